This design comes from an exercise in tuning for small area on the open sky130 flow, not from production work.
Only simulation tests tie the RTL to the original design; equivalence was not proved.
Runs are listed by start time; runs that overlapped did not see each other's results, and the first one shown may already differ from the original design.
Some runs may be left out. An edit can pass the tests and still lose a function that they never use.

<file path="flow/config.mk">
export PLATFORM = sky130hd
export DESIGN_NAME = invaders_top
export DESIGN_NICKNAME = invaders_top
export VERILOG_FILES = /design/flow/design.v
export SDC_FILE = /design/flow/constraint.sdc
export NUM_CORES = 4
export LEC_CHECK = 0
export CAP_MARGIN = 20
export CORE_MARGIN = 2
export CORE_UTILIZATION = 40
export SLEW_MARGIN = 20
</file>
<file path="flow/design.v">
`default_nettype none
package invaders_pkg;
    typedef logic [9:0] coord_t;
    typedef struct packed {
        coord_t x;
        coord_t y;
    } pos_t;
    typedef struct packed {
        logic       game_over;
        logic       game_win;
        logic [1:0] lives;
    } status_t;
    localparam int SCREEN_WIDTH  = 640;
    localparam int SCREEN_HEIGHT = 480;
    localparam int   ALIEN_W         = 16;
    localparam int   ALIEN_H         = 16;
    localparam int   ALIEN_H_SPACING = 60;
    localparam int   ALIEN_V_SPACING = 45;
    localparam pos_t ALIEN_START     = {10'd50, 10'd50};
    localparam int   ALIEN_STEP      = 2;
    localparam int   ALIEN_DROP      = 20;
    localparam int     SHIP_W       = 16;
    localparam int     SHIP_H       = 30;
    localparam coord_t SHIP_Y       = 10'd440;
    localparam coord_t SHIP_START_X = 10'd320;
    localparam int     ROCKET_W     = 7;
    localparam int     ROCKET_H     = 3;
    localparam int     ROCKET_SPEED = 2;
    localparam int     LASER_W      = 7;
    localparam int     LASER_H      = 3;
    localparam int     LASER_SPEED  = 1;
    localparam logic [5:0]  EXPLOSION_TICKS = 6'd35;
    localparam logic [1:0]  START_LIVES     = 2'd3;
    localparam logic [7:0]  POINTS_PER_KILL = 8'd10;
    localparam logic [7:0]  START_PERIOD    = 8'd8;
    localparam logic [15:0] LFSR_SEED       = 16'hACE1;
    localparam logic [2:0] REG_CONTROL    = 3'd0;
    localparam logic [2:0] REG_STATUS     = 3'd1;
    localparam logic [2:0] REG_SCORE      = 3'd2;
    localparam logic [2:0] REG_HIGH_SCORE = 3'd3;
    localparam logic [2:0] REG_SHIP_X     = 3'd4;
    localparam logic [2:0] REG_ALIVE      = 3'd5;
endpackage
`default_nettype wire
`timescale 1ns/1ps
`default_nettype none
import invaders_pkg::*;
module alien_fleet #(
    parameter int ALIEN_COLS = 6,
    parameter int ALIEN_ROWS = 3
) (
    input  wire logic                             clk,
    input  wire logic                             reset,
    input  wire logic                             step,
    input  wire logic                             restart,
    input  wire logic                             kill,
    input  wire logic [4:0]                       kill_index,
    input  wire logic                             period_dec,
    output invaders_pkg::pos_t                    fleet_origin,
    output logic [ALIEN_COLS*ALIEN_ROWS-1:0]      alive,
    output logic                                  bottom_reached
);
    logic                  dir_right;
    logic [7:0]            period;
    logic [7:0]            count;
    logic [ALIEN_COLS-1:0] col_live;
    logic [ALIEN_ROWS-1:0] row_live;
    int                    left_col;
    int                    right_col;
    int                    low_row;
    invaders_pkg::coord_t                left_edge;
    invaders_pkg::coord_t                right_edge;
    invaders_pkg::coord_t                bottom_edge;
    logic                  hit_edge;
    always_comb begin
        col_live = '0;
        row_live = '0;
        for (int r = 0; r < ALIEN_ROWS; r++) begin
            for (int c = 0; c < ALIEN_COLS; c++) begin
                if (alive[r*ALIEN_COLS + c]) begin
                    col_live[c] = 1'b1;
                    row_live[r] = 1'b1;
                end
            end
        end
    end
    always_comb begin
        left_col  = 0;
        right_col = 0;
        low_row   = 0;
        for (int c = ALIEN_COLS - 1; c >= 0; c--) begin
            if (col_live[c]) left_col = c;
        end
        for (int c = 0; c < ALIEN_COLS; c++) begin
            if (col_live[c]) right_col = c;
        end
        for (int r = 0; r < ALIEN_ROWS; r++) begin
            if (row_live[r]) low_row = r;
        end
    end
    assign left_edge   = fleet_origin.x + invaders_pkg::coord_t'(left_col * ALIEN_H_SPACING);
    assign right_edge  = fleet_origin.x + invaders_pkg::coord_t'(right_col * ALIEN_H_SPACING + ALIEN_W);
    assign bottom_edge = fleet_origin.y + invaders_pkg::coord_t'(low_row * ALIEN_V_SPACING + ALIEN_H);
    assign hit_edge = dir_right ? (right_edge + ALIEN_STEP > SCREEN_WIDTH)
                                : (left_edge < ALIEN_STEP);
    assign bottom_reached = (|alive) && (bottom_edge >= SHIP_Y - 50);
    always_ff @(posedge clk or posedge reset) begin
        if (reset) begin
            fleet_origin <= ALIEN_START;
            dir_right    <= 1'b1;
            period       <= START_PERIOD;
            count        <= '0;
            alive        <= '1;
        end else if (restart) begin
            fleet_origin <= ALIEN_START;
            dir_right    <= 1'b1;
            period       <= START_PERIOD;
            count        <= '0;
            alive        <= '1;
        end else if (step) begin
            if (kill) begin
                alive[kill_index] <= 1'b0;
            end
            if (period_dec && period > 8'd1) begin
                period <= period - 8'd1;
            end
            if (count + 8'd1 >= period) begin
                count <= '0;
                if (hit_edge) begin
                    dir_right      <= !dir_right;
                    fleet_origin.y <= fleet_origin.y + invaders_pkg::coord_t'(ALIEN_DROP);
                end else if (dir_right) begin
                    fleet_origin.x <= fleet_origin.x + invaders_pkg::coord_t'(ALIEN_STEP);
                end else begin
                    fleet_origin.x <= fleet_origin.x - invaders_pkg::coord_t'(ALIEN_STEP);
                end
            end else begin
                count <= count + 8'd1;
            end
        end
    end
endmodule
`default_nettype wire
`timescale 1ns/1ps
`default_nettype none
import invaders_pkg::*;
module rocket_unit #(
    parameter int ALIEN_COLS = 6,
    parameter int ALIEN_ROWS = 3
) (
    input  wire logic                             clk,
    input  wire logic                             reset,
    input  wire logic                             step,
    input  wire logic                             restart,
    input  wire logic                             fire,
    input  wire logic                             left,
    input  wire logic                             right,
    input  wire logic                             ship_hit,
    input  wire invaders_pkg::pos_t               fleet_origin,
    input  wire logic [ALIEN_COLS*ALIEN_ROWS-1:0] alive,
    output invaders_pkg::pos_t                    ship_pos,
    output logic                                  kill,
    output logic [4:0]                            kill_index
);
    invaders_pkg::coord_t     ship_x;
    logic [5:0] explode_timer;
    logic       rocket_active;
    invaders_pkg::pos_t       rocket;
    logic       hit;
    assign ship_pos = {ship_x, SHIP_Y};
    always_comb begin
        invaders_pkg::coord_t ax;
        invaders_pkg::coord_t ay;
        hit        = 1'b0;
        kill_index = '0;
        for (int i = ALIEN_COLS*ALIEN_ROWS - 1; i >= 0; i--) begin
            ax = fleet_origin.x + invaders_pkg::coord_t'((i % ALIEN_COLS) * ALIEN_H_SPACING);
            ay = fleet_origin.y + invaders_pkg::coord_t'((i / ALIEN_COLS) * ALIEN_V_SPACING);
            if (alive[i] && rocket.x < ax + ALIEN_W && rocket.x + ROCKET_W > ax
                    && rocket.y < ay + ALIEN_H && rocket.y + ROCKET_H > ay) begin
                hit        = 1'b1;
                kill_index = 5'(i);
            end
        end
    end
    assign kill = step && rocket_active && hit;
    always_ff @(posedge clk or posedge reset) begin
        if (reset) begin
            ship_x        <= SHIP_START_X;
            explode_timer <= '0;
            rocket_active <= 1'b0;
            rocket        <= '0;
        end else if (restart) begin
            ship_x        <= SHIP_START_X;
            explode_timer <= '0;
            rocket_active <= 1'b0;
            rocket        <= '0;
        end else if (step) begin
            if (right) begin
                if (ship_x < SCREEN_WIDTH - SHIP_W - 1) ship_x <= ship_x + 1'b1;
            end else if (left && ship_x > 1) begin
                ship_x <= ship_x - 1'b1;
            end
            if (ship_hit) begin
                explode_timer <= EXPLOSION_TICKS;
            end else if (explode_timer != '0) begin
                explode_timer <= explode_timer - 1'b1;
            end
            if (kill) begin
                rocket_active <= 1'b0;
            end else if (rocket_active) begin
                if (rocket.y < ROCKET_SPEED) begin
                    rocket_active <= 1'b0;
                end else begin
                    rocket.y <= rocket.y - invaders_pkg::coord_t'(ROCKET_SPEED);
                end
            end else if (fire && explode_timer == '0) begin
                rocket_active <= 1'b1;
                rocket.x      <= ship_x + invaders_pkg::coord_t'((SHIP_W - ROCKET_W) / 2);
                rocket.y      <= SHIP_Y - invaders_pkg::coord_t'(ROCKET_H);
            end
        end
    end
endmodule
`default_nettype wire
`timescale 1ns/1ps
`default_nettype none
import invaders_pkg::*;
module alien_laser #(
    parameter int ALIEN_COLS = 6,
    parameter int ALIEN_ROWS = 3
) (
    input  wire logic                             clk,
    input  wire logic                             reset,
    input  wire logic                             step,
    input  wire logic                             restart,
    input  wire invaders_pkg::pos_t               fleet_origin,
    input  wire logic [ALIEN_COLS*ALIEN_ROWS-1:0] alive,
    input  wire invaders_pkg::pos_t               ship_pos,
    output logic                                  ship_hit
);
    localparam int CW = $clog2(ALIEN_COLS + 1);
    localparam int RW = $clog2(ALIEN_ROWS + 1);
    logic [15:0]   lfsr;
    logic          laser_active;
    invaders_pkg::pos_t          laser;
    logic [CW-1:0] scan_col;
    logic [RW-1:0] scan_row;
    logic          can_shoot;
    invaders_pkg::coord_t        shoot_x;
    invaders_pkg::coord_t        shoot_y;
    logic          overlap;
    always_ff @(posedge clk or posedge reset) begin
        if (reset) begin
            lfsr <= LFSR_SEED;
        end else if (restart) begin
            lfsr <= LFSR_SEED;
        end else begin
            lfsr <= {lfsr[14:0], lfsr[15] ^ lfsr[13] ^ lfsr[12] ^ lfsr[10]};
        end
    end
    always_comb begin
        can_shoot = alive[int'(scan_row) * ALIEN_COLS + int'(scan_col)];
        for (int r = 0; r < ALIEN_ROWS; r++) begin
            if (r > int'(scan_row) && alive[r*ALIEN_COLS + int'(scan_col)]) begin
                can_shoot = 1'b0;
            end
        end
    end
    assign shoot_x = fleet_origin.x
                   + invaders_pkg::coord_t'(int'(scan_col) * ALIEN_H_SPACING + (ALIEN_W - LASER_W) / 2);
    assign shoot_y = fleet_origin.y + invaders_pkg::coord_t'(int'(scan_row) * ALIEN_V_SPACING + ALIEN_H);
    assign overlap = laser.x < ship_pos.x + SHIP_W && laser.x + LASER_W > ship_pos.x
                  && laser.y < ship_pos.y + SHIP_H && laser.y + LASER_H > ship_pos.y;
    assign ship_hit = step && laser_active && overlap;
    always_ff @(posedge clk or posedge reset) begin
        if (reset) begin
            laser_active <= 1'b0;
            laser        <= '0;
            scan_col     <= '0;
            scan_row     <= '0;
        end else if (restart) begin
            laser_active <= 1'b0;
            laser        <= '0;
            scan_col     <= '0;
            scan_row     <= '0;
        end else if (step) begin
            if (ship_hit) begin
                laser_active <= 1'b0;
            end else if (laser_active) begin
                if (laser.y + LASER_H >= SCREEN_HEIGHT) begin
                    laser_active <= 1'b0;
                end else begin
                    laser.y <= laser.y + invaders_pkg::coord_t'(LASER_SPEED);
                end
            end else begin
                if (can_shoot && lfsr[0]) begin
                    laser_active <= 1'b1;
                    laser        <= {shoot_x, shoot_y};
                end
                if (scan_col == CW'(ALIEN_COLS - 1)) begin
                    scan_col <= '0;
                    scan_row <= (scan_row == RW'(ALIEN_ROWS - 1)) ? '0 : scan_row + 1'b1;
                end else begin
                    scan_col <= scan_col + 1'b1;
                end
            end
        end
    end
endmodule
`default_nettype wire
`timescale 1ns/1ps
`default_nettype none
import invaders_pkg::*;
module game_status #(
    parameter int ALIEN_COLS = 6,
    parameter int ALIEN_ROWS = 3
) (
    input  wire logic                             clk,
    input  wire logic                             reset,
    input  wire logic                             step,
    input  wire logic                             restart,
    input  wire logic                             kill,
    input  wire logic                             ship_hit,
    input  wire logic                             bottom_reached,
    input  wire logic [ALIEN_COLS*ALIEN_ROWS-1:0] alive,
    output invaders_pkg::status_t                 status,
    output logic [7:0]                            score,
    output logic [7:0]                            high_score,
    output logic                                  period_dec
);
    logic [1:0] kill_count;
    assign period_dec = step && kill && kill_count == 2'd2;
    always_ff @(posedge clk or posedge reset) begin
        if (reset) begin
            status     <= {1'b0, 1'b0, START_LIVES};
            score      <= '0;
            high_score <= '0;
            kill_count <= '0;
        end else begin
            if (score > high_score) high_score <= score;
            if (restart) begin
                status     <= {1'b0, 1'b0, START_LIVES};
                score      <= '0;
                kill_count <= '0;
            end else begin
                if (step && kill) begin
                    score      <= score + POINTS_PER_KILL;
                    kill_count <= (kill_count == 2'd2) ? 2'd0 : kill_count + 2'd1;
                end
                if (step && ship_hit && status.lives != 2'd0) begin
                    status.lives <= status.lives - 2'd1;
                end
                if (status.lives == 2'd0 || bottom_reached) status.game_over <= 1'b1;
                if (alive == '0) status.game_win <= 1'b1;
            end
        end
    end
endmodule
`default_nettype wire
`timescale 1ns/1ps
`default_nettype none
import invaders_pkg::*;
module invaders_regs #(
    parameter int ALIEN_COLS = 6,
    parameter int ALIEN_ROWS = 3
) (
    input  wire logic                             clk,
    input  wire logic                             reset,
    input  wire logic                             frame_tick,
    input  wire logic                             wb_cyc,
    input  wire logic                             wb_stb,
    input  wire logic                             wb_we,
    input  wire logic [2:0]                       wb_adr,
    input  wire logic [31:0]                      wb_dat_w,
    output logic [31:0]                           wb_dat_r,
    output logic                                  wb_ack,
    input  wire invaders_pkg::status_t            status,
    input  wire logic [7:0]                       score,
    input  wire logic [7:0]                       high_score,
    input  wire invaders_pkg::pos_t               ship_pos,
    input  wire logic [ALIEN_COLS*ALIEN_ROWS-1:0] alive,
    output logic                                  step,
    output logic                                  restart
);
    logic        run;
    logic        req;
    logic [31:0] read_data;
    assign req  = wb_cyc && wb_stb && !wb_ack;
    assign step = frame_tick && run && !status.game_over && !status.game_win;
    always_comb begin
        case (wb_adr)
            REG_CONTROL:    read_data = {31'b0, run};
            REG_STATUS:     read_data = 32'(status);
            REG_SCORE:      read_data = 32'(score);
            REG_HIGH_SCORE: read_data = 32'(high_score);
            REG_SHIP_X:     read_data = 32'(ship_pos.x);
            REG_ALIVE:      read_data = 32'(alive);
            default:        read_data = '0;
        endcase
    end
    always_ff @(posedge clk or posedge reset) begin
        if (reset) begin
            run     <= 1'b0;
            wb_ack  <= 1'b0;
            restart <= 1'b0;
        end else begin
            wb_ack  <= req;
            restart <= 1'b0;
            if (req && wb_we && wb_adr == REG_CONTROL) begin
                run     <= wb_dat_w[0];
                restart <= wb_dat_w[1];
            end
        end
    end
    always_ff @(posedge clk) begin
        if (req) wb_dat_r <= read_data;
    end
endmodule
`default_nettype wire
`timescale 1ns/1ps
`default_nettype none
import invaders_pkg::*;
module invaders_top #(
    parameter int ALIEN_COLS = 6,
    parameter int ALIEN_ROWS = 3
) (
    input  wire logic        clk,
    input  wire logic        reset,
    input  wire logic        frame_tick,
    input  wire logic        fire,
    input  wire logic        left,
    input  wire logic        right,
    input  wire logic        wb_cyc,
    input  wire logic        wb_stb,
    input  wire logic        wb_we,
    input  wire logic [2:0]  wb_adr,
    input  wire logic [31:0] wb_dat_w,
    output logic [31:0]      wb_dat_r,
    output logic             wb_ack
);
    logic                             step;
    logic                             restart;
    invaders_pkg::pos_t                             fleet_origin;
    invaders_pkg::pos_t                             ship_pos;
    logic [ALIEN_COLS*ALIEN_ROWS-1:0] alive;
    logic                             bottom_reached;
    logic                             kill;
    logic [4:0]                       kill_index;
    logic                             ship_hit;
    logic                             fleet_period_dec;
    invaders_pkg::status_t                          status;
    logic [7:0]                       score;
    logic [7:0]                       high_score;
    invaders_regs #(.ALIEN_COLS(ALIEN_COLS), .ALIEN_ROWS(ALIEN_ROWS)) u_regs (
        .clk        (clk),
        .reset      (reset),
        .frame_tick (frame_tick),
        .wb_cyc     (wb_cyc),
        .wb_stb     (wb_stb),
        .wb_we      (wb_we),
        .wb_adr     (wb_adr),
        .wb_dat_w   (wb_dat_w),
        .wb_dat_r   (wb_dat_r),
        .wb_ack     (wb_ack),
        .status     (status),
        .score      (score),
        .high_score (high_score),
        .ship_pos   (ship_pos),
        .alive      (alive),
        .step       (step),
        .restart    (restart)
    );
    alien_fleet #(.ALIEN_COLS(ALIEN_COLS), .ALIEN_ROWS(ALIEN_ROWS)) u_fleet (
        .clk            (clk),
        .reset          (reset),
        .step           (step),
        .restart        (restart),
        .kill           (kill),
        .kill_index     (kill_index),
        .period_dec     (fleet_period_dec),
        .fleet_origin   (fleet_origin),
        .alive          (alive),
        .bottom_reached (bottom_reached)
    );
    rocket_unit #(.ALIEN_COLS(ALIEN_COLS), .ALIEN_ROWS(ALIEN_ROWS)) u_rocket (
        .clk          (clk),
        .reset        (reset),
        .step         (step),
        .restart      (restart),
        .fire         (fire),
        .left         (left),
        .right        (right),
        .ship_hit     (ship_hit),
        .fleet_origin (fleet_origin),
        .alive        (alive),
        .ship_pos     (ship_pos),
        .kill         (kill),
        .kill_index   (kill_index)
    );
    alien_laser #(.ALIEN_COLS(ALIEN_COLS), .ALIEN_ROWS(ALIEN_ROWS)) u_laser (
        .clk          (clk),
        .reset        (reset),
        .step         (step),
        .restart      (restart),
        .fleet_origin (fleet_origin),
        .alive        (alive),
        .ship_pos     (ship_pos),
        .ship_hit     (ship_hit)
    );
    game_status #(.ALIEN_COLS(ALIEN_COLS), .ALIEN_ROWS(ALIEN_ROWS)) u_status (
        .clk            (clk),
        .reset          (reset),
        .step           (step),
        .restart        (restart),
        .kill           (kill),
        .ship_hit       (ship_hit),
        .bottom_reached (bottom_reached),
        .alive          (alive),
        .status         (status),
        .score          (score),
        .high_score     (high_score),
        .period_dec     (fleet_period_dec)
    );
endmodule
`default_nettype wire
</file>
<file path="flow/run.sh">
#!/bin/bash
# synth_recipe.tcl (not shown) runs the flow's synth.tcl, then flattens the netlist and writes it again
# the make line also repeats each setting of config.mk as NAME=value (left out here)
make -C /OpenROAD-flow-scripts/flow DESIGN_CONFIG=/design/flow/config.mk WORK_HOME=/design/flow/orfs CLKGATE_MAP_FILE= SYNTH_SCRIPT=/design/flow/synth_recipe.tcl finish
</file>
<file path="flow/constraint.sdc">
create_clock -name core_clock -period 8.0 [get_ports {clk}]
set_input_delay 1.6000 -clock core_clock [delete_from_list [all_inputs] [get_ports {clk}]]
set_output_delay 1.6000 -clock core_clock [all_outputs]
set_load 0.01 [all_outputs]
</file>
==> results.txt, run 1 <==
DR pass1 iterations 19; Cells after Synth 2152; post-cts sizing count 0; count of inserted antenna diode cells 0; buffers from clock root to sink, at most 2; register-to-register path setup slack 1.26 ns; CTS clk-pin slew, worst paths 0.07 ns; Fin. Hold Viols 0; clk_skew 0.0121 ns; maximum net fanout on the critical path 22; status complete, no violations; part of the cycle the worst path needs a little over four fifths; DR DRC count 0; ANT nets after route 0; Yosys reg bits 173; post-CTS setup-driven buffer insertion count 0; average routed wire per standard cell 18.7 um; # port buffers 32; warnings from Yosys 5; worst-case headroom to the max-slew limit 25.7%; clock tree sinks 173; root buffer cell clkbuf_16; Post-Route Setup TNS 0 ns; proportion of synthesized chip area in sequential cells 23.6%; category of the worst setup path launch point flop; First DRT Iteration DRCs 1088; number of antenna violations at the first check in global routing 1; CTS HTree Levels 4; starting density of the core 40.6%; total global routing overflow 0; insertion delay of the later-clocked pin in the worst-skew pair 0.45 ns; aggregate routed wire length 51700 um; total via count in the routed design around 16k; std cell rows 79; adder-cell share of the synthesized area 23.3%; via count of the first global-routing pass 15.5k; clock tree from TritonCTS done; maxcap violations 0; top-level port count between 70 and 80; floorplan die height 222 um; largest net degree at the start of global routing 99; share of flip-flops with an asynchronous set or reset after synthesis 89.6%; die width 222 um; fraction of synthesized cell area in xor and xnor cells 8.17%; largest family of logic cells by synthesized area adder cells; distinct cell type count after synthesis 114; setup-violating endpoint count in the final report 0; Vias per Instance approximately 5.8; Max Slew Vio Count 0; most frequent cells in the layout ha_1 (324), inv_1 (161), nor2_1 (159); area grow syn2layout 7.13%; Critical Setup Path Class flop to flop; hold buffers post-CTS 0; Critical Path End Type flop; Hold/Removal Path Class flop to flop; arrival time at the worst endpoint 7.08 ns; die outline area about 49000 sq um; routability cong. approximately 0.89; setup repair after global routing missed its margin false; Placeable Area 46700 sq um; synthesized cell area 19000 sq um; fill cell total of the finished layout 4573; most common cell after layout, fill and taps aside ha_1; first-pass GRT wire length 83700 um; ys flop type dfrtp_1; GRT Total Usage 21.1%; mux share of post-synthesis cell area 3.25%; number of enable flip-flop cells after synthesis 18; fraction of final layout cells with drive strength greater than 1 7.31%; Min Clock Period, post-route 6.74 ns; Syn Area/Cell 8.81 sq um; number of buffers created by CTS 17; Simple-Gate Fraction of Synth Area between 10% and 20%; final layout net count 2533; timing-limited maximum frequency 148 MHz; share of the synthesized area in compound gates (AO/OA/AOI/OAI) between 10% and 20%; required time at the worst-slack endpoint 8.34 ns; HPWL Detailed 38900 um; Slew @ Worst Pin 1.11 ns
==> cells in the mapped netlist, drive strengths merged, types with 7 or more instances <==
| library cell | number | share of area [%] |
|---|---|---|
| a211o | 8 | 0.37 |
| a211oi | 34 | 1.4 |
| a21o | 35 | 1.4 |
| a21oi | 119 | 3.2 |
| a221oi | 7 | 0.36 |
| a31oi | 41 | 1.4 |
| and2 | 9 | 0.32 |
| and3 | 31 | 1.1 |
| and4 | 8 | 0.38 |
| buf | 30 | 1.0 |
| clkbuf | 52 | 1.1 |
| dfrtp | 117 | 15 |
| dfstp | 38 | 5.3 |
| edfxtp | 18 | 2.9 |
| fa | 18 | 1.9 |
| ha | 324 | 21 |
| inv | 166 | 3.3 |
| mux2 | 11 | 0.65 |
| mux2i | 29 | 1.5 |
| mux4 | 9 | 1.1 |
| nand2 | 118 | 2.3 |
| nand2b | 29 | 1.0 |
| nand3 | 66 | 1.7 |
| nand4 | 31 | 1.1 |
| nor2 | 160 | 3.2 |
| nor2b | 33 | 1.1 |
| nor3 | 60 | 1.6 |
| nor3b | 15 | 0.59 |
| nor4 | 20 | 0.73 |
| o211ai | 20 | 0.82 |
| o21a | 29 | 1.1 |
| o21ai | 99 | 2.7 |
| o21bai | 16 | 0.63 |
| o22ai | 12 | 0.43 |
| o31ai | 11 | 0.44 |
| or2 | 13 | 0.43 |
| or3 | 31 | 1.0 |
| xnor2 | 136 | 6.3 |
| xor2 | 40 | 1.8 |
==> kinds of logic (layout without fill, tap and decap cells) <==
logic type,count (synthesis),in the layout
simple gates,650,650
compound gates,507,507
fa+ha+maj,343,343
buf+inv,252,245
xor+xnor,176,176
flops,173,173
mux,49,49
other cells,2,17
==> metrics by stage <==
stage | instance area [sq um] | std cells | hold WS (ns) | util [%] | setup WS, ns
2_1_floorplan | 19000 | 2167 | 0.410 | - | 2.28
3_3_place_gp | 19800 | 2735 | 0.419 | 42.4 | 1.50
3_5_place_dp | 19800 | 2735 | 0.417 | 42.4 | 1.41
4_1_cts | 20300 | 2767 | 0.433 | 43.5 | 1.37
5_1_grt | 20300 | 2767 | 0.436 | 43.5 | 0.862
6_report | 20300 | 2767 | 0.430 | 43.5 | 1.26
==> layer usage <==
metal,GRT usage (%),wire length (um),vias up
met5,0,13,-
met1,28.2,22900,7698
met4,6.80,1420,2
li1,-,-,7751
met2,35.3,24400,388
met3,2.88,2990,92
==> flip-flops by register name, indices dropped and copies added (netlist names), 2 cells and up <==
signal	flops
u_rocket.ship_x	10
u_status.high_score	7
u_status.score	7
u_status.kill_count	2
u_fleet.count	8
u_rocket.rocket	20
u_fleet.alive	18
u_laser.scan_col	3
u_rocket.explode_timer	6
u_laser.scan_row	2
u_laser.lfsr	16
u_fleet.period	8
u_laser.laser	20
u_regs.wb_dat_r	18
u_fleet.fleet_origin	18
u_status.status	4
==> worst paths after layout <==
check / from / endpoint / cells past startpoint
min reg2reg: u_laser.lfsr[9]$_DFF_PP0_ / u_laser.lfsr[10]$_DFF_PP1_ / 1
max: u_fleet.fleet_origin[14]$_DFFE_PP1P_ / u_fleet.alive[6]$_DFFE_PP1P_ / 25
min: u_laser.lfsr[9]$_DFF_PP0_ / u_laser.lfsr[10]$_DFF_PP1_ / 1
max reg2reg: u_fleet.fleet_origin[14]$_DFFE_PP1P_ / u_fleet.alive[6]$_DFFE_PP1P_ / 25
min in group asynchronous: reset / u_regs.restart$_DFF_PP0_ / 2
max in group asynchronous: reset / u_fleet.fleet_origin[2]$_DFFE_PP0P_ / 3
==> worst max-delay path, cell delays in order (launching register included) <==
cell	delay, ns
dfstp_2	0.92
inv_1	0.39
ha_1	0.45
nand2b_1	0.17
xnor2_1	0.25
inv_1	0.12
nor3_1	0.33
nand3_1	0.14
xnor2_1	0.16
ha_1	0.28
o21a_1	0.11
nor2_1	0.04
a31oi_1	0.17
a32oi_1	0.30
nand2_1	0.27
o21ai_1	0.11
o21a_1	0.21
o32ai_1	0.48
nor2_1	0.20
inv_1	0.09
ha_1	0.23
nor3_1	0.08
and4_1	0.24
a2111o_1	0.41
a21oi_2	0.33
a31oi_1	0.15
==> area by class of cell <==
cell class                      count  area [sq um]  share of cell area (%)
Clock buffer                       20           437                    2.15
Inverter                          167           632                    3.11
Sequential cell                   173          4470                    22.0
Timing Repair Buffer               46           425                    2.09
Tap cell                          607           759                    3.74
Clock inverter                     12           105                   0.517
Multi-Input combinational cell   1742         13500                    66.4
Power of run 1 is not shown: the default activity estimate is doubtful for this run.
==> run 2, diff against run 1 <==
==> flow/design.v (replaced) <==
`timescale 1ns/1ps
`default_nettype none
module invaders_top #(
    parameter int ALIEN_COLS = 6,
    parameter int ALIEN_ROWS = 3
) (
    input  wire logic        clk,
    input  wire logic        reset,
    input  wire logic        frame_tick,
    input  wire logic        fire,
    input  wire logic        left,
    input  wire logic        right,
    input  wire logic        wb_cyc,
    input  wire logic        wb_stb,
    input  wire logic        wb_we,
    input  wire logic [2:0]  wb_adr,
    input  wire logic [31:0] wb_dat_w,
    output logic [31:0]      wb_dat_r,
    output logic             wb_ack
);
    logic        run;
    logic        restart;
    logic [17:0] dat_r;
    logic [8:0]  fx9;           
    logic [7:0]  fyq;           
    logic        dir_right;
    logic [2:0]  count;
    logic [17:0] alive;
    logic [2:0]  kq;            
    logic [1:0]  km;            
    logic [2:0]  hq;            
    logic [1:0]  hm;            
    logic [9:0]  ship_x;
    logic [5:0]  explode_timer;
    logic        rocket_active;
    logic [9:0]  rx;
    logic [7:0]  ryh;           
    logic [15:0] lfsr;
    logic        laser_active;
    logic [8:0]  lx9;           
    logic [8:0]  ly;
    logic [2:0]  scan_col;
    logic [1:0]  scan_row;
    logic        game_over;
    logic        game_win;
    logic [1:0]  lives;
    logic req;
    logic step;
    assign req  = wb_cyc && wb_stb && !wb_ack;
    assign step = frame_tick && run && !game_over && !game_win;
    logic [2:0] sel_q;
    logic [1:0] sel_m;
    logic [7:0] sel_score;
    assign sel_q = wb_adr[0] ? hq : kq;
    assign sel_m = wb_adr[0] ? hm : km;
    assign sel_score = {5'b0, sel_q} * 8'd30 + {6'b0, sel_m} * 8'd10;
    logic [17:0] read_data;
    always_comb begin
        case (wb_adr)
            3'd0:    read_data = {17'b0, run};
            3'd1:    read_data = {14'b0, game_over, game_win, lives};
            3'd2,
            3'd3:    read_data = {10'b0, sel_score};
            3'd4:    read_data = {8'b0, ship_x};
            3'd5:    read_data = alive;
            default: read_data = '0;
        endcase
    end
    always_ff @(posedge clk or posedge reset) begin
        if (reset) begin
            run     <= 1'b0;
            wb_ack  <= 1'b0;
            restart <= 1'b0;
        end else begin
            wb_ack  <= req;
            restart <= 1'b0;
            if (req && wb_we && wb_adr == 3'd0) begin
                run     <= wb_dat_w[0];
                restart <= wb_dat_w[1];
            end
        end
    end
    always_ff @(posedge clk) begin
        dat_r <= read_data;
    end
    assign wb_dat_r = {14'b0, dat_r};
    logic [5:0] col_live;
    logic [2:0] row_live;
    always_comb begin
        for (int c = 0; c < 6; c++)
            col_live[c] = alive[c] | alive[6 + c] | alive[12 + c];
        for (int r = 0; r < 3; r++)
            row_live[r] = |alive[r*6 +: 6];
    end
    logic fleet_gone;
    assign fleet_gone = kq[2] & kq[1];    
    logic hit_right;
    logic hit_left;
    always_comb begin
        hit_right = 1'b0;
        hit_left  = 1'b0;
        if (col_live[5])      hit_right = (fx9 == 9'd162);
        else if (col_live[4]) hit_right = (fx9 == 9'd192);
        else if (col_live[3]) hit_right = (fx9 == 9'd222);
        else if (col_live[2]) hit_right = (fx9 == 9'd252);
        else if (col_live[1]) hit_right = (fx9 == 9'd282);
        else                  hit_right = (fx9 == 9'd312);
        if (col_live[0])      hit_left = (fx9 == 9'd0);
        else if (col_live[1]) hit_left = (fx9 == 9'd482);
        else if (col_live[2]) hit_left = (fx9 == 9'd452);
        else if (col_live[3]) hit_left = (fx9 == 9'd422);
        else if (col_live[4]) hit_left = (fx9 == 9'd392);
        else                  hit_left = (fx9 == 9'd362);
    end
    logic hit_edge;
    assign hit_edge = dir_right ? hit_right : hit_left;
    logic bottom_reached;
    assign bottom_reached = !fleet_gone &&
        (row_live[2] ? (fyq >= 8'd71) :
         row_live[1] ? (fyq >= 8'd82) : (fyq >= 8'd93));
    logic move;
    assign move = ({1'b0, count} + {1'b0, kq}) >= 4'd7;
    logic [9:0] hdx;    
    logic [9:0] hdy;    
    assign hdx = rx - {fx9, 1'b0} + 10'd6;
    assign hdy = {1'b0, ryh, 1'b1} - {fyq, 2'b00};
    logic [5:0] col_hit;
    logic [2:0] row_hit;
    always_comb begin
        for (int c = 0; c < 6; c++)
            col_hit[c] = (hdx >= 10'(60 * c)) && (hdx <= 10'(60 * c + 21));
        for (int r = 0; r < 3; r++)
            row_hit[r] = (hdy >= 10'(45 * r)) && (hdy <= 10'(45 * r + 17));
    end
    logic [17:0] hit_vec;
    always_comb begin
        for (int r = 0; r < 3; r++)
            for (int c = 0; c < 6; c++)
                hit_vec[r*6 + c] = alive[r*6 + c] & col_hit[c] & row_hit[r];
    end
    logic kill;
    assign kill = step && rocket_active && (|hit_vec);
    logic can_shoot;
    always_comb begin
        case (scan_row)
            2'd0: can_shoot = alive[scan_col] & ~alive[6 + scan_col] & ~alive[12 + scan_col];
            2'd1: can_shoot = alive[6 + scan_col] & ~alive[12 + scan_col];
            2'd2: can_shoot = alive[12 + scan_col];
            default: can_shoot = 1'b0;
        endcase
    end
    logic [8:0] shoot_x9;
    logic [8:0] shoot_y;
    assign shoot_x9 = fx9 + 9'(30 * scan_col + 2);
    assign shoot_y  = {fyq[6:0], 2'b10} + 9'(45 * scan_row + 16);
    logic [9:0] ldx;    
    assign ldx = {lx9, 1'b0} - ship_x + 10'd6;
    logic overlap;
    assign overlap = (ldx < 10'd22) && (ly >= 9'd438) && (ly <= 9'd469);
    logic ship_hit;
    assign ship_hit = step && laser_active && overlap;
    always_ff @(posedge clk or posedge reset) begin
        if (reset) begin
            fx9       <= 9'd25;
            fyq       <= 8'd12;
            dir_right <= 1'b1;
            count     <= '0;
            alive     <= '1;
            kq        <= '0;
            km        <= '0;
        end else if (restart) begin
            fx9       <= 9'd25;
            fyq       <= 8'd12;
            dir_right <= 1'b1;
            count     <= '0;
            alive     <= '1;
            kq        <= '0;
            km        <= '0;
        end else if (step) begin
            if (rocket_active) alive <= alive & ~hit_vec;
            if (kill) begin
                if (km == 2'd2) begin
                    km <= 2'd0;
                    kq <= kq + 3'd1;
                end else begin
                    km <= km + 2'd1;
                end
            end
            if (move) begin
                count <= '0;
                if (hit_edge) begin
                    dir_right <= !dir_right;
                    fyq       <= fyq + 8'd5;
                end else if (dir_right) begin
                    fx9 <= fx9 + 9'd1;
                end else begin
                    fx9 <= fx9 - 9'd1;
                end
            end else begin
                count <= count + 3'd1;
            end
        end
    end
    always_ff @(posedge clk or posedge reset) begin
        if (reset) begin
            hq <= '0;
            hm <= '0;
        end else if ({kq, km} > {hq, hm}) begin
            hq <= kq;
            hm <= km;
        end
    end
    always_ff @(posedge clk or posedge reset) begin
        if (reset) begin
            game_over <= 1'b0;
            game_win  <= 1'b0;
            lives     <= 2'd3;
        end else if (restart) begin
            game_over <= 1'b0;
            game_win  <= 1'b0;
            lives     <= 2'd3;
        end else begin
            if (ship_hit && lives != 2'd0) lives <= lives - 2'd1;
            if (lives == 2'd0 || bottom_reached) game_over <= 1'b1;
            if (fleet_gone) game_win <= 1'b1;
        end
    end
    always_ff @(posedge clk or posedge reset) begin
        if (reset) begin
            ship_x        <= 10'd320;
            explode_timer <= '0;
            rocket_active <= 1'b0;
        end else if (restart) begin
            ship_x        <= 10'd320;
            explode_timer <= '0;
            rocket_active <= 1'b0;
        end else if (step) begin
            if (right) begin
                if (ship_x < 10'd623) ship_x <= ship_x + 10'd1;
            end else if (left && ship_x > 10'd1) begin
                ship_x <= ship_x - 10'd1;
            end
            if (ship_hit) begin
                explode_timer <= 6'd35;
            end else if (explode_timer != '0) begin
                explode_timer <= explode_timer - 6'd1;
            end
            if (kill) begin
                rocket_active <= 1'b0;
            end else if (rocket_active) begin
                if (ryh == 8'd0) rocket_active <= 1'b0;
            end else if (fire && explode_timer == '0) begin
                rocket_active <= 1'b1;
            end
        end
    end
    always_ff @(posedge clk) begin
        if (step) begin
            if (rocket_active) begin
                ryh <= ryh - 8'd1;
            end else begin
                rx  <= ship_x + 10'd4;
                ryh <= 8'd218;
            end
        end
    end
    always_ff @(posedge clk or posedge reset) begin
        if (reset) begin
            lfsr <= 16'hACE1;
        end else if (restart) begin
            lfsr <= 16'hACE1;
        end else begin
            lfsr <= {lfsr[14:0], lfsr[15] ^ lfsr[13] ^ lfsr[12] ^ lfsr[10]};
        end
    end
    always_ff @(posedge clk or posedge reset) begin
        if (reset) begin
            laser_active <= 1'b0;
            scan_col     <= '0;
            scan_row     <= '0;
        end else if (restart) begin
            laser_active <= 1'b0;
            scan_col     <= '0;
            scan_row     <= '0;
        end else if (step) begin
            if (ship_hit) begin
                laser_active <= 1'b0;
            end else if (laser_active) begin
                if (ly >= 9'd477) laser_active <= 1'b0;
            end else begin
                if (can_shoot && lfsr[0]) laser_active <= 1'b1;
                if (scan_col == 3'd5) begin
                    scan_col <= '0;
                    scan_row <= (scan_row == 2'd2) ? 2'd0 : scan_row + 2'd1;
                end else begin
                    scan_col <= scan_col + 3'd1;
                end
            end
        end
    end
    always_ff @(posedge clk) begin
        if (step) begin
            if (laser_active) begin
                ly <= ly + 9'd1;
            end else begin
                lx9 <= shoot_x9;
                ly  <= shoot_y;
            end
        end
    end
endmodule
`default_nettype wire
==> run 2 against run 1 <==
Net effect:
- count of clock-buffer cells in the layout is 3 lower
- utilization is 1.5 points higher
- sequential share of layout area is 9.5 points higher
- critical path type is now primary input to flop
- flip-flop and latch count is 25 lower
- die area is 41% lower
- maximum frequency is 42% higher
- wire length is 50% lower
- still clean
==> results.txt, run 2 <==
maximum net fanout on the critical path 27 (+23%); leading cell type by number of instances after synthesis ha_1; number of antenna violations at the first check in global routing 0 (-1); CTS HTree Levels 4 (unchanged); setup repair after global routing missed its margin false; status complete, no violations; post-cts sizing count 0 (unchanged); largest net degree at the start of global routing 80 (-19%); GRT Total Usage 18.7% (-2.4 points); fraction of final layout cells with drive strength greater than 1 9.34% (+2.0 points); ANT nets after route 0 (unchanged); DR pass1 iterations 5 (-14); length of routed met2 wiring 12100 um (-51%); fill cell total of the finished layout 2610 (-43%); worst-case headroom to the max-slew limit 41.3% (+16 points); Regs by FF count alive: 18 flops, dat_r: 18 flops, lfsr: 16 flops; buffers from clock root to sink, at most 2 (unchanged); Post-Route Setup TNS 0 ns (unchanged); total via count in the routed design 8458 (-47%); first-pass GRT wire length 43100 um (-49%); Placeable Area 27000 sq um (-42%); DR DRC count 0 (unchanged); slowest CP cell o21ai_0; kind of cell with the highest combined delay on the critical path adder cells; insertion delay of the later-clocked pin in the worst-skew pair 0.43 ns (-0.02 ns); Min Clock Period, post-route 4.76 ns (-1.98 ns); Critical Path End Type flop; floorplan die height 170 um (-23%); part of the cycle the worst path needs 59.5% (-25 points); most common cell after layout, fill and taps aside ha_1; CTS clk-pin slew, worst paths 0.08 ns (about the same); number of enable flip-flop cells after synthesis 35 (+17); Fin. Hold Viols 0 (unchanged); timing-limited maximum frequency 210 MHz (+42%); Syn Area/Cell 9.42 sq um (+6.9%); routability cong. 0.828 (-6.9%); Max stage delay on crit path 0.62 ns (-0.30 ns); capturing element of the worst setup path dat_r[6]$_DFF_P_; maxcap violations 0 (unchanged); HPWL Detailed 19000 um (-51%); met3 WL post-DR 904 um (-70%); root buffer cell clkbuf_16; ys flop type dfrtp_1; Vias per Instance 5.49 (-4.6%); Hold/Removal Path Class flop to flop; Critical Setup Path Class primary input to flop; die outline area 28900 sq um (-41%); average routed wire per standard cell 16.8 um (-10%); warnings from Yosys 1 (-4); top-level port count 77 (unchanged); required time at the worst-slack endpoint 8.30 ns (-0.04 ns); worst setup path startpoint wb_adr[0]; Bufs and invs on worst path 2 (-1); std cell rows 60 (-24%); Cells after Synth 1169 (-46%); area leader, netlist ha_1; die width 170 um (-23%); synthesized cell area 11000 sq um (-42%); final layout net count 1365 (-46%); setup-violating endpoint count in the final report 0 (unchanged); # port buffers 32 (unchanged); starting density of the core 40.7% (+0.090 points); most frequent cells in the layout ha_1 (119), inv_1 (89), a21oi_1 (82); Slew @ Worst Pin 0.881 ns (-0.226 ns); beginning of the worst register-to-register path ship_x[1]$_DFFE_PP0P_; proportion of synthesized chip area in sequential cells 34.8% (+11 points); arrival time at the worst endpoint 5.06 ns (-2.02 ns); aggregate routed wire length 25800 um (-50%); share of flip-flops with an asynchronous set or reset after synthesis 64.2% (-25 points); WL met1 12500 um (-45%); post-CTS setup-driven buffer insertion count 0 (unchanged); highest metal layer with signal wires met4; clock tree from TritonCTS done; leading cell types by total area after synthesis ha_1 (14%), dfrtp_1 (13%), edfxtp_1 (9.5%); category of the worst setup path launch point primary input; total global routing overflow 0 (unchanged); register-to-register path setup slack 3.55 ns (+2.29 ns); Critical R2R Capture explode_timer[3]$_DFFE_PP0P_; cells on worst reg2reg path 15 (-40%); area grow syn2layout 10.5%; top-area cell type share of the netlist area 13.5% (-7.9 points); First DRT Iteration DRCs 567 (-48%); clock tree sinks 148 (-14%); worst-path cell chain clkdlybuf4s50_1 > buf_4 > o21ai_0 > fa_1 > ha_1 > fa_1 > ha_1 > nor2b_1 > o21ai_0 > xor2_1 > o22ai_1; count of inserted antenna diode cells 0 (unchanged); distinct cell type count after synthesis 89 (-22%); Yosys reg bits 148 (-14%); Max Slew Vio Count 0 (unchanged); clk_skew 0.0146 ns (+0.00258 ns); number of buffers created by CTS 17 (unchanged); Stages on worst setup path 11 (-56%); via count of the first global-routing pass 8340 (-46%); top cell types by occurrence after synthesis ha_1 (119), inv_1 (90), a21oi_1 (82), nand2_1 (80), nor2_1 (66); hold buffers post-CTS 0 (unchanged)
-- run 2: cell types whose count changed in the layout (fill, tap and decap cells not counted), moves of 36 or more --
cell / change
ha_1: -205
o21ai_0: -37
nand2_1: -38
dfrtp_1: -58
xnor2_1: -86
a21oi_1: -36
nand3_1: -39
inv_1: -72
nor2_1: -94
-- run 2: worst min-delay path by stage --
| stage | startpoint | endpoint | cells past startpoint |
|---|---|---|---|
| finish | lfsr[9]$_DFF_PP0_ | lfsr[10]$_DFF_PP1_ | 1 |
| floorplan | lfsr[9]$_DFF_PP0_ | lfsr[10]$_DFF_PP1_ | 1 |
| CTS | lfsr[4]$_DFF_PP0_ | lfsr[5]$_DFF_PP1_ | 1 |
| detailed placement | lfsr[4]$_DFF_PP0_ | lfsr[5]$_DFF_PP1_ | 1 |
| global placement | lfsr[14]$_DFF_PP0_ | lfsr[15]$_DFF_PP1_ | 1 |
| global route | lfsr[9]$_DFF_PP0_ | lfsr[10]$_DFF_PP1_ | 1 |
-- run 2: cell type report --
class / count / area [sq um] / area share (%)
flip-flops and latches: 148 / 3830 / 31.5
repair buffers: 39 / 373 / 3.06
clock inverters: 15 / 148 / 1.21
clock buffers: 17 / 425 / 3.50
multi-input cells: 889 / 6620 / 54.4
well taps: 341 / 427 / 3.51
inverters: 91 / 344 / 2.83
-- run 2: cells by family after synthesis --
family	synth area share [%]
mux	3.30
fa+ha+maj	16.4
flops	34.8
xor+xnor	6.25
simple gates	16.6
other cells	0.0341
compound gates	17.1
buf+inv	5.53
-- run 2: per-layer routing --
metal,global-route usage [%],vias to the layer above
met5,0,-
met4,5.28,0
met3,2.63,18
met2,30.7,157
met1,25.8,4078
li1,-,4205
-- run 2: metrics by stage --
stage | std cells | utilization (%) | setup WS (ns) | hold WS, ns | instance area (sq um)
4_1_cts | 1540 | 45.0 | 3.23 | 0.432 | 12200
6_report | 1540 | 45.0 | 3.24 | 0.426 | 12200
3_5_place_dp | 1508 | 42.9 | 2.80 | 0.416 | 11600
5_1_grt | 1540 | 45.0 | 3.02 | 0.450 | 12200
3_3_place_gp | 1508 | 42.9 | 2.83 | 0.415 | 11600
2_1_floorplan | 1182 | - | 3.16 | 0.410 | 11100
Power of run 2 is not shown: the default activity estimate is doubtful for this run.
==> run 3, diff against run 2 <==
--- a/flow/config.mk
+++ b/flow/config.mk
@@ -7,5 +7,7 @@
 export LEC_CHECK = 0
 export CAP_MARGIN = 20
 export CORE_MARGIN = 2
-export CORE_UTILIZATION = 40
+export CORE_UTILIZATION = 60
+export CTS_BUF_LIST = sky130_fd_sc_hd__clkbuf_8
+export CTS_CLUSTER_SIZE = 40
 export SLEW_MARGIN = 20
==> run 3 against run 2 <==
Net effect:
- still clean
- non-clock buffer count did not move
- cell count decreased by 7.3%
- largest cell class unchanged
- utilization grew 21 points
- maximum frequency shrank 1.0%
- sequential share of layout area rose by 0.81 points
- critical endpoint unchanged
- highest routed layer unchanged
==> results.txt, run 3 <==
number of enable flip-flop cells after synthesis 35 (unchanged); Critical Path End Type flop; ys flop type dfrtp_1; Simple-Gate Fraction of Synth Area 16.6% (unchanged); hold buffers post-CTS 0 (unchanged); area occupied by multi-input gates 6620 sq um (about the same); Slew @ Worst Pin 0.905 ns (+0.0240 ns); area leader, netlist ha_1; total global routing overflow 0 (unchanged); post-cts sizing count 0 (unchanged); GRT Total Usage 26.6% (+7.9 points); count of inserted antenna diode cells 0 (unchanged); worst-case headroom to the max-slew limit 39.5% (-1.8 points); Min Clock Period, post-route 4.81 ns (+0.0500 ns); top-level port count 77 (unchanged); area of all placed cells without fillers 11900 sq um (-2.5%); proportion of synthesized chip area in sequential cells 34.8% (unchanged); Post-Route Setup TNS 0 ns (unchanged); Cells after Synth 1169 (unchanged); arrival time at the worst endpoint 5.15 ns (+0.09 ns); Yosys reg bits 148 (unchanged); warnings from Yosys 1 (unchanged); distinct cell type count after synthesis 89 (unchanged); clock tree sinks 148 (unchanged); Placeable Area 18000 sq um (-34%); most common cell after layout, fill and taps aside ha_1; number of antenna violations at the first check in global routing 0 (unchanged); CTS HTree Levels 4 (unchanged); top-area cell type share of the netlist area 13.5% (unchanged); adder-cell share of the synthesized area 16.4% (unchanged); share of the synthesized area in compound gates (AO/OA/AOI/OAI) 17.1% (unchanged); part of the cycle the worst path needs 60.1% (+0.63 points); Regs by FF count alive: 18 flops, dat_r: 18 flops, lfsr: 16 flops; average routed wire per standard cell 17.5 um (+4.4%); fraction of final layout cells with drive strength greater than 1 9.17% (-0.17 points); root buffer cell clkbuf_8; first-pass GRT wire length 41900 um (-2.6%); Hold/Removal Path Class flop to flop; floorplan die height 139 um (-18%); DR DRC count 0 (unchanged); Bufs and invs on worst path 2 (unchanged); DR pass1 iterations 5 (unchanged); top cell types by occurrence after synthesis ha_1 (119), inv_1 (90), a21oi_1 (82), nand2_1 (80), nor2_1 (66); die outline area 19400 sq um (-33%); CTS clk-pin slew, worst paths 0.09 ns (about the same); buffers from clock root to sink, at most 2 (unchanged); clock tree from TritonCTS done; aggregate routed wire length 25000 um (-3.2%); slowest CP cell o21ai_0; via count of the first global-routing pass 8159 (-2.2%); # port buffers 32 (unchanged); category of the worst setup path launch point primary input; starting density of the core 61.3% (+21 points); most frequent cells in the layout ha_1 (119), inv_1 (89), a21oi_1 (82); Critical Setup Path Class primary input to flop; synthesized cell area 11000 sq um (unchanged); mux share of post-synthesis cell area 3.30% (unchanged); total via count in the routed design 8528 (+0.83%); leading cell type by number of instances after synthesis ha_1; die width 139 um (-18%); clk_skew 0.0137 ns (-0.000932 ns); Syn Area/Cell 9.42 sq um (unchanged); setup-violating endpoint count in the final report 0 (unchanged); timing-limited maximum frequency 208 MHz (-1.0%); largest net degree at the start of global routing 80 (unchanged); leading cell types by total area after synthesis ha_1 (14%), dfrtp_1 (13%), edfxtp_1 (9.5%); std cell rows 49 (-18%); area grow syn2layout 7.76%; number of buffers created by CTS 17 (unchanged); Vias per Instance 5.97 (+8.7%); setup repair after global routing missed its margin false; final layout net count 1365 (unchanged); share of flip-flops with an asynchronous set or reset after synthesis 64.2% (unchanged); Fin. Hold Viols 0 (unchanged); insertion delay of the later-clocked pin in the worst-skew pair 0.46 ns (+0.03 ns); fraction of synthesized cell area in xor and xnor cells 6.25% (unchanged); post-CTS setup-driven buffer insertion count 0 (unchanged); ANT nets after route 0 (unchanged); placement-stage cell area 11500 sq um (-1.2%); required time at the worst-slack endpoint 8.34 ns (+0.04 ns); status complete, no violations; kind of cell with the highest combined delay on the critical path adder cells; First DRT Iteration DRCs 565 (-0.35%); sequential cell area 3830 sq um (unchanged); Max Slew Vio Count 0 (unchanged); routability cong. 0.858 (+3.6%); fill cell total of the finished layout 1509 (-42%); maximum net fanout on the critical path 27 (unchanged); worst-path cell chain clkdlybuf4s50_1 > buf_4 > o21ai_0 > fa_1 > ha_1 > fa_1 > ha_1 > nor2b_1 > o21ai_0 > xor2_1 > o22ai_1; Max stage delay on crit path 0.63 ns (about the same); HPWL Detailed 18600 um (-2.0%); largest family of logic cells by synthesized area compound AO/OA/AOI/OAI gates; maxcap violations 0 (unchanged)
run 3: cell counts after synthesis:
Identical to the previous run, type by type.
run 3: per-layer routing:
layer  part of all wire [%]  track usage (%)
met1                     47             37.6
met2                     47             43.4
met3                    4.4             3.72
met4                    1.6             6.80
met5                      0                0
run 3: worst paths after layout:
| path | slack, ns | end | cells after the start | start |
|---|---|---|---|---|
| worst max-delay path | 3.19 | dat_r[6]$_DFF_P_ | 11 | wb_adr[0] |
| worst min-delay path | 0.45 | lfsr[5]$_DFF_PP1_ | 1 | lfsr[4]$_DFF_PP0_ |
| worst max register to register | 3.39 | kq[0]$_DFFE_PP0P_ | 13 | fx9[4]$_DFFE_PP1P_ |
| worst min register to register | 0.45 | lfsr[5]$_DFF_PP1_ | 1 | lfsr[4]$_DFF_PP0_ |
| max in group asynchronous | 5.30 | restart$_DFF_PP0_ | 3 | reset |
| min in group asynchronous | 1.49 | explode_timer[5]$_DFFE_PP0P_ | 2 | reset |
run 3: through the flow:
stage,setup WS [ns],utilization [%],hold WS (ns),cells
after floorplan,3.16,-,0.410,1182
after global placement,2.84,63.8,0.419,1396
after detailed placement,2.71,63.8,0.426,1396
after CTS,3.21,66.0,0.452,1428
after global routing,3.02,66.0,0.456,1428
final,3.19,66.0,0.447,1428
run 3: kinds of logic after synthesis:
family | Yosys count
xor gates and xnor gates | 76
muxes | 28
other | 1
AOI/OAI and AO/OA | 285
DFF | 148
buffers and inverters | 145
and+or+nand+nor | 351
adders and majority gates | 135
run 3: worst reg2reg max path, stage by stage, from the launching register on:
cell	delay [ns]
dfstp_2	0.61
inv_1	0.14
ha_1	0.33
ha_1	0.44
a21o_4	0.28
a31o_1	0.22
nor3_1	0.38
o221ai_1	0.17
a211oi_1	0.75
a32oi_1	0.22
o2bb2ai_1	0.24
nor3_2	0.12
or4_1	0.48
a21oi_1	0.15
run 3: cell type report:
class	count	area share (%)
clock buffers	17	1.97
clock inverters	15	1.49
inverters	91	2.90
multi-input cells	889	55.8
flip-flops and latches	148	32.3
well taps	229	2.42
repair buffers	39	3.14
Power of run 3 is not shown: the default activity estimate is doubtful for this run.
==> run 4, diff against run 3 <==
--- a/flow/design.v
+++ b/flow/design.v
@@ -18,11 +18,19 @@
     output logic [31:0]      wb_dat_r,
     output logic             wb_ack
 );
+    function automatic logic [9:0] add10(input logic [9:0] a, input logic [9:0] b);
+        logic c;
+        c = 1'b0;
+        for (int i = 0; i < 10; i++) begin
+            add10[i] = a[i] ^ b[i] ^ c;
+            c = (a[i] & b[i]) | (a[i] & c) | (b[i] & c);
+        end
+    endfunction
     logic        run;
     logic        restart;
     logic [17:0] dat_r;
-    logic [8:0]  fx9;           
-    logic [7:0]  fyq;           
+    logic [8:0]  nfx;           
+    logic [7:0]  nfy;           
     logic        dir_right;
     logic [2:0]  count;
     logic [17:0] alive;
@@ -33,12 +41,12 @@
     logic [9:0]  ship_x;
     logic [5:0]  explode_timer;
     logic        rocket_active;
-    logic [9:0]  rx;
+    logic [9:0]  rx6;           
     logic [7:0]  ryh;           
     logic [15:0] lfsr;
     logic        laser_active;
-    logic [8:0]  lx9;           
-    logic [8:0]  ly;
+    logic [8:0]  nlx;           
+    logic [8:0]  nly;           
     logic [2:0]  scan_col;
     logic [1:0]  scan_row;
     logic        game_over;
@@ -53,7 +61,30 @@
     logic [7:0] sel_score;
     assign sel_q = wb_adr[0] ? hq : kq;
     assign sel_m = wb_adr[0] ? hm : km;
-    assign sel_score = {5'b0, sel_q} * 8'd30 + {6'b0, sel_m} * 8'd10;
+    always_comb begin
+        case ({sel_q, sel_m})
+            5'd0:    sel_score = 8'd0;
+            5'd1:    sel_score = 8'd10;
+            5'd2:    sel_score = 8'd20;
+            5'd4:    sel_score = 8'd30;
+            5'd5:    sel_score = 8'd40;
+            5'd6:    sel_score = 8'd50;
+            5'd8:    sel_score = 8'd60;
+            5'd9:    sel_score = 8'd70;
+            5'd10:   sel_score = 8'd80;
+            5'd12:   sel_score = 8'd90;
+            5'd13:   sel_score = 8'd100;
+            5'd14:   sel_score = 8'd110;
+            5'd16:   sel_score = 8'd120;
+            5'd17:   sel_score = 8'd130;
+            5'd18:   sel_score = 8'd140;
+            5'd20:   sel_score = 8'd150;
+            5'd21:   sel_score = 8'd160;
+            5'd22:   sel_score = 8'd170;
+            5'd24:   sel_score = 8'd180;
+            default: sel_score = 8'd0;
+        endcase
+    end
     logic [17:0] read_data;
     always_comb begin
         case (wb_adr)
@@ -97,41 +128,80 @@
     logic hit_right;
     logic hit_left;
     always_comb begin
-        hit_right = 1'b0;
-        hit_left  = 1'b0;
-        if (col_live[5])      hit_right = (fx9 == 9'd162);
-        else if (col_live[4]) hit_right = (fx9 == 9'd192);
-        else if (col_live[3]) hit_right = (fx9 == 9'd222);
-        else if (col_live[2]) hit_right = (fx9 == 9'd252);
-        else if (col_live[1]) hit_right = (fx9 == 9'd282);
-        else                  hit_right = (fx9 == 9'd312);
-        if (col_live[0])      hit_left = (fx9 == 9'd0);
-        else if (col_live[1]) hit_left = (fx9 == 9'd482);
-        else if (col_live[2]) hit_left = (fx9 == 9'd452);
-        else if (col_live[3]) hit_left = (fx9 == 9'd422);
-        else if (col_live[4]) hit_left = (fx9 == 9'd392);
-        else                  hit_left = (fx9 == 9'd362);
+        if (col_live[5])      hit_right = (nfx == 9'd350);
+        else if (col_live[4]) hit_right = (nfx == 9'd320);
+        else if (col_live[3]) hit_right = (nfx == 9'd290);
+        else if (col_live[2]) hit_right = (nfx == 9'd260);
+        else if (col_live[1]) hit_right = (nfx == 9'd230);
+        else                  hit_right = (nfx == 9'd200);
+        if (col_live[0])      hit_left = (nfx == 9'd0);
+        else if (col_live[1]) hit_left = (nfx == 9'd30);
+        else if (col_live[2]) hit_left = (nfx == 9'd60);
+        else if (col_live[3]) hit_left = (nfx == 9'd90);
+        else if (col_live[4]) hit_left = (nfx == 9'd120);
+        else                  hit_left = (nfx == 9'd150);
     end
     logic hit_edge;
     assign hit_edge = dir_right ? hit_right : hit_left;
     logic bottom_reached;
     assign bottom_reached = !fleet_gone &&
-        (row_live[2] ? (fyq >= 8'd71) :
-         row_live[1] ? (fyq >= 8'd82) : (fyq >= 8'd93));
+        (row_live[2] ? (nfy <= 8'd185) :
+         row_live[1] ? (nfy <= 8'd174) : (nfy <= 8'd163));
+    logic [9:0] nfy_drop;
+    logic [9:0] nfx_move;
+    assign nfy_drop = add10({2'b0, nfy}, 10'd251);
+    assign nfx_move = add10({1'b0, nfx}, {1'b0, {8{dir_right}}, 1'b1});
+    logic [9:0] kq_inc;
+    logic [9:0] count_inc;
+    assign kq_inc    = add10({7'b0, kq}, 10'd1);
+    assign count_inc = add10({7'b0, count}, 10'd1);
+    logic score_gt;
+    logic [4:0] cur_k;
+    logic [4:0] high_k;
+    assign cur_k  = {kq, km};
+    assign high_k = {hq, hm};
+    always_comb begin
+        logic eq;
+        score_gt = 1'b0;
+        eq       = 1'b1;
+        for (int i = 4; i >= 0; i--) begin
+            score_gt = score_gt | (eq & cur_k[i] & ~high_k[i]);
+            eq       = eq & (cur_k[i] == high_k[i]);
+        end
+    end
+    logic [9:0] ship_move;
+    logic [9:0] ship_x_p10;
+    logic [9:0] explode_dec;
+    logic [9:0] ryh_dec;
+    logic [9:0] nly_dec;
+    assign ship_move   = add10(ship_x, {{9{!right}}, 1'b1});
+    assign ship_x_p10  = add10(ship_x, 10'd10);
+    assign explode_dec = add10({4'b0, explode_timer}, 10'd63);
+    assign ryh_dec     = add10({2'b0, ryh}, 10'd255);
+    assign nly_dec     = add10({1'b0, nly}, 10'd511);
     logic move;
-    assign move = ({1'b0, count} + {1'b0, kq}) >= 4'd7;
+    always_comb begin
+        move = 1'b0;
+        for (int i = 0; i < 8; i++)
+            if (count == 3'(i)) move = ({1'b0, kq} >= 4'(7 - i));
+    end
     logic [9:0] hdx;    
-    logic [9:0] hdy;    
-    assign hdx = rx - {fx9, 1'b0} + 10'd6;
-    assign hdy = {1'b0, ryh, 1'b1} - {fyq, 2'b00};
+    logic [8:0] hdy;    
+    logic [9:0] hdx_s;
+    logic [9:0] hdy_s;
+    assign hdx_s = add10({1'b0, rx6[9:1]}, {1'b0, nfx});
+    assign hdy_s = add10({3'b0, ryh[7:1]}, {2'b0, nfy});
+    assign hdx = {hdx_s[8:0], rx6[0]};
+    assign hdy = {hdy_s[7:0], ryh[0]};
     logic [5:0] col_hit;
     logic [2:0] row_hit;
     always_comb begin
         for (int c = 0; c < 6; c++)
             col_hit[c] = (hdx >= 10'(60 * c)) && (hdx <= 10'(60 * c + 21));
-        for (int r = 0; r < 3; r++)
-            row_hit[r] = (hdy >= 10'(45 * r)) && (hdy <= 10'(45 * r + 17));
     end
+    assign row_hit[0] = (hdy <= 9'd8);
+    assign row_hit[1] = (hdy >= 9'd22) && (hdy <= 9'd30);
+    assign row_hit[2] = (hdy >= 9'd45) && (hdy <= 9'd53);
     logic [17:0] hit_vec;
     always_comb begin
         for (int r = 0; r < 3; r++)
@@ -149,28 +219,52 @@
             default: can_shoot = 1'b0;
         endcase
     end
-    logic [8:0] shoot_x9;
-    logic [8:0] shoot_y;
-    assign shoot_x9 = fx9 + 9'(30 * scan_col + 2);
-    assign shoot_y  = {fyq[6:0], 2'b10} + 9'(45 * scan_row + 16);
+    logic [8:0] col_off;
+    logic [6:0] row_off;
+    always_comb begin
+        case (scan_col)
+            3'd0:    col_off = 9'd507;
+            3'd1:    col_off = 9'd477;
+            3'd2:    col_off = 9'd447;
+            3'd3:    col_off = 9'd417;
+            3'd4:    col_off = 9'd387;
+            default: col_off = 9'd357;
+        endcase
+        case (scan_row)
+            2'd0:    row_off = 7'd123;    
+            2'd1:    row_off = 7'd112;    
+            default: row_off = 7'd101;    
+        endcase
+    end
+    logic [8:0] shoot_nlx;
+    logic [8:0] shoot_nly;
+    logic [9:0] shoot_nlx_s;
+    logic [9:0] shoot_nly_s;
+    assign shoot_nlx_s = add10({1'b0, nfx}, {1'b0, col_off});
+    assign shoot_nly_s = add10({3'b0, nfy[6:0]}, {3'b0, row_off});
+    assign shoot_nlx = shoot_nlx_s[8:0];
+    assign shoot_nly = {shoot_nly_s[6:0],
+                        (scan_row == 2'd0) ? 2'b10 : (scan_row == 2'd1) ? 2'b01 : 2'b00};
     logic [9:0] ldx;    
-    assign ldx = {lx9, 1'b0} - ship_x + 10'd6;
+    logic [9:0] ldx_s;
+    assign ldx_s = add10({1'b0, ship_x[9:1]}, {1'b0, nlx});
+    assign ldx = {ldx_s[8:0], ship_x[0]};
     logic overlap;
-    assign overlap = (ldx < 10'd22) && (ly >= 9'd438) && (ly <= 9'd469);
+    assign overlap = (ldx == 10'd0 || ldx >= 10'd1003) && (nly >= 9'd43) && (nly <= 9'd74);
     logic ship_hit;
     assign ship_hit = step && laser_active && overlap;
     always_ff @(posedge clk or posedge reset) begin
         if (reset) begin
-            fx9       <= 9'd25;
-            fyq       <= 8'd12;
+            nfx       <= 9'd487;
+            nfy       <= 8'd244;
             dir_right <= 1'b1;
             count     <= '0;
             alive     <= '1;
             kq        <= '0;
             km        <= '0;
         end else if (restart) begin
-            fx9       <= 9'd25;
-            fyq       <= 8'd12;
+            nfx       <= 9'd487;
+            nfy       <= 8'd244;
             dir_right <= 1'b1;
             count     <= '0;
             alive     <= '1;
@@ -181,23 +275,21 @@
             if (kill) begin
                 if (km == 2'd2) begin
                     km <= 2'd0;
-                    kq <= kq + 3'd1;
+                    kq <= kq_inc[2:0];
                 end else begin
-                    km <= km + 2'd1;
+                    km <= {km[0], ~km[0]};
                 end
             end
             if (move) begin
                 count <= '0;
                 if (hit_edge) begin
                     dir_right <= !dir_right;
-                    fyq       <= fyq + 8'd5;
-                end else if (dir_right) begin
-                    fx9 <= fx9 + 9'd1;
+                    nfy       <= nfy_drop[7:0];
                 end else begin
-                    fx9 <= fx9 - 9'd1;
+                    nfx <= nfx_move[8:0];
                 end
             end else begin
-                count <= count + 3'd1;
+                count <= count_inc[2:0];
             end
         end
     end
@@ -205,7 +297,7 @@
         if (reset) begin
             hq <= '0;
             hm <= '0;
-        end else if ({kq, km} > {hq, hm}) begin
+        end else if (score_gt) begin
             hq <= kq;
             hm <= km;
         end
@@ -236,14 +328,14 @@
             rocket_active <= 1'b0;
         end else if (step) begin
             if (right) begin
-                if (ship_x < 10'd623) ship_x <= ship_x + 10'd1;
+                if (ship_x < 10'd623) ship_x <= ship_move;
             end else if (left && ship_x > 10'd1) begin
-                ship_x <= ship_x - 10'd1;
+                ship_x <= ship_move;
             end
             if (ship_hit) begin
                 explode_timer <= 6'd35;
             end else if (explode_timer != '0) begin
-                explode_timer <= explode_timer - 6'd1;
+                explode_timer <= explode_dec[5:0];
             end
             if (kill) begin
                 rocket_active <= 1'b0;
@@ -257,9 +349,9 @@
     always_ff @(posedge clk) begin
         if (step) begin
             if (rocket_active) begin
-                ryh <= ryh - 8'd1;
+                ryh <= ryh_dec[7:0];
             end else begin
-                rx  <= ship_x + 10'd4;
+                rx6 <= ship_x_p10;
                 ryh <= 8'd218;
             end
         end
@@ -286,7 +378,7 @@
             if (ship_hit) begin
                 laser_active <= 1'b0;
             end else if (laser_active) begin
-                if (ly >= 9'd477) laser_active <= 1'b0;
+                if (nly <= 9'd35) laser_active <= 1'b0;
             end else begin
                 if (can_shoot && lfsr[0]) laser_active <= 1'b1;
                 if (scan_col == 3'd5) begin
@@ -301,10 +393,10 @@
     always_ff @(posedge clk) begin
         if (step) begin
             if (laser_active) begin
-                ly <= ly + 9'd1;
+                nly <= nly_dec[8:0];
             end else begin
-                lx9 <= shoot_x9;
-                ly  <= shoot_y;
+                nlx <= shoot_nlx;
+                nly <= shoot_nly;
             end
         end
     end
==> run 4 against run 3 <==
Net effect:
- cell count is 14% lower
- maximum frequency is 15% lower
- first-iteration DRC count is 21% lower
- hold slack worse by 0.0015 ns
- non-clock buffer count stayed put
- final area is 10% lower
- count of clock-buffer cells in the layout stayed put
- clock skew is 0.0037 ns lower
- global-route usage is 1.2 points higher
- via count is 14% lower
- die area is 10% lower
- critical path type is now flop to flop
==> results.txt, run 4 <==
ANT nets after route 0 (unchanged); total global routing overflow 0 (unchanged); cells on worst reg2reg path 16 (+3); distinct cell type count after synthesis 87 (-2.2%); HPWL Detailed 17200 um (-7.6%); Slew @ Worst Pin 0.883 ns (-0.0218 ns); status complete, no violations; timing-limited maximum frequency 176 MHz (-15%); clock tree sinks 148 (unchanged); share of flip-flops with an asynchronous set or reset after synthesis 64.2% (unchanged); Fin. Hold Viols 0 (unchanged); minimum setup slack after placement 2.29 ns (-0.421 ns); Vias per Instance 5.94 (-0.50%); Critical Setup Path Class flop to flop; number of enable flip-flop cells after synthesis 35 (unchanged); leading cell type by number of instances after synthesis inv_1; setup-violating endpoint count in the final report 0 (unchanged); Critical Path End Type flop; setup repair after global routing missed its margin false; part of the cycle the worst path needs 71.1% (+11 points); die width 132 um (-5.4%); top-area cell type share of the netlist area 13.2% (-0.28 points); hold buffers post-CTS 0 (unchanged); Regs by FF count alive: 18 flops, dat_r: 18 flops, lfsr: 16 flops; insertion delay of the later-clocked pin in the worst-skew pair 0.47 ns (about the same); synthesized cell area 9830 sq um (-11%); Max stage delay on crit path 0.61 ns (-0.02 ns); proportion of synthesized chip area in sequential cells 39.1% (+4.3 points); count of inserted antenna diode cells 0 (unchanged); buffers from clock root to sink, at most 2 (unchanged); aggregate routed wire length 23000 um (-7.8%); std cell rows 46 (-6.1%); floorplan die height 132 um (-5.4%); worst-case headroom to the max-slew limit 39.5% (about the same); clock tree from TritonCTS done; top cell types by occurrence after synthesis inv_1 (125), nand2_1 (100), ha_1 (55), dfrtp_1 (52), nor2_1 (52); starting density of the core 61.6% (+0.35 points); die outline area 17400 sq um (-10%); number of buffers created by CTS 17 (unchanged); average routed wire per standard cell 18.7 um (+7.0%); utilization of the core after routing 66.7% (+0.68 points); DR pass1 iterations 5 (unchanged); Hold/Removal Path Class flop to flop; final worst slack 2.31 ns (-0.879 ns); root buffer cell clkbuf_8; GRT Total Usage 27.8% (+1.2 points); most used cell along the critical path fa_1; largest net degree at the start of global routing 57 (-29%); fraction of final layout cells with drive strength greater than 1 12.6% (+3.4 points); DR DRC count 0 (unchanged); First DRT Iteration DRCs 445 (-21%); post-cts sizing count 0 (unchanged); via count of the first global-routing pass 7394 (-9.4%); area grow syn2layout 8.25%; total via count in the routed design 7315 (-14%); most common cell after layout, fill and taps aside inv_1; routability cong. 0.930 (+8.5%); warnings from Yosys 1 (unchanged); first-pass GRT wire length 38100 um (-9.2%); final layout net count 1147 (-16%); area leader, netlist dfrtp_1; clk_skew 0.00997 ns (-0.00374 ns); Placeable Area 15900 sq um (-11%); Min Clock Period, post-route 5.69 ns (+0.879 ns); # port buffers 32 (unchanged); Yosys reg bits 148 (unchanged); maximum net fanout on the critical path 10 (-63%); arrival time at the worst endpoint 6.08 ns (+0.93 ns); worst hold stages 1 (unchanged); slowest CP cell a21boi_0; Max Slew Vio Count 0 (unchanged); number of antenna violations at the first check in global routing 0 (unchanged); leading cell types by total area after synthesis dfrtp_1 (13%), dfstp_2 (11%), edfxtp_1 (11%); worst hold margin 0.445 ns (-0.00152 ns); CTS clk-pin slew, worst paths 0.08 ns (about the same); Cells after Synth 982 (-16%); top-level port count 77 (unchanged); Post-Route Setup TNS 0 ns (unchanged); CTS HTree Levels 4 (unchanged); post-CTS setup-driven buffer insertion count 0 (unchanged); worst-path cell chain inv_1 > fa_1 > fa_1 > fa_1 > fa_1 > fa_1 > inv_1 > fa_1 > and4b_1 > nand4_1 > a21boi_0 > a22oi_1 > o22ai_1 > o311ai_4 > or3_1 > a21oi_1; maxcap violations 0 (unchanged); required time at the worst-slack endpoint 8.40 ns (+0.06 ns); Syn Area/Cell 10.0 sq um (+6.3%); ys flop type dfrtp_1; most frequent cells in the layout inv_1 (124), nand2_1 (100), ha_1 (55); category of the worst setup path launch point flop
-- run 4: final cells by class --
| class | count | area (sq um) |
|---|---|---|
| inverter | 125 | 470 |
| fill | 1291 | 5310 |
| sequential | 148 | 3840 |
| timing repair buffer | 39 | 373 |
| multi-input combinational | 671 | 5300 |
| clock buffer | 17 | 234 |
| tap | 216 | 270 |
| clock inverter | 15 | 144 |
-- run 4: final timing paths --
check | startpoint | to | slack, ns
hold / removal | lfsr[14]$_DFF_PP0_ | lfsr[15]$_DFF_PP1_ | 0.45
setup / recovery | nfx[1]$_DFFE_PP1P_ | kq[0]$_DFFE_PP0P_ | 2.31
max in group asynchronous | reset | restart$_DFF_PP0_ | 5.27
hold reg to reg | lfsr[14]$_DFF_PP0_ | lfsr[15]$_DFF_PP1_ | 0.45
setup reg to reg | nfx[1]$_DFFE_PP1P_ | kq[0]$_DFFE_PP0P_ | 2.31
min in group asynchronous | reset | nfx[3]$_DFFE_PP0P_ | 1.52
-- run 4: routing by layer --
| metal | routed length [um] | vias up | GRT usage (%) | part of all wire (%) |
|---|---|---|---|---|
| met5 | 0 | - | 0 | 0 |
| met3 | 1430 | 40 | 5.50 | 6.2 |
| met4 | 466 | 0 | 8.76 | 2.0 |
| met2 | 11200 | 257 | 45.7 | 48 |
| met1 | 10000 | 3577 | 37.6 | 43 |
| li1 | - | 3441 | - | - |
-- run 4: cells by family (layout without fill, tap and decap cells) --
| logic type | count (synthesis) | count (layout) | share of synthesized area, % |
|---|---|---|---|
| other cells | 1 | 14 | 0.0382 |
| flops | 148 | 148 | 39.1 |
| buf+inv | 176 | 196 | 7.44 |
| xor+xnor | 16 | 16 | 1.72 |
| mux | 34 | 34 | 4.51 |
| compound gates | 198 | 198 | 14.5 |
| fa+ha+maj | 104 | 104 | 16.7 |
| simple gates | 305 | 305 | 16.0 |
-- run 4: worst max-delay path: cells and delay by family, from the launching register on --
kind                       cells  cell delay, ns
buffers and inverters          2            0.25
and+or+nand+nor                3            0.79
adders and majority gates      6            2.53
DFF                            1            0.58
AOI/OAI and AO/OA              5            1.46
-- run 4: metrics by stage --
step,area (sq um),std cells
5_1_grt,10600,1231
3_5_place_dp,10300,1199
6_report,10600,1231
3_3_place_gp,10300,1199
2_1_floorplan,9880,995
4_1_cts,10600,1231
Power of run 4 is not shown: the default activity estimate is doubtful for this run.
==> run 5, diff against run 4 <==
--- a/flow/design.v
+++ b/flow/design.v
@@ -33,7 +33,9 @@
     logic [7:0]  nfy;           
     logic        dir_right;
     logic [2:0]  count;
+    logic [17:0] dead;
     logic [17:0] alive;
+    assign alive = ~dead;
     logic [2:0]  kq;            
     logic [1:0]  km;            
     logic [2:0]  hq;            
@@ -259,7 +261,7 @@
             nfy       <= 8'd244;
             dir_right <= 1'b1;
             count     <= '0;
-            alive     <= '1;
+            dead      <= '0;
             kq        <= '0;
             km        <= '0;
         end else if (restart) begin
@@ -267,11 +269,11 @@
             nfy       <= 8'd244;
             dir_right <= 1'b1;
             count     <= '0;
-            alive     <= '1;
+            dead      <= '0;
             kq        <= '0;
             km        <= '0;
         end else if (step) begin
-            if (rocket_active) alive <= alive & ~hit_vec;
+            if (rocket_active) dead <= dead | hit_vec;
             if (kill) begin
                 if (km == 2'd2) begin
                     km <= 2'd0;
==> flow/flow/run.sh (new file) <==
#!/bin/bash
# Standard ORFS layout, with two changes:
#  * abc maps the logic for area (flow/abc.script) instead of ORFS's
#    delay-driven script; registers are mapped exactly as in the standard
#    synthesis, since only the abc step changes;
#  * ports are buffered with the smallest buffer.
# Each tool's output goes to the ORFS logs under orfs/logs and to flow_*.log here.
set -euo pipefail
HERE=$PWD
rm -rf "$HERE/scripts_mod"
cp -r "$FLOW_HOME/scripts" "$HERE/scripts_mod"
cp "$HERE/flow/abc.script" "$HERE/scripts_mod/abc_speed.script"
bash standard.sh SCRIPTS_DIR="$HERE/scripts_mod" \
    BUFFER_PORTS_ARGS="-buffer_cell sky130_fd_sc_hd__buf_1" \
    finish > "$HERE/flow_standard.log" 2>&1
==> flow/flow/abc.script (new file) <==
&get -n
&st
&dch -f
&nf -p -R 1000 -F 8 -A 8 -C 32
&st
&syn2
&if -g -K 6
&synch2
&nf -p -R 1000 -F 8 -A 8 -C 32
&st
&syn2
&if -g -K 6
&synch2
&nf -p -R 1000 -F 8 -A 8 -C 32
&st
&dch -f
&nf -p -R 1000 -F 8 -A 8 -C 32
&put
==> flow/standard.sh (new file) <==
#!/bin/bash
# synth_recipe.tcl (not shown) runs the flow's synth.tcl, then flattens the netlist and writes it again
# the make line also repeats each setting of config.mk as NAME=value (left out here)
make -C /OpenROAD-flow-scripts/flow DESIGN_CONFIG=/design/flow/config.mk WORK_HOME=/design/flow/orfs CLKGATE_MAP_FILE= SYNTH_SCRIPT=/design/flow/synth_recipe.tcl "${@:-finish}"
removed: flow/run.sh
==> run 5 against run 4 <==
Net effect:
- synthesized cell count shrank 9.8%
- sequential share of layout area grew 3.2 points
- final area shrank 8.7%
- hold slack gained 0.018 ns
- flip-flop and latch count is the same
- cell count shrank 7.7%
- count of clock-buffer cells in the layout is the same
- still clean
- setup slack lost 0.17 ns
- via count shrank 6.5%
- non-clock buffer count shrank 3
- critical path depth is the same
- clock skew grew 0.0064 ns
==> results.txt, run 5 <==
status complete, no violations; leading cell types by total area after synthesis dfrtp_1 (19%), edfxtp_1 (12%), fa_1 (10%); worst setup path startpoint nfx[1]$_DFFE_PP1P_; slowest CP cell nor4_1; average routed wire per standard cell 17.8 um (-4.8%); number of buffers created by CTS 17 (unchanged); Critical Setup Path Class flop to flop; fraction of synthesized cell area in xor and xnor cells 1.75% (+0.035 points); DR DRC count 0 (unchanged); most used cell along the critical path fa_1; share of flip-flops with an asynchronous set or reset after synthesis 64.2% (unchanged); Slew @ Worst Pin 1.10 ns (+0.215 ns); aggregate routed wire length 20200 um (-12%); share of the synthesized area in compound gates (AO/OA/AOI/OAI) 14.0% (-0.53 points); maxcap violations 0 (unchanged); Max Slew Vio Count 0 (unchanged); area leader, netlist dfrtp_1; Yosys reg bits 148 (unchanged); maximum net fanout on the critical path 7 (-3); first-pass GRT wire length 34300 um (-10%); final layout net count 1084 (-5.5%); largest family of logic cells by synthesized area adder cells; ys flop type dfrtp_1; total via count in the routed design 6839 (-6.5%); required time at the worst-slack endpoint 8.37 ns (-0.03 ns); most frequent cells in the layout clkinv_1 (104), nor2_1 (101), dfrtp_1 (69); post-cts sizing count 0 (unchanged); die outline area 16000 sq um (-8.3%); warnings from Yosys 1 (unchanged); Placeable Area 14600 sq um (-8.5%); HPWL Detailed 14900 um (-13%); largest net degree at the start of global routing 70 (+23%); distinct cell type count after synthesis 55 (-37%); First DRT Iteration DRCs 594 (+33%); Cells after Synth 886 (-9.8%); via count of the first global-routing pass 6829 (-7.6%); hold buffers post-CTS 0 (unchanged); mux share of post-synthesis cell area 3.54% (-0.97 points); Fin. Hold Viols 0 (unchanged); count of inserted antenna diode cells 0 (unchanged); CTS clk-pin slew, worst paths 0.09 ns (about the same); timing-limited maximum frequency 171 MHz (-2.9%); Regs by FF count dat_r: 18 flops, dead: 18 flops, lfsr: 16 flops; Critical Path End Type flop; top-level port count 77 (unchanged); die width 126 um (-4.2%); routability cong. 0.905 (-2.8%); root buffer cell clkbuf_8; arrival time at the worst endpoint 6.23 ns (+0.15 ns); floorplan die height 126 um (-4.2%); Max stage delay on crit path 0.65 ns (+0.04 ns); Syn Area/Cell 10.1 sq um (+1.4%); number of enable flip-flop cells after synthesis 35 (unchanged); Post-Route Setup TNS 0 ns (unchanged); leading cell type by number of instances after synthesis clkinv_1; top-area cell type share of the netlist area 19.5% (+6.2 points); number of antenna violations at the first check in global routing 0 (unchanged); # port buffers 32 (unchanged); insertion delay of the later-clocked pin in the worst-skew pair 0.47 ns (about the same); clock tree from TritonCTS done; area grow syn2layout 8.07%; buffers from clock root to sink, at most 2 (unchanged); category of the worst setup path launch point flop; DR pass1 iterations 6 (+1); most common cell after layout, fill and taps aside clkinv_1; top cell types by occurrence after synthesis clkinv_1 (105), nor2_1 (102), dfrtp_1 (70), a21oi_1 (67), ha_1 (55); proportion of synthesized chip area in sequential cells 42.5% (+3.4 points); clock tree sinks 148 (unchanged); Vias per Instance 6.02 (+1.3%); setup-violating endpoint count in the final report 0 (unchanged); worst-path cell chain clkinv_1 > fa_1 > fa_1 > fa_1 > fa_1 > fa_1 > clkinv_1 > fa_1 > nor2b_1 > o21ai_0 > nor4_1 > a22oi_1 > a31o_1 > nor3b_1 > nor2_1 > a211oi_1; beginning of the worst register-to-register path nfx[1]$_DFFE_PP1P_; worst-case headroom to the max-slew limit 26.2% (-13 points); post-CTS setup-driven buffer insertion count 0 (unchanged); part of the cycle the worst path needs 73.2% (+2.1 points); ANT nets after route 0 (unchanged); utilization of the core after routing 66.6% (-0.14 points); starting density of the core 61.6% (about the same); Simple-Gate Fraction of Synth Area 14.4% (-1.7 points); fill cell total of the finished layout 1162 (-10%); Min Clock Period, post-route 5.85 ns (+0.167 ns); total global routing overflow 0 (unchanged); fraction of final layout cells with drive strength greater than 1 7.35% (-5.3 points); Hold/Removal Path Class flop to flop; GRT Total Usage 27.1% (-0.71 points); setup repair after global routing missed its margin false; adder-cell share of the synthesized area 18.2% (+1.6 points); worst hold margin 0.463 ns (+0.0178 ns); synthesized cell area 8990 sq um (-8.5%); worst hold start wb_ack$_DFF_PP0_; std cell rows 44 (-4.3%); CTS HTree Levels 4 (unchanged); clk_skew 0.0164 ns (+0.00639 ns)
[run 5: changes by cell type after synthesis, sizes merged, moves of 7 or more]
cell and delta:
inv -125, clkinv +105, nor2 +50, nand2 -48, clkbuf -28, a21oi +23, dfrtp +18, dfstp -18
a21o -13, a22oi +9, or3 -9, buf -8, a311oi +7
[run 5: area by class of cell]
class	count	area, sq um	area share, %
inverter	105	397	4.08
clock inverter	15	161	1.66
sequential	148	3820	39.3
tap	184	230	2.37
multi-input combinational	631	4720	48.6
clock buffer	17	234	2.41
timing repair buffer	36	150	1.55
[run 5: logic make-up after synthesis]
logic type	Yosys count
AOI/OAI and AO/OA	199
xor gates and xnor gates	18
adders and majority gates	104
buffers and inverters	120
DFF	148
muxes	25
other	1
and+or+nand+nor	271
[run 5: final timing paths]
kind	to	slack (ns)	cells past startpoint
setup / recovery	kq[1]$_DFFE_PP0P_	2.15	16
hold / removal	wb_ack$_DFF_PP0_	0.46	1
setup reg to reg	kq[1]$_DFFE_PP0P_	2.15	16
hold reg to reg	wb_ack$_DFF_PP0_	0.46	1
max in group asynchronous	dead[1]$_DFFE_PP0P_	5.72	3
min in group asynchronous	lfsr[9]$_DFF_PP0_	1.10	2
[run 5: metal layers]
layer / GRT usage (%) / part of all wire (%) / wire length (um) / vias to the layer above
met4: 8.34 / 1.7 / 348 / 0
li1: - / - / - / 3215
met1: 37.1 / 43 / 8790 / 3344
met3: 4.56 / 5.4 / 1090 / 33
met2: 44.9 / 49 / 10000 / 247
met5: 0 / 0 / 0 / -
[run 5: metrics by stage]
step,worst slack [ns],instance area [sq um],std cells
2_1_floorplan,2.91,9040,899
3_3_place_gp,2.30,9310,1104
3_5_place_dp,2.20,9310,1104
4_1_cts,2.22,9710,1136
5_1_grt,1.86,9710,1136
6_report,2.15,9710,1136
[run 5: critical path: cells and delay by family (launching register included)]
kind / cells / cell delay [ns]
adder cells (fa/ha/maj): 6 / 2.55
AND/OR/NAND/NOR: 4 / 1.47
AO/OA/AOI/OAI: 4 / 0.89
flip-flops: 1 / 0.60
buffers and inverters: 2 / 0.28
Power of run 5 is not shown: the default activity estimate is doubtful for this run.
==> run 6, diff against run 5 <==
--- a/flow/flow/run.sh
+++ b/flow/flow/run.sh
@@ -12,4 +12,5 @@
 cp "$HERE/flow/abc.script" "$HERE/scripts_mod/abc_speed.script"
 bash standard.sh SCRIPTS_DIR="$HERE/scripts_mod" \
     BUFFER_PORTS_ARGS="-buffer_cell sky130_fd_sc_hd__buf_1" \
+    CTS_ARGS="-sink_clustering_enable -repair_clock_nets -sink_clustering_size 40 -sink_clustering_max_diameter 300 -buf_list sky130_fd_sc_hd__clkbuf_8 -root_buf sky130_fd_sc_hd__clkbuf_8" \
     finish > "$HERE/flow_standard.log" 2>&1
==> run 6 against run 5 <==
Net effect:
- setup slack unchanged
- global-route usage unchanged
- first-iteration DRC count unchanged
- cell count unchanged
- count of clock-buffer cells in the layout unchanged
- area after synthesis unchanged
- die area unchanged
- hold slack unchanged
- sequential share of layout area unchanged
- register-to-register slack about the same
- highest routed layer unchanged
==> results.txt, run 6 <==
arrival time at the worst endpoint 6.23 ns (about the same); synthesized cell area 8990 sq um (unchanged); number of buffers created by CTS 17 (unchanged); top-level port count 77 (unchanged); Max stage delay on crit path 0.65 ns (about the same); clk_skew 0.0164 ns (unchanged); Fin. Hold Viols 0 (unchanged); worst setup path startpoint nfx[1]$_DFFE_PP1P_; # port buffers 32 (unchanged); floorplan die height 126 um (unchanged); top-area cell type share of the netlist area 19.5% (unchanged); first-pass GRT wire length 34300 um (unchanged); ANT nets after route 0 (unchanged); largest net degree at the start of global routing 70 (unchanged); Critical R2R Capture kq[1]$_DFFE_PP0P_; via count of the first global-routing pass 6829 (unchanged); warnings from Yosys 1 (unchanged); part of the cycle the worst path needs 73.2% (unchanged); Slew @ Worst Pin 1.10 ns (unchanged); Post-Route Setup TNS 0 ns (unchanged); ys flop type dfrtp_1; Hold/Removal Path Class flop to flop; aggregate routed wire length 20200 um (unchanged); distinct cell type count after synthesis 55 (unchanged); area leader, netlist dfrtp_1; Max Slew Vio Count 0 (unchanged); number of enable flip-flop cells after synthesis 35 (unchanged); Critical Path End Type flop; routability cong. 0.905 (unchanged); final layout net count 1084 (unchanged); starting density of the core 61.6% (unchanged); slowest CP cell nor4_1; DR DRC count 0 (unchanged); clock tree sinks 148 (unchanged); kind of cell with the highest combined delay on the critical path adder cells; Stages on worst setup path 16 (unchanged); worst-case headroom to the max-slew limit 26.2% (unchanged); HPWL Detailed 14900 um (unchanged); std cell rows 44 (unchanged); leading cell type by number of instances after synthesis clkinv_1; capturing element of the worst setup path kq[1]$_DFFE_PP0P_; status complete, no violations; Bufs and invs on worst path 2 (unchanged); beginning of the worst register-to-register path nfx[1]$_DFFE_PP1P_; Regs by FF count dat_r: 18 flops, dead: 18 flops, lfsr: 16 flops; most used cell along the critical path fa_1; share of flip-flops with an asynchronous set or reset after synthesis 64.2% (unchanged); buffers from clock root to sink, at most 2 (unchanged); top cell types by occurrence after synthesis clkinv_1 (105), nor2_1 (102), dfrtp_1 (70), a21oi_1 (67), ha_1 (55); Placeable Area 14600 sq um (unchanged); category of the worst setup path launch point flop; maxcap violations 0 (unchanged); die width 126 um (unchanged); leading cell types by total area after synthesis dfrtp_1 (19%), edfxtp_1 (12%), fa_1 (10%); area grow syn2layout 8.07% (unchanged); setup repair after global routing missed its margin false; cells on worst reg2reg path 16 (unchanged); Critical Setup Path Class flop to flop; clock tree from TritonCTS done; post-CTS setup-driven buffer insertion count 0 (unchanged); hold buffers post-CTS 0 (unchanged); timing-limited maximum frequency 171 MHz (unchanged); root buffer cell clkbuf_8; CTS HTree Levels 4 (unchanged); setup-violating endpoint count in the final report 0 (unchanged); register-to-register path setup slack 2.15 ns (about the same); Vias per Instance 6.02 (unchanged); most frequent cells in the layout clkinv_1 (104), nor2_1 (101), dfrtp_1 (69); most common cell after layout, fill and taps aside clkinv_1; Syn Area/Cell 10.1 sq um (unchanged); number of antenna violations at the first check in global routing 0 (unchanged); DR pass1 iterations 6 (unchanged); total via count in the routed design 6839 (unchanged); average routed wire per standard cell 17.8 um (unchanged); proportion of synthesized chip area in sequential cells 42.5% (unchanged); worst-path cell chain clkinv_1 > fa_1 > fa_1 > fa_1 > fa_1 > fa_1 > clkinv_1 > fa_1 > nor2b_1 > o21ai_0 > nor4_1 > a22oi_1 > a31o_1 > nor3b_1 > nor2_1 > a211oi_1; count of inserted antenna diode cells 0 (unchanged); insertion delay of the later-clocked pin in the worst-skew pair 0.47 ns (about the same); fraction of final layout cells with drive strength greater than 1 7.35% (unchanged); worst hold stages 1 (unchanged); die outline area 16000 sq um (unchanged); required time at the worst-slack endpoint 8.37 ns (about the same); CTS clk-pin slew, worst paths 0.09 ns (about the same); Yosys reg bits 148 (unchanged); GRT Total Usage 27.1% (unchanged); First DRT Iteration DRCs 594 (unchanged); maximum net fanout on the critical path 7 (unchanged); Cells after Synth 886 (unchanged); total global routing overflow 0 (unchanged); Min Clock Period, post-route 5.85 ns (unchanged); post-cts sizing count 0 (unchanged)
run 6: cell counts after synthesis:
No cell type changed its count.
run 6: metal layers:
metal / global-route usage (%) / vias to the layer above / part of all wire [%]
met5: 0 / - / 0
met4: 8.34 / 0 / 1.7
met3: 4.56 / 33 / 5.4
met2: 44.9 / 247 / 49
met1: 37.1 / 3344 / 43
li1: - / 3215 / -
run 6: final cells by class:
| cell class | instances | area [sq um] |
|---|---|---|
| repair buffers | 36 | 150 |
| inverters | 105 | 397 |
| flip-flops and latches | 148 | 3820 |
| well taps | 184 | 230 |
| fillers | 1162 | 4870 |
| multi-input cells | 631 | 4720 |
| clock buffers | 17 | 234 |
| clock inverters | 15 | 161 |
run 6: cells by family after synthesis:
family / count (synthesis) / share of synthesized area (%)
AO/OA/AOI/OAI: 199 / 14.0
buffers and inverters: 120 / 5.60
flip-flops: 148 / 42.5
multiplexers: 25 / 3.54
other: 1 / 0.0417
XOR/XNOR: 18 / 1.75
adder cells (fa/ha/maj): 104 / 18.2
AND/OR/NAND/NOR: 271 / 14.4
run 6: metrics by stage:
stage | util [%] | std cells | cell area, sq um | setup WS [ns] | hold WS, ns
after floorplan | - | 899 | 9040 | 2.91 | 0.418
after global placement | 63.8 | 1104 | 9310 | 2.30 | 0.426
after detailed placement | 63.8 | 1104 | 9310 | 2.20 | 0.439
after CTS | 66.5 | 1136 | 9710 | 2.22 | 0.459
after global routing | 66.6 | 1136 | 9710 | 1.86 | 0.491
final | 66.6 | 1136 | 9710 | 2.15 | 0.463
run 6: worst min-delay path by stage:
stage,start,end
floorplan,lfsr[9]$_DFF_PP0_,lfsr[10]$_DFF_PP1_
global placement,lfsr[14]$_DFF_PP0_,lfsr[15]$_DFF_PP1_
detailed placement,lfsr[9]$_DFF_PP0_,lfsr[10]$_DFF_PP1_
CTS,wb_ack$_DFF_PP0_,wb_ack$_DFF_PP0_
global route,lfsr[14]$_DFF_PP0_,lfsr[15]$_DFF_PP1_
finish,wb_ack$_DFF_PP0_,wb_ack$_DFF_PP0_
Power of run 6 is not shown: the default activity estimate is doubtful for this run.
==> run 7, diff against run 6 <==
==> flow/flow/run.sh (replaced) <==
#!/bin/bash
# Standard ORFS layout, with two changes:
#  * abc maps the logic for area (flow/abc.script) instead of ORFS's
#    delay-driven script, and adders are left to abc rather than mapped to
#    adder cells first; registers are mapped exactly as in the standard
#    synthesis, since only the combinational mapping changes;
#  * ports are buffered with the smallest buffer.
# Each tool's output goes to the ORFS logs under orfs/logs and to flow_*.log here.
set -euo pipefail
HERE=$PWD
rm -rf "$HERE/scripts_mod"
cp -r "$FLOW_HOME/scripts" "$HERE/scripts_mod"
cp "$HERE/flow/abc.script" "$HERE/scripts_mod/abc_speed.script"
bash standard.sh SCRIPTS_DIR="$HERE/scripts_mod" \
    ADDER_MAP_FILE= \
    BUFFER_PORTS_ARGS="-buffer_cell sky130_fd_sc_hd__buf_1" \
    finish > "$HERE/flow_standard.log" 2>&1
==> flow/flow/abc.script (replaced) <==
&get -n
&st
&deepsyn -T 60
&dch -f
&nf -p -R 1000 -F 8 -A 8 -C 32
&put
==> run 7 against run 6 <==
Net effect:
- first-iteration DRC count increased by 49%
- hold slack worse by 0.029 ns
- synthesized cell count increased by 4.7%
- maximum frequency rose by 15%
- area after synthesis is 7.6% lower
- die area decreased by 7.3%
- count of clock-buffer cells in the layout is 2 higher
- critical path type unchanged
==> results.txt, run 7 <==
Regs by FF count dat_r: 18 flops, dead: 18 flops, lfsr: 16 flops; top cell types by occurrence after synthesis nor2_1 (119), nand2_1 (81), o21ai_0 (79), a21oi_1 (74), dfrtp_1 (70); leading cell types by total area after synthesis dfrtp_1 (21%), edfxtp_1 (13%), dfstp_2 (7.9%); category of the worst setup path launch point flop; proportion of synthesized chip area in sequential cells 46.0% (+3.5 points); DR pass1 iterations 9 (+3); part of the cycle the worst path needs 63.7% (-9.5 points); worst-path cell chain xnor2_1 > a211oi_1 > nand2b_1 > maj3_1 > maj3_1 > maj3_1 > mux2i_1 > nor2_1 > a41oi_1 > o21ai_0 > o311ai_0 > nor3b_1 > and2_0 > and3_1 > nor3_1; floorplan die height 122 um (-3.7%); via count of the first global-routing pass 6773 (-0.82%); warnings from Yosys 1 (unchanged); aggregate routed wire length 20700 um (+2.3%); std cell rows 43 (-2.3%); die width 122 um (-3.7%); placement-stage cell area 8620 sq um (-7.4%); First DRT Iteration DRCs 885 (+49%); starting density of the core 60.6% (-1.0 points); number of buffers created by CTS 17 (unchanged); buffers from clock root to sink, at most 2 (unchanged); maxcap violations 0 (unchanged); worst-case headroom to the max-slew limit 24.9% (-1.3 points); fraction of final layout cells with drive strength greater than 1 6.14% (-1.2 points); Bufs and invs on worst path 0 (-2); CTS HTree Levels 4 (unchanged); setup-violating endpoint count in the final report 0 (unchanged); clock tree sinks 148 (unchanged); area leader, netlist dfrtp_1; slowest CP cell dfstp_2; root buffer cell clkbuf_8; CTS clk-pin slew, worst paths 0.08 ns (about the same); arrival time at the worst endpoint 5.47 ns (-0.76 ns); GRT Total Usage 29.1% (+2.0 points); distinct cell type count after synthesis 63 (+15%); utilization of the core after routing 65.8% (-0.82 points); total global routing overflow 0 (unchanged); post-CTS setup-driven buffer insertion count 0 (unchanged); top-level port count 77 (unchanged); average routed wire per standard cell 17.6 um (-1.1%); area grow syn2layout 8.58%; minimum setup slack after placement 3.03 ns (+0.828 ns); hold buffers post-CTS 0 (unchanged); number of antenna violations at the first check in global routing 0 (unchanged); total via count in the routed design 7325 (+7.1%); required time at the worst-slack endpoint 8.37 ns (about the same); worst hold stages 1 (unchanged); status complete, no violations; Cells after Synth 928 (+4.7%); share of flip-flops with an asynchronous set or reset after synthesis 64.2% (unchanged); Yosys reg bits 148 (unchanged); Slew @ Worst Pin 1.10 ns (+0.000870 ns); top-area cell type share of the netlist area 21.1% (+1.6 points); most frequent cells in the layout nor2_1 (119), nand2_1 (81), o21ai_0 (79); cells on worst reg2reg path 15 (-1); die outline area 14800 sq um (-7.3%); worst hold start wb_ack$_DFF_PP0_; Max Slew Vio Count 0 (unchanged); HPWL Detailed 14500 um (-2.9%); Min Clock Period, post-route 5.10 ns (-0.757 ns); maximum net fanout on the critical path 13 (+6); ANT nets after route 0 (unchanged); Fin. Hold Viols 0 (unchanged); register-to-register path setup slack 2.90 ns (+0.76 ns); beginning of the worst register-to-register path nfx[2]$_DFFE_PP1P_; Critical Setup Path Class flop to flop; # port buffers 32 (unchanged); Post-Route Setup TNS 0 ns (unchanged); final layout net count 1025 (-5.4%); first-pass GRT wire length 33700 um (-1.5%); area of all placed cells without fillers 9020 sq um (-7.1%); Hold/Removal Path Class flop to flop; final worst slack 2.90 ns (+0.757 ns); Syn Area/Cell 8.95 sq um (-12%); timing-limited maximum frequency 196 MHz (+15%); Placeable Area 13700 sq um (-6.0%); post-cts sizing count 0 (unchanged); kind of cell with the highest combined delay on the critical path compound AO/OA/AOI/OAI gates; Critical R2R Capture kq[2]$_DFFE_PP0P_; Critical Path End Type flop; clk_skew 0.0138 ns (-0.00253 ns); fill cell total of the finished layout 1135 (-2.3%); Vias per Instance 6.24 (+3.6%); DR DRC count 0 (unchanged); synthesized cell area 8310 sq um (-7.6%); clock tree from TritonCTS done; count of inserted antenna diode cells 0 (unchanged); setup repair after global routing missed its margin false; most used cell along the critical path maj3_1; largest net degree at the start of global routing 81 (+16%); ys flop type dfrtp_1; insertion delay of the later-clocked pin in the worst-skew pair 0.47 ns (about the same); number of enable flip-flop cells after synthesis 35 (unchanged); Max stage delay on crit path 0.70 ns (+0.05 ns); most common cell after layout, fill and taps aside nor2_1; routability cong. 0.941 (+4.0%); Endpoint, Worst Hold wb_ack$_DFF_PP0_; leading cell type by number of instances after synthesis nor2_1
## run 7: changes by cell type after synthesis, sizes merged, moves of 28 or more
cell and delta:
ha -55, o21ai +41, xnor2 +34, fa -46, clkinv -70, nand2 +28
## run 7: worst max path at each step
| stage | end | slack (ns) | depth (start not counted) | start |
|---|---|---|---|---|
| after detailed placement | kq[2]$_DFFE_PP0P_ | 3.03 | 15 | nfx[2]$_DFFE_PP1P_ |
| after global placement | kq[2]$_DFFE_PP0P_ | 3.09 | 15 | nfx[2]$_DFFE_PP1P_ |
| after global routing | kq[2]$_DFFE_PP0P_ | 2.60 | 15 | nfx[2]$_DFFE_PP1P_ |
| after floorplan | kq[2]$_DFFE_PP0P_ | 3.83 | 15 | nfx[2]$_DFFE_PP1P_ |
| final | kq[2]$_DFFE_PP0P_ | 2.90 | 15 | nfx[2]$_DFFE_PP1P_ |
| after CTS | kq[2]$_DFFE_PP0P_ | 2.99 | 15 | nfx[2]$_DFFE_PP1P_ |
## run 7: area by class of cell
cell class	instances	area, sq um	share of cell area (%)
sequential	148	3820	42.4
inverter	35	134	1.48
timing repair buffer	35	143	1.58
clock inverter	13	131	1.46
clock buffer	19	262	2.90
tap	180	225	2.50
multi-input combinational	744	4310	47.7
## run 7: routing by layer
layer | vias up | share of wire (%) | GRT usage, %
met5 | - | 0 | 0
met4 | 0 | 1.9 | 9.34
met3 | 44 | 6.9 | 6.23
met2 | 321 | 48 | 47.2
met1 | 3504 | 43 | 39.4
li1 | 3456 | - | -
## run 7: kinds of logic (layout without fill, tap and decap cells)
| group | after synthesis | in the layout | synth area share [%] |
|---|---|---|---|
| mux | 12 | 12 | 1.51 |
| simple gates | 368 | 368 | 21.2 |
| flops | 148 | 148 | 46.0 |
| buf+inv | 49 | 102 | 2.85 |
| fa+ha+maj | 9 | 9 | 1.08 |
| other cells | 1 | 14 | 0.0451 |
| xor+xnor | 63 | 63 | 6.64 |
| compound gates | 278 | 278 | 20.7 |
## run 7: through the flow
step                cells  hold WS, ns
floorplan             941        0.418
global placement     1142        0.426
CTS                  1174        0.436
finish               1174        0.434
global route         1174        0.474
detailed placement   1142        0.423
## run 7: worst register-to-register path, cell delays in order, from the launching register on
cell,delay (ns)
dfstp_2,0.70
xnor2_1,0.27
a211oi_1,0.11
nand2b_1,0.20
maj3_1,0.43
maj3_1,0.41
maj3_1,0.44
mux2i_1,0.29
nor2_1,0.08
a41oi_1,0.45
o21ai_0,0.20
o311ai_0,0.67
nor3b_1,0.13
and2_0,0.26
and3_1,0.21
nor3_1,0.14
Power of run 7 is not shown: the default activity estimate is doubtful for this run.
==> run 8, diff against run 7 <==
--- a/flow/design.v
+++ b/flow/design.v
@@ -30,7 +30,7 @@
     logic        restart;
     logic [17:0] dat_r;
     logic [8:0]  nfx;           
-    logic [7:0]  nfy;           
+    logic [6:0]  nfy;           
     logic        dir_right;
     logic [2:0]  count;
     logic [17:0] dead;
@@ -147,11 +147,11 @@
     assign hit_edge = dir_right ? hit_right : hit_left;
     logic bottom_reached;
     assign bottom_reached = !fleet_gone &&
-        (row_live[2] ? (nfy <= 8'd185) :
-         row_live[1] ? (nfy <= 8'd174) : (nfy <= 8'd163));
+        (row_live[2] ? (nfy <= 7'd57) :
+         row_live[1] ? (nfy <= 7'd46) : (nfy <= 7'd35));
     logic [9:0] nfy_drop;
     logic [9:0] nfx_move;
-    assign nfy_drop = add10({2'b0, nfy}, 10'd251);
+    assign nfy_drop = add10({3'b0, nfy}, 10'd123);
     assign nfx_move = add10({1'b0, nfx}, {1'b0, {8{dir_right}}, 1'b1});
     logic [9:0] kq_inc;
     logic [9:0] count_inc;
@@ -188,22 +188,22 @@
             if (count == 3'(i)) move = ({1'b0, kq} >= 4'(7 - i));
     end
     logic [9:0] hdx;    
-    logic [8:0] hdy;    
+    logic [7:0] hdy;    
     logic [9:0] hdx_s;
     logic [9:0] hdy_s;
     assign hdx_s = add10({1'b0, rx6[9:1]}, {1'b0, nfx});
-    assign hdy_s = add10({3'b0, ryh[7:1]}, {2'b0, nfy});
+    assign hdy_s = add10({3'b0, ryh[7:1]}, {3'b0, nfy});
     assign hdx = {hdx_s[8:0], rx6[0]};
-    assign hdy = {hdy_s[7:0], ryh[0]};
+    assign hdy = {hdy_s[6:0], ryh[0]};
     logic [5:0] col_hit;
     logic [2:0] row_hit;
     always_comb begin
         for (int c = 0; c < 6; c++)
             col_hit[c] = (hdx >= 10'(60 * c)) && (hdx <= 10'(60 * c + 21));
     end
-    assign row_hit[0] = (hdy <= 9'd8);
-    assign row_hit[1] = (hdy >= 9'd22) && (hdy <= 9'd30);
-    assign row_hit[2] = (hdy >= 9'd45) && (hdy <= 9'd53);
+    assign row_hit[0] = (hdy <= 8'd8);
+    assign row_hit[1] = (hdy >= 8'd22) && (hdy <= 8'd30);
+    assign row_hit[2] = (hdy >= 8'd45) && (hdy <= 8'd53);
     logic [17:0] hit_vec;
     always_comb begin
         for (int r = 0; r < 3; r++)
@@ -243,7 +243,7 @@
     logic [9:0] shoot_nlx_s;
     logic [9:0] shoot_nly_s;
     assign shoot_nlx_s = add10({1'b0, nfx}, {1'b0, col_off});
-    assign shoot_nly_s = add10({3'b0, nfy[6:0]}, {3'b0, row_off});
+    assign shoot_nly_s = add10({3'b0, nfy}, {3'b0, row_off});
     assign shoot_nlx = shoot_nlx_s[8:0];
     assign shoot_nly = {shoot_nly_s[6:0],
                         (scan_row == 2'd0) ? 2'b10 : (scan_row == 2'd1) ? 2'b01 : 2'b00};
@@ -258,7 +258,7 @@
     always_ff @(posedge clk or posedge reset) begin
         if (reset) begin
             nfx       <= 9'd487;
-            nfy       <= 8'd244;
+            nfy       <= 7'd116;
             dir_right <= 1'b1;
             count     <= '0;
             dead      <= '0;
@@ -266,7 +266,7 @@
             km        <= '0;
         end else if (restart) begin
             nfx       <= 9'd487;
-            nfy       <= 8'd244;
+            nfy       <= 7'd116;
             dir_right <= 1'b1;
             count     <= '0;
             dead      <= '0;
@@ -286,7 +286,7 @@
                 count <= '0;
                 if (hit_edge) begin
                     dir_right <= !dir_right;
-                    nfy       <= nfy_drop[7:0];
+                    nfy       <= nfy_drop[6:0];
                 end else begin
                     nfx <= nfx_move[8:0];
                 end
==> run 8 against run 7 <==
Net effect:
- utilization rose by 0.95 points
- count of clock-buffer cells in the layout shrank 2
- register-to-register slack worse by 0.17 ns
- highest routed layer unchanged
- sequential share of layout area grew 0.59 points
- still clean
- clock skew fell by 0.0033 ns
- flip-flop and latch count shrank 1
- critical path type unchanged
- critical path depth grew 3
- critical endpoint unchanged
- global-route usage up 0.94 points
- maximum frequency is 3.3% lower
==> results.txt, run 8 <==
status complete, no violations; routability cong. 0.955 (+1.5%); maximum net fanout on the critical path 13 (unchanged); share of flip-flops with an asynchronous set or reset after synthesis 63.9% (-0.24 points); die width 120 um (-1.1%); most common cell after layout, fill and taps aside nor2_1; Yosys reg bits 147 (-0.68%); aggregate routed wire length 21100 um (+1.7%); leading cell type by number of instances after synthesis nor2_1; Vias per Instance 6.34 (+1.7%); first-pass GRT wire length 34300 um (+1.6%); worst-case headroom to the max-slew limit 42.9% (+18 points); Critical Path End Type flop; First DRT Iteration DRCs 830 (-6.2%); # port buffers 32 (unchanged); top-level port count 77 (unchanged); most frequent cells in the layout nor2_1 (92), nand2_1 (85), o21ai_0 (84); starting density of the core 61.3% (+0.74 points); GRT Total Usage 30.1% (+0.94 points); hold buffers post-CTS 0 (unchanged); via count of the first global-routing pass 6964 (+2.8%); setup-violating endpoint count in the final report 0 (unchanged); total via count in the routed design 7233 (-1.3%); Placed Instances 1108 (-3.0%); DR DRC count 0 (unchanged); Regs by FF count dat_r: 18 flops, dead: 18 flops, lfsr: 16 flops; Placeable Area 13200 sq um (-3.5%); category of the worst setup path launch point flop; distinct cell type count after synthesis 56 (-11%); leading cell types by total area after synthesis dfrtp_1 (22%), edfxtp_1 (13%), dfstp_2 (7.8%); largest net degree at the start of global routing 61 (-25%); Syn Area/Cell 9.07 sq um (+1.3%); Fin. Hold Viols 0 (unchanged); HPWL Detailed 14900 um (+2.7%); Min Clock Period, post-route 5.27 ns (+0.173 ns); Critical Setup Path Class flop to flop; Slew @ Worst Pin 0.853 ns (-0.246 ns); fill cell total of the finished layout 1115 (-1.8%); fraction of final layout cells with drive strength greater than 1 6.64% (+0.50 points); number of antenna violations at the first check in global routing 0 (unchanged); synthesized cell area 8120 sq um (-2.3%); die outline area 14500 sq um (-2.2%); required time at the worst-slack endpoint 8.33 ns (-0.04 ns); Hold/Removal Path Class flop to flop; CTS HTree Levels 4 (unchanged); area grow syn2layout 8.81%; root buffer cell clkbuf_8; CTS clk-pin slew, worst paths 0.09 ns (about the same); floorplan die height 120 um (-1.1%); setup repair after global routing missed its margin false; post-CTS setup-driven buffer insertion count 0 (unchanged); warnings from Yosys 1 (unchanged); top-area cell type share of the netlist area 21.6% (+0.49 points); final layout net count 995 (-2.9%); buffers from clock root to sink, at most 2 (unchanged); final worst slack 2.73 ns (-0.173 ns); maxcap violations 0 (unchanged); insertion delay of the later-clocked pin in the worst-skew pair 0.46 ns (about the same); number of buffers created by CTS 17 (unchanged); minimum setup slack after placement 2.90 ns (-0.128 ns); post-cts sizing count 0 (unchanged); average routed wire per standard cell 18.5 um (+4.8%); clock tree sinks 147 (-0.68%); proportion of synthesized chip area in sequential cells 46.7% (+0.75 points); Cells after Synth 895 (-3.6%); area leader, netlist dfrtp_1; std cell rows 42 (-2.3%); Max Slew Vio Count 0 (unchanged); ANT nets after route 0 (unchanged); clk_skew 0.0106 ns (-0.00327 ns); count of inserted antenna diode cells 0 (unchanged); DR pass1 iterations 9 (unchanged); top cell types by occurrence after synthesis nor2_1 (92), nand2_1 (85), o21ai_0 (84), a21oi_1 (78), dfrtp_1 (70); ys flop type dfrtp_1; total global routing overflow 0 (unchanged); utilization of the core after routing 66.7% (+0.95 points); part of the cycle the worst path needs 65.9% (+2.2 points); timing-limited maximum frequency 190 MHz (-3.3%); final standard cell count with taps included and fillers excluded 1140 (-2.9%); Post-Route Setup TNS 0 ns (unchanged); arrival time at the worst endpoint 5.60 ns (+0.13 ns); clock tree from TritonCTS done; number of enable flip-flop cells after synthesis 35 (unchanged)
## run 8: cell types whose count changed in the layout (fill, tap and decap cells not counted), sizes merged, moves of 7 or more
| cell | previous run | this run |
|---|---|---|
| or3 | 9 | 18 |
| a22oi | 2 | 10 |
| xnor2 | 46 | 35 |
| o2bb2ai | 0 | 11 |
| nor2 | 119 | 92 |
| clkinv | 39 | 30 |
| nand3 | 28 | 21 |
## run 8: cell families (layout without fill, tap and decap cells)
kind of cell	count (synthesis)	count (layout)	share of synthesized area [%]
compound gates	287	287	21.6
mux	11	11	1.40
flops	147	147	46.7
fa+ha+maj	7	7	0.863
simple gates	346	346	20.8
other cells	1	14	0.0462
xor+xnor	57	57	6.15
buf+inv	39	95	2.45
## run 8: critical path: stages (launching register included)
cell and delay (ns):
dfstp_2 0.70, xnor2_1 0.14, a21oi_1 0.24, nor2_1 0.12
maj3_1 0.41, maj3_1 0.41, maj3_1 0.40, maj3_1 0.43
mux2i_1 0.26, clkinv_1 0.13, a32oi_1 0.55, o22ai_1 0.15
a31oi_1 0.23, o221ai_1 0.22, nand4_1 0.20, nor2b_1 0.08
and3_1 0.21, o21ai_0 0.18, a21oi_1 0.07
## run 8: layer usage
layer	up-vias	track usage, %	part of all wire, %
met5	-	0	0
met4	0	11.0	2.7
li1	3370	-	-
met3	70	6.65	6.3
met2	303	50.1	48
met1	3490	38.6	43
## run 8: layout make-up
| type | count | area, sq um | share of cell area [%] |
|---|---|---|---|
| clock buffers | 17 | 234 | 2.65 |
| clock inverters | 15 | 145 | 1.64 |
| inverters | 25 | 96.3 | 1.09 |
| multi-input cells | 722 | 4180 | 47.3 |
| flip-flops and latches | 147 | 3790 | 42.9 |
| well taps | 176 | 220 | 2.49 |
| repair buffers | 38 | 165 | 1.87 |
## run 8: worst paths after layout
check / endpoint / from / depth (start not counted) / slack (ns)
worst max-delay path: kq[2]$_DFFE_PP0P_ / nfx[1]$_DFFE_PP1P_ / 18 / 2.73
worst min-delay path: wb_ack$_DFF_PP0_ / wb_ack$_DFF_PP0_ / 1 / 0.45
worst max register to register: kq[2]$_DFFE_PP0P_ / nfx[1]$_DFFE_PP1P_ / 18 / 2.73
worst min register to register: wb_ack$_DFF_PP0_ / wb_ack$_DFF_PP0_ / 1 / 0.45
max in group asynchronous: nfx[4]$_DFFE_PP0P_ / reset / 3 / 5.72
min in group asynchronous: lfsr[4]$_DFF_PP0_ / reset / 2 / 1.13
## run 8: metrics by stage
| stage | hold WS [ns] | area [sq um] |
|---|---|---|
| 2_1_floorplan | 0.418 | 8170 |
| 3_5_place_dp | 0.432 | 8450 |
| 3_3_place_gp | 0.425 | 8450 |
| 4_1_cts | 0.451 | 8830 |
| 5_1_grt | 0.485 | 8830 |
| 6_report | 0.454 | 8830 |
Power of run 8 is not shown: the default activity estimate is doubtful for this run.
==> run 9, diff against run 8 <==
--- a/flow/config.mk
+++ b/flow/config.mk
@@ -8,6 +8,6 @@
 export CAP_MARGIN = 20
 export CORE_MARGIN = 2
 export CORE_UTILIZATION = 60
-export CTS_BUF_LIST = sky130_fd_sc_hd__clkbuf_8
+export CTS_BUF_LIST = sky130_fd_sc_hd__clkbuf_4 sky130_fd_sc_hd__clkbuf_8
 export CTS_CLUSTER_SIZE = 40
 export SLEW_MARGIN = 20
==> run 9 against run 8 <==
Net effect:
- sequential share of layout area stayed put
- highest routed layer unchanged
- setup slack stayed put
- non-clock buffer count stayed put
- flip-flop and latch count stayed put
- clock skew stayed put
- final area stayed put
- die area stayed put
- utilization stayed put
- critical path type unchanged
==> results.txt, run 9 <==
DR DRC count 0 (unchanged); most common cell after layout, fill and taps aside nor2_1; first-pass GRT wire length 34300 um (unchanged); die outline area 14500 sq um (unchanged); leading cell type by number of instances after synthesis nor2_1; area occupied by multi-input gates 4180 sq um (unchanged); Placeable Area 13200 sq um (unchanged); share of flip-flops with an asynchronous set or reset after synthesis 63.9% (unchanged); DR pass1 iterations 9 (unchanged); ANT nets after route 0 (unchanged); die width 120 um (unchanged); average routed wire per standard cell 18.5 um (unchanged); # port buffers 32 (unchanged); final worst slack 2.73 ns (unchanged); register-to-register path setup slack 2.73 ns (about the same); total via count in the routed design 7233 (unchanged); synthesized cell area 8120 sq um (unchanged); root buffer cell clkbuf_8; clk_skew 0.0106 ns (unchanged); Stages on worst setup path 18 (unchanged); Critical Path End Type flop; Bufs and invs on worst path 1 (unchanged); slowest CP cell dfstp_2; leading cell types by total area after synthesis dfrtp_1 (22%), edfxtp_1 (13%), dfstp_2 (7.8%); Slew @ Worst Pin 0.853 ns (unchanged); minimum setup slack after placement 2.90 ns (unchanged); Hold/Removal Path Class flop to flop; fraction of final layout cells with drive strength greater than 1 6.64% (unchanged); status complete, no violations; proportion of synthesized chip area in sequential cells 46.7% (unchanged); clock tree from TritonCTS done; Max stage delay on crit path 0.70 ns (about the same); Fin. Hold Viols 0 (unchanged); cells on worst reg2reg path 18 (unchanged); Yosys reg bits 147 (unchanged); HPWL Detailed 14900 um (unchanged); Vias per Instance 6.34 (unchanged); worst-case headroom to the max-slew limit 42.9% (unchanged); hold buffers post-CTS 0 (unchanged); Syn Area/Cell 9.07 sq um (unchanged); Min Clock Period, post-route 5.27 ns (unchanged); part of the cycle the worst path needs 65.9% (unchanged); routability cong. 0.955 (unchanged); maxcap violations 0 (unchanged); buffers from clock root to sink, at most 2 (unchanged); Post-Route Setup TNS 0 ns (unchanged); arrival time at the worst endpoint 5.60 ns (about the same); distinct cell type count after synthesis 56 (unchanged); most used cell along the critical path maj3_1; worst setup path startpoint nfx[1]$_DFFE_PP1P_; capturing element of the worst setup path kq[2]$_DFFE_PP0P_; via count of the first global-routing pass 6964 (unchanged); Regs by FF count dat_r: 18 flops, dead: 18 flops, lfsr: 16 flops; CTS clk-pin slew, worst paths 0.09 ns (about the same); area grow syn2layout 8.81% (unchanged); clock tree sinks 147 (unchanged); category of the worst setup path launch point flop; ys flop type dfrtp_1; starting density of the core 61.3% (unchanged); GRT Total Usage 30.1% (unchanged); final layout net count 995 (unchanged); total global routing overflow 0 (unchanged); top cell types by occurrence after synthesis nor2_1 (92), nand2_1 (85), o21ai_0 (84), a21oi_1 (78), dfrtp_1 (70); number of antenna violations at the first check in global routing 0 (unchanged); number of enable flip-flop cells after synthesis 35 (unchanged); setup-violating endpoint count in the final report 0 (unchanged); timing-limited maximum frequency 190 MHz (unchanged); kind of cell with the highest combined delay on the critical path adder cells; Cells after Synth 895 (unchanged); aggregate routed wire length 21100 um (unchanged); floorplan die height 120 um (unchanged); maximum net fanout on the critical path 13 (unchanged); count of inserted antenna diode cells 0 (unchanged); setup repair after global routing missed its margin false; post-cts sizing count 0 (unchanged); beginning of the worst register-to-register path nfx[1]$_DFFE_PP1P_; std cell rows 42 (unchanged); post-CTS setup-driven buffer insertion count 0 (unchanged); largest net degree at the start of global routing 61 (unchanged); fill cell total of the finished layout 1115 (unchanged); top-area cell type share of the netlist area 21.6% (unchanged); Critical Setup Path Class flop to flop; insertion delay of the later-clocked pin in the worst-skew pair 0.46 ns (about the same); Critical R2R Capture kq[2]$_DFFE_PP0P_; top-level port count 77 (unchanged); most frequent cells in the layout nor2_1 (92), nand2_1 (85), o21ai_0 (84); required time at the worst-slack endpoint 8.33 ns (about the same); number of buffers created by CTS 17 (unchanged); CTS HTree Levels 4 (unchanged); Max Slew Vio Count 0 (unchanged); warnings from Yosys 1 (unchanged); area leader, netlist dfrtp_1; First DRT Iteration DRCs 830 (unchanged); sequential cell area 3790 sq um (unchanged); worst-path cell chain xnor2_1 > a21oi_1 > nor2_1 > maj3_1 > maj3_1 > maj3_1 > maj3_1 > mux2i_1 > clkinv_1 > a32oi_1 > o22ai_1 > a31oi_1 > o221ai_1 > nand4_1 > nor2b_1 > and3_1 > o21ai_0 > a21oi_1
run 9: cell counts in the layout (fill, tap and decap cells not counted):
No cell type changed its count.
run 9: cell families (layout without fill, tap and decap cells):
kind of cell / Yosys count / in the layout / share of synthesized area [%]
simple gates: 346 / 346 / 20.8
other cells: 1 / 14 / 0.0462
fa+ha+maj: 7 / 7 / 0.863
mux: 11 / 11 / 1.40
compound gates: 287 / 287 / 21.6
xor+xnor: 57 / 57 / 6.15
flops: 147 / 147 / 46.7
buf+inv: 39 / 95 / 2.45
run 9: worst min-delay path by stage:
stage	startpoint	endpoint	slack [ns]	cells past startpoint
2_1_floorplan	lfsr[9]$_DFF_PP0_	lfsr[10]$_DFF_PP1_	0.42	1
3_3_place_gp	lfsr[9]$_DFF_PP0_	lfsr[10]$_DFF_PP1_	0.42	1
3_5_place_dp	wb_ack$_DFF_PP0_	wb_ack$_DFF_PP0_	0.43	1
4_1_cts	wb_ack$_DFF_PP0_	wb_ack$_DFF_PP0_	0.45	1
5_1_grt	lfsr[8]$_DFF_PP0_	lfsr[9]$_DFF_PP0_	0.48	1
6_report	wb_ack$_DFF_PP0_	wb_ack$_DFF_PP0_	0.45	1
run 9: cell type report:
cell class	instances	area share (%)
flip-flops and latches	147	42.9
inverters	25	1.09
clock buffers	17	2.65
well taps	176	2.49
repair buffers	38	1.87
multi-input cells	722	47.3
clock inverters	15	1.64
run 9: stage by stage:
step	util, %	std cells	cell area (sq um)	hold slack [ns]
6_report	66.7	1140	8830	0.454
3_5_place_dp	63.8	1108	8450	0.432
5_1_grt	66.7	1140	8830	0.485
3_3_place_gp	63.8	1108	8450	0.425
4_1_cts	66.7	1140	8830	0.451
2_1_floorplan	-	908	8170	0.418
run 9: layer usage:
layer	GRT usage [%]	wire length, um	vias up
met1	38.6	9030	3490
li1	-	-	3370
met4	11.0	569	0
met3	6.65	1330	70
met2	50.1	10100	303
met5	0	0	-
Power of run 9 is not shown: the default activity estimate is doubtful for this run.
==> run 10, diff against run 9 <==
==> flow/flow/abc.script (replaced) <==
&get -n
&st
&deepsyn -T 30
&put
dch -f
amap -F 4 -A 8
--- a/flow/config.mk
+++ b/flow/config.mk
@@ -8,6 +8,6 @@
 export CAP_MARGIN = 20
 export CORE_MARGIN = 2
 export CORE_UTILIZATION = 60
-export CTS_BUF_LIST = sky130_fd_sc_hd__clkbuf_4 sky130_fd_sc_hd__clkbuf_8
+export CTS_BUF_LIST = sky130_fd_sc_hd__clkbuf_8
 export CTS_CLUSTER_SIZE = 40
 export SLEW_MARGIN = 20
==> run 10 against run 9 <==
Net effect:
- hold slack got worse by 0.017 ns
- maximum frequency increased by 13%
- critical path depth increased by 9
- non-clock buffer count decreased by 1
- clock skew increased by 0.0034 ns
- via count increased by 2.7%
- area after synthesis decreased by 1.0%
- wire length decreased by 1.3%
- die area decreased by 1.0%
- first-iteration DRC count decreased by 13%
- flip-flop and latch count unchanged
- global-route usage increased by 0.51 points
==> results.txt, run 10 <==
status complete, no violations; insertion delay of the later-clocked pin in the worst-skew pair 0.48 ns (+0.02 ns); required time at the worst-slack endpoint 8.40 ns (+0.07 ns); top cell types by occurrence after synthesis nor2_1 (159), clkinv_1 (145), o21ai_0 (97), a21oi_1 (76), nand2_1 (75); most common cell after layout, fill and taps aside nor2_1; maximum net fanout on the critical path 8 (-5); area leader, netlist dfrtp_1; final layout net count 1079 (+8.4%); category of the worst setup path launch point flop; Min Clock Period, post-route 4.65 ns (-0.616 ns); Critical Path End Type flop; # port buffers 32 (unchanged); First DRT Iteration DRCs 726 (-13%); top-area cell type share of the netlist area 21.8% (+0.23 points); number of buffers created by CTS 17 (unchanged); share of flip-flops with an asynchronous set or reset after synthesis 63.9% (unchanged); hold buffers post-CTS 0 (unchanged); clock tree sinks 147 (unchanged); worst hold stages 1 (unchanged); count of inserted antenna diode cells 0 (unchanged); CTS HTree Levels 4 (unchanged); Endpoint, Worst Hold wb_ack$_DFF_PP0_; die outline area 14300 sq um (-1.0%); Syn Area/Cell 8.20 sq um (-9.6%); warnings from Yosys 1 (unchanged); worst-case headroom to the max-slew limit 36.8% (-6.1 points); floorplan die height 120 um (-0.51%); worst hold start wb_ack$_DFF_PP0_; Critical Setup Path Class flop to flop; Regs by FF count dat_r: 18 flops, dead: 18 flops, lfsr: 16 flops; first-pass GRT wire length 34200 um (-0.34%); setup repair after global routing missed its margin false; cells on worst reg2reg path 27 (+9); worst hold margin 0.437 ns (-0.0165 ns); Fin. Hold Viols 0 (unchanged); setup-violating endpoint count in the final report 0 (unchanged); Yosys reg bits 147 (unchanged); Max Slew Vio Count 0 (unchanged); area grow syn2layout 9.17%; most frequent cells in the layout nor2_1 (159), clkinv_1 (144), o21ai_0 (97); post-cts sizing count 0 (unchanged); part of the cycle the worst path needs 58.2% (-7.7 points); Slew @ Worst Pin 0.944 ns (+0.0906 ns); post-CTS setup-driven buffer insertion count 0 (unchanged); routability cong. 0.951 (-0.45%); beginning of the worst register-to-register path nfx[2]$_DFFE_PP1P_; average routed wire per standard cell 17.0 um (-8.1%); proportion of synthesized chip area in sequential cells 47.2% (+0.49 points); distinct cell type count after synthesis 48 (-14%); timing-limited maximum frequency 215 MHz (+13%); total via count in the routed design 7431 (+2.7%); ANT nets after route 0 (unchanged); register-to-register path setup slack 3.35 ns (+0.62 ns); Critical R2R Capture kq[2]$_DFFE_PP0P_; DR DRC count 0 (unchanged); clk_skew 0.0139 ns (+0.00338 ns); placement-stage cell area 8360 sq um (-1.0%); leading cell types by total area after synthesis dfrtp_1 (22%), edfxtp_1 (13%), dfstp_2 (7.8%); GRT Total Usage 30.6% (+0.51 points); clock tree from TritonCTS done; starting density of the core 61.2% (-0.16 points); total global routing overflow 0 (unchanged); aggregate routed wire length 20800 um (-1.3%); CTS clk-pin slew, worst paths 0.09 ns (about the same); buffers from clock root to sink, at most 2 (unchanged); number of antenna violations at the first check in global routing 0 (unchanged); DR pass1 iterations 7 (-2); HPWL Detailed 15500 um (+3.9%); fraction of final layout cells with drive strength greater than 1 6.11% (-0.53 points); Cells after Synth 980 (+9.5%); Vias per Instance 6.07 (-4.3%); number of enable flip-flop cells after synthesis 35 (unchanged); via count of the first global-routing pass 6800 (-2.4%); synthesized cell area 8030 sq um (-1.0%); std cell rows 42 (unchanged); Hold/Removal Path Class flop to flop; largest net degree at the start of global routing 79 (+30%); Placeable Area 13100 sq um (-0.79%); ys flop type dfrtp_1; maxcap violations 0 (unchanged); root buffer cell clkbuf_8; arrival time at the worst endpoint 5.06 ns (-0.54 ns); leading cell type by number of instances after synthesis nor2_1; Post-Route Setup TNS 0 ns (unchanged); area of all placed cells without fillers 8770 sq um (-0.72%); top-level port count 77 (unchanged); die width 120 um (-0.51%)
## run 10: kinds of logic after synthesis
group | Yosys count | share of synthesized area [%]
flip-flops | 147 | 47.2
AND/OR/NAND/NOR | 321 | 17.1
buffers and inverters | 159 | 8.08
other | 1 | 0.0467
AO/OA/AOI/OAI | 352 | 27.6
## run 10: how the worst max path moves through the flow
stage | start | to | slack (ns) | depth (start not counted)
2_1_floorplan | frame_tick | scan_row[0]$_DFFE_PP0P_ | 2.73 | 8
3_3_place_gp | nfx[2]$_DFFE_PP1P_ | kq[2]$_DFFE_PP0P_ | 3.47 | 27
3_5_place_dp | nfx[2]$_DFFE_PP1P_ | kq[2]$_DFFE_PP0P_ | 3.43 | 27
4_1_cts | nfx[2]$_DFFE_PP1P_ | kq[2]$_DFFE_PP0P_ | 3.39 | 27
5_1_grt | nfx[2]$_DFFE_PP1P_ | kq[2]$_DFFE_PP0P_ | 2.60 | 27
6_report | nfx[2]$_DFFE_PP1P_ | kq[2]$_DFFE_PP0P_ | 3.35 | 27
## run 10: per-stage QoR
step,cells,setup slack [ns],util [%]
floorplan,993,2.73,-
global placement,1192,3.47,63.7
detailed placement,1192,3.43,63.7
CTS,1224,3.39,66.7
global route,1224,2.60,66.8
finish,1224,3.35,66.8
## run 10: layer usage
layer  track usage, %  wire length (um)
met1             41.6              9200
met2             48.8              9640
met3             5.56              1310
met4             12.0               634
met5                0                 0
## run 10: final cells by class
type,instances,area [sq um]
Timing Repair Buffer,37,161
Clock inverter,15,169
Sequential cell,147,3790
Clock buffer,17,234
Multi-Input combinational cell,687,3640
Inverter,145,547
Fill cell,1167,4370
Tap cell,176,220
## run 10: critical path: stages (launching register included)
cell and delay [ns]:
dfstp_2 0.63, clkinv_1 0.26, a22oi_1 0.29, nand2_1 0.09, o21ai_0 0.13, nor2_1 0.10
nor2_1 0.13, nor2_1 0.07, nor2_1 0.15, nand2_1 0.06, o21ai_0 0.20, nand2_1 0.16
or3_1 0.34, nor2_1 0.10, a21oi_1 0.05, nor2_1 0.25, clkinv_1 0.21, nor2_1 0.11
o21ai_0 0.11, o2111ai_1 0.10, nor3_1 0.11, nor2_1 0.18, nand2_1 0.10, nor2_1 0.16
nand2_1 0.09, nor2_1 0.16, o21ai_0 0.09, a21oi_1 0.14
Power of run 10 is not shown: the default activity estimate is doubtful for this run.
==> run 11, diff against run 10 <==
--- a/flow/config.mk
+++ b/flow/config.mk
@@ -5,9 +5,9 @@
 export SDC_FILE = /design/flow/constraint.sdc
 export NUM_CORES = 4
 export LEC_CHECK = 0
-export CAP_MARGIN = 20
+export CAP_MARGIN = 0
 export CORE_MARGIN = 2
 export CORE_UTILIZATION = 60
 export CTS_BUF_LIST = sky130_fd_sc_hd__clkbuf_8
 export CTS_CLUSTER_SIZE = 40
-export SLEW_MARGIN = 20
+export SLEW_MARGIN = 0
==> run 11 against run 10 <==
Net effect:
- non-clock buffer count unchanged
- maximum frequency about the same
- sequential share of layout area is essentially flat
- synthesized cell count unchanged
- critical path type unchanged
- area after synthesis unchanged
- wire length up 0.22%
- still clean
- die area did not move
- count of clock-buffer cells in the layout stayed put
- final area about the same
- first-iteration DRC count is the same
==> results.txt, run 11 <==
fill cell total of the finished layout 1166 (-0.086%); post-CTS setup-driven buffer insertion count 0 (unchanged); sequential cell area 3790 sq um (unchanged); leading cell types by total area after synthesis dfrtp_1 (22%), edfxtp_1 (13%), dfstp_2 (7.8%); die width 120 um (unchanged); hold buffers post-CTS 0 (unchanged); via count of the first global-routing pass 6800 (unchanged); top-level port count 77 (unchanged); number of antenna violations at the first check in global routing 0 (unchanged); total via count in the routed design 7470 (+0.52%); Regs by FF count dat_r: 18 flops, dead: 18 flops, lfsr: 16 flops; DR pass1 iterations 8 (+1); ys flop type dfrtp_1; aggregate routed wire length 20800 um (+0.22%); Max Slew Vio Count 0 (unchanged); Cells after Synth 980 (unchanged); number of enable flip-flop cells after synthesis 35 (unchanged); number of buffers created by CTS 17 (unchanged); clk_skew 0.0144 ns (+0.000508 ns); GRT Total Usage 30.6% (unchanged); CTS clk-pin slew, worst paths 0.09 ns (about the same); clock tree from TritonCTS done; top-area cell type share of the netlist area 21.8% (unchanged); routability cong. 0.951 (unchanged); area occupied by multi-input gates 3640 sq um (unchanged); average routed wire per standard cell 17.0 um (+0.22%); CTS HTree Levels 4 (unchanged); arrival time at the worst endpoint 5.05 ns (about the same); worst-case headroom to the max-slew limit 33.4% (-3.5 points); DR DRC count 0 (unchanged); Fin. Hold Viols 0 (unchanged); final layout net count 1079 (unchanged); area of all placed cells without fillers 8770 sq um (about the same); insertion delay of the later-clocked pin in the worst-skew pair 0.48 ns (about the same); synthesized cell area 8030 sq um (unchanged); ANT nets after route 0 (unchanged); leading cell type by number of instances after synthesis nor2_1; proportion of synthesized chip area in sequential cells 47.2% (unchanged); std cell rows 42 (unchanged); HPWL Detailed 15500 um (unchanged); distinct cell type count after synthesis 48 (unchanged); root buffer cell clkbuf_8; share of flip-flops with an asynchronous set or reset after synthesis 63.9% (unchanged); Critical Setup Path Class flop to flop; Slew @ Worst Pin 0.999 ns (+0.0554 ns); buffers from clock root to sink, at most 2 (unchanged); warnings from Yosys 1 (unchanged); floorplan die height 120 um (unchanged); setup-violating endpoint count in the final report 0 (unchanged); required time at the worst-slack endpoint 8.40 ns (about the same); Placeable Area 13100 sq um (unchanged); die outline area 14300 sq um (unchanged); Yosys reg bits 147 (unchanged); status complete, no violations; maximum net fanout on the critical path 8 (unchanged); category of the worst setup path launch point flop; top cell types by occurrence after synthesis nor2_1 (159), clkinv_1 (145), o21ai_0 (97), a21oi_1 (76), nand2_1 (75); area grow syn2layout 9.13% (about the same); maxcap violations 0 (unchanged); Post-Route Setup TNS 0 ns (unchanged); fraction of final layout cells with drive strength greater than 1 6.11% (unchanged); setup repair after global routing missed its margin false; # port buffers 32 (unchanged); Min Clock Period, post-route 4.65 ns (-0.00305 ns); final worst slack 3.35 ns (+0.00305 ns); Hold/Removal Path Class flop to flop; most frequent cells in the layout nor2_1 (159), clkinv_1 (144), o21ai_0 (97); part of the cycle the worst path needs 58.1% (about the same); most common cell after layout, fill and taps aside nor2_1; Syn Area/Cell 8.20 sq um (unchanged); minimum setup slack after placement 3.43 ns (unchanged); clock tree sinks 147 (unchanged); Vias per Instance 6.10 (+0.52%); count of inserted antenna diode cells 0 (unchanged); timing-limited maximum frequency 215 MHz (about the same); area leader, netlist dfrtp_1; post-cts sizing count 0 (unchanged); first-pass GRT wire length 34200 um (unchanged); placement-stage cell area 8360 sq um (unchanged); First DRT Iteration DRCs 726 (unchanged); largest net degree at the start of global routing 79 (unchanged); Critical Path End Type flop; total global routing overflow 0 (unchanged); starting density of the core 61.2% (unchanged)
run 11: cell count changes in the layout (fill, tap and decap cells not counted):
cell / change
buf_4: +1
buf_6: -1
run 11: routing by layer:
| layer | up-vias | wire [um] | global-route usage (%) |
|---|---|---|---|
| met5 | - | 0 | 0 |
| li1 | 3652 | - | - |
| met1 | 3486 | 9180 | 41.6 |
| met3 | 53 | 1360 | 5.56 |
| met2 | 279 | 9690 | 48.8 |
| met4 | 0 | 606 | 12.0 |
run 11: final timing paths:
path	from	endpoint	slack (ns)	cells past startpoint
max in group asynchronous	reset	restart$_DFF_PP0_	5.71	3
min in group asynchronous	reset	lfsr[3]$_DFF_PP0_	1.03	2
setup reg to reg	nfx[2]$_DFFE_PP1P_	kq[2]$_DFFE_PP0P_	3.35	27
hold reg to reg	wb_ack$_DFF_PP0_	wb_ack$_DFF_PP0_	0.44	1
hold / removal	wb_ack$_DFF_PP0_	wb_ack$_DFF_PP0_	0.44	1
setup / recovery	nfx[2]$_DFFE_PP1P_	kq[2]$_DFFE_PP0P_	3.35	27
run 11: kinds of logic (layout without fill, tap and decap cells):
logic type / count (synthesis) / after routing / share of synthesized area (%)
AO/OA/AOI/OAI: 352 / 352 / 27.6
AND/OR/NAND/NOR: 321 / 321 / 17.1
buffers and inverters: 159 / 214 / 8.08
other: 1 / 14 / 0.0467
flip-flops: 147 / 147 / 47.2
run 11: layout make-up:
class | instances | share of cell area, %
Clock buffer | 17 | 2.67
Clock inverter | 15 | 1.93
Inverter | 145 | 6.24
Multi-Input combinational cell | 687 | 41.6
Sequential cell | 147 | 43.3
Tap cell | 176 | 2.51
Timing Repair Buffer | 37 | 1.80
run 11: metrics by stage:
stage | hold WS [ns] | cells | utilization, %
after floorplan | 0.417 | 993 | -
after global placement | 0.422 | 1192 | 63.7
after detailed placement | 0.427 | 1192 | 63.7
after CTS | 0.441 | 1224 | 66.7
after global routing | 0.475 | 1224 | 66.7
final | 0.437 | 1224 | 66.7
run 11: worst max-delay path, stage by stage (launching register included):
cell	delay [ns]
dfstp_2	0.62
clkinv_1	0.26
a22oi_1	0.29
nand2_1	0.09
o21ai_0	0.13
nor2_1	0.10
nor2_1	0.13
nor2_1	0.07
nor2_1	0.15
nand2_1	0.06
o21ai_0	0.20
nand2_1	0.16
or3_1	0.34
nor2_1	0.10
a21oi_1	0.05
nor2_1	0.24
clkinv_1	0.22
nor2_1	0.11
o21ai_0	0.11
o2111ai_1	0.10
nor3_1	0.11
nor2_1	0.18
nand2_1	0.10
nor2_1	0.16
nand2_1	0.09
nor2_1	0.16
o21ai_0	0.09
a21oi_1	0.14
Power of run 11 is not shown: the default activity estimate is doubtful for this run.
==> run 12, diff against run 11 <==
==> flow/config.mk (replaced) <==
export PLATFORM = sky130hd
export DESIGN_NAME = invaders_top
export DESIGN_NICKNAME = invaders_top
export VERILOG_FILES = /design/flow/design.v
export SDC_FILE = /design/flow/constraint.sdc
export NUM_CORES = 4
export LEC_CHECK = 0
export CAP_MARGIN = 20
export CORE_MARGIN = 2
export CORE_UTILIZATION = 75
export CTS_BUF_LIST = sky130_fd_sc_hd__clkbuf_8
export CTS_CLUSTER_SIZE = 40
export SLEW_MARGIN = 20
==> run 12 against run 11 <==
Net effect:
- register-to-register slack got worse by 0.20 ns
- clock skew up 0.0018 ns
- count of clock-buffer cells in the layout increased by 3
- cell count fell by 3.2%
==> results.txt, run 12 <==
worst-case headroom to the max-slew limit 38.6% (+5.2 points); area occupied by multi-input gates 3640 sq um (unchanged); part of the cycle the worst path needs 60.7% (+2.6 points); utilization of the core after routing 83.7% (+17 points); area of all placed cells without fillers 8680 sq um (-0.94%); Yosys reg bits 147 (unchanged); most common cell after layout, fill and taps aside nor2_1; setup repair after global routing missed its margin false; Vias per Instance 6.71 (+9.9%); Critical R2R Capture kq[2]$_DFFE_PP0P_; area grow syn2layout 8.10%; First DRT Iteration DRCs 1107 (+52%); fraction of final layout cells with drive strength greater than 1 5.91% (-0.20 points); final layout net count 1080 (+0.093%); proportion of synthesized chip area in sequential cells 47.2% (unchanged); total via count in the routed design 7946 (+6.4%); count of inserted antenna diode cells 0 (unchanged); Critical Path End Type flop; final standard cell count with taps included and fillers excluded 1185 (-3.2%); beginning of the worst register-to-register path nfx[1]$_DFFE_PP1P_; warnings from Yosys 1 (unchanged); average routed wire per standard cell 18.6 um (+9.3%); placement-stage cell area 8310 sq um (-0.60%); total global routing overflow 0 (unchanged); CTS HTree Levels 4 (unchanged); register-to-register path setup slack 3.14 ns (-0.20 ns); clock tree from TritonCTS done; Post-Route Setup TNS 0 ns (unchanged); distinct cell type count after synthesis 48 (unchanged); CTS clk-pin slew, worst paths 0.08 ns (about the same); clock tree sinks 147 (unchanged); sequential cell area 3790 sq um (unchanged); number of buffers created by CTS 17 (unchanged); post-CTS setup-driven buffer insertion count 0 (unchanged); Regs by FF count dat_r: 18 flops, dead: 18 flops, lfsr: 16 flops; ANT nets after route 0 (unchanged); leading cell types by total area after synthesis dfrtp_1 (22%), edfxtp_1 (13%), dfstp_2 (7.8%); synthesized cell area 8030 sq um (unchanged); Fin. Hold Viols 0 (unchanged); routability cong. 1.02 (+6.8%); Slew @ Worst Pin 0.911 ns (-0.0881 ns); die width 108 um (-10%); area leader, netlist dfrtp_1; starting density of the core 77.5% (+16 points); Min Clock Period, post-route 4.86 ns (+0.205 ns); first-pass GRT wire length 35400 um (+3.5%); aggregate routed wire length 22100 um (+5.9%); GRT Total Usage 39.6% (+9.0 points); top cell types by occurrence after synthesis nor2_1 (159), clkinv_1 (145), o21ai_0 (97), a21oi_1 (76), nand2_1 (75); buffers from clock root to sink, at most 2 (unchanged); arrival time at the worst endpoint 5.24 ns (+0.19 ns); share of flip-flops with an asynchronous set or reset after synthesis 63.9% (unchanged); Placeable Area 10400 sq um (-21%); hold buffers post-CTS 0 (unchanged); Endpoint, Worst Hold wb_ack$_DFF_PP0_; # port buffers 32 (unchanged); maximum net fanout on the critical path 6 (-2); number of antenna violations at the first check in global routing 0 (unchanged); cells on worst reg2reg path 27 (unchanged); floorplan die height 108 um (-10%); Critical Setup Path Class flop to flop; timing-limited maximum frequency 206 MHz (-4.2%); die outline area 11600 sq um (-19%); Hold/Removal Path Class flop to flop; Cells after Synth 980 (unchanged); Syn Area/Cell 8.20 sq um (unchanged); via count of the first global-routing pass 7337 (+7.9%); required time at the worst-slack endpoint 8.39 ns (about the same); worst hold start wb_ack$_DFF_PP0_; status complete, no violations; root buffer cell clkbuf_8; clk_skew 0.0162 ns (+0.00180 ns); Max Slew Vio Count 0 (unchanged); post-cts sizing count 0 (unchanged); DR DRC count 0 (unchanged); leading cell type by number of instances after synthesis nor2_1; DR pass1 iterations 9 (+1); worst hold stages 1 (unchanged); HPWL Detailed 15700 um (+1.6%); largest net degree at the start of global routing 81 (+2.5%); ys flop type dfrtp_1; top-level port count 77 (unchanged); category of the worst setup path launch point flop; number of enable flip-flop cells after synthesis 35 (unchanged); maxcap violations 0 (unchanged); insertion delay of the later-clocked pin in the worst-skew pair 0.47 ns (about the same); setup-violating endpoint count in the final report 0 (unchanged); fill cell total of the finished layout 682 (-42%); most frequent cells in the layout nor2_1 (159), clkinv_1 (144), o21ai_0 (97); Placed Instances 1152 (-3.4%); top-area cell type share of the netlist area 21.8% (unchanged); std cell rows 37 (-12%)
[run 12: cell types whose count changed in the layout (fill, tap and decap cells not counted), moves of 2 or more]
cell | previous run | this run
clkinv_4 | 3 | 1
clkinv_8 | 2 | 0
inv_6 | 5 | 1
clkinv_2 | 0 | 5
inv_1 | 0 | 3
inv_8 | 2 | 0
clkbuf_8 | 17 | 20
[run 12: logic make-up after synthesis]
| kind of cell | after synthesis | synth area share, % |
|---|---|---|
| AND/OR/NAND/NOR | 321 | 17.1 |
| AO/OA/AOI/OAI | 352 | 27.6 |
| buffers and inverters | 159 | 8.08 |
| flip-flops | 147 | 47.2 |
| other | 1 | 0.0467 |
[run 12: critical path: stages (launching register included)]
cell and delay, ns:
dfstp_2 0.60, nor2_1 0.07, a21oi_1 0.24, a21oi_1 0.13, nand2_1 0.09, o21ai_0 0.11, nor2_1 0.16, nor2_1 0.07
nor2_1 0.13, nor2_1 0.08, o21ai_0 0.46, nand2_1 0.18, or3_1 0.35, nor2_1 0.11, a21oi_1 0.05, nor2_1 0.27
clkinv_1 0.22, nor2_1 0.11, o21ai_0 0.10, o2111ai_1 0.12, nor3_1 0.13, nor2_1 0.20, nand2_1 0.10, nor2_1 0.16
nand2_1 0.10, nor2_1 0.18, o21ai_0 0.10, a21oi_1 0.15
[run 12: stage by stage]
step           setup slack (ns)  hold WS (ns)
3_5_place_dp               3.32         0.425
6_report                   3.14         0.433
2_1_floorplan              2.73         0.417
5_1_grt                    2.58         0.463
3_3_place_gp               3.54         0.419
4_1_cts                    3.29         0.434
[run 12: layer usage]
layer	track usage [%]	vias up	share of wire, %
li1	-	3661	-
met2	65.3	533	47
met5	0	-	0
met3	7.45	132	9.7
met4	19.8	0	5.1
met1	50.0	3620	38
[run 12: layout make-up]
type                    count  share of cell area, %
repair buffers             38                   2.13
multi-input cells         687                   42.0
flip-flops and latches    147                   43.7
clock inverters            12                  0.778
clock buffers              20                   3.17
well taps                 136                   1.96
inverters                 145                   6.30
[run 12: worst max-delay path by stage]
stage | endpoint | from | cells after the start
6_report | kq[2]$_DFFE_PP0P_ | nfx[1]$_DFFE_PP1P_ | 27
5_1_grt | kq[2]$_DFFE_PP0P_ | nfx[2]$_DFFE_PP1P_ | 27
4_1_cts | kq[2]$_DFFE_PP0P_ | nfx[1]$_DFFE_PP1P_ | 27
3_5_place_dp | kq[2]$_DFFE_PP0P_ | nfx[1]$_DFFE_PP1P_ | 27
3_3_place_gp | kq[2]$_DFFE_PP0P_ | nfx[2]$_DFFE_PP1P_ | 27
2_1_floorplan | scan_row[0]$_DFFE_PP0P_ | frame_tick | 8
Power of run 12 is not shown: the default activity estimate is doubtful for this run.
==> run 13, diff against run 12 <==
==> flow/config.mk (replaced) <==
export PLATFORM = sky130hd
export DESIGN_NAME = invaders_top
export DESIGN_NICKNAME = invaders_top
export VERILOG_FILES = /design/flow/design.v
export SDC_FILE = /design/flow/constraint.sdc
export NUM_CORES = 4
export LEC_CHECK = 0
export CAP_MARGIN = 0
export CORE_MARGIN = 2
export CORE_UTILIZATION = 85
export CTS_BUF_LIST = sky130_fd_sc_hd__clkbuf_8
export CTS_CLUSTER_SIZE = 40
export SLEW_MARGIN = 0
==> run 13 against run 12 <==
Net effect:
- the flow now stops in global placement without I/O (3_1_place_gp_skip_io)
- synthesized cell count shrank 1.8%
- area after synthesis decreased by 0.53%
==> results.txt, run 13 <==
Cells after Synth 962 (-1.8%); Syn Area/Cell 8.31 sq um (+1.3%); leading cell types by total area after synthesis dfrtp_1 (22%), edfxtp_1 (13%), dfstp_2 (7.9%); first error in the log [ERROR GPL-0301] Utilization 100.870 % exceeds 100%.; die width 101 um (-6.1%); ys flop type dfrtp_1; synthesized cell area 7990 sq um (-0.53%); distinct cell type count after synthesis 49 (+2.1%); Yosys reg bits 147 (unchanged); warnings from Yosys 1 (unchanged); last stage reached global placement without I/O (3_1_place_gp_skip_io); area leader, netlist dfrtp_1; share of flip-flops with an asynchronous set or reset after synthesis 63.9% (unchanged); floorplan die height 101 um (-6.1%); starting density of the core 86.9% (+9.4 points); top cell types by occurrence after synthesis nor2_1 (163), clkinv_1 (142), a21oi_1 (82), o21ai_0 (74); std cell rows 35 (-5.4%); number of enable flip-flop cells after synthesis 35 (unchanged); proportion of synthesized chip area in sequential cells 47.5% (+0.25 points); status stopped before the end; top-area cell type share of the netlist area 21.9% (+0.12 points); leading cell type by number of instances after synthesis nor2_1
## run 13: logic make-up after synthesis
family | after synthesis | synth area share (%)
other | 1 | 0.0469
and+or+nand+nor | 315 | 16.8
buffers and inverters | 156 | 7.98
DFF | 147 | 47.5
AOI/OAI and AO/OA | 343 | 27.7
==> run 14, diff against run 13 <==
--- a/flow/config.mk
+++ b/flow/config.mk
@@ -7,7 +7,7 @@
 export LEC_CHECK = 0
 export CAP_MARGIN = 0
 export CORE_MARGIN = 2
-export CORE_UTILIZATION = 85
+export CORE_UTILIZATION = 75
 export CTS_BUF_LIST = sky130_fd_sc_hd__clkbuf_8
 export CTS_CLUSTER_SIZE = 40
 export SLEW_MARGIN = 0
==> run 14 against run 13 <==
Net effect:
- now clean on timing, DRC and antenna
- synthesized cell count unchanged
- area after synthesis unchanged
==> results.txt, run 14 <==
fill cell total of the finished layout about 600; clock tree sinks 147; clk_skew approximately 0.011 ns; CTS HTree Levels 4; distinct cell type count after synthesis 49 (unchanged); minimum setup slack after placement 3.26 ns; Max Slew Vio Count 0; arrival time at the worst endpoint 5.30 ns; category of the worst setup path launch point flop; Critical Path End Type flop; Fin. Hold Viols 0; Simple-Gate Fraction of Synth Area 16.8% (unchanged); area leader, netlist dfrtp_1; first-pass GRT wire length 37400 um; leading cell type by number of instances after synthesis nor2_1; Slew @ Worst Pin approximately 1.0 ns; number of buffers created by CTS 17; Min Clock Period, post-route 4.90 ns; share of flip-flops with an asynchronous set or reset after synthesis 63.9% (unchanged); root buffer cell clkbuf_8; Placeable Area 10300 sq um; slowest CP cell nor3_1; worst-case headroom to the max-slew limit a little under a third; final worst slack 3.10 ns; top cell types by occurrence after synthesis nor2_1 (163), clkinv_1 (142), a21oi_1 (82), o21ai_0 (74); Max stage delay on crit path 0.69 ns; GRT Total Usage 42.6%; setup-violating endpoint count in the final report 0; top-area cell type share of the netlist area 21.9% (unchanged); leading cell types by total area after synthesis dfrtp_1 (22%), edfxtp_1 (13%), dfstp_2 (7.9%); count of inserted antenna diode cells 0; largest net degree at the start of global routing between 80 and 90; setup repair after global routing missed its margin false; First DRT Iteration DRCs ~1.4k; average routed wire per standard cell 20.0 um; adder-cell share of the synthesized area 0% (unchanged); CTS clk-pin slew, worst paths 0.08 ns; Hold/Removal Path Class flop to flop; ys flop type dfrtp_1; maxcap violations 0; fraction of final layout cells with drive strength greater than 1 around 5.8%; final layout net count 1059; mux share of post-synthesis cell area 0% (unchanged); DR DRC count 0; total via count in the routed design 8163; largest family of logic cells by synthesized area compound AO/OA/AOI/OAI gates; ANT nets after route 0; total global routing overflow 0; worst-path cell chain clkinv_1 > o22ai_1 > a21oi_1 > clkinv_1 > or2_0 > o21a_1 > nor2_1 > a21oi_1 > clkinv_1 > o32a_1 > nor3_1 > a22oi_1 > o22ai_1 > a2111oi_0 > o221ai_1 > nand3_1 > nor2_1 > nand2_1 > nor2_1 > o21ai_0 > a21oi_1; Critical Setup Path Class flop to flop; part of the cycle the worst path needs 61.3%; post-CTS setup-driven buffer insertion count 0; maximum net fanout on the critical path 8; Syn Area/Cell 8.31 sq um (unchanged); floorplan die height 107 um (+6.2%); std cell rows 37 (+5.7%); share of the synthesized area in compound gates (AO/OA/AOI/OAI) 27.7% (unchanged); fraction of synthesized cell area in xor and xnor cells 0% (unchanged); # port buffers 32; number of antenna violations at the first check in global routing 0; most frequent cells in the layout nor2_1 (163), clkinv_1 (141), a21oi_1 (82); Vias per Instance between 7 and 8; synthesized cell area 7990 sq um (unchanged); timing-limited maximum frequency about 200 MHz; insertion delay of the later-clocked pin in the worst-skew pair 0.47 ns; Yosys reg bits 147 (unchanged); status complete, no violations; DR pass1 iterations 10; Cells after Synth 962 (unchanged); aggregate routed wire length 23300 um; most common cell after layout, fill and taps aside nor2_1; Post-Route Setup TNS 0 ns; via count of the first global-routing pass 7687; number of enable flip-flop cells after synthesis 35 (unchanged); starting density of the core 77.4% (-9.5 points); buffers from clock root to sink, at most 2; die outline area 11500 sq um; routability cong. ~1.0; Regs by FF count dat_r: 18 flops, dead: 18 flops, lfsr: 16 flops; die width 107 um (+6.2%); area grow syn2layout 8.56%; top-level port count 77; post-cts sizing count 0; warnings from Yosys 1 (unchanged); proportion of synthesized chip area in sequential cells 47.5% (unchanged); clock tree from TritonCTS done; hold buffers post-CTS 0; HPWL Detailed 16300 um; required time at the worst-slack endpoint 8.40 ns
run 14: cell counts after synthesis:
Identical to the previous run, type by type.
run 14: cells by family after synthesis:
logic type | after synthesis
AOI/OAI and AO/OA | 343
other | 1
DFF | 147
and+or+nand+nor | 315
buffers and inverters | 156
run 14: final timing paths:
path	from	to	slack, ns	cells after the start
min in group asynchronous	reset	count[1]$_DFFE_PP0N_	1.02	2
setup reg to reg	nfy[2]$_DFFE_PP1P_	kq[2]$_DFFE_PP0P_	3.10	21
hold / removal	dead[16]$_DFFE_PP0P_	dat_r[16]$_DFF_P_	0.46	1
setup / recovery	nfy[2]$_DFFE_PP1P_	kq[2]$_DFFE_PP0P_	3.10	21
hold reg to reg	dead[16]$_DFFE_PP0P_	dat_r[16]$_DFF_P_	0.46	1
max in group asynchronous	reset	restart$_DFF_PP0_	5.62	3
run 14: per-stage QoR:
step | utilization (%) | hold WS (ns) | std cells | cell area, sq um
floorplan | - | 0.417 | 975 | 8040
global placement | 80.0 | 0.424 | 1132 | 8260
detailed placement | 80.0 | 0.444 | 1132 | 8260
CTS | 84.0 | 0.453 | 1164 | 8680
global route | 84.0 | 0.478 | 1164 | 8680
finish | 84.0 | 0.463 | 1164 | 8680
run 14: final cells by class:
type | instances | area, sq um | share of cell area [%]
clock buffer | 19 | 262 | 3.01
multi-input combinational | 672 | 3610 | 41.6
tap | 136 | 170 | 1.96
clock inverter | 13 | 159 | 1.83
inverter | 142 | 534 | 6.16
sequential | 147 | 3790 | 43.7
timing repair buffer | 35 | 143 | 1.64
run 14: routing by layer:
layer | routed length [um] | up-vias | track usage, % | share of wire (%)
li1 | - | 3609 | - | -
met3 | 2800 | 153 | 11.6 | 12
met4 | 1400 | 0 | 25.2 | 6.0
met5 | 0 | - | 0 | 0
met1 | 8430 | 3724 | 53.8 | 36
met2 | 10600 | 677 | 65.9 | 46
run 14: worst max-delay path, delay by kind of cell, from the launching register on:
family | cells | cell delay, ns
AO/OA/AOI/OAI | 11 | 2.22
AND/OR/NAND/NOR | 7 | 1.64
flip-flops | 1 | 0.58
buffers and inverters | 3 | 0.40
Power of run 14 is not shown: the default activity estimate is doubtful for this run.
==> run 15, diff against run 14 <==
--- a/flow/config.mk
+++ b/flow/config.mk
@@ -10,4 +10,5 @@
 export CORE_UTILIZATION = 75
 export CTS_BUF_LIST = sky130_fd_sc_hd__clkbuf_8
 export CTS_CLUSTER_SIZE = 40
+export GPL_TIMING_DRIVEN = 0
 export SLEW_MARGIN = 0
==> run 15 against run 14 <==
Net effect:
- maximum frequency decreased by 0.83%
- synthesized cell count up 1.9%
- still clean
- critical path depth rose by 6
- utilization is 1.0 points higher
- register-to-register slack got worse by 0.04 ns
- clock skew rose by 0.0018 ns
- count of clock-buffer cells in the layout unchanged
==> results.txt, run 15 <==
status complete, no violations; Vias per Instance 6.54 (-6.7%); slowest CP cell dfstp_2; area grow syn2layout 9.80%; Cells after Synth 980 (+1.9%); aggregate routed wire length 21900 um (-6.1%); GRT Total Usage 39.6% (-3.0 points); Critical R2R Capture kq[2]$_DFFE_PP0P_; clk_skew 0.0132 ns (+0.00181 ns); category of the worst setup path launch point flop; warnings from Yosys 1 (unchanged); total global routing overflow 0 (unchanged); Stages on worst setup path 27 (+29%); share of the synthesized area in compound gates (AO/OA/AOI/OAI) 27.6% (-0.12 points); clock tree from TritonCTS done; Post-Route Setup TNS 0 ns (unchanged); most common cell after layout, fill and taps aside nor2_1; largest net degree at the start of global routing 95 (+14%); ys flop type dfrtp_1; distinct cell type count after synthesis 48 (-2.0%); Fin. Hold Viols 0 (unchanged); top cell types by occurrence after synthesis nor2_1 (159), clkinv_1 (145), o21ai_0 (97), a21oi_1 (76), nand2_1 (75); hold buffers post-CTS 0 (unchanged); Syn Area/Cell 8.20 sq um (-1.3%); Max Slew Vio Count 0 (unchanged); largest family of logic cells by synthesized area compound AO/OA/AOI/OAI gates; starting density of the core 77.5% (about the same); beginning of the worst register-to-register path nfx[2]$_DFFE_PP1P_; arrival time at the worst endpoint 5.31 ns (about the same); required time at the worst-slack endpoint 8.37 ns (-0.03 ns); DR pass1 iterations 8 (-2); setup-violating endpoint count in the final report 0 (unchanged); final standard cell count with taps included and fillers excluded 1196 (+2.7%); worst setup path startpoint nfx[2]$_DFFE_PP1P_; Simple-Gate Fraction of Synth Area 17.1% (+0.27 points); register-to-register path setup slack 3.06 ns (-0.04 ns); Max stage delay on crit path 0.62 ns (-0.07 ns); leading cell types by total area after synthesis dfrtp_1 (22%), edfxtp_1 (13%), dfstp_2 (7.8%); proportion of synthesized chip area in sequential cells 47.2% (-0.25 points); first-pass GRT wire length 35300 um (-5.7%); fraction of synthesized cell area in xor and xnor cells 0% (unchanged); fraction of final layout cells with drive strength greater than 1 6.98% (+1.1 points); Bufs and invs on worst path 2 (-1); number of enable flip-flop cells after synthesis 35 (unchanged); Min Clock Period, post-route 4.94 ns (+0.0411 ns); kind of cell with the highest combined delay on the critical path simple AND/OR/NAND/NOR gates; maxcap violations 0 (unchanged); via count of the first global-routing pass 7205 (-6.3%); CTS clk-pin slew, worst paths 0.08 ns (about the same); top-level port count 77 (unchanged); synthesized cell area 8030 sq um (+0.53%); buffers from clock root to sink, at most 2 (unchanged); post-CTS setup-driven buffer insertion count 0 (unchanged); # port buffers 32 (unchanged); total via count in the routed design 7824 (-4.2%); most frequent cells in the layout nor2_1 (159), clkinv_1 (145), o21ai_0 (97); final worst slack 3.06 ns (-0.0411 ns); routability cong. 1.03 (-0.73%); count of inserted antenna diode cells 0 (unchanged); CTS HTree Levels 4 (unchanged); ANT nets after route 0 (unchanged); HPWL Detailed 15700 um (-3.5%); Placeable Area 10400 sq um (+0.45%); insertion delay of the later-clocked pin in the worst-skew pair 0.45 ns (-0.02 ns); minimum setup slack after placement 3.24 ns (-0.0119 ns); final layout net count 1091 (+3.0%); setup repair after global routing missed its margin false; area leader, netlist dfrtp_1; leading cell type by number of instances after synthesis nor2_1; Placed Instances 1164 (+2.8%); utilization of the core after routing 85.1% (+1.0 points); most used cell along the critical path nor2_1; Hold/Removal Path Class flop to flop; mux share of post-synthesis cell area 0% (unchanged); timing-limited maximum frequency 202 MHz (-0.83%); adder-cell share of the synthesized area 0% (unchanged); Critical Setup Path Class flop to flop; std cell rows 37 (unchanged); die outline area 11600 sq um (+0.51%); Yosys reg bits 147 (unchanged); share of flip-flops with an asynchronous set or reset after synthesis 63.9% (unchanged); Regs by FF count dat_r: 18 flops, dead: 18 flops, lfsr: 16 flops; number of buffers created by CTS 17 (unchanged); capturing element of the worst setup path kq[2]$_DFFE_PP0P_; post-cts sizing count 0 (unchanged); DR DRC count 0 (unchanged); root buffer cell clkbuf_8; die width 108 um (+0.26%); average routed wire per standard cell 18.3 um (-8.6%); maximum net fanout on the critical path 8 (unchanged); worst-case headroom to the max-slew limit 21.3% (-9.3 points); Critical Path End Type flop; Slew @ Worst Pin 1.18 ns (+0.135 ns); clock tree sinks 147 (unchanged); floorplan die height 108 um (+0.26%); number of antenna violations at the first check in global routing 0 (unchanged); cells on worst reg2reg path 27 (+29%); part of the cycle the worst path needs 61.8% (+0.51 points); First DRT Iteration DRCs 817 (-41%); top-area cell type share of the netlist area 21.8% (-0.12 points)
[run 15: changes by cell type after synthesis, moves of 4 or more]
cell,previous run,this run
a222oi_1,13,6
or3_1,3,8
a21o_1,8,4
o21ai_0,74,97
o32a_1,4,0
a21oi_1,82,76
nand3_1,13,18
nor2_1,163,159
nand2_1,70,75
a31oi_1,9,14
[run 15: cell families after synthesis]
group | count (synthesis)
buffers and inverters | 159
AND/OR/NAND/NOR | 321
other | 1
flip-flops | 147
AO/OA/AOI/OAI | 352
[run 15: final cells by class]
| cell class | count | area (sq um) |
|---|---|---|
| clock buffers | 19 | 262 |
| multi-input cells | 687 | 3640 |
| clock inverters | 13 | 133 |
| fillers | 608 | 1550 |
| repair buffers | 35 | 163 |
| plain buffers | 14 | 105 |
| well taps | 136 | 170 |
| flip-flops and latches | 147 | 3790 |
| inverters | 145 | 549 |
[run 15: worst min-delay path by stage]
stage	startpoint	endpoint	slack, ns	depth (start not counted)
floorplan	dead[10]$_DFFE_PP0P_	dat_r[10]$_DFF_P_	0.42	1
detailed placement	lfsr[14]$_DFF_PP0_	lfsr[15]$_DFF_PP1_	0.43	1
CTS	wb_ack$_DFF_PP0_	wb_ack$_DFF_PP0_	0.44	1
global placement	lfsr[14]$_DFF_PP0_	lfsr[15]$_DFF_PP1_	0.42	1
finish	wb_ack$_DFF_PP0_	wb_ack$_DFF_PP0_	0.44	1
global route	wb_ack$_DFF_PP0_	wb_ack$_DFF_PP0_	0.47	1
[run 15: layer usage]
| metal | track usage, % | up-vias | share of wire [%] |
|---|---|---|---|
| met4 | 18.3 | 0 | 4.5 |
| met3 | 9.32 | 99 | 9.7 |
| li1 | - | 3686 | - |
| met2 | 63.4 | 482 | 47 |
| met5 | 0 | - | 0 |
| met1 | 51.3 | 3557 | 39 |
[run 15: stage by stage]
stage                     instance area [sq um]  hold slack, ns
after CTS                                  8820           0.440
after detailed placement                   8430           0.430
after global routing                       8820           0.467
final                                      8820           0.441
after floorplan                            8080           0.417
after global placement                     8370           0.420
Power of run 15 is not shown: the default activity estimate is doubtful for this run.
==> run 16, diff against run 15 <==
==> flow/flow/run.sh (replaced) <==
#!/bin/bash
set -euo pipefail
HERE=$PWD
rm -rf "$HERE/scripts_mod"
cp -r "$FLOW_HOME/scripts" "$HERE/scripts_mod"
cp "$HERE/flow/abc.script" "$HERE/scripts_mod/abc_speed.script"
bash standard.sh SCRIPTS_DIR="$HERE/scripts_mod" \
    ADDER_MAP_FILE= \
    BUFFER_PORTS_ARGS="-buffer_cell sky130_fd_sc_hd__buf_1" \
    finish > "$HERE/flow_standard.log" 2>&1
--- a/flow/config.mk
+++ b/flow/config.mk
@@ -10,5 +10,4 @@
 export CORE_UTILIZATION = 75
 export CTS_BUF_LIST = sky130_fd_sc_hd__clkbuf_8
 export CTS_CLUSTER_SIZE = 40
-export GPL_TIMING_DRIVEN = 0
 export SLEW_MARGIN = 0
==> run 16 against run 15 <==
Net effect:
- still clean
- clock skew up 0.0043 ns
- synthesized cell count unchanged
- hold slack worse by 0.0073 ns
- critical path depth down 4
- non-clock buffer count down 12
- utilization down 1.6 points
- sequential share of layout area up 0.81 points
- maximum frequency up 1.4%
- via count up 1.2%
- global-route usage down 0.055 points
- die area unchanged
- setup slack better by 0.067 ns
==> results.txt, run 16 <==
register-to-register path setup slack 3.12 ns (+0.07 ns); maxcap violations 0 (unchanged); final layout net count 1079 (-1.1%); Post-Route Setup TNS 0 ns (unchanged); Yosys reg bits 147 (unchanged); area grow syn2layout 7.76%; leading cell type by number of instances after synthesis nor2_1; adder-cell share of the synthesized area 0% (unchanged); arrival time at the worst endpoint 5.21 ns (-0.10 ns); first-pass GRT wire length 35400 um (+0.12%); warnings from Yosys 1 (unchanged); DR DRC count 0 (unchanged); ys flop type dfrtp_1; category of the worst setup path launch point flop; worst-case headroom to the max-slew limit 33.6% (+12 points); root buffer cell clkbuf_8; insertion delay of the later-clocked pin in the worst-skew pair 0.46 ns (about the same); Fin. Hold Viols 0 (unchanged); sequential cell area 3790 sq um (unchanged); fraction of synthesized cell area in xor and xnor cells 0% (unchanged); std cell rows 37 (unchanged); First DRT Iteration DRCs 1250 (+53%); setup-violating endpoint count in the final report 0 (unchanged); Vias per Instance 6.69 (+2.2%); largest net degree at the start of global routing 81 (-15%); Placeable Area 10400 sq um (unchanged); leading cell types by total area after synthesis dfrtp_1 (22%), edfxtp_1 (13%), dfstp_2 (7.8%); Hold/Removal Path Class flop to flop; most frequent cells in the layout nor2_1 (159), clkinv_1 (144), o21ai_0 (97); maximum net fanout on the critical path 8 (unchanged); total global routing overflow 0 (unchanged); Slew @ Worst Pin 0.996 ns (-0.180 ns); area occupied by multi-input gates 3640 sq um (unchanged); # port buffers 32 (unchanged); setup repair after global routing missed its margin false; number of buffers created by CTS 17 (unchanged); die outline area 11600 sq um (unchanged); synthesized cell area 8030 sq um (unchanged); GRT Total Usage 39.6% (-0.055 points); Cells after Synth 980 (unchanged); Critical Path End Type flop; part of the cycle the worst path needs 61.0% (-0.84 points); Bufs and invs on worst path 1 (-1); top-area cell type share of the netlist area 21.8% (unchanged); CTS HTree Levels 4 (unchanged); total via count in the routed design 7917 (+1.2%); clock tree sinks 147 (unchanged); clk_skew 0.0175 ns (+0.00432 ns); CTS clk-pin slew, worst paths 0.08 ns (about the same); share of flip-flops with an asynchronous set or reset after synthesis 63.9% (unchanged); area leader, netlist dfrtp_1; fill cell total of the finished layout 686 (+13%); Critical Setup Path Class flop to flop; floorplan die height 108 um (unchanged); distinct cell type count after synthesis 48 (unchanged); timing-limited maximum frequency 205 MHz (+1.4%); die width 108 um (unchanged); most common cell after layout, fill and taps aside nor2_1; top cell types by occurrence after synthesis nor2_1 (159), clkinv_1 (145), o21ai_0 (97), a21oi_1 (76), nand2_1 (75); average routed wire per standard cell 18.5 um (+1.0%); most used cell along the critical path nor2_1; number of enable flip-flop cells after synthesis 35 (unchanged); required time at the worst-slack endpoint 8.34 ns (-0.03 ns); top-level port count 77 (unchanged); post-CTS setup-driven buffer insertion count 0 (unchanged); share of the synthesized area in compound gates (AO/OA/AOI/OAI) 27.6% (unchanged); clock tree from TritonCTS done; Max stage delay on crit path 0.71 ns (+0.09 ns); Syn Area/Cell 8.20 sq um (unchanged); Min Clock Period, post-route 4.88 ns (-0.0675 ns); slowest CP cell o21ai_0; Regs by FF count dat_r: 18 flops, dead: 18 flops, lfsr: 16 flops; Max Slew Vio Count 0 (unchanged); kind of cell with the highest combined delay on the critical path compound AO/OA/AOI/OAI gates; starting density of the core 77.5% (unchanged); fraction of final layout cells with drive strength greater than 1 5.82% (-1.2 points); DR pass1 iterations 8 (unchanged); aggregate routed wire length 21900 um (about the same); number of antenna violations at the first check in global routing 0 (unchanged); worst-path cell chain clkinv_1 > a22oi_1 > nand2_1 > o21ai_0 > nor2_1 > nor2_1 > nor2_1 > nor2_1 > o21ai_0 > nand2_1 > or3_1 > o21ai_0 > o21ai_0 > o22a_1 > o2111ai_1 > nor3_1 > nor2_1 > nand2_1 > nor2_1 > nand2_1 > nor2_1 > o21ai_0 > a21oi_1; routability cong. 1.02 (-1.6%); buffers from clock root to sink, at most 2 (unchanged); ANT nets after route 0 (unchanged); hold buffers post-CTS 0 (unchanged); mux share of post-synthesis cell area 0% (unchanged); via count of the first global-routing pass 7337 (+1.8%); largest family of logic cells by synthesized area compound AO/OA/AOI/OAI gates; proportion of synthesized chip area in sequential cells 47.2% (unchanged); Simple-Gate Fraction of Synth Area 17.1% (unchanged); HPWL Detailed 15700 um (+0.11%); post-cts sizing count 0 (unchanged); status complete, no violations; count of inserted antenna diode cells 0 (unchanged)
-- run 16: changes by cell type in the layout (fill, tap and decap cells not counted), sizes merged --
cell / before / now
clkinvlp: 3 / 1
buf: 49 / 37
clkinv: 149 / 150
clkbuf: 19 / 20
inv: 4 / 6
bufinv: 2 / 0
-- run 16: per-layer routing --
| metal | up-vias | global-route usage (%) | share of wire (%) |
|---|---|---|---|
| li1 | 3667 | - | - |
| met1 | 3620 | 50.0 | 38 |
| met2 | 500 | 65.3 | 48 |
| met3 | 130 | 7.45 | 9.9 |
| met4 | 0 | 19.8 | 4.4 |
| met5 | - | 0 | 0 |
-- run 16: stage by stage --
step	util [%]	hold WS [ns]	std cells	setup slack (ns)	cell area [sq um]
2_1_floorplan	-	0.417	993	2.73	8080
3_3_place_gp	80.2	0.419	1152	3.54	8310
3_5_place_dp	80.2	0.425	1152	3.32	8310
4_1_cts	83.5	0.434	1184	3.29	8660
5_1_grt	83.5	0.463	1184	2.59	8660
6_report	83.5	0.434	1184	3.12	8660
-- run 16: layout make-up --
class / count / share of cell area, %
clock buffers: 20 / 3.18
clock inverters: 12 / 0.780
inverters: 145 / 6.32
multi-input cells: 687 / 42.1
flip-flops and latches: 147 / 43.8
well taps: 136 / 1.97
repair buffers: 37 / 1.82
-- run 16: cells by family (layout without fill, tap and decap cells) --
kind of cell | after synthesis | after routing
buf+inv | 159 | 214
other cells | 1 | 14
compound gates | 352 | 352
simple gates | 321 | 321
flops | 147 | 147
-- run 16: path summary, 6_finish.rpt --
check | start | cells after the start | to
worst min-delay path | wb_ack$_DFF_PP0_ | 1 | wb_ack$_DFF_PP0_
worst max register to register | nfx[2]$_DFFE_PP1P_ | 23 | kq[2]$_DFFE_PP0P_
max in group asynchronous | reset | 3 | laser_active$_DFFE_PP0N_
min in group asynchronous | reset | 2 | ship_x[1]$_DFFE_PP0P_
worst min register to register | wb_ack$_DFF_PP0_ | 1 | wb_ack$_DFF_PP0_
worst max-delay path | nfx[2]$_DFFE_PP1P_ | 23 | kq[2]$_DFFE_PP0P_
Power of run 16 is not shown: the default activity estimate is doubtful for this run.
==> run 17, diff against run 16 <==
--- a/flow/flow/run.sh
+++ b/flow/flow/run.sh
@@ -6,5 +6,6 @@
 cp "$HERE/flow/abc.script" "$HERE/scripts_mod/abc_speed.script"
 bash standard.sh SCRIPTS_DIR="$HERE/scripts_mod" \
     ADDER_MAP_FILE= \
+    SKIP_REPAIR_TIE_FANOUT=1 \
     BUFFER_PORTS_ARGS="-buffer_cell sky130_fd_sc_hd__buf_1" \
     finish > "$HERE/flow_standard.log" 2>&1
==> run 17 against run 16 <==
Net effect:
- area after synthesis unchanged
- hold slack better by 0.014 ns
- critical path depth up 4
- register-to-register slack worse by 0.26 ns
- wire length up 9.8%
- non-clock buffer count down 1
- utilization down 0.16 points
- cell count down 1.2%
- sequential share of layout area up 0.082 points
- flip-flop and latch count unchanged
- critical endpoint unchanged
- die area unchanged
- global-route usage up 4.2 points
==> results.txt, run 17 <==
category of the worst setup path launch point flop; CTS HTree Levels 4 (unchanged); most common cell after layout, fill and taps aside nor2_1; die outline area 11600 sq um (unchanged); Yosys reg bits 147 (unchanged); timing-limited maximum frequency 195 MHz (-5.0%); post-CTS setup-driven buffer insertion count 0 (unchanged); part of the cycle the worst path needs 64.2% (+3.2 points); Placeable Area 10400 sq um (unchanged); buffers from clock root to sink, at most 2 (unchanged); distinct cell type count after synthesis 48 (unchanged); top cell types by occurrence after synthesis nor2_1 (159), clkinv_1 (145), o21ai_0 (97), a21oi_1 (76), nand2_1 (75); area leader, netlist dfrtp_1; GRT Total Usage 43.8% (+4.2 points); share of flip-flops with an asynchronous set or reset after synthesis 63.9% (unchanged); final layout net count 1065 (-1.3%); setup repair after global routing missed its margin false; proportion of synthesized chip area in sequential cells 47.2% (unchanged); insertion delay of the later-clocked pin in the worst-skew pair 0.48 ns (+0.02 ns); Max Slew Vio Count 0 (unchanged); post-cts sizing count 0 (unchanged); leading cell types by total area after synthesis dfrtp_1 (22%), edfxtp_1 (13%), dfstp_2 (7.8%); Syn Area/Cell 8.20 sq um (unchanged); hold buffers post-CTS 0 (unchanged); ys flop type dfrtp_1; total global routing overflow 0 (unchanged); number of antenna violations at the first check in global routing 0 (unchanged); count of inserted antenna diode cells 0 (unchanged); synthesized cell area 8030 sq um (unchanged); register-to-register path setup slack 2.87 ns (-0.26 ns); first-pass GRT wire length 38700 um (+9.4%); ANT nets after route 0 (unchanged); setup-violating endpoint count in the final report 0 (unchanged); most used cell along the critical path nor2_1; cells on worst reg2reg path 27 (+17%); Critical R2R Capture kq[2]$_DFFE_PP0P_; total via count in the routed design 8171 (+3.2%); worst hold start dead[10]$_DFFE_PP0P_; starting density of the core 77.5% (unchanged); Hold/Removal Path Class flop to flop; fraction of final layout cells with drive strength greater than 1 5.80% (-0.018 points); routability cong. 0.999 (-1.6%); Vias per Instance 6.98 (+4.4%); sequential cell area 3790 sq um (unchanged); Min Clock Period, post-route 5.13 ns (+0.259 ns); First DRT Iteration DRCs 1489 (+19%); maxcap violations 0 (unchanged); worst hold stages 1 (unchanged); slowest CP cell dfstp_2; average routed wire per standard cell 20.5 um (+11%); maximum net fanout on the critical path 6 (-2); root buffer cell clkbuf_8; leading cell type by number of instances after synthesis nor2_1; floorplan die height 108 um (unchanged); status complete, no violations; warnings from Yosys 1 (unchanged); clk_skew 0.0109 ns (-0.00654 ns); aggregate routed wire length 24000 um (+9.8%); # port buffers 32 (unchanged); clock tree sinks 147 (unchanged); DR pass1 iterations 9 (+1); number of enable flip-flop cells after synthesis 35 (unchanged); Critical Setup Path Class flop to flop; std cell rows 37 (unchanged); Regs by FF count dat_r: 18 flops, dead: 18 flops, lfsr: 16 flops; area occupied by multi-input gates 3600 sq um (-1.3%); Fin. Hold Viols 0 (unchanged); via count of the first global-routing pass 7711 (+5.1%); Endpoint, Worst Hold dat_r[10]$_DFF_P_; DR DRC count 0 (unchanged); worst-case headroom to the max-slew limit 25.6% (-8.0 points); CTS clk-pin slew, worst paths 0.08 ns (about the same); Slew @ Worst Pin 1.12 ns (+0.120 ns); Cells after Synth 980 (unchanged); arrival time at the worst endpoint 5.54 ns (+0.33 ns); area grow syn2layout 7.55%; largest net degree at the start of global routing 87 (+7.4%); required time at the worst-slack endpoint 8.40 ns (+0.06 ns); Post-Route Setup TNS 0 ns (unchanged); Critical Path End Type flop; clock tree from TritonCTS done; die width 108 um (unchanged); Bufs and invs on worst path 1 (unchanged); top-level port count 77 (unchanged); beginning of the worst register-to-register path nfx[1]$_DFFE_PP1P_; kind of cell with the highest combined delay on the critical path simple AND/OR/NAND/NOR gates; HPWL Detailed 16800 um (+6.6%); top-area cell type share of the netlist area 21.8% (unchanged); fill cell total of the finished layout 598 (-13%); Max stage delay on crit path 0.61 ns (-0.10 ns); number of buffers created by CTS 17 (unchanged); most frequent cells in the layout nor2_1 (159), clkinv_1 (145), o21ai_0 (97)
-- run 17: metrics by stage --
step           std cells  setup WS (ns)  hold WS, ns  instance area, sq um  utilization, %
4_1_cts             1170           3.14        0.448                  8640            83.3
2_1_floorplan        980           2.73        0.417                  8030               -
5_1_grt             1170           2.46        0.468                  8640            83.3
6_report            1170           2.87        0.448                  8640            83.3
3_5_place_dp        1138           3.28        0.429                  8260            79.6
3_3_place_gp        1138           3.57        0.420                  8260            79.6
-- run 17: worst max path at each step --
stage | depth (start not counted) | slack, ns | start | endpoint
final | 27 | 2.87 | nfx[1]$_DFFE_PP1P_ | kq[2]$_DFFE_PP0P_
after global placement | 23 | 3.57 | nfx[2]$_DFFE_PP1P_ | kq[2]$_DFFE_PP0P_
after detailed placement | 27 | 3.28 | nfx[2]$_DFFE_PP1P_ | kq[2]$_DFFE_PP0P_
after global routing | 27 | 2.46 | nfx[1]$_DFFE_PP1P_ | kq[2]$_DFFE_PP0P_
after CTS | 27 | 3.14 | nfx[1]$_DFFE_PP1P_ | kq[2]$_DFFE_PP0P_
after floorplan | 8 | 2.73 | frame_tick | scan_row[0]$_DFFE_PP0P_
-- run 17: metal layers --
layer	vias up	track usage [%]	wire length (um)
met5	-	0	0
met4	0	20.2	1130
met3	125	10.6	2700
met2	653	72.2	11600
met1	3744	54.6	8590
li1	3649	-	-
-- run 17: worst reg2reg max path, stage by stage, from the launching register on --
cell       delay [ns]
dfstp_2          0.61
nor2_1           0.08
a21oi_1          0.23
a21oi_1          0.14
nand2_1          0.11
o21ai_0          0.11
nor2_1           0.16
nor2_1           0.08
nor2_1           0.17
nor2_1           0.10
o21ai_0          0.57
nand2_1          0.23
or3_1            0.40
nor2_1           0.11
a21oi_1          0.06
nor2_1           0.27
clkinv_1         0.22
nor2_1           0.12
o21ai_0          0.09
o2111ai_1        0.09
nor3_1           0.12
nor2_1           0.20
nand2_1          0.11
nor2_1           0.16
nand2_1          0.09
nor2_1           0.15
o21ai_0          0.10
a21oi_1          0.16
-- run 17: layout make-up --
class / count / share of cell area, %
sequential: 147 / 43.9
multi-input combinational: 674 / 41.6
inverter: 145 / 6.31
clock buffer: 18 / 2.87
tap: 136 / 1.97
timing repair buffer: 36 / 1.74
clock inverter: 14 / 1.58
-- run 17: logic make-up (layout without fill, tap and decap cells) --
kind of cell           after synthesis  after routing  share of synthesized area [%]
DFF                                147            147                           47.2
other                                1              1                         0.0467
and+or+nand+nor                    321            321                           17.1
AOI/OAI and AO/OA                  352            352                           27.6
buffers and inverters              159            213                           8.08
Power of run 17 is not shown: the default activity estimate is doubtful for this run.

-- port drivers added, routing unchanged --
The results above use ideal ports. As a check the final layouts listed here were re-extracted and re-timed, cells and wires unchanged. Step 1, drivers: a clkbuf_16 drives clk and a buf_2 each remaining input, both assumed. Step 2 moves the port delays by t, midway between the first and last clock arrival at a register: inputs arrive t later, outputs are due t later. That takes back most of the time a late clock gives input paths. a / b / c = ideal / step 1 / step 2; a / b = the first two.
run	t, ns	setup slack, ns	cell pins on the clock port's net
run 1	0.490	1.261 / 1.261 / 1.261	1
run 2	0.477	3.241 / 3.268 / 2.791	1
run 3	0.496	3.191 / 3.211 / 2.715	1
run 4	0.512	2.313 / 2.313 / 2.285	1
run 5	0.497	2.146 / 2.146 / 2.146	1
run 6	0.497	2.146 / 2.146 / 2.146	1
run 7	0.499	2.903 / 2.903 / 2.903	1
run 8	0.490	2.730 / 2.730 / 2.730	1
run 9	0.490	2.730 / 2.730 / 2.730	1
run 10	0.508	3.346 / 3.346 / 3.346	1
run 11	0.508	3.349 / 3.349 / 3.349	1
run 12	0.497	3.144 / 3.144 / 3.144	1
run 14	0.506	3.098 / 3.098 / 3.034	1
run 15	0.483	3.056 / 3.056 / 3.056	1
run 16	0.493	3.124 / 3.124 / 3.124	1
run 17	0.514	2.865 / 2.865 / 2.865	1
After both steps every run listed still meets setup and hold. For run 3, which loses most, drivers alone change the setup slack by +0.020 ns; drivers and shift together by -0.476 ns.
